Source: an optimization exercise on an open RTL-to-GDS flow (aim: small area and few clock cycles). Production flows keep margins and buffers that such runs may drop. At most, simulation tests tie the RTL to the original design; equivalence was not proved. Runs are listed by start time; runs that overlapped did not see each other's results, and the first one shown may already differ from the original design. Some runs may be left out. An edit can pass the tests and still lose a function that they never use. Only the layout flow was run in runs 1, 3, 4, 9, 10, 12 and 13; the RTL was not checked for function there. Power and IR drop assume default switching activity.

## flow/constraint.sdc

```tcl
create_clock -name core_clock -period 10.0 [get_ports {clk}]
set_input_delay 2.0000 -clock core_clock [delete_from_list [all_inputs] [get_ports {clk}]]
set_output_delay 2.0000 -clock core_clock [all_outputs]
set_load 0.01 [all_outputs]
```

## flow/config.mk

```make
export PLATFORM = sky130hd
export DESIGN_NAME = match_token_emitter
export DESIGN_NICKNAME = match_token_emitter
export VERILOG_FILES = /design/flow/design.v
export SDC_FILE = /design/flow/constraint.sdc
export NUM_CORES = 4
export LEC_CHECK = 0
export CAP_MARGIN = 20
export CORE_MARGIN = 2
export CORE_UTILIZATION = 40
export SLEW_MARGIN = 20
```

## flow/design.v

```verilog
`timescale 1ns / 1ps
package mte_pkg;
  localparam int POS_BITS = 32;
  localparam int MIN_LEN_BITS = 8;
  localparam logic [MIN_LEN_BITS-1:0] MIN_LEN_RESET = MIN_LEN_BITS'(32);
  localparam logic MODE_MATCH     = 1'b0;
  localparam logic MODE_BLOCK_END = 1'b1;
  typedef logic [POS_BITS-1:0] pos_t;
  typedef struct packed {
    logic        mode;
    logic [31:0] dest_pos;
    logic [31:0] src_pos;
    logic [31:0] match_len;
    logic [31:0] block_len;
  } item_t;
  typedef struct packed {
    logic        is_block_end;
    logic [31:0] literal_start;
    logic [31:0] literal_len;
    logic [31:0] src_offset;
    logic [31:0] kept_len;
    logic [31:0] block_unmatched;
    logic [31:0] block_matched;
    logic [31:0] block_overlap;
  } token_t;
  typedef struct packed {
    pos_t cursor;
    pos_t unmatched_count;
    pos_t matched_count;
    pos_t overlap_count;
  } state_t;
endpackage
`timescale 1ns / 1ps
module mte_step (
  input  mte_pkg::item_t                        item,
  input  mte_pkg::state_t                       state,
  input  logic [mte_pkg::MIN_LEN_BITS-1:0]      min_len,
  output logic                                  emit,
  output mte_pkg::token_t                       token,
  output mte_pkg::state_t                       state_next
);
  always_comb begin
    mte_pkg::pos_t             d;
    mte_pkg::pos_t             s;
    mte_pkg::pos_t             len;
    mte_pkg::pos_t             blen;
    mte_pkg::pos_t             ov;
    mte_pkg::pos_t             len_kept;
    mte_pkg::pos_t             d_kept;
    mte_pkg::pos_t             s_kept;
    mte_pkg::pos_t             ov_add;
    mte_pkg::pos_t             lit;
    mte_pkg::pos_t             unm;
    logic [mte_pkg::POS_BITS:0] end_pos;
    logic                      behind;
    d    = item.dest_pos[mte_pkg::POS_BITS-1:0];
    s    = item.src_pos[mte_pkg::POS_BITS-1:0];
    len  = item.match_len[mte_pkg::POS_BITS-1:0];
    blen = item.block_len[mte_pkg::POS_BITS-1:0];
    behind = d < state.cursor;
    ov     = state.cursor - d;
    if (behind) begin
      len_kept = len - ov;
      d_kept   = state.cursor;
      s_kept   = s + ov;
      ov_add   = ov;
    end else begin
      len_kept = len;
      d_kept   = d;
      s_kept   = s;
      ov_add   = '0;
    end
    lit     = d_kept - state.cursor;
    end_pos = {1'b0, d_kept} + {1'b0, len_kept};
    emit       = 1'b0;
    token      = '0;
    state_next = state;
    unm        = '0;
    if (item.mode == mte_pkg::MODE_BLOCK_END) begin
      lit = (blen > state.cursor) ? blen - state.cursor : '0;
      unm = state.unmatched_count + lit;
      emit                  = 1'b1;
      token.is_block_end    = 1'b1;
      token.literal_start   = 32'(state.cursor);
      token.literal_len     = 32'(lit);
      token.block_unmatched = 32'(unm);
      token.block_matched   = 32'(state.matched_count);
      token.block_overlap   = 32'(state.overlap_count);
      state_next            = '0;
    end else if ((behind && ov >= len) ||
                 (len_kept < mte_pkg::POS_BITS'(min_len))) begin
      state_next.overlap_count = state.overlap_count + len;
    end else begin
      emit                       = 1'b1;
      token.literal_start        = 32'(state.cursor);
      token.literal_len          = 32'(lit);
      token.src_offset           = 32'(s_kept);
      token.kept_len             = 32'(len_kept);
      state_next.overlap_count   = state.overlap_count + ov_add;
      state_next.matched_count   = state.matched_count + len_kept;
      state_next.unmatched_count = state.unmatched_count + lit;
      state_next.cursor = end_pos[mte_pkg::POS_BITS] ? '1
                                                     : end_pos[mte_pkg::POS_BITS-1:0];
    end
  end
endmodule
`timescale 1ns / 1ps
module match_token_emitter (
  input  logic                              clk,
  input  logic                              rst,
  input  logic                              item_valid,
  output logic                              item_ready,
  input  mte_pkg::item_t                    item,
  output logic                              token_valid,
  input  logic                              token_ready,
  output mte_pkg::token_t                   token,
  input  logic                              cfg_valid,
  output logic                              cfg_ready,
  input  logic [mte_pkg::MIN_LEN_BITS-1:0]  cfg_min_match_len
);
  logic [mte_pkg::MIN_LEN_BITS-1:0] min_len;
  logic                             held_valid;
  mte_pkg::item_t                   held;
  mte_pkg::state_t                  state;
  mte_pkg::state_t                  state_next;
  mte_pkg::token_t                  token_next;
  logic                             emit;
  logic                             advance;
  assign cfg_ready  = 1'b1;
  assign advance    = held_valid && (!token_valid || token_ready);
  assign item_ready = !held_valid || advance;
  always_ff @(posedge clk) begin
    if (rst) begin
      min_len <= mte_pkg::MIN_LEN_RESET;
    end else if (cfg_valid && cfg_ready) begin
      min_len <= cfg_min_match_len;
    end
  end
  always_ff @(posedge clk) begin
    if (rst) begin
      held_valid <= 1'b0;
    end else if (item_ready) begin
      held_valid <= item_valid;
    end
  end
  always_ff @(posedge clk) begin
    if (item_valid && item_ready) begin
      held <= item;
    end
  end
  mte_step u_step (
    .item       (held),
    .state      (state),
    .min_len    (min_len),
    .emit       (emit),
    .token      (token_next),
    .state_next (state_next)
  );
  always_ff @(posedge clk) begin
    if (rst) begin
      state       <= '0;
      token_valid <= 1'b0;
    end else if (advance) begin
      state       <= state_next;
      token_valid <= emit;
    end else if (token_ready) begin
      token_valid <= 1'b0;
    end
  end
  always_ff @(posedge clk) begin
    if (advance) begin
      token <= token_next;
    end
  end
endmodule
```

## flow/run.sh

```bash
#!/bin/bash
# synth_recipe.tcl (not shown) runs the flow's synth.tcl, then flattens the netlist and writes it again
# the make line also repeats each setting of config.mk as NAME=value (left out here)
make -C /OpenROAD-flow-scripts/flow DESIGN_CONFIG=/design/flow/config.mk WORK_HOME=/design/flow/orfs CLKGATE_MAP_FILE= SYNTH_SCRIPT=/design/flow/synth_recipe.tcl finish
```

==> results of run 1 <==
-- routing by layer --
layer  up-vias  global-route usage [%]
li1      14725                       -
met1     14051                    33.8
met2       972                    41.2
met3       214                    3.78
met4        10                    10.3
met5         -                       0
-- worst paths after layout --
path,endpoint,slack [ns],start,cells past startpoint
min,state[53],0.47,state[53],1
min reg2reg,state[53],0.47,state[53],1
max,state[30],0.62,state[96],45
max reg2reg,state[30],0.62,state[96],45
-- logic make-up (layout without fill, tap and decap cells) --
| kind of cell | Yosys count | in the layout | share of synthesized area (%) |
|---|---|---|---|
| other | 1 | 2 | 0.0108 |
| DFF | 492 | 492 | 38.5 |
| adders and majority gates | 340 | 340 | 12.4 |
| xor gates and xnor gates | 254 | 254 | 6.44 |
| and+or+nand+nor | 1251 | 1251 | 16.9 |
| AOI/OAI and AO/OA | 1118 | 1118 | 21.2 |
| muxes | 20 | 20 | 0.583 |
| buffers and inverters | 341 | 741 | 3.95 |
-- worst max-delay path, delay by kind of cell (launching register included) --
family | cells | cell delay [ns]
XOR/XNOR | 3 | 0.66
flip-flops | 1 | 0.35
AO/OA/AOI/OAI | 27 | 5.12
AND/OR/NAND/NOR | 6 | 1.02
buffers and inverters | 4 | 0.54
adder cells (fa/ha/maj) | 5 | 1.59
-- cell usage in the layout (no fill, tap or decap), types with 138 or more instances in the layout --
cell	synthesis	layout
ha_1	324	324
xnor2_1	155	155
inv_1	198	198
a21oi_1	334	334
clkdlybuf4s50_1	0	367
nor2_1	366	365
a21o_1	142	142
o21ai_0	194	193
nand2_1	373	372
dfxtp_1	138	138
edfxtp_1	354	354
-- final cells by class --
type	instances	share of cell area [%]
Antenna cell	1	0.00599
Clock buffer	73	3.73
Clock inverter	35	0.940
Inverter	200	1.82
Multi-Input combinational cell	2984	48.0
Sequential cell	492	32.1
Tap cell	1155	3.46
Timing Repair Buffer	433	10.0
-- power by group through the flow --
stage          Combinational, µW  Clock (µW)  Sequential (µW)
2_1_floorplan               1460           0             2450
3_3_place_gp                2110           0             2450
3_5_place_dp                2100           0             2450
4_1_cts                     2120        2230             2400
5_1_grt                     2350        2310             2420
6_report                    2140        2190             2400
-- what timing repair did --
| action | 4_1_cts | 5_1_grt |
|---|---|---|
| setup buffers | 0 | 1 |
| resized for setup | 0 | 5 |
| setup endpoints to repair | 0 | 6 |
-- state kept, by name, indices dropped and copies added (netlist names) --
name and cells:
held 129, held_valid 1, min_len 8, state 128
token 225, token_valid 1
-- metrics by stage --
stage               hold slack (ns)  utilization, %  setup TNS (ns)  instances
finish                        0.468            48.3               0       5373
global route                  0.480            48.3         -0.0105       5373
CTS                           0.459            48.3               0       5371
detailed placement            0.451            46.0               0       5263
global placement              0.443            46.0               0       5263
floorplan                     0.424               -               0       3817
==> results_dict.tcl, run 1 <==
set metrics [dict create \
    pwr-share-seq_pct 35.7 \
    ys_top_cells_by_area "edfxtp_1 31%, ha_1 12%, dfxtp_1 7.9%" \
    leakage_uw 0.0170 \
    drt_wl_total_um 117000 \
    cts_buffers 57 \
    cp_slowest_cell "a2111oi_0" \
    synth_top_area_cell "edfxtp_1" \
    path_clk_slew_ns 0.07 \
    fin_skew_ns 0.0323 \
    max_freq_mhz 107 \
    worstSetupPathType "reg -> reg" \
    wire_per_inst_um 21.8 \
    syn_area_mm2 0.0348 \
    post-route-min-period_ns 9.38 \
    crit_arrival_ns 9.93 \
    setup_slack_ns 0.619 \
    fin_nets 4644 \
    power_density_mw_per_mm2 161 \
    setup_violations 0 \
    grt_max_degree 74 \
    top_layer_used "met5" \
    maxSlewViolCount 0 \
    worst_path_most_repeated_cell "a21o_1" \
    grt_pass1_wl_um 174000 \
    hpwlAfterDp_um 90200 \
    cts_root_buffer "clkbuf_16" \
    final_area_mm2 0.0418 \
    cts_tree "done" \
    hp-class "reg -> reg" \
    gr-total-overflow 0 \
    multiInputGateArea_mm2 0.0200 \
    core_mm2 0.0865 \
    drive_above_1_share_pct 5.07 \
    met2_length_um 52800 \
    die_height_um 299 \
    path_max_fanout 6 \
    p_total_uw 6730 \
    relSlewSlack_pct 30.5 \
    worstMarginPinSlew_ns 1.03 \
    ys_ff_latch 492 \
    synth_top_area_share_pct 30.6 \
    place_congestion 0.981 \
    maxCapViolCount 0 \
    drtIter0Drc 2243 \
    grt_pass1_vias 28915 \
    antenna_found_initial 9 \
    seqCellArea_mm2 0.0134 \
    min_period_over_period_pct 93.8 \
    p_switching_uw 2270 \
    clk_latency_ns 0.65 \
    yosys_most_used_dff "edfxtp_1" \
    drc 0 \
    h-tree-depth 2 \
    ir_worst_vdd_mv 0.119 \
    synth_edf_count 354 \
    fillers 8321 \
    wl_met1_um 52000 \
    place_area_mm2 0.0398 \
    vias 29972 \
    syn_area_per_cell_um2 9.11 \
    p_comb_share_pct 31.8 \
    cpPeakStageDelay_ns 0.43 \
    place_worst_setup_slack_ns 0.422 \
    io_pins 370 \
    numPortBuffers 368 \
    synthArstFlopShare_pct 0 \
    synthCells 3817 \
    power.share.switching_pct 33.7 \
    cts_sinks 492 \
    synth.most_common_cell "nand2_1" \
    clock_path_buffers 3 \
    synth_cell_types 98 \
    die_x_um 299 \
    syn_nets 4293 \
    ant_nets 0 \
    start_kind "register" \
    required_ns 10.55 \
    area.growth.synth_to_final_pct 20.2 \
    dieArea_mm2 0.0893 \
    p_clk_share_pct 32.5 \
    crit_path_end_kind "register" \
    dr.pass1.iters 5 \
    ys_warn_count 2 \
    p_int_uw 4470 \
    finalHoldViolations 0 \
    status "no timing/DRC/antenna violations" \
    seq_area_frac_synth_pct 38.5 \
    start_util_pct 40.2 \
    grt_usage_pct 25.3 \
    row_count 108 \
    cts_hold_buffers 0 \
    synth_common_cells "373 x nand2_1, 366 x nor2_1, 354 x edfxtp_1" \
    viasPerCell 5.58 \
    route.met3.wl_um 6860 \
]
==> inputs of run 2 (changes only) <==
==> flow/design.v (replaced) <==
`timescale 1ns / 1ps
package mte_pkg;
  localparam int POS_BITS = 32;
  localparam int MIN_LEN_BITS = 8;
  localparam logic [MIN_LEN_BITS-1:0] MIN_LEN_RESET = MIN_LEN_BITS'(32);
  localparam logic MODE_MATCH     = 1'b0;
  localparam logic MODE_BLOCK_END = 1'b1;
  typedef logic [POS_BITS-1:0] pos_t;
  typedef struct packed {
    logic        mode;
    logic [31:0] dest_pos;
    logic [31:0] src_pos;
    logic [31:0] match_len;
    logic [31:0] block_len;
  } item_t;
  typedef struct packed {
    logic        is_block_end;
    logic [31:0] literal_start;
    logic [31:0] literal_len;
    logic [31:0] src_offset;
    logic [31:0] kept_len;
    logic [31:0] block_unmatched;
    logic [31:0] block_matched;
    logic [31:0] block_overlap;
  } token_t;
  typedef struct packed {
    pos_t cursor;
    pos_t unmatched_count;
    pos_t matched_count;
    pos_t overlap_count;
  } state_t;
endpackage
`timescale 1ns / 1ps
module mte_step (
  input  mte_pkg::item_t                        item,
  input  mte_pkg::state_t                       state,
  input  logic [mte_pkg::MIN_LEN_BITS-1:0]      min_len,
  output logic                                  emit,
  output mte_pkg::token_t                       token,
  output mte_pkg::state_t                       state_next
);
  logic        mode;
  logic [31:0] d, s, len, x, c;
  logic [31:0] t, tm, lit, kept, s_kept, unm, ov_op;
  logic        behind;
  logic [32:0] k;
  logic [32:0] end_pos;
  logic [7:0]  thr;
  logic        keep;
  assign mode = item.mode;
  assign d    = item.dest_pos;
  assign s    = item.src_pos;
  assign len  = item.match_len;
  assign c    = state.cursor;
  assign x    = mode ? item.block_len : d;
  assign {behind, t} = {1'b0, x} - {1'b0, c};
  assign lit    = behind ? 32'd0 : t;
  assign tm     = behind ? t : 32'd0;
  assign k      = {1'b0, len} + {behind, tm};
  assign kept   = k[31:0];
  assign s_kept = s - tm;
  assign unm    = state.unmatched_count + lit;
  assign end_pos = {1'b0, d} + {1'b0, len};
  assign thr    = min_len | {7'd0, behind && ~|min_len};
  assign keep   = !k[32] && ((|k[31:8]) || (k[7:0] >= thr));
  assign emit   = mode || keep;
  assign ov_op  = keep ? ~tm : len;
  always_comb begin
    token                 = '0;
    token.is_block_end    = mode;
    token.literal_start   = c;
    token.literal_len     = lit;
    token.src_offset      = mode ? 32'd0 : s_kept;
    token.kept_len        = mode ? 32'd0 : kept;
    token.block_unmatched = mode ? unm : 32'd0;
    token.block_matched   = mode ? state.matched_count : 32'd0;
    token.block_overlap   = mode ? state.overlap_count : 32'd0;
    state_next = state;
    state_next.overlap_count = state.overlap_count + ov_op + {31'd0, keep};
    if (keep) begin
      state_next.cursor          = end_pos[32] ? 32'hFFFF_FFFF : end_pos[31:0];
      state_next.matched_count   = state.matched_count + kept;
      state_next.unmatched_count = unm;
    end
    if (mode) state_next = '0;
  end
endmodule
`timescale 1ns / 1ps
module match_token_emitter (
  input  logic                              clk,
  input  logic                              rst,
  input  logic                              item_valid,
  output logic                              item_ready,
  input  mte_pkg::item_t                    item,
  output logic                              token_valid,
  input  logic                              token_ready,
  output mte_pkg::token_t                   token,
  input  logic                              cfg_valid,
  output logic                              cfg_ready,
  input  logic [mte_pkg::MIN_LEN_BITS-1:0]  cfg_min_match_len
);
  logic [mte_pkg::MIN_LEN_BITS-1:0] min_len;
  mte_pkg::state_t                  state;
  mte_pkg::state_t                  state_next;
  logic                             emit;
  assign cfg_ready   = 1'b1;
  assign item_ready  = token_ready || !emit;
  assign token_valid = item_valid && token_ready && emit;
  always_ff @(posedge clk) begin
    if (rst) begin
      min_len <= mte_pkg::MIN_LEN_RESET;
    end else if (cfg_valid && cfg_ready) begin
      min_len <= cfg_min_match_len;
    end
  end
  mte_step u_step (
    .item       (item),
    .state      (state),
    .min_len    (min_len),
    .emit       (emit),
    .token      (token),
    .state_next (state_next)
  );
  always_ff @(posedge clk) begin
    if (rst) begin
      state <= '0;
    end else if (item_valid && item_ready) begin
      state <= state_next;
    end
  end
endmodule
==> results_dict.tcl, run 2 <==
set metrics [dict create \
    status "complete, but fails checks" \
    so_faults "negative setup slack" \
    fin_cells 3990 \
    clk_latency_ns 0.50 \
    relSlewSlack_pct 23.6 \
    area.growth.synth_to_final_pct 59.3 \
    finalHoldViolations 0 \
    min_period_over_period_pct 104 \
    numPortBuffers 368 \
    syn_area_per_cell_um2 7.33 \
    setup_slack_ns -0.372 \
    syn_area_mm2 0.0180 \
    setup_violations 10 \
    grt_usage_pct 33.7 \
    grt_max_degree 82 \
    ys_ff_latch 136 \
    final_area_mm2 0.0287 \
    regMostFlops "state" \
    ys_top_cells_by_area "ha_1 16%, dfxtp_1 15%, nor2_1 7.0%" \
    cp_slowest_cell "fa_2" \
    seqCellArea_mm2 0.00272 \
    path_max_fanout 6 \
    dieArea_mm2 0.0467 \
    worstMarginPinSlew_ns 1.14 \
    synth_top_area_share_pct 15.8 \
    final_cell_mix "637 x buf_4, 337 x clkdlybuf4s50_1, 317 x nor2_1" \
    hold_ws_ns 0.469 \
    final_common_cell "buf_4" \
    die_height_um 216 \
    cts_sinks 136 \
    row_count 77 \
    synth_cell_types 84 \
    vias 21860 \
    crit_path_end_kind "register" \
    drtIter0Drc 1522 \
    synthArstFlopShare_pct 0 \
    gr-total-overflow 0 \
    cpPeakStageDelay_ns 0.55 \
    synth_top_area_cell "ha_1" \
    viasPerCell 5.48 \
    clock_path_buffers 2 \
    largest_register_ffs 128 \
    ir_worst_vdd_mv 0.116 \
    path_clk_slew_ns 0.07 \
    start_util_pct 40.6 \
    rsz0062_at_grt "true" \
    ys_warn_count 2 \
    post-route-min-period_ns 10.37 \
    fin_nets 3762 \
    p_total_uw 5340 \
    finish.utilization_pct 64.7 \
    power_density_mw_per_mm2 186 \
    die_x_um 216 \
    worstSetupPathType "in -> reg" \
    maxCapViolCount 0 \
    synth_common_cells "333 x nor2_1, 227 x ha_1, 201 x a21oi_1" \
    cts_tree "done" \
    synth_edf_count 0 \
    start_kind "input pin" \
    placed_cells 3887 \
    grt_pass1_vias 21020 \
    synth.most_common_cell "nor2_1" \
    hp-class "reg -> reg" \
    crit_arrival_ns 10.71 \
    syn_nets 2832 \
    hpwlAfterDp_um 66000 \
    synthCells 2455 \
    max_freq_mhz 96.4 \
    drc 0 \
    core_mm2 0.0443 \
    drt_wl_total_um 81600 \
    seq_area_frac_synth_pct 15.1 \
    fin_skew_ns 0.0122 \
    wire_per_inst_um 20.4 \
    cts_buffers 17 \
    antenna_found_initial 4 \
    place_area_mm2 0.0267 \
    cts_root_buffer "clkbuf_16" \
    dr.pass1.iters 5 \
    leakage_uw 0.0133 \
    grt_pass1_wl_um 120000 \
    place_congestion 0.984 \
    reg.largest.list "state: 128 flops, min_len: 8 flops" \
    io_pins 370 \
    drive_above_1_share_pct 26.9 \
    h-tree-depth 4 \
    yosys_most_used_dff "dfxtp_1" \
    ant_nets 0 \
    maxSlewViolCount 0 \
    required_ns 10.34 \
    fillers 3960 \
    multiInputGateArea_mm2 0.0152 \
]
[run 2: changes by cell type after synthesis, sizes merged, moves of 39 or more]
cell    change
ha         -97
and2       +42
nand2     -210
edfxtp    -354
inv        -59
nand3      -46
o21ai      -60
a21o       -61
o31ai      -39
a21oi     -135
[run 2: report_power, final]
part / total, µW / leakage [µW] / switching, µW / internal (µW)
combinational: 3990 / 0.0119 / 1970 / 2020
clock: 707 / 0.000290 / 300 / 407
sequential: 638 / 0.00110 / 47.8 / 590
[run 2: final cells by class]
class,instances,area share (%)
diodes,1,0.00873
clock buffers,19,1.58
clock inverters,12,0.581
inverters,141,1.86
multi-input cells,2062,53.0
flip-flops and latches,136,9.50
well taps,592,2.59
repair buffers,1027,30.9
[run 2: metal layers]
layer	routed length (µm)	share of wire (%)	track usage, %	vias up
li1	-	-	-	10584
met1	35500	44	42.9	10349
met2	37500	46	56.1	752
met3	5280	6.5	6.38	169
met4	3240	4.0	13.1	6
met5	36	0.044	0	-
[run 2: stage by stage]
step	TNS (ns)	setup WS, ns
2_1_floorplan	-0.753	-0.339
3_3_place_gp	-30.86	-1.51
3_5_place_dp	-34.54	-1.59
4_1_cts	-2.56	-0.508
5_1_grt	-6.50	-0.657
6_report	-1.78	-0.372
[run 2: logic make-up (layout without fill, tap and decap cells)]
logic type      Yosys count  in the layout  share of synthesized area [%]
xor+xnor                184            184                           8.96
simple gates            853            853                           22.6
compound gates          722            722                           26.4
other cells               1              2                         0.0209
flops                   136            136                           15.1
buf+inv                 257           1199                           6.31
fa+ha+maj               235            235                           16.7
mux                      67             67                           3.95
[run 2: what timing repair did]
item	in CTS	in global routing
endpoints found under the hold margin	0	0
cloned	3	2
setup buffers	45	25
hold buffers	0	0
endpoints found under the setup margin	56	58
pin swaps	83	79
gates resized for setup	146	92
[run 2: worst max-delay path, delay by kind of cell]
family,cells,cell delay (ns)
AOI/OAI and AO/OA,23,4.26
adders and majority gates,5,1.66
buffers and inverters,11,1.35
and+or+nand+nor,5,0.92
muxes,1,0.31
xor gates and xnor gates,1,0.19
[run 2: final timing paths]
path / endpoint / start / slack (ns) / depth (start not counted)
worst min register to register: state[85] / state[85] / 0.47 / 2
worst max register to register: state[30] / state[96] / 1.24 / 45
worst max-delay path: state[30] / item[128] / -0.37 / 46
worst min-delay path: state[85] / state[85] / 0.47 / 2
Testbench counts for the RTL of run 2, summed over its fixed seeds: cycles 24,000.
==> inputs of run 3 (changes only) <==
--- a/flow/design.v
+++ b/flow/design.v
@@ -32,4 +32,37 @@
 endpackage
 `timescale 1ns / 1ps
+module mte_add #(
+  parameter int W = 32
+) (
+  input  logic [W-1:0] a,
+  input  logic [W-1:0] b,
+  input  logic         ci,
+  output logic [W-1:0] s,
+  output logic         co
+);
+  localparam int N = W + 1;
+  localparam int L = $clog2(N);
+  logic [N-1:0] p, g;
+  logic [N-1:0] gg [0:L];
+  logic [N-1:0] pp [0:L];
+  assign p = {a ^ b, 1'b0};
+  assign g = {a & b, ci};
+  assign gg[0] = g;
+  assign pp[0] = p;
+  for (genvar l = 0; l < L; l++) begin : g_lvl
+    for (genvar i = 0; i < N; i++) begin : g_bit
+      if ((i >> l) % 2 == 1) begin : g_op
+        localparam int J = ((i >> l) << l) - 1;
+        assign gg[l+1][i] = gg[l][i] | (pp[l][i] & gg[l][J]);
+        assign pp[l+1][i] = pp[l][i] & pp[l][J];
+      end else begin : g_pass
+        assign gg[l+1][i] = gg[l][i];
+        assign pp[l+1][i] = pp[l][i];
+      end
+    end
+  end
+  assign s  = p[N-1:1] ^ gg[L][N-2:0];
+  assign co = gg[L][N-1];
+endmodule
 module mte_step (
   input  mte_pkg::item_t                        item,
@@ -42,10 +75,7 @@
   logic        mode;
   logic [31:0] d, s, len, x, c;
-  logic [31:0] t, tm, lit, kept, s_kept, unm, ov_op;
-  logic        behind;
-  logic [32:0] k;
-  logic [32:0] end_pos;
+  logic [31:0] t, lit, kb, kept, s_back, s_kept, unm, ov_op, m_sum, o_sum, e;
+  logic        ahead, behind, kneg, e_co, keep, keep_b, keep_a;
   logic [7:0]  thr;
-  logic        keep;
   assign mode = item.mode;
   assign d    = item.dest_pos;
@@ -54,16 +84,26 @@
   assign c    = state.cursor;
   assign x    = mode ? item.block_len : d;
-  assign {behind, t} = {1'b0, x} - {1'b0, c};
+  mte_add #(32) u_t (.a(x), .b(~c), .ci(1'b1), .s(t), .co(ahead));
+  assign behind = !ahead;
   assign lit    = behind ? 32'd0 : t;
-  assign tm     = behind ? t : 32'd0;
-  assign k      = {1'b0, len} + {behind, tm};
-  assign kept   = k[31:0];
-  assign s_kept = s - tm;
-  assign unm    = state.unmatched_count + lit;
-  assign end_pos = {1'b0, d} + {1'b0, len};
-  assign thr    = min_len | {7'd0, behind && ~|min_len};
-  assign keep   = !k[32] && ((|k[31:8]) || (k[7:0] >= thr));
+  logic [32:0] ka, kc, kf;
+  assign ka = {1'b0, d} ^ {1'b0, len} ^ {1'b1, ~c};
+  assign kc = ({1'b0, d} & {1'b0, len}) | ({1'b0, d} & {1'b1, ~c}) | ({1'b0, len} & {1'b1, ~c});
+  mte_add #(33) u_k (.a(ka), .b({kc[31:0], 1'b1}), .ci(1'b0), .s(kf), .co());
+  assign kb   = kf[31:0];
+  assign kneg = kf[32];
+  assign thr    = min_len | {7'd0, ~|min_len};
+  assign keep_b = !kneg && ((|kb[31:8]) || (kb[7:0] >= thr));
+  assign keep_a = (|len[31:8]) || (len[7:0] >= min_len);
+  assign keep   = behind ? keep_b : keep_a;
   assign emit   = mode || keep;
-  assign ov_op  = keep ? ~tm : len;
+  assign kept   = behind ? kb : len;
+  mte_add #(32) u_s (.a(s), .b(~t), .ci(1'b1), .s(s_back), .co());
+  assign s_kept = behind ? s_back : s;
+  mte_add #(32) u_u (.a(state.unmatched_count), .b(lit), .ci(1'b0), .s(unm), .co());
+  mte_add #(32) u_m (.a(state.matched_count), .b(kept), .ci(1'b0), .s(m_sum), .co());
+  assign ov_op = keep ? (behind ? ~t : 32'd0) : len;
+  mte_add #(32) u_o (.a(state.overlap_count), .b(ov_op), .ci(keep && behind), .s(o_sum), .co());
+  mte_add #(32) u_e (.a(d), .b(len), .ci(1'b0), .s(e), .co(e_co));
   always_comb begin
     token                 = '0;
@@ -77,8 +117,8 @@
     token.block_overlap   = mode ? state.overlap_count : 32'd0;
     state_next = state;
-    state_next.overlap_count = state.overlap_count + ov_op + {31'd0, keep};
+    state_next.overlap_count = o_sum;
     if (keep) begin
-      state_next.cursor          = end_pos[32] ? 32'hFFFF_FFFF : end_pos[31:0];
-      state_next.matched_count   = state.matched_count + kept;
+      state_next.cursor          = e_co ? 32'hFFFF_FFFF : e;
+      state_next.matched_count   = m_sum;
       state_next.unmatched_count = unm;
     end
--- a/flow/config.mk
+++ b/flow/config.mk
@@ -6,4 +6,5 @@
 export NUM_CORES = 4
 export LEC_CHECK = 0
+export ABC_AREA = 1
 export CAP_MARGIN = 20
 export CORE_MARGIN = 2
==> results_dict.tcl, run 3 <==
set metrics [dict create \
    status "no timing/DRC/antenna violations" \
    p_clk_share_pct 22.3 \
    crit_arrival_ns 7.65 \
    synth_common_cells "717 x nand2_1, 478 x inv_1, 333 x a21oi_1" \
    drtIter0Drc 1418 \
    placed_cells 3932 \
    core_mm2 0.0464 \
    reg.largest.list "state: 128 flops, min_len: 8 flops" \
    max_freq_mhz 104 \
    seqCellArea_mm2 0.00272 \
    grt_pass1_wl_um 107000 \
    synth.most_common_cell "nand2_1" \
    antenna_found_initial 6 \
    cts_tree "done" \
    drc 0 \
    ys_ff_latch 136 \
    regMostFlops "state" \
    worstSetupPathType "in -> out" \
    finalSetupTns_ns 0 \
    fin_cells 3976 \
    fin_skew_ns 0.0124 \
    place_congestion 0.925 \
    syn_nets 3406 \
    setup_violations 0 \
    worstMarginPinSlew_ns 0.931 \
    clk_latency_ns 0.50 \
    finalHoldViolations 0 \
    dieArea_mm2 0.0485 \
    die_x_um 220 \
    hp-class "reg -> reg" \
    fillers 4619 \
    synthArstFlopShare_pct 0 \
    grt_pass1_vias 19674 \
    seq_area_frac_synth_pct 14.6 \
    io_pins 370 \
    dr.pass1.iters 6 \
    syn_area_mm2 0.0187 \
    area.growth.synth_to_final_pct 30.2 \
    synth_top_area_share_pct 15.5 \
    hpwlAfterDp_um 56100 \
    path_max_fanout 3 \
    power_density_mw_per_mm2 137 \
    start_util_pct 40.3 \
    final_cell_mix "714 x nand2_1, 477 x inv_1, 344 x clkdlybuf4s50_1" \
    largest_register_ffs 128 \
    ys_warn_count 8 \
    start_kind "input pin" \
    synth_cell_types 51 \
    p_int_uw 1880 \
    h-tree-depth 4 \
    row_count 79 \
    synth_top_area_cell "ha_1" \
    ys_top_cells_by_area "ha_1 15%, dfxtp_1 15%, nand2_1 14%" \
    p_switching_uw 1460 \
    cts_root_buffer "clkbuf_16" \
    cpPeakStageDelay_ns 0.65 \
    syn_area_per_cell_um2 6.29 \
    vias 20380 \
    wire_per_inst_um 17.5 \
    gr-total-overflow 0 \
    cp_slowest_cell "clkdlybuf4s50_1" \
    leakage_uw 0.0123 \
    required_ns 8.00 \
    power.share.switching_pct 43.9 \
    min_period_over_period_pct 96.5 \
    path_clk_slew_ns 0.06 \
    drt_wl_total_um 69500 \
    cts_buffers 17 \
    synthCells 2969 \
    p_comb_share_pct 59.8 \
    viasPerCell 5.13 \
    post-route-min-period_ns 9.65 \
    die_height_um 220 \
    relSlewSlack_pct 37.3 \
    grt_max_degree 68 \
    cts_sinks 136 \
    cts_hold_buffers 0 \
    clock_path_buffers 2 \
    p_total_uw 3340 \
    maxCapViolCount 0 \
    numPortBuffers 368 \
    pwr-share-seq_pct 17.9 \
    synth_edf_count 0 \
    multiInputGateArea_mm2 0.0135 \
    fin_nets 3791 \
    grt_usage_pct 28.7 \
    maxSlewViolCount 0 \
    ir_worst_vdd_mv 0.0995 \
    ant_nets 0 \
    final_common_cell "nand2_1" \
    crit_path_end_kind "output pin" \
    yosys_most_used_dff "dfxtp_1" \
    drive_above_1_share_pct 8.14 \
]
run 3: layout make-up:
class	count	area share, %
diodes	3	0.0309
clock buffers	19	1.86
clock inverters	12	0.818
inverters	488	7.56
multi-input cells	2206	55.6
flip-flops and latches	136	11.2
well taps	607	3.12
repair buffers	505	19.8
run 3: stage by stage:
stage          utilization (%)  hold WS (ns)  cell area (µm²)  worst slack, ns
2_1_floorplan                -         0.448            18700            0.102
3_3_place_gp              50.6         0.457            23400         -0.00564
3_5_place_dp              50.6         0.463            23400          -0.0380
4_1_cts                   52.0         0.473            24100          0.00759
5_1_grt                   52.5         0.491            24300          -0.0487
6_report                  52.5         0.473            24300            0.353
run 3: layer usage:
metal  vias up  share of wire [%]  routed length, µm  global-route usage, %
li1      10272                  -                  -                      -
met3       103                5.8               4020                   5.11
met2       582                 44              30900                   45.5
met1      9417                 47              32400                   39.2
met4         6                3.0               2050                   9.78
met5         -              0.065                 45                      0
run 3: worst paths after layout:
path / start / endpoint / slack (ns) / depth (start not counted)
max: item[98] / token[159] / 0.35 / 32
min: state[81] / state[81] / 0.47 / 2
max reg2reg: state[111] / state[31] / 2.65 / 42
min reg2reg: state[81] / state[81] / 0.47 / 2
run 3: power by group through the flow:
| stage | clock network (µW) | registers [µW] | logic (µW) |
|---|---|---|---|
| after CTS | 762 | 597 | 1970 |
| final | 744 | 597 | 2000 |
| after global placement | 0 | 608 | 1930 |
| after detailed placement | 0 | 609 | 1960 |
| after global routing | 777 | 601 | 2230 |
| after floorplan | 0 | 600 | 1220 |
run 3: critical path: cells and delay by family:
family | cells | cell delay [ns]
adder cells (fa/ha/maj) | 3 | 0.80
AND/OR/NAND/NOR | 8 | 0.61
XOR/XNOR | 2 | 0.54
AO/OA/AOI/OAI | 11 | 1.89
buffers and inverters | 8 | 1.79
run 3: logic make-up after synthesis:
group                    share of synthesized area [%]
AND/OR/NAND/NOR                                   27.8
buffers and inverters                             13.6
flip-flops                                        14.6
AO/OA/AOI/OAI                                     17.1
other                                           0.0201
adder cells (fa/ha/maj)                           22.3
XOR/XNOR                                          4.59
run 3: repair_timing:
action	CTS	global route
setup endpoints to repair	7	27
setup buffers	1	9
gates resized for setup	5	54
gates cloned	0	0
hold endpoints to repair	0	0
pin swaps	0	11
==> inputs of run 4 (changes only) <==
--- a/flow/config.mk
+++ b/flow/config.mk
@@ -10,3 +10,4 @@
 export CORE_MARGIN = 2
 export CORE_UTILIZATION = 40
+export GPL_TIMING_DRIVEN = 0
 export SLEW_MARGIN = 20
==> results_dict.tcl, run 4 <==
set metrics [dict create \
    hold_depth 2 \
    wire_per_inst_um 20.0 \
    p_total_uw 3290 \
    final_common_cell "nand2_1" \
    synthArstFlopShare_pct 0 \
    io_pins 370 \
    die_height_um 220 \
    synth.most_common_cell "nand2_1" \
    crit_arrival_ns 7.84 \
    numPortBuffers 368 \
    seq_area_frac_synth_pct 14.6 \
    place_worst_setup_slack_ns -4.09 \
    synth_top_area_share_pct 15.5 \
    finalSetupTns_ns 0 \
    setup_violations 0 \
    syn_area_mm2 0.0187 \
    grt_usage_pct 32.6 \
    largest_register_ffs 128 \
    drtIter0Drc 1684 \
    power_density_mw_per_mm2 134 \
    cp_slowest_cell "clkdlybuf4s50_1" \
    grt_max_degree 20 \
    core_mm2 0.0464 \
    worst_path_most_repeated_cell "nand2_1" \
    maxCapViolCount 0 \
    regMostFlops "state" \
    setup_slack_ns 0.157 \
    cts_sinks 136 \
    cts_root_buffer "clkbuf_16" \
    drc 0 \
    gr-total-overflow 0 \
    critPathTopFamily "buffers and inverters" \
    placed_cells 3944 \
    clock_path_buffers 2 \
    start_kind "input pin" \
    synth_cell_types 51 \
    dr.pass1.iters 5 \
    min_period_over_period_pct 98.4 \
    dieArea_mm2 0.0485 \
    final_cell_mix "700 x nand2_1, 473 x inv_1, 343 x clkdlybuf4s50_1" \
    viasPerCell 5.26 \
    post-route-min-period_ns 9.84 \
    rsz0062_at_grt "true" \
    area.growth.synth_to_final_pct 31.3 \
    ys_ff_latch 136 \
    place_congestion 0.951 \
    synth_common_cells "717 x nand2_1, 478 x inv_1, 333 x a21oi_1" \
    ir_worst_vdd_mv 0.107 \
    reg.largest.list "state: 128 flops, min_len: 8 flops" \
    crit_path_end_kind "output pin" \
    status "no timing/DRC/antenna violations" \
    synth_top_area_cell "ha_1" \
    max_freq_mhz 102 \
    vias 21126 \
    antenna_found_initial 2 \
    row_count 79 \
    ys_warn_count 8 \
    worstRegToRegCells 42 \
    hp-class "reg -> reg" \
    cts_tree "done" \
    path_buf_inv 9 \
    fin_skew_ns 0.0172 \
    finalHoldViolations 0 \
    start_util_pct 40.3 \
    cpPeakStageDelay_ns 0.63 \
    grt_pass1_vias 19969 \
    worst-path-stages 32 \
    cts_hold_buffers 0 \
    cts_buffers 17 \
    synth_edf_count 0 \
    path_clk_slew_ns 0.07 \
    yosys_most_used_dff "dfxtp_1" \
    fin_nets 3836 \
    die_x_um 220 \
    maxSlewViolCount 0 \
    ant_nets 0 \
    syn_nets 3406 \
    drt_wl_total_um 80300 \
    synthCells 2969 \
    relSlewSlack_pct 25.0 \
    worstSetupPathType "in -> out" \
    h-tree-depth 4 \
    required_ns 8.00 \
    path_max_fanout 10 \
    worstMarginPinSlew_ns 1.12 \
    ys_top_cells_by_area "ha_1 15%, dfxtp_1 15%, nand2_1 14%" \
    syn_area_per_cell_um2 6.29 \
    leakage_uw 0.0122 \
    clk_latency_ns 0.50 \
    drive_above_1_share_pct 9.50 \
    hpwlAfterDp_um 66700 \
    grt_pass1_wl_um 117000 \
    fin_cells 4020 \
]
## run 4: logic make-up after synthesis
group | Yosys count | synth area share [%]
other cells | 1 | 0.0201
flops | 136 | 14.6
fa+ha+maj | 295 | 22.3
xor+xnor | 98 | 4.59
buf+inv | 627 | 13.6
compound gates | 581 | 17.1
simple gates | 1231 | 27.8
## run 4: through the flow
step | util [%] | hold WS, ns | instance area (µm²)
final | 52.9 | 0.471 | 24500
after floorplan | - | 0.448 | 18700
after global routing | 52.9 | 0.494 | 24500
after detailed placement | 49.9 | 0.462 | 23100
after CTS | 52.3 | 0.472 | 24300
after global placement | 49.9 | 0.457 | 23100
## run 4: power by group
part / switching (µW) / total [µW] / internal, µW
sequential: 28.4 / 598 / 570
clock: 296 / 645 / 349
combinational: 1210 / 2040 / 830
total: 1540 / 3290 / 1750
## run 4: cell type report
| class | count | area, µm² |
|---|---|---|
| clock inverter | 13 | 123 |
| fill | 4733 | 21800 |
| buffer | 138 | 961 |
| multi-input combinational | 2206 | 13700 |
| clock buffer | 19 | 443 |
| inverter | 488 | 1840 |
| timing repair buffer | 412 | 3960 |
| tap | 607 | 759 |
| sequential | 136 | 2720 |
| antenna | 1 | 2.50 |
## run 4: timing repair
| item | 4_1_cts | 5_1_grt |
|---|---|---|
| setup buffers | 27 | 17 |
| resized for setup | 169 | 86 |
| pin swaps | 22 | 31 |
| endpoints found under the setup margin | 203 | 49 |
| cloned | 1 | 0 |
## run 4: final timing paths
check / start / to / slack (ns)
setup / recovery: item[128] / token[159] / 0.16
hold / removal: state[87] / state[87] / 0.47
setup reg to reg: state[120] / state[31] / 2.50
hold reg to reg: state[87] / state[87] / 0.47
## run 4: metal layers
layer	global-route usage, %	wire length, µm	vias to the layer above
li1	-	-	10386
met1	43.1	35700	9842
met2	53.6	36600	760
met3	4.49	5070	138
met4	13.2	2960	0
met5	0	0	-
## run 4: worst register-to-register path, delay by kind of cell (launching register included)
| family | cells | cell delay [ns] |
|---|---|---|
| compound gates | 9 | 1.80 |
| fa+ha+maj | 4 | 1.73 |
| buf+inv | 7 | 0.92 |
| flops | 1 | 0.36 |
| simple gates | 22 | 2.61 |
==> inputs of run 5 (changes only) <==
--- a/flow/design.v
+++ b/flow/design.v
@@ -42,5 +42,5 @@
 );
   localparam int N = W + 1;
-  localparam int L = $clog2(N);
+  localparam int L = 6;   
   logic [N-1:0] p, g;
   logic [N-1:0] gg [0:L];
--- a/flow/config.mk
+++ b/flow/config.mk
@@ -10,4 +10,3 @@
 export CORE_MARGIN = 2
 export CORE_UTILIZATION = 40
-export GPL_TIMING_DRIVEN = 0
 export SLEW_MARGIN = 20
==> results_dict.tcl, run 5 <==
set metrics [dict create \
    path_max_fanout 3 \
    grt_pass1_wl_um 107000 \
    seq_area_frac_synth_pct 14.6 \
    clock_path_buffers 2 \
    area.growth.synth_to_final_pct 30.2 \
    power_density_mw_per_mm2 137 \
    h-tree-depth 4 \
    worstMarginPinSlew_ns 0.931 \
    leakage_uw 0.0123 \
    final_common_cell "nand2_1" \
    regMostFlops "state" \
    post-route-min-period_ns 9.65 \
    dr.pass1.iters 6 \
    io_pins 370 \
    core_mm2 0.0464 \
    grt_usage_pct 28.7 \
    maxCapViolCount 0 \
    gr-total-overflow 0 \
    rrSetupSlack_ns 2.65 \
    finalHoldViolations 0 \
    clk_latency_ns 0.50 \
    synthArstFlopShare_pct 0 \
    min_from "state[81]" \
    ys_top_cells_by_area "ha_1 15%, dfxtp_1 15%, nand2_1 14%" \
    path_clk_slew_ns 0.06 \
    drtIter0Drc 1418 \
    start_util_pct 40.3 \
    rr_startpoint "state[111]" \
    synth_top_area_share_pct 15.5 \
    cts_root_buffer "clkbuf_16" \
    die_x_um 220 \
    start_kind "input pin" \
    finish.utilization_pct 52.5 \
    required_ns 8.00 \
    hpwlAfterDp_um 56100 \
    min_period_over_period_pct 96.5 \
    ant_nets 0 \
    antenna_found_initial 6 \
    ir_worst_vdd_mv 0.0995 \
    status "no timing/DRC/antenna violations" \
    cts_tree "done" \
    final_cell_mix "714 x nand2_1, 477 x inv_1, 344 x clkdlybuf4s50_1" \
    syn_area_mm2 0.0187 \
    largest_register_ffs 128 \
    reg.largest.list "state: 128 flops, min_len: 8 flops" \
    dieArea_mm2 0.0485 \
    grt_pass1_vias 19674 \
    setup_violations 0 \
    synth_edf_count 0 \
    cts_sinks 136 \
    synth_top_area_cell "ha_1" \
    max_freq_mhz 104 \
    cts_buffers 17 \
    row_count 79 \
    hold_depth 2 \
    drt_wl_total_um 69500 \
    ys_warn_count 8 \
    cp_slowest_cell "clkdlybuf4s50_1" \
    drc 0 \
    maxSlewViolCount 0 \
    min_to "state[81]" \
    viasPerCell 5.13 \
    syn_nets 3406 \
    numPortBuffers 368 \
    p_total_uw 3340 \
    drive_above_1_share_pct 8.14 \
    die_height_um 220 \
    worstRegToRegCells 42 \
    crit_arrival_ns 7.65 \
    wire_per_inst_um 17.5 \
    fin_nets 3791 \
    vias 20380 \
    synth_cell_types 51 \
    synth_common_cells "717 x nand2_1, 478 x inv_1, 333 x a21oi_1" \
    hp-class "reg -> reg" \
    crit_path_end_kind "output pin" \
    place_congestion 0.925 \
    grt_max_degree 68 \
    yosys_most_used_dff "dfxtp_1" \
    cpPeakStageDelay_ns 0.65 \
    worstSetupPathType "in -> out" \
    r2r-end "state[31]" \
    syn_area_per_cell_um2 6.29 \
    synth.most_common_cell "nand2_1" \
    ys_ff_latch 136 \
    fin_skew_ns 0.0124 \
    relSlewSlack_pct 37.3 \
    synthCells 2969 \
]
[run 5: changes by cell type in the layout (fill, tap and decap cells not counted), moves of 5 or more]
cell,before,now
inv_2,11,6
nand2_2,23,11
buf_4,80,130
clkbuf_2,9,3
buf_2,35,1
nor2_1,231,236
clkbuf_1,51,0
nand2_1,700,714
dlymetal6s2s_1,4,18
clkbuf_16,24,17
a21oi_1,322,330
a21oi_2,22,14
[run 5: routing by layer]
metal	GRT usage [%]	routed length, µm
met1	39.2	32400
met2	45.5	30900
met3	5.11	4020
met4	9.78	2050
met5	0	45
[run 5: kinds of logic after synthesis]
logic type / count (synthesis) / synth area share [%]
and+or+nand+nor: 1231 / 27.8
buffers and inverters: 627 / 13.6
AOI/OAI and AO/OA: 581 / 17.1
adders and majority gates: 295 / 22.3
DFF: 136 / 14.6
xor gates and xnor gates: 98 / 4.59
other: 1 / 0.0201
[run 5: critical path: cells and delay by family]
kind / cells / cell delay, ns
buffers and inverters: 8 / 1.79
XOR/XNOR: 2 / 0.54
AO/OA/AOI/OAI: 11 / 1.89
AND/OR/NAND/NOR: 8 / 0.61
adder cells (fa/ha/maj): 3 / 0.80
[run 5: cell type report]
| cell class | count | area, µm² |
|---|---|---|
| diodes | 3 | 7.51 |
| clock buffers | 19 | 453 |
| clock inverters | 12 | 199 |
| fillers | 4619 | 22000 |
| inverters | 488 | 1840 |
| multi-input cells | 2206 | 13500 |
| flip-flops and latches | 136 | 2720 |
| well taps | 607 | 759 |
| repair buffers | 505 | 4810 |
[run 5: metrics by stage]
step	hold WS [ns]	instances	instance area, µm²	TNS (ns)	setup WS, ns
4_1_cts	0.473	3964	24100	0	0.00759
3_3_place_gp	0.457	3932	23400	-0.00564	-0.00564
5_1_grt	0.491	3976	24300	-0.356	-0.0487
3_5_place_dp	0.463	3932	23400	-0.0728	-0.0380
2_1_floorplan	0.448	2969	18700	0	0.102
6_report	0.473	3976	24300	0	0.353
[run 5: where the power goes]
part           switching [µW]  internal (µW)
Clock                     292            452
Sequential               27.3            570
Combinational            1150            853
[run 5: what timing repair did]
item,in CTS,in global routing
endpoints found under the setup margin,7,27
setup buffers,1,9
hold buffers,0,0
resized for setup,5,54
cloned,0,0
pin swaps,0,11
[run 5: how the worst max path moves through the flow]
stage | start | end | slack [ns]
after floorplan | item[128] | token[80] | 0.10
after global routing | item[98] | token[89] | -0.05
after detailed placement | item[98] | token[80] | -0.04
after CTS | item[98] | token[79] | 0.008
after global placement | item[98] | token[95] | -0.006
final | item[98] | token[159] | 0.35
Testbench counts for the RTL of run 5, summed over its fixed seeds: cycles 24,000.
==> inputs of run 6 (changes only) <==
==> flow/flow/run.sh (new file) <==
#!/bin/bash
# The standard layout, with the input and output port buffers made from the
# smallest buffer cell (buf_1) instead of the cell buffer_ports picks itself.
# Each tool's full output goes to the log of its step under orfs/logs/, and
# make's own output to standard.log in this folder.
set -euo pipefail
bash standard.sh "BUFFER_PORTS_ARGS=-buffer_cell sky130_fd_sc_hd__buf_1" finish > standard.log 2>&1
==> flow/standard.sh (new file) <==
#!/bin/bash
# synth_recipe.tcl (not shown) runs the flow's synth.tcl, then flattens the netlist and writes it again
# the make line also repeats each setting of config.mk as NAME=value (left out here)
make -C /OpenROAD-flow-scripts/flow DESIGN_CONFIG=/design/flow/config.mk WORK_HOME=/design/flow/orfs CLKGATE_MAP_FILE= SYNTH_SCRIPT=/design/flow/synth_recipe.tcl "${@:-finish}"
--- a/flow/config.mk
+++ b/flow/config.mk
@@ -10,3 +10,4 @@
 export CORE_MARGIN = 2
 export CORE_UTILIZATION = 40
+export GPL_TIMING_DRIVEN = 0
 export SLEW_MARGIN = 20
removed: flow/run.sh
==> results_dict.tcl, run 6 <==
set metrics [dict create \
    finalHoldViolations 0 \
    yosys_most_used_dff "dfxtp_1" \
    syn_area_mm2 0.0187 \
    regMostFlops "state" \
    worst_path_most_repeated_cell "nor2_1" \
    post-route-min-period_ns 9.72 \
    ir_worst_vdd_mv 0.0994 \
    synth_common_cells "717 x nand2_1, 478 x inv_1, 333 x a21oi_1" \
    ys_top_cells_by_area "ha_1 15%, dfxtp_1 15%, nand2_1 14%" \
    cpPeakStageDelay_ns 0.41 \
    hpwlAfterDp_um 62000 \
    die_height_um 220 \
    start_kind "input pin" \
    max_freq_mhz 103 \
    syn_nets 3406 \
    antenna_found_initial 12 \
    synth_cell_types 51 \
    min_period_over_period_pct 97.2 \
    final_cell_mix "705 x nand2_1, 473 x inv_1, 361 x buf_1" \
    ys_warn_count 8 \
    relSlewSlack_pct 22.7 \
    h-tree-depth 4 \
    grt_max_degree 17 \
    numPortBuffers 368 \
    ys_ff_latch 136 \
    rrSetupSlack_ns 2.48 \
    reg.largest.list "state: 128 flops, min_len: 8 flops" \
    grt_usage_pct 30.4 \
    seq_area_frac_synth_pct 14.6 \
    fin_nets 3822 \
    setup_violations 0 \
    die_x_um 220 \
    maxCapViolCount 0 \
    clock_path_buffers 2 \
    synth_top_area_share_pct 15.5 \
    ant_nets 0 \
    cts_root_buffer "clkbuf_16" \
    largest_register_ffs 128 \
    wire_per_inst_um 18.6 \
    cp_slowest_cell "fa_2" \
    status "no timing/DRC/antenna violations" \
    fin_skew_ns 0.0128 \
    synthCells 2969 \
    worstSetupPathType "in -> out" \
    r2r-end "state[31]" \
    drive_above_1_share_pct 8.39 \
    worstRegToRegCells 42 \
    hold_depth 2 \
    place_congestion 0.953 \
    io_pins 370 \
    grt_pass1_vias 18640 \
    leakage_uw 0.0111 \
    min_to "state[88]" \
    maxSlewViolCount 0 \
    worstMarginPinSlew_ns 1.16 \
    row_count 79 \
    cts_sinks 136 \
    viasPerCell 5.10 \
    hold_ws_ns 0.470 \
    drt_wl_total_um 74800 \
    vias 20468 \
    p_total_uw 3130 \
    area.growth.synth_to_final_pct 18.6 \
    hp-class "reg -> reg" \
    path_clk_slew_ns 0.06 \
    cts_tree "done" \
    crit_path_end_kind "output pin" \
    dr.pass1.iters 7 \
    drc 0 \
    synth_edf_count 0 \
    cts_buffers 17 \
    required_ns 8.00 \
    start_util_pct 40.3 \
    min_from "state[88]" \
    fillers 5026 \
    synth_top_area_cell "ha_1" \
    syn_area_per_cell_um2 6.29 \
    synthArstFlopShare_pct 0 \
    rr_startpoint "state[115]" \
    final_common_cell "nand2_1" \
    power_density_mw_per_mm2 141 \
    gr-total-overflow 0 \
    dieArea_mm2 0.0485 \
    drtIter0Drc 1536 \
    clk_latency_ns 0.50 \
    path_max_fanout 10 \
    synth.most_common_cell "nand2_1" \
    rsz0062_at_grt "false" \
    grt_pass1_wl_um 109000 \
    crit_arrival_ns 7.72 \
    core_mm2 0.0464 \
]
-- run 6: cell types whose count changed in the layout (fill, tap and decap cells not counted), moves of 5 or more --
cell | previous run | this run
buf_1 | 0 | 361
clkdlybuf4s50_1 | 344 | 0
buf_4 | 130 | 68
clkbuf_1 | 0 | 53
buf_2 | 1 | 24
dlymetal6s2s_1 | 18 | 0
clkbuf_2 | 3 | 12
nand2_1 | 714 | 705
a21oi_1 | 330 | 323
a21oi_2 | 14 | 21
nand2_2 | 11 | 18
clkbuf_16 | 17 | 22
inv_2 | 6 | 11
-- run 6: what timing repair did --
item / 4_1_cts / 5_1_grt
pin swaps: 14 / 22
gates cloned: 1 / 0
gates resized for setup: 79 / 66
endpoints found under the setup margin: 170 / 41
setup buffers: 18 / 12
hold buffers: 0 / 0
-- run 6: metal layers --
| layer | GRT usage [%] | vias up | wire length, µm |
|---|---|---|---|
| li1 | - | 10360 | - |
| met1 | 39.0 | 9243 | 32100 |
| met2 | 48.6 | 701 | 33200 |
| met3 | 6.47 | 150 | 5870 |
| met4 | 14.7 | 14 | 3450 |
| met5 | 0 | - | 106 |
-- run 6: cell families after synthesis --
family                     share of synthesized area [%]
AOI/OAI and AO/OA                                   17.1
xor gates and xnor gates                            4.59
adders and majority gates                           22.3
buffers and inverters                               13.6
DFF                                                 14.6
other                                             0.0201
and+or+nand+nor                                     27.8
-- run 6: how the worst max path moves through the flow --
stage / from / end / slack, ns / cells past startpoint
finish: item[128] / token[95] / 0.28 / 38
detailed placement: item[128] / token[87] / -3.09 / 45
CTS: item[128] / token[94] / 0.006 / 42
global route: item[128] / token[79] / 0.009 / 39
global placement: item[128] / token[87] / -3.15 / 45
floorplan: item[128] / token[80] / 0.10 / 42
-- run 6: final cells by class --
class / count / area, µm² / area share, %
Clock buffer: 19 / 453 / 2.04
Inverter: 488 / 1840 / 8.30
Buffer: 137 / 911 / 4.11
Timing Repair Buffer: 399 / 1640 / 7.39
Tap cell: 607 / 759 / 3.43
Sequential cell: 136 / 2720 / 12.3
Antenna cell: 5 / 12.5 / 0.0565
Multi-Input combinational cell: 2206 / 13700 / 61.6
Clock inverter: 13 / 166 / 0.751
-- run 6: critical path, delay by kind of cell --
family | cells | cell delay, ns
xor gates and xnor gates | 1 | 0.17
buffers and inverters | 9 | 1.37
and+or+nand+nor | 19 | 1.82
AOI/OAI and AO/OA | 6 | 1.27
adders and majority gates | 3 | 1.05
-- run 6: report_power, final --
group / internal, µW / switching, µW / total (µW)
Sequential: 570 / 27.9 / 598
Combinational: 649 / 1180 / 1830
Clock: 407 / 300 / 707
Total: 1630 / 1510 / 3130
-- run 6: per-stage QoR --
stage	utilization (%)	instances	setup TNS [ns]	worst slack [ns]	cell area [µm²]
6_report	47.8	4010	0	0.283	22200
5_1_grt	47.8	4009	0	0.00883	22200
3_3_place_gp	44.9	3944	-175.83	-3.15	20800
3_5_place_dp	44.9	3944	-167.99	-3.09	20800
4_1_cts	47.2	3995	0	0.00601	21900
2_1_floorplan	-	2969	0	0.102	18700
==> inputs of run 7 (changes only) <==
--- a/flow/config.mk
+++ b/flow/config.mk
@@ -9,5 +9,4 @@
 export CAP_MARGIN = 20
 export CORE_MARGIN = 2
-export CORE_UTILIZATION = 40
-export GPL_TIMING_DRIVEN = 0
+export CORE_UTILIZATION = 65
 export SLEW_MARGIN = 20
==> results_dict.tcl, run 7 <==
set metrics [dict create \
    clk_latency_ns 0.46 \
    worst_path_most_repeated_cell "nand2_1" \
    maxCapViolCount 0 \
    syn_area_per_cell_um2 6.29 \
    relSlewSlack_pct 23.8 \
    min_period_over_period_pct 95.3 \
    leakage_uw 0.0106 \
    regMostFlops "state" \
    crit_path_end_kind "output pin" \
    synth_top_area_share_pct 15.5 \
    ir_worst_vdd_mv 0.115 \
    p_total_uw 2980 \
    power_density_mw_per_mm2 143 \
    synth_top_area_cell "ha_1" \
    ys_warn_count 8 \
    power.share.switching_pct 47.4 \
    cts_root_buffer "clkbuf_16" \
    status "no timing/DRC/antenna violations" \
    gr-total-overflow 0 \
    worstMarginPinSlew_ns 1.14 \
    worstSetupPathType "in -> out" \
    row_count 62 \
    largest_register_ffs 128 \
    antenna_found_initial 10 \
    critPathTopFamily "simple AND/OR/NAND/NOR gates" \
    multiInputGateArea_mm2 0.0134 \
    io_pins 370 \
    setup_violations 0 \
    synthCells 2969 \
    path_clk_slew_ns 0.07 \
    cp_slowest_cell "fa_2" \
    numPortBuffers 368 \
    crit_arrival_ns 7.53 \
    h-tree-depth 4 \
    hpwlAfterDp_um 47900 \
    grt_pass1_wl_um 96800 \
    fillers 2495 \
    dr.pass1.iters 6 \
    start_kind "input pin" \
    path_max_fanout 25 \
    finish.utilization_pct 73.1 \
    cts_buffers 17 \
    core_mm2 0.0285 \
    cpPeakStageDelay_ns 0.48 \
    seq_area_frac_synth_pct 14.6 \
    vias 20776 \
    clock_path_buffers 2 \
    p_clk_share_pct 22.8 \
    hold_ws_ns 0.474 \
    seqCellArea_mm2 0.00272 \
    hp-class "reg -> reg" \
    synth_edf_count 0 \
    die_height_um 174 \
    place_area_mm2 0.0201 \
    synth_common_cells "717 x nand2_1, 478 x inv_1, 333 x a21oi_1" \
    grt_pass1_vias 19358 \
    final_common_cell "nand2_1" \
    maxSlewViolCount 0 \
    ant_nets 0 \
    die_x_um 174 \
    synthArstFlopShare_pct 0 \
    wire_per_inst_um 16.8 \
    required_ns 8.00 \
    fin_nets 3688 \
    cts_sinks 136 \
    finalHoldViolations 0 \
    post-route-min-period_ns 9.53 \
    max_freq_mhz 105 \
    final_area_mm2 0.0208 \
    fin_skew_ns 0.0107 \
    cts_tree "done" \
    grt_max_degree 104 \
    ys_ff_latch 136 \
    dieArea_mm2 0.0301 \
    final_cell_mix "717 x nand2_1, 477 x inv_1, 366 x buf_1" \
    finalSetupTns_ns 0 \
    drtIter0Drc 1992 \
    area.growth.synth_to_final_pct 11.4 \
    synth_cell_types 51 \
    syn_area_mm2 0.0187 \
    yosys_most_used_dff "dfxtp_1" \
    ys_top_cells_by_area "ha_1 15%, dfxtp_1 15%, nand2_1 14%" \
    p_switching_uw 1410 \
    drt_wl_total_um 61300 \
    place_congestion 0.968 \
    p_int_uw 1570 \
    syn_nets 3406 \
    synth.most_common_cell "nand2_1" \
    viasPerCell 5.68 \
    reg.largest.list "state: 128 flops, min_len: 8 flops" \
    cts_hold_buffers 0 \
    pwr-share-seq_pct 20.1 \
    start_util_pct 65.6 \
    path_buf_inv 6 \
    p_comb_share_pct 57.1 \
    grt_usage_pct 39.8 \
    drc 0 \
    drive_above_1_share_pct 4.54 \
]
## run 7: cell count changes in the layout (fill, tap and decap cells not counted), sizes merged
cell    change
buf        -61
clkbuf     -73
inv         -4
clkinv      +3
diode       +7
## run 7: power by group through the flow
stage	clock, µW	sequential, µW	combinational (µW)
floorplan	0	600	1220
global placement	0	608	1590
detailed placement	0	609	1640
CTS	681	597	1660
global route	701	601	1890
finish	681	598	1700
## run 7: cells by family after synthesis
logic type / after synthesis / synth area share [%]
and+or+nand+nor: 1231 / 27.8
buffers and inverters: 627 / 13.6
AOI/OAI and AO/OA: 581 / 17.1
adders and majority gates: 295 / 22.3
DFF: 136 / 14.6
xor gates and xnor gates: 98 / 4.59
other: 1 / 0.0201
## run 7: area by class of cell
type	instances	share of cell area (%)
flip-flops and latches	136	13.1
multi-input cells	2206	64.6
repair buffers	402	8.16
clock inverters	12	0.721
well taps	384	2.31
diodes	12	0.144
inverters	488	8.85
clock buffers	19	2.18
## run 7: timing repair
item,4_1_cts,5_1_grt
setup buffers,0,2
gates resized for setup,0,9
endpoints found under the setup margin,0,19
## run 7: worst min-delay path, cell delays in order, from the launching register on
cell and delay [ns]:
dfxtp_1 0.31, nand2_1 0.06, a21oi_1 0.05
## run 7: metal layers
metal | vias to the layer above | GRT usage, % | routed length [µm]
met5 | - | 0 | 0
met2 | 1054 | 62.4 | 27400
met3 | 158 | 6.25 | 5940
met1 | 9476 | 52.8 | 25200
li1 | 10088 | - | -
met4 | 0 | 21.0 | 2730
## run 7: through the flow
stage | worst slack [ns] | instances
3_3_place_gp | 0.408 | 3613
5_1_grt | -0.0254 | 3655
3_5_place_dp | 0.287 | 3613
2_1_floorplan | 0.102 | 2969
6_report | 0.470 | 3659
4_1_cts | 0.273 | 3644
## run 7: final timing paths
check / slack, ns / to / cells past startpoint / startpoint
setup / recovery: 0.47 / token[80] / 37 / item[99]
hold / removal: 0.47 / state[88] / 2 / state[88]
setup reg to reg: 2.47 / state[31] / 41 / state[113]
hold reg to reg: 0.47 / state[88] / 2 / state[88]
==> inputs of run 8 (changes only) <==
--- a/flow/config.mk
+++ b/flow/config.mk
@@ -9,4 +9,4 @@
 export CAP_MARGIN = 20
 export CORE_MARGIN = 2
-export CORE_UTILIZATION = 65
+export CORE_UTILIZATION = 40
 export SLEW_MARGIN = 20
==> results_dict.tcl, run 8 <==
set metrics [dict create \
    worstSetupPathType "in -> out" \
    setup_violations 0 \
    rr_startpoint "state[111]" \
    vias 20033 \
    synth_top_area_cell "ha_1" \
    r2r-end "state[31]" \
    numPortBuffers 368 \
    cts_buffers 17 \
    crit_path_end_kind "output pin" \
    ant_nets 0 \
    cp_slowest_cell "fa_2" \
    row_count 79 \
    status "no timing/DRC/antenna violations" \
    rsz0062_at_grt "false" \
    fin_cells 3891 \
    start_kind "input pin" \
    die_height_um 220 \
    place_area_mm2 0.0205 \
    required_ns 8.00 \
    synth_common_cells "717 x nand2_1, 478 x inv_1, 333 x a21oi_1" \
    grt.busiest_layer "met2" \
    hold_depth 2 \
    maxSlewViolCount 0 \
    cts_hold_buffers 0 \
    path_clk_slew_ns 0.07 \
    min_to "state[72]" \
    min_from "state[72]" \
    area.growth.synth_to_final_pct 13.4 \
    placed_cells 3848 \
    fin_nets 3701 \
    ys_warn_count 8 \
    grt_use_met3_pct 5.06 \
    gr-total-overflow 0 \
    grt_usage_pct 27.3 \
    fin_skew_ns 0.0136 \
    crit_arrival_ns 7.44 \
    reg.largest.list "state: 128 flops, min_len: 8 flops" \
    yosys_most_used_dff "dfxtp_1" \
    synthArstFlopShare_pct 0 \
    relSlewSlack_pct 28.9 \
    cpPeakStageDelay_ns 0.44 \
    die_x_um 220 \
    cts_sinks 136 \
    regMostFlops "state" \
    finalSetupTns_ns 0 \
    synth_top_area_share_pct 15.5 \
    dieArea_mm2 0.0485 \
    h-tree-depth 4 \
    ir_worst_vdd_mv 0.127 \
    fillers 4969 \
    cts_root_buffer "clkbuf_16" \
    maxCapViolCount 0 \
    dr.pass1.iters 5 \
    drtIter0Drc 1393 \
    worst_path_most_repeated_cell "nand2_1" \
    largest_register_ffs 128 \
    final_cell_mix "716 x nand2_1, 477 x inv_1, 365 x buf_1" \
    grt_max_degree 79 \
    synth_edf_count 0 \
    syn_nets 3406 \
    viasPerCell 5.15 \
    worstMarginPinSlew_ns 1.07 \
    path_max_fanout 38 \
    core_mm2 0.0464 \
    rrSetupSlack_ns 2.79 \
    syn_area_mm2 0.0187 \
    drt_wl_total_um 66600 \
    ys_ff_latch 136 \
    synth.most_common_cell "nand2_1" \
    finalHoldViolations 0 \
    start_util_pct 40.3 \
    wire_per_inst_um 17.1 \
    max_freq_mhz 106 \
    clk_latency_ns 0.51 \
    synthCells 2969 \
    grt.met1_usage_pct 36.8 \
    final_area_mm2 0.0212 \
    hpwlAfterDp_um 54000 \
    cts_tree "done" \
    setup_slack_ns 0.560 \
    place_worst_setup_slack_ns 0.267 \
    synth_cell_types 51 \
    grt_pass1_vias 18702 \
    final_common_cell "nand2_1" \
    worstRegToRegCells 40 \
    io_pins 370 \
    seq_area_frac_synth_pct 14.6 \
    post-route-min-period_ns 9.44 \
    grt_pass1_wl_um 102000 \
    drive_above_1_share_pct 5.04 \
    min_period_over_period_pct 94.4 \
    hp-class "reg -> reg" \
    place_congestion 0.946 \
    ys_top_cells_by_area "ha_1 15%, dfxtp_1 15%, nand2_1 14%" \
    antenna_found_initial 8 \
    drc 0 \
    power_density_mw_per_mm2 142 \
    leakage_uw 0.0106 \
    syn_area_per_cell_um2 6.29 \
    clock_path_buffers 2 \
    hold_ws_ns 0.473 \
    gr-usage-met2_pct 42.9 \
]
[run 8: final cells by class]
| class | instances | area, µm² | area share [%] |
|---|---|---|---|
| Sequential cell | 136 | 2720 | 12.9 |
| Timing Repair Buffer | 415 | 1780 | 8.38 |
| Antenna cell | 7 | 17.5 | 0.0827 |
| Multi-Input combinational cell | 2206 | 13400 | 63.4 |
| Clock buffer | 17 | 425 | 2.01 |
| Inverter | 488 | 1840 | 8.69 |
| Clock inverter | 15 | 203 | 0.957 |
| Tap cell | 607 | 759 | 3.58 |
[run 8: timing repair]
action	4_1_cts	5_1_grt
resized for setup	0	16
endpoints found under the setup margin	0	23
setup buffers	0	4
[run 8: cell families after synthesis]
family	share of synthesized area (%)
DFF	14.6
buffers and inverters	13.6
and+or+nand+nor	27.8
other	0.0201
xor gates and xnor gates	4.59
AOI/OAI and AO/OA	17.1
adders and majority gates	22.3
[run 8: power breakdown]
group	switching, µW	internal [µW]	leakage (µW)
Clock	301	416	0.000292
Sequential	27.9	570	0.00110
Combinational	1110	598	0.00922
Total	1430	1580	0.0106
[run 8: per-layer routing]
| metal | vias to the layer above | part of all wire (%) |
|---|---|---|
| li1 | 10101 | - |
| met1 | 9210 | 46 |
| met2 | 615 | 44 |
| met3 | 105 | 5.9 |
| met4 | 2 | 3.3 |
| met5 | - | 0.020 |
[run 8: stage by stage]
stage	power (µW)	utilization, %
floorplan	1820	-
finish	3020	45.7
global placement	2260	44.2
detailed placement	2290	44.2
global route	3270	45.7
CTS	3030	45.5
[run 8: how the worst max path moves through the flow]
stage,start,endpoint,slack [ns],depth (start not counted)
floorplan,item[128],token[80],0.10,42
CTS,item[128],token[80],0.25,38
global placement,item[128],token[80],0.31,38
finish,item[128],token[95],0.56,35
global route,item[98],token[95],0.02,36
detailed placement,item[128],token[80],0.27,38
[run 8: worst max-delay path, delay by kind of cell]
family | cells | cell delay, ns
buffers and inverters | 6 | 0.86
adders and majority gates | 3 | 1.16
AOI/OAI and AO/OA | 6 | 1.00
xor gates and xnor gates | 1 | 0.19
and+or+nand+nor | 19 | 2.15
==> inputs of run 9 (changes only) <==
--- a/flow/design.v
+++ b/flow/design.v
@@ -75,7 +75,6 @@
   logic        mode;
   logic [31:0] d, s, len, x, c;
-  logic [31:0] t, lit, kb, kept, s_back, s_kept, unm, ov_op, m_sum, o_sum, e;
+  logic [31:0] t, lit, kb, kept, s_back, s_kept, unm_t, unm, ov_op, m_sum, o_sum, e;
   logic        ahead, behind, kneg, e_co, keep, keep_b, keep_a;
-  logic [7:0]  thr;
   assign mode = item.mode;
   assign d    = item.dest_pos;
@@ -92,7 +91,13 @@
   mte_add #(33) u_k (.a(ka), .b({kc[31:0], 1'b1}), .ci(1'b0), .s(kf), .co());
   assign kb   = kf[31:0];
-  assign kneg = kf[32];
-  assign thr    = min_len | {7'd0, ~|min_len};
-  assign keep_b = !kneg && ((|kb[31:8]) || (kb[7:0] >= thr));
+  logic [7:0]  thr;
+  logic [33:0] za, zb, zc, zs;
+  assign thr = min_len | {7'd0, ~|min_len};
+  assign za  = {1'b1, ka};
+  assign zb  = {kc, 1'b1};
+  assign zc  = {26'h3FF_FFFF, ~thr};
+  mte_add #(34) u_z (.a(za ^ zb ^ zc), .b({((za & zb) | (za & zc) | (zb & zc)), 1'b1}),
+                     .ci(1'b0), .s(zs), .co());
+  assign keep_b = !zs[33];
   assign keep_a = (|len[31:8]) || (len[7:0] >= min_len);
   assign keep   = behind ? keep_b : keep_a;
@@ -101,5 +106,6 @@
   mte_add #(32) u_s (.a(s), .b(~t), .ci(1'b1), .s(s_back), .co());
   assign s_kept = behind ? s_back : s;
-  mte_add #(32) u_u (.a(state.unmatched_count), .b(lit), .ci(1'b0), .s(unm), .co());
+  mte_add #(32) u_u (.a(state.unmatched_count), .b(t), .ci(1'b0), .s(unm_t), .co());
+  assign unm = behind ? state.unmatched_count : unm_t;
   mte_add #(32) u_m (.a(state.matched_count), .b(kept), .ci(1'b0), .s(m_sum), .co());
   assign ov_op = keep ? (behind ? ~t : 32'd0) : len;
--- a/flow/config.mk
+++ b/flow/config.mk
@@ -6,7 +6,6 @@
 export NUM_CORES = 4
 export LEC_CHECK = 0
-export ABC_AREA = 1
 export CAP_MARGIN = 20
 export CORE_MARGIN = 2
-export CORE_UTILIZATION = 40
+export CORE_UTILIZATION = 65
 export SLEW_MARGIN = 20
==> results_dict.tcl, run 9 <==
set metrics [dict create \
    status "no timing/DRC/antenna violations" \
    maxSlewViolCount 0 \
    drtIter0Drc 1680 \
    grt.busiest_layer "met2" \
    final_common_cell "buf_1" \
    synth_edf_count 0 \
    synth_common_cells "313 x inv_1, 280 x ha_1, 252 x nor2_1" \
    path_buf_inv 4 \
    synthArstFlopShare_pct 0 \
    required_ns 8.00 \
    dieArea_mm2 0.0308 \
    path_max_fanout 77 \
    synthAdderAreaFrac_pct 25.6 \
    relSlewSlack_pct 29.6 \
    fin_cells 3268 \
    hp-class "reg -> reg" \
    synth_cell_types 86 \
    synthMuxAreaShare_pct 3.15 \
    drc 0 \
    core_mm2 0.0289 \
    numPortBuffers 368 \
    io_pins 370 \
    synth_comb_area_leader "adder cells" \
    drive_above_1_share_pct 4.00 \
    grt.met1_usage_pct 50.7 \
    place_congestion 0.999 \
    min_period_over_period_pct 97.3 \
    crit_arrival_ns 7.73 \
    fin_nets 3355 \
    viasPerCell 6.11 \
    synth_top_area_cell "ha_1" \
    drt_wl_total_um 64200 \
    synth_compound_area_share_pct 21.2 \
    syn_area_mm2 0.0191 \
    die_height_um 176 \
    cts_buffers 17 \
    ant_nets 0 \
    ys_warn_count 12 \
    synth.most_common_cell "inv_1" \
    crit_path_end_kind "output pin" \
    row_count 62 \
    grt_max_degree 114 \
    grt_pass1_vias 19123 \
    grt_use_met3_pct 8.64 \
    cpPeakStageDelay_ns 0.47 \
    cp_slowest_cell "a211oi_1" \
    final_cell_mix "366 x buf_1, 312 x inv_1, 280 x ha_1" \
    setup_violations 0 \
    area.growth.synth_to_final_pct 11.5 \
    dr.pass1.iters 6 \
    power_density_mw_per_mm2 147 \
    yosys_most_used_dff "dfxtp_1" \
    grt_pass1_wl_um 99900 \
    largest_register_ffs 128 \
    synthCells 2572 \
    regMostFlops "state" \
    seq_area_frac_synth_pct 14.2 \
    synth-xor-area-share_pct 7.00 \
    grt_usage_pct 40.9 \
    finalSetupTns_ns 0 \
    h-tree-depth 4 \
    finalHoldViolations 0 \
    wire_per_inst_um 19.7 \
    yosys.area_share.simple_pct 19.4 \
    hpwlAfterDp_um 50400 \
    cts_tree "done" \
    leakage_uw 0.0101 \
    fin_skew_ns 0.0160 \
    fillers 2406 \
    path_clk_slew_ns 0.07 \
    worst_path_most_repeated_cell "a21o_1" \
    ir_worst_vdd_mv 0.122 \
    reg.largest.list "state: 128 flops, min_len: 8 flops" \
    start_util_pct 66.4 \
    cts_root_buffer "clkbuf_16" \
    syn_nets 3064 \
    clock_path_buffers 2 \
    ys_ff_latch 136 \
    die_x_um 176 \
    worstSetupPathType "in -> out" \
    cts_sinks 136 \
    syn_area_per_cell_um2 7.45 \
    gr-total-overflow 0 \
    ys_top_cells_by_area "ha_1 18%, dfxtp_1 14%, fa_1 7.3%" \
    antenna_found_initial 10 \
    gr-usage-met2_pct 65.9 \
    start_kind "input pin" \
    clk_latency_ns 0.45 \
    synth_top_area_share_pct 18.3 \
    worstMarginPinSlew_ns 1.05 \
    placed_cells 3228 \
    vias 19980 \
    critPathTopFamily "compound AO/OA/AOI/OAI gates" \
    maxCapViolCount 0 \
    max_freq_mhz 103 \
    post-route-min-period_ns 9.73 \
]
[run 9: cell count changes in the layout (fill, tap and decap cells not counted), moves of 23 or more]
cell / delta
a21o_1: +63
a21oi_1: -176
a22oi_1: +23
and2_1: +104
ha_1: +49
inv_1: -165
mux2i_1: +58
nand2_1: -488
nand3_1: -113
o21a_1: +35
o21ai_0: +43
xnor2_1: +53
[run 9: metrics by stage]
step / worst slack [ns] / power, µW / area [µm²] / hold slack, ns / utilization, %
6_report: 0.274 / 3140 / 21400 / 0.478 / 74.0
5_1_grt: -0.00620 / 3360 / 21300 / 0.509 / 73.9
4_1_cts: 0.179 / 3100 / 21300 / 0.480 / 73.8
3_5_place_dp: 0.191 / 2460 / 20700 / 0.469 / 71.8
3_3_place_gp: 0.334 / 2410 / 20700 / 0.458 / 71.8
2_1_floorplan: 0.489 / 1950 / 19100 / 0.445 / -
[run 9: path summary, 6_finish.rpt]
kind                end  slack (ns)  cells after the start       from
min reg2reg   state[55]        0.48                      2  state[55]
min           state[55]        0.48                      2  state[55]
max          token[158]        0.27                     25  item[128]
max reg2reg   state[63]        2.49                     28  state[97]
[run 9: cell families (layout without fill, tap and decap cells)]
| logic type | after synthesis | in the layout |
|---|---|---|
| DFF | 136 | 136 |
| buffers and inverters | 445 | 749 |
| AOI/OAI and AO/OA | 635 | 635 |
| and+or+nand+nor | 792 | 792 |
| adders and majority gates | 350 | 350 |
| xor gates and xnor gates | 153 | 153 |
| muxes | 60 | 60 |
| other | 1 | 9 |
[run 9: area by class of cell]
| type | instances | area [µm²] | share of cell area [%] |
|---|---|---|---|
| diodes | 8 | 20.0 | 0.0938 |
| clock buffers | 17 | 425 | 1.99 |
| multi-input cells | 1991 | 14700 | 68.9 |
| well taps | 384 | 480 | 2.25 |
| clock inverters | 15 | 131 | 0.615 |
| inverters | 315 | 1180 | 5.54 |
| flip-flops and latches | 136 | 2720 | 12.8 |
| repair buffers | 402 | 1670 | 7.82 |
[run 9: tightest hold or removal path: stages, from the launching register on]
cell and delay [ns]:
dfxtp_1 0.33, nand2_1 0.06, a21oi_1 0.05
[run 9: repair_timing]
action,in CTS,in global routing
setup buffers,0,0
hold buffers,0,0
endpoints found under the setup margin,0,13
resized for setup,0,8
[run 9: where the power goes]
group	total [µW]	switching, µW	leakage, µW	internal, µW
registers	603	32.2	0.00110	571
logic	1910	1160	0.00873	748
clock network	633	306	0.000273	328
total	3140	1500	0.0101	1650
[run 9: routing by layer]
layer / wire, µm / vias to the layer above / share of wire [%]
li1: - / 9308 / -
met1: 25000 / 9322 / 39
met4: 3930 / 4 / 6.1
met2: 28600 / 1091 / 45
met5: 27 / - / 0.042
met3: 6710 / 255 / 10
==> inputs of run 10 (changes only) <==
--- a/flow/design.v
+++ b/flow/design.v
@@ -69,4 +69,5 @@
   input  mte_pkg::state_t                       state,
   input  logic [mte_pkg::MIN_LEN_BITS-1:0]      min_len,
+  input  logic                                  take,
   output logic                                  emit,
   output mte_pkg::token_t                       token,
@@ -76,5 +77,7 @@
   logic [31:0] d, s, len, x, c;
   logic [31:0] t, lit, kb, kept, s_back, s_kept, unm_t, unm, ov_op, m_sum, o_sum, e;
-  logic        ahead, behind, kneg, e_co, keep, keep_b, keep_a;
+  logic        ahead, behind, kneg, e_co, keep, keep_b, keep_a, grow, add_m;
+  logic [31:0] m_op;
+  logic [7:0]  thr;
   assign mode = item.mode;
   assign d    = item.dest_pos;
@@ -91,13 +94,7 @@
   mte_add #(33) u_k (.a(ka), .b({kc[31:0], 1'b1}), .ci(1'b0), .s(kf), .co());
   assign kb   = kf[31:0];
-  logic [7:0]  thr;
-  logic [33:0] za, zb, zc, zs;
-  assign thr = min_len | {7'd0, ~|min_len};
-  assign za  = {1'b1, ka};
-  assign zb  = {kc, 1'b1};
-  assign zc  = {26'h3FF_FFFF, ~thr};
-  mte_add #(34) u_z (.a(za ^ zb ^ zc), .b({((za & zb) | (za & zc) | (zb & zc)), 1'b1}),
-                     .ci(1'b0), .s(zs), .co());
-  assign keep_b = !zs[33];
+  assign kneg = kf[32];
+  assign thr    = min_len | {7'd0, ~|min_len};
+  assign keep_b = !kneg && ((|kb[31:8]) || (kb[7:0] >= thr));
   assign keep_a = (|len[31:8]) || (len[7:0] >= min_len);
   assign keep   = behind ? keep_b : keep_a;
@@ -108,7 +105,10 @@
   mte_add #(32) u_u (.a(state.unmatched_count), .b(t), .ci(1'b0), .s(unm_t), .co());
   assign unm = behind ? state.unmatched_count : unm_t;
-  mte_add #(32) u_m (.a(state.matched_count), .b(kept), .ci(1'b0), .s(m_sum), .co());
-  assign ov_op = keep ? (behind ? ~t : 32'd0) : len;
-  mte_add #(32) u_o (.a(state.overlap_count), .b(ov_op), .ci(keep && behind), .s(o_sum), .co());
+  assign grow  = take && !mode;
+  assign add_m = grow && keep;
+  assign m_op  = add_m ? kept : 32'd0;
+  mte_add #(32) u_m (.a(state.matched_count), .b(m_op), .ci(1'b0), .s(m_sum), .co());
+  assign ov_op = !grow ? 32'd0 : keep ? (behind ? ~t : 32'd0) : len;
+  mte_add #(32) u_o (.a(state.overlap_count), .b(ov_op), .ci(add_m && behind), .s(o_sum), .co());
   mte_add #(32) u_e (.a(d), .b(len), .ci(1'b0), .s(e), .co(e_co));
   always_comb begin
@@ -122,12 +122,12 @@
     token.block_matched   = mode ? state.matched_count : 32'd0;
     token.block_overlap   = mode ? state.overlap_count : 32'd0;
-    state_next = state;
+    state_next               = state;
     state_next.overlap_count = o_sum;
-    if (keep) begin
+    state_next.matched_count = m_sum;
+    if (add_m) begin
       state_next.cursor          = e_co ? 32'hFFFF_FFFF : e;
-      state_next.matched_count   = m_sum;
       state_next.unmatched_count = unm;
     end
-    if (mode) state_next = '0;
+    if (take && mode) state_next = '0;
   end
 endmodule
@@ -164,4 +164,5 @@
     .state      (state),
     .min_len    (min_len),
+    .take       (item_valid && item_ready),
     .emit       (emit),
     .token      (token),
@@ -171,5 +172,5 @@
     if (rst) begin
       state <= '0;
-    end else if (item_valid && item_ready) begin
+    end else begin
       state <= state_next;
     end
--- a/flow/config.mk
+++ b/flow/config.mk
@@ -6,4 +6,5 @@
 export NUM_CORES = 4
 export LEC_CHECK = 0
+export ABC_AREA = 1
 export CAP_MARGIN = 20
 export CORE_MARGIN = 2
==> results_dict.tcl, run 10 <==
set metrics [dict create \
    reg.largest.list "state: 128 flops, min_len: 8 flops" \
    p_total_uw 2890 \
    fin_skew_ns 0.0173 \
    viasPerCell 5.69 \
    h-tree-depth 4 \
    hpwlAfterDp_um 46900 \
    ys_ff_latch 136 \
    seq_area_frac_synth_pct 15.2 \
    post_cts_buffers 0 \
    final_common_cell "inv_1" \
    synth_top_area_share_pct 16.1 \
    row_count 60 \
    min_period_over_period_pct 94.2 \
    clock_path_buffers 2 \
    maxSlewViolCount 0 \
    power.share.switching_pct 48.2 \
    maxCapViolCount 0 \
    start_kind "input pin" \
    core_mm2 0.0270 \
    path_clk_slew_ns 0.07 \
    cts_root_buffer "clkbuf_16" \
    synth_cell_types 48 \
    setup_slack_ns 0.578 \
    start_util_pct 66.4 \
    drtIter0Drc 1904 \
    synthArstFlopShare_pct 0 \
    p_int_uw 1490 \
    cts_sinks 136 \
    cts_hold_buffers 0 \
    max_freq_mhz 106 \
    dieArea_mm2 0.0290 \
    antenna_found_initial 4 \
    largest_register_ffs 128 \
    p_switching_uw 1390 \
    syn_area_mm2 0.0179 \
    critPathTopFamily "compound AO/OA/AOI/OAI gates" \
    cts_buffers 17 \
    syn_nets 3284 \
    hold_ws_ns 0.474 \
    ir_worst_vdd_mv 0.109 \
    worstMarginPinSlew_ns 0.939 \
    synthCells 2847 \
    leakage_uw 0.0107 \
    wire_per_inst_um 16.8 \
    worstSetupPathType "in -> out" \
    die_x_um 170 \
    finalHoldViolations 0 \
    final_cell_mix "566 x inv_1, 501 x nand2_1, 365 x buf_1" \
    syn_area_per_cell_um2 6.30 \
    pwr-share-seq_pct 20.8 \
    p_clk_share_pct 22.4 \
    vias 19916 \
    cpPeakStageDelay_ns 0.56 \
    place_congestion 1.04 \
    grt_max_degree 143 \
    finalSetupTns_ns 0 \
    numPortBuffers 368 \
    regMostFlops "state" \
    cts_tree "done" \
    rrSetupSlack_ns 2.17 \
    area.growth.synth_to_final_pct 11.2 \
    synth_edf_count 0 \
    ys_top_cells_by_area "ha_1 16%, dfxtp_1 15%, inv_1 12%" \
    path_buf_inv 6 \
    grt_pass1_wl_um 92500 \
    place_worst_setup_slack_ns 0.0607 \
    crit_arrival_ns 7.42 \
    yosys_most_used_dff "dfxtp_1" \
    fin_nets 3578 \
    clk_latency_ns 0.45 \
    grt_pass1_vias 18341 \
    crit_path_end_kind "output pin" \
    synth_common_cells "567 x inv_1, 502 x nand2_1, 336 x nor2_1" \
    ant_nets 0 \
    setup_violations 0 \
    drc 0 \
    hp-class "reg -> reg" \
    ys_warn_count 8 \
    gr-total-overflow 0 \
    dr.pass1.iters 6 \
    drt_wl_total_um 58800 \
    power_density_mw_per_mm2 145 \
    p_comb_share_pct 56.7 \
    io_pins 370 \
    path_max_fanout 23 \
    required_ns 8.00 \
    cp_slowest_cell "a21boi_0" \
    drive_above_1_share_pct 3.23 \
    grt_usage_pct 40.2 \
    die_height_um 170 \
    synth_top_area_cell "ha_1" \
    synth.most_common_cell "inv_1" \
    status "no timing/DRC/antenna violations" \
    relSlewSlack_pct 37.4 \
    post-route-min-period_ns 9.42 \
]
[run 10: changes by cell type in the layout (fill, tap and decap cells not counted), moves of 25 or more]
cell     change
a21o_1      -65
mux2i_1     -50
o21ai_1     +57
nand2_1    +273
o21a_1      -27
xnor2_1     -68
inv_1      +254
ha_1        -49
nand3_1     +27
a22oi_1     -25
nor2_1      +83
and2_1     -103
a21oi_1    +119
[run 10: what timing repair did]
action                                 4_1_cts  5_1_grt
endpoints found under the hold margin        0        0
gates resized for setup                      0       13
setup endpoints to repair                    0       35
[run 10: kinds of logic after synthesis]
logic type / share of synthesized area, %
mux: 0.446
fa+ha+maj: 23.2
compound gates: 18.8
buf+inv: 15.7
xor+xnor: 4.00
simple gates: 22.7
flops: 15.2
other cells: 0.0209
[run 10: per-stage QoR]
step           util, %  instance area, µm²  std cells
6_report          73.8               20000       3499
5_1_grt           73.8               19900       3495
4_1_cts           73.7               19900       3495
3_5_place_dp      71.6               19300       3463
3_3_place_gp      71.6               19300       3463
2_1_floorplan        -               17900       2847
[run 10: metal layers]
metal | vias up | track usage [%] | share of wire (%)
li1 | 9625 | - | -
met5 | - | 0 | 0
met4 | 0 | 18.8 | 4.4
met2 | 1088 | 63.0 | 44
met3 | 176 | 7.93 | 11
met1 | 9027 | 53.3 | 41
[run 10: tightest hold or removal path, cell delays in order (launching register included)]
cell and delay (ns):
dfxtp_1 0.31, inv_1 0.06, a21oi_1 0.05
[run 10: power groups by stage]
| stage | combinational, µW | clock (µW) | sequential, µW |
|---|---|---|---|
| 2_1_floorplan | 1160 | 0 | 602 |
| 3_3_place_gp | 1540 | 0 | 611 |
| 3_5_place_dp | 1590 | 0 | 612 |
| 4_1_cts | 1610 | 642 | 600 |
| 5_1_grt | 1840 | 662 | 604 |
| 6_report | 1640 | 647 | 602 |
[run 10: cell type report]
cell class | instances | area [µm²]
Timing Repair Buffer | 396 | 1610
Clock buffer | 18 | 429
Sequential cell | 136 | 2720
Inverter | 574 | 2160
Clock inverter | 14 | 139
Tap cell | 341 | 427
Multi-Input combinational cell | 2016 | 12400
Antenna cell | 4 | 10.0
Fill cell | 2375 | 7080
[run 10: worst paths after layout]
path              startpoint          to  cells after the start
setup / recovery   item[128]  token[156]                     30
hold reg to reg    state[76]   state[76]                      2
hold / removal     state[76]   state[76]                      2
setup reg to reg  state[112]   state[31]                     51
==> inputs of run 11 (changes only) <==
==> flow/design.v: back to that of run 5 <==
--- a/flow/config.mk
+++ b/flow/config.mk
@@ -10,3 +10,4 @@
 export CORE_MARGIN = 2
 export CORE_UTILIZATION = 65
+export CTS_BUF_LIST = sky130_fd_sc_hd__clkbuf_8
 export SLEW_MARGIN = 20
==> results_dict.tcl, run 11 <==
set metrics [dict create \
    antenna_found_initial 9 \
    synthCells 2969 \
    required_ns 8.00 \
    cpPeakStageDelay_ns 0.48 \
    drtIter0Drc 1988 \
    syn_area_mm2 0.0187 \
    relSlewSlack_pct 23.3 \
    finish.utilization_pct 72.4 \
    power_density_mw_per_mm2 136 \
    clk_latency_ns 0.51 \
    reg.largest.list "state: 128 flops, min_len: 8 flops" \
    finalHoldViolations 0 \
    fin_nets 3688 \
    synthMuxAreaShare_pct 0 \
    final_common_cell "nand2_1" \
    cp_slowest_cell "fa_2" \
    ys_top_cells_by_area "ha_1 15%, dfxtp_1 15%, nand2_1 14%" \
    io_pins 370 \
    numPortBuffers 368 \
    yosys_most_used_dff "dfxtp_1" \
    syn_area_per_cell_um2 6.29 \
    synth_common_cells "717 x nand2_1, 478 x inv_1, 333 x a21oi_1" \
    ys_warn_count 8 \
    synthAdderAreaFrac_pct 22.3 \
    place_congestion 0.968 \
    worstSetupPathType "in -> out" \
    seq_area_frac_synth_pct 14.6 \
    crit_path_end_kind "output pin" \
    core_mm2 0.0285 \
    area.growth.synth_to_final_pct 10.3 \
    grt_max_degree 104 \
    gr-total-overflow 0 \
    synthArstFlopShare_pct 0 \
    leakage_uw 0.0105 \
    grt_pass1_vias 19257 \
    yosys.area_share.simple_pct 27.8 \
    viasPerCell 5.67 \
    synth_edf_count 0 \
    cts_sinks 136 \
    worst_path_most_repeated_cell "nand2_1" \
    vias 20742 \
    cts_root_buffer "clkbuf_8" \
    finalSetupTns_ns 0 \
    path_max_fanout 25 \
    fin_skew_ns 0.0181 \
    synth_top_area_cell "ha_1" \
    drive_above_1_share_pct 4.54 \
    status "no timing/DRC/antenna violations" \
    worstMarginPinSlew_ns 1.15 \
    path_buf_inv 6 \
    ant_nets 0 \
    grt_pass1_wl_um 96300 \
    dieArea_mm2 0.0301 \
    synth_top_area_share_pct 15.5 \
    hp-class "reg -> reg" \
    wire_per_inst_um 16.6 \
    synth_compound_area_share_pct 17.1 \
    max_freq_mhz 105 \
    cts_buffers 17 \
    clock_path_buffers 2 \
    syn_nets 3406 \
    regMostFlops "state" \
    die_height_um 174 \
    path_clk_slew_ns 0.09 \
    drt_wl_total_um 60800 \
    synth_cell_types 51 \
    grt_usage_pct 39.5 \
    final_cell_mix "717 x nand2_1, 477 x inv_1, 366 x buf_1" \
    critPathTopFamily "compound AO/OA/AOI/OAI gates" \
    crit_arrival_ns 7.53 \
    setup_violations 0 \
    min_period_over_period_pct 95.3 \
    dr.pass1.iters 6 \
    h-tree-depth 4 \
    cts_tree "done" \
    synth-xor-area-share_pct 4.59 \
    hpwlAfterDp_um 47900 \
    maxSlewViolCount 0 \
    start_kind "input pin" \
    synth.most_common_cell "nand2_1" \
    p_total_uw 2810 \
    row_count 62 \
    post-route-min-period_ns 9.53 \
    die_x_um 174 \
    cts_hold_buffers 0 \
    ys_ff_latch 136 \
    drc 0 \
    start_util_pct 65.6 \
    largest_register_ffs 128 \
    maxCapViolCount 0 \
    synth_comb_area_leader "simple AND/OR/NAND/NOR gates" \
    fillers 2535 \
    ir_worst_vdd_mv 0.0871 \
]
[run 11: cell types whose count changed after synthesis, moves of 53 or more]
| cell | previous run | this run |
|---|---|---|
| nor2_1 | 336 | 236 |
| a21oi_1 | 276 | 333 |
| nand2_1 | 502 | 717 |
| nand3_1 | 72 | 158 |
| inv_1 | 567 | 478 |
| o21ai_1 | 58 | 5 |
[run 11: through the flow]
stage	instance area [µm²]	setup WS (ns)	std cells	hold slack [ns]
after floorplan	18700	0.102	2969	0.448
after global placement	20100	0.408	3613	0.459
after detailed placement	20100	0.287	3613	0.460
after CTS	20500	0.273	3644	0.474
after global routing	20600	-0.0390	3654	0.496
final	20600	0.470	3657	0.478
[run 11: area by class of cell]
type | count | area, µm² | area share (%)
clock inverters | 12 | 150 | 0.728
clock buffers | 19 | 262 | 1.27
inverters | 488 | 1840 | 8.93
flip-flops and latches | 136 | 2720 | 13.2
diodes | 10 | 25.0 | 0.121
repair buffers | 402 | 1700 | 8.24
multi-input cells | 2206 | 13400 | 65.2
well taps | 384 | 480 | 2.33
[run 11: kinds of logic (layout without fill, tap and decap cells)]
logic type / count (synthesis) / count (layout)
compound gates: 581 / 581
xor+xnor: 98 / 98
other cells: 1 / 11
buf+inv: 627 / 921
flops: 136 / 136
simple gates: 1231 / 1231
fa+ha+maj: 295 / 295
[run 11: final timing paths]
path	cells after the start	endpoint	startpoint	slack (ns)
max reg2reg	41	state[31]	state[113]	2.50
min	2	state[87]	state[87]	0.48
max	36	token[79]	item[99]	0.47
min reg2reg	2	state[87]	state[87]	0.48
[run 11: worst reg2reg max path: cells and delay by family (launching register included)]
family | cells | cell delay, ns
AOI/OAI and AO/OA | 11 | 2.34
buffers and inverters | 4 | 0.47
DFF | 1 | 0.37
and+or+nand+nor | 22 | 2.50
adders and majority gates | 4 | 1.65
[run 11: power by group]
part	total, µW	internal, µW	switching [µW]
Clock	516	257	258
Combinational	1700	595	1100
Sequential	598	569	28.4
Total	2810	1420	1390
[run 11: layer usage]
metal / share of wire [%] / vias to the layer above / track usage, %
met3: 9.4 / 170 / 6.27
met5: 0 / - / 0
met4: 4.7 / 0 / 20.7
met2: 44 / 1077 / 61.8
met1: 42 / 9415 / 52.7
li1: - / 10080 / -
[run 11: what timing repair did]
action                                  in CTS  in global routing
gates resized for setup                      0                  9
endpoints found under the setup margin       0                 19
setup buffers                                0                  2
Testbench counts for the RTL of run 11, summed over its fixed seeds: cycles 24,000.
==> inputs of run 12 (changes only) <==
--- a/flow/design.v
+++ b/flow/design.v
@@ -33,5 +33,6 @@
 `timescale 1ns / 1ps
 module mte_add #(
-  parameter int W = 32
+  parameter int W  = 32,
+  parameter int BK = 0
 ) (
   input  logic [W-1:0] a,
@@ -43,25 +44,42 @@
   localparam int N = W + 1;
   localparam int L = 6;   
-  logic [N-1:0] p, g;
-  logic [N-1:0] gg [0:L];
-  logic [N-1:0] pp [0:L];
+  logic [N-1:0] p, g, cy;
   assign p = {a ^ b, 1'b0};
   assign g = {a & b, ci};
-  assign gg[0] = g;
-  assign pp[0] = p;
-  for (genvar l = 0; l < L; l++) begin : g_lvl
-    for (genvar i = 0; i < N; i++) begin : g_bit
-      if ((i >> l) % 2 == 1) begin : g_op
-        localparam int J = ((i >> l) << l) - 1;
-        assign gg[l+1][i] = gg[l][i] | (pp[l][i] & gg[l][J]);
-        assign pp[l+1][i] = pp[l][i] & pp[l][J];
-      end else begin : g_pass
-        assign gg[l+1][i] = gg[l][i];
-        assign pp[l+1][i] = pp[l][i];
+  always_comb begin
+    logic [N-1:0] gx, px;
+    gx = g;
+    px = p;
+    if (BK == 0) begin
+      for (int l = 0; l < L; l++) begin
+        for (int i = N - 1; i >= 0; i--) begin
+          if ((i >> l) % 2 == 1) begin
+            gx[i] = gx[i] | (px[i] & gx[((i >> l) << l) - 1]);
+            px[i] = px[i] & px[((i >> l) << l) - 1];
+          end
+        end
+      end
+    end else begin
+      for (int l = 0; l < L; l++) begin
+        for (int i = N - 1; i >= 0; i--) begin
+          if ((i + 1) % (2 << l) == 0) begin
+            gx[i] = gx[i] | (px[i] & gx[i - (1 << l)]);
+            px[i] = px[i] & px[i - (1 << l)];
+          end
+        end
+      end
+      for (int l = L - 2; l >= 0; l--) begin
+        for (int i = N - 1; i >= 0; i--) begin
+          if ((i + 1) % (2 << l) == (1 << l) && i >= (2 << l)) begin
+            gx[i] = gx[i] | (px[i] & gx[i - (1 << l)]);
+            px[i] = px[i] & px[i - (1 << l)];
+          end
+        end
       end
     end
+    cy = gx;
   end
-  assign s  = p[N-1:1] ^ gg[L][N-2:0];
-  assign co = gg[L][N-1];
+  assign s  = p[N-1:1] ^ cy[N-2:0];
+  assign co = cy[N-1];
 endmodule
 module mte_step (
@@ -69,4 +87,5 @@
   input  mte_pkg::state_t                       state,
   input  logic [mte_pkg::MIN_LEN_BITS-1:0]      min_len,
+  input  logic                                  take,
   output logic                                  emit,
   output mte_pkg::token_t                       token,
@@ -75,6 +94,7 @@
   logic        mode;
   logic [31:0] d, s, len, x, c;
-  logic [31:0] t, lit, kb, kept, s_back, s_kept, unm, ov_op, m_sum, o_sum, e;
-  logic        ahead, behind, kneg, e_co, keep, keep_b, keep_a;
+  logic [31:0] t, lit, kb, kept, s_back, s_kept, unm_t, unm, ov_op, m_sum, o_sum, e;
+  logic        ahead, behind, kneg, e_co, keep, keep_b, keep_a, grow, add_m;
+  logic [31:0] m_op;
   logic [7:0]  thr;
   assign mode = item.mode;
@@ -99,11 +119,15 @@
   assign emit   = mode || keep;
   assign kept   = behind ? kb : len;
-  mte_add #(32) u_s (.a(s), .b(~t), .ci(1'b1), .s(s_back), .co());
+  mte_add #(32, 1) u_s (.a(s), .b(~t), .ci(1'b1), .s(s_back), .co());
   assign s_kept = behind ? s_back : s;
-  mte_add #(32) u_u (.a(state.unmatched_count), .b(lit), .ci(1'b0), .s(unm), .co());
-  mte_add #(32) u_m (.a(state.matched_count), .b(kept), .ci(1'b0), .s(m_sum), .co());
-  assign ov_op = keep ? (behind ? ~t : 32'd0) : len;
-  mte_add #(32) u_o (.a(state.overlap_count), .b(ov_op), .ci(keep && behind), .s(o_sum), .co());
-  mte_add #(32) u_e (.a(d), .b(len), .ci(1'b0), .s(e), .co(e_co));
+  mte_add #(32, 1) u_u (.a(state.unmatched_count), .b(t), .ci(1'b0), .s(unm_t), .co());
+  assign unm = behind ? state.unmatched_count : unm_t;
+  assign grow  = take && !mode;
+  assign add_m = grow && keep;
+  assign m_op  = add_m ? kept : 32'd0;
+  mte_add #(32, 1) u_m (.a(state.matched_count), .b(m_op), .ci(1'b0), .s(m_sum), .co());
+  assign ov_op = !grow ? 32'd0 : keep ? (behind ? ~t : 32'd0) : len;
+  mte_add #(32, 1) u_o (.a(state.overlap_count), .b(ov_op), .ci(add_m && behind), .s(o_sum), .co());
+  mte_add #(32, 1) u_e (.a(d), .b(len), .ci(1'b0), .s(e), .co(e_co));
   always_comb begin
     token                 = '0;
@@ -116,12 +140,12 @@
     token.block_matched   = mode ? state.matched_count : 32'd0;
     token.block_overlap   = mode ? state.overlap_count : 32'd0;
-    state_next = state;
+    state_next               = state;
     state_next.overlap_count = o_sum;
-    if (keep) begin
+    state_next.matched_count = m_sum;
+    if (add_m) begin
       state_next.cursor          = e_co ? 32'hFFFF_FFFF : e;
-      state_next.matched_count   = m_sum;
       state_next.unmatched_count = unm;
     end
-    if (mode) state_next = '0;
+    if (take && mode) state_next = '0;
   end
 endmodule
@@ -158,4 +182,5 @@
     .state      (state),
     .min_len    (min_len),
+    .take       (item_valid && item_ready),
     .emit       (emit),
     .token      (token),
@@ -165,5 +190,5 @@
     if (rst) begin
       state <= '0;
-    end else if (item_valid && item_ready) begin
+    end else begin
       state <= state_next;
     end
==> flow/flow/run.sh (replaced) <==
#!/bin/bash
# The standard layout, with two changes: the input and output port buffers
# are made from the smallest buffer cell (buf_1) instead of the cell
# buffer_ports picks itself, and synthesis leaves the adders to abc instead
# of mapping them onto the library's full- and half-adder cells first
# (ADDER_MAP_FILE empty). Registers come out of synthesis as in the standard
# flow. Each tool's full output goes to the log of its step under orfs/logs/,
# and make's own output to standard.log in this folder.
set -euo pipefail
bash standard.sh "BUFFER_PORTS_ARGS=-buffer_cell sky130_fd_sc_hd__buf_1" "ADDER_MAP_FILE=" finish > standard.log 2>&1
--- a/flow/config.mk
+++ b/flow/config.mk
@@ -10,4 +10,3 @@
 export CORE_MARGIN = 2
 export CORE_UTILIZATION = 65
-export CTS_BUF_LIST = sky130_fd_sc_hd__clkbuf_8
 export SLEW_MARGIN = 20
==> results_dict.tcl, run 12 <==
set metrics [dict create \
    path_max_fanout 31 \
    p_comb_share_pct 49.3 \
    drtIter0Drc 2287 \
    final_area_mm2 0.0199 \
    maxSlewViolCount 0 \
    io_pins 370 \
    synth_common_cells "1051 x nand2_1, 489 x inv_1, 430 x nor2_1" \
    numPortBuffers 368 \
    power_density_mw_per_mm2 131 \
    clk_latency_ns 0.45 \
    place_congestion 1.03 \
    leakage_uw 0.0105 \
    fin_nets 3864 \
    p_switching_uw 1200 \
    synthCells 3450 \
    largest_register_ffs 128 \
    synth_top_area_cell "nand2_1" \
    syn_area_mm2 0.0180 \
    ant_nets 0 \
    rsz0062_at_grt "false" \
    ys_warn_count 5 \
    grt_pass1_wl_um 95700 \
    setup_violations 0 \
    grt_max_degree 122 \
    finalHoldViolations 0 \
    relSlewSlack_pct 32.7 \
    start_kind "input pin" \
    seq_area_frac_synth_pct 15.1 \
    gr-total-overflow 0 \
    status "no timing/DRC/antenna violations" \
    cts_root_buffer "clkbuf_16" \
    p_total_uw 2610 \
    start_util_pct 66.5 \
    drive_above_1_share_pct 5.27 \
    cts_hold_buffers 0 \
    area.growth.synth_to_final_pct 10.5 \
    reg.largest.list "state: 128 flops, min_len: 8 flops" \
    syn_area_per_cell_um2 5.21 \
    cts_tree "done" \
    synth.most_common_cell "nand2_1" \
    drt_wl_total_um 60800 \
    synth_cell_types 62 \
    die_x_um 170 \
    vias 23024 \
    antenna_found_initial 8 \
    ctsResizeCount 0 \
    dieArea_mm2 0.0290 \
    pwr-share-seq_pct 22.7 \
    final_common_cell "nand2_1" \
    synth_edf_count 0 \
    path_clk_slew_ns 0.06 \
    row_count 60 \
    synth_top_area_share_pct 21.9 \
    hpwlAfterDp_um 47000 \
    yosys_most_used_dff "dfxtp_1" \
    cpPeakStageDelay_ns 0.56 \
    crit_arrival_ns 7.14 \
    regMostFlops "state" \
    cts_buffers 17 \
    finalSetupTns_ns 0 \
    max_freq_mhz 109 \
    die_height_um 170 \
    h-tree-depth 4 \
    cp_slowest_cell "xor2_1" \
    post-route-min-period_ns 9.14 \
    place_area_mm2 0.0192 \
    clock_path_buffers 2 \
    drc 0 \
    p_int_uw 1410 \
    viasPerCell 5.64 \
    post_cts_buffers 0 \
    grt_pass1_vias 20466 \
    cts_sinks 136 \
    min_period_over_period_pct 91.4 \
    ir_worst_vdd_mv 0.123 \
    ys_ff_latch 136 \
    synthArstFlopShare_pct 0 \
    worst_path_most_repeated_cell "nand2_1" \
    grt_usage_pct 40.8 \
    dr.pass1.iters 12 \
    maxCapViolCount 0 \
    power.share.switching_pct 45.9 \
    final_cell_mix "1051 x nand2_1, 487 x inv_1, 429 x nor2_1" \
    hp-class "reg -> reg" \
    fin_skew_ns 0.0205 \
    crit_path_end_kind "output pin" \
    ys_top_cells_by_area "nand2_1 22%, dfxtp_1 15%, inv_1 10%" \
    syn_nets 3592 \
    worstSetupPathType "in -> out" \
    required_ns 8.00 \
    core_mm2 0.0270 \
    wire_per_inst_um 14.9 \
    p_clk_share_pct 28.1 \
    worstMarginPinSlew_ns 1.01 \
]
-- run 12: changes by cell type in the layout (fill, tap and decap cells not counted), moves of 30 or more --
cell | before | now
nand2_2 | 8 | 38
nand3_1 | 158 | 197
nor2_1 | 236 | 429
a21oi_1 | 333 | 251
fa_1 | 63 | 0
nand2_1 | 717 | 1051
o21ai_0 | 137 | 278
ha_1 | 231 | 0
xor2_1 | 52 | 83
-- run 12: through the flow --
stage                     hold slack [ns]  utilization (%)  worst slack, ns  std cells
after floorplan                     0.448                -             2.48       3450
after global placement              0.474             71.1             1.27       4044
after detailed placement            0.492             71.1             1.12       4044
after CTS                           0.501             73.4            0.975       4076
after global routing                0.524             73.5            0.322       4081
final                               0.496             73.5            0.859       4083
-- run 12: layout make-up --
cell class / instances / area (µm²)
multi-input combinational: 2662 / 12600
fill: 2480 / 7160
sequential: 136 / 2720
inverter: 527 / 1980
timing repair buffer: 378 / 1470
clock buffer: 21 / 450
tap: 341 / 427
clock inverter: 11 / 195
antenna: 7 / 17.5
-- run 12: final timing paths --
check	cells after the start	end	from	slack, ns
max	31	token[158]	item[128]	0.86
min	2	min_len[0]	min_len[0]	0.50
max reg2reg	33	state[62]	state[96]	3.45
min reg2reg	2	min_len[0]	min_len[0]	0.50
-- run 12: worst max-delay path, delay by kind of cell --
family	cells	cell delay, ns
AO/OA/AOI/OAI	4	0.75
buffers and inverters	3	0.83
XOR/XNOR	1	0.56
AND/OR/NAND/NOR	23	2.96
-- run 12: routing by layer --
layer	vias up	part of all wire (%)	global-route usage, %
li1	11433	-	-
met1	10074	40	50.5
met2	1281	43	66.0
met3	234	11	7.02
met4	2	5.9	24.9
met5	-	0.020	0
-- run 12: cells by family after synthesis --
logic type      count (synthesis)  share of synthesized area, %
xor+xnor                      123                          6.07
mux                             5                         0.278
fa+ha+maj                       1                        0.0557
other cells                     1                        0.0209
compound gates                667                          20.2
buf+inv                       652                          14.8
simple gates                 1865                          43.5
flops                         136                          15.1
-- run 12: power groups by stage --
stage	logic, µW	clock network (µW)	registers (µW)
after floorplan	938	0	594
after global placement	1210	0	600
after detailed placement	1240	0	602
after CTS	1260	728	590
after global routing	1440	752	594
final	1290	732	591
==> inputs of run 13 (changes only) <==
--- a/flow/design.v
+++ b/flow/design.v
@@ -104,11 +104,9 @@
   assign c    = state.cursor;
   assign x    = mode ? item.block_len : d;
-  mte_add #(32) u_t (.a(x), .b(~c), .ci(1'b1), .s(t), .co(ahead));
+  mte_add #(32, 1) u_t (.a(x), .b(~c), .ci(1'b1), .s(t), .co(ahead));
   assign behind = !ahead;
   assign lit    = behind ? 32'd0 : t;
-  logic [32:0] ka, kc, kf;
-  assign ka = {1'b0, d} ^ {1'b0, len} ^ {1'b1, ~c};
-  assign kc = ({1'b0, d} & {1'b0, len}) | ({1'b0, d} & {1'b1, ~c}) | ({1'b0, len} & {1'b1, ~c});
-  mte_add #(33) u_k (.a(ka), .b({kc[31:0], 1'b1}), .ci(1'b0), .s(kf), .co());
+  logic [32:0] kf;
+  mte_add #(33, 1) u_k (.a({1'b0, len}), .b({1'b1, t}), .ci(1'b0), .s(kf), .co());
   assign kb   = kf[31:0];
   assign kneg = kf[32];
--- a/flow/config.mk
+++ b/flow/config.mk
@@ -10,3 +10,4 @@
 export CORE_MARGIN = 2
 export CORE_UTILIZATION = 65
+export CTS_BUF_LIST = sky130_fd_sc_hd__clkbuf_8
 export SLEW_MARGIN = 20
==> results_dict.tcl, run 13 <==
set metrics [dict create \
    multiInputGateArea_mm2 0.0115 \
    drt_wl_total_um 58900 \
    path_clk_slew_ns 0.08 \
    drive_above_1_share_pct 5.75 \
    clock_path_buffers 2 \
    ant_nets 0 \
    cts_buffers 17 \
    fin_skew_ns 0.0274 \
    numPortBuffers 368 \
    status "no timing/DRC/antenna violations" \
    fin_nets 3657 \
    synth_cell_types 58 \
    synthMuxAreaShare_pct 0.357 \
    synth_top_area_share_pct 21.2 \
    gr-total-overflow 0 \
    clk_latency_ns 0.49 \
    post-route-min-period_ns 9.30 \
    die_height_um 165 \
    synth_top_area_cell "nand2_1" \
    cpPeakStageDelay_ns 0.22 \
    relSlewSlack_pct 34.0 \
    drc 0 \
    seqCellArea_mm2 0.00272 \
    synth_common_cells "951 x nand2_1, 467 x inv_1, 463 x nor2_1" \
    viasPerCell 5.61 \
    finish.utilization_pct 73.4 \
    syn_nets 3381 \
    min_period_over_period_pct 93.0 \
    area.growth.synth_to_final_pct 10.2 \
    pwr-share-seq_pct 24.0 \
    seq_area_frac_synth_pct 16.2 \
    grt_pass1_vias 19589 \
    leakage_uw 0.00982 \
    p_comb_share_pct 53.9 \
    grt_pass1_wl_um 92200 \
    ys_warn_count 4 \
    cts_tree "done" \
    place_congestion 1.03 \
    drtIter0Drc 2320 \
    worstMarginPinSlew_ns 0.990 \
    synthArstFlopShare_pct 0 \
    start_kind "input pin" \
    syn_area_mm2 0.0168 \
    final_cell_mix "948 x nand2_1, 465 x inv_1, 462 x nor2_1" \
    hold_ws_ns 0.496 \
    cts_root_buffer "clkbuf_8" \
    ys_top_cells_by_area "nand2_1 21%, dfxtp_1 16%, inv_1 10%" \
    synth_compound_area_share_pct 19.4 \
    crit_path_end_kind "output pin" \
    ys_ff_latch 136 \
    maxSlewViolCount 0 \
    ir_worst_vdd_mv 0.0994 \
    required_ns 8.00 \
    yosys.area_share.simple_pct 43.0 \
    p_int_uw 1210 \
    largest_register_ffs 128 \
    grt_usage_pct 42.2 \
    post_cts_buffers 0 \
    finalHoldViolations 0 \
    crit_arrival_ns 7.30 \
    h-tree-depth 4 \
    synth_edf_count 0 \
    vias 21668 \
    rsz0062_at_grt "false" \
    io_pins 370 \
    worst_path_most_repeated_cell "nand2_1" \
    cts_sinks 136 \
    core_mm2 0.0253 \
    final_common_cell "nand2_1" \
    hp-class "reg -> reg" \
    wire_per_inst_um 15.3 \
    synth-xor-area-share_pct 5.50 \
    synthAdderAreaFrac_pct 0 \
    max_freq_mhz 108 \
    row_count 58 \
    dr.pass1.iters 7 \
    start_util_pct 66.6 \
    setup_violations 0 \
    fillers 2326 \
    reg.largest.list "state: 128 flops, min_len: 8 flops" \
    synth.most_common_cell "nand2_1" \
    synth_comb_area_leader "simple AND/OR/NAND/NOR gates" \
    die_x_um 165 \
    p_clk_share_pct 22.1 \
    path_max_fanout 16 \
    power_density_mw_per_mm2 134 \
    cp_slowest_cell "o21ai_2" \
    maxCapViolCount 0 \
    antenna_found_initial 0 \
    synthCells 3239 \
    hpwlAfterDp_um 46300 \
    power.share.switching_pct 51.3 \
    finalSetupTns_ns 0 \
    grt_max_degree 98 \
    worstSetupPathType "in -> out" \
    regMostFlops "state" \
    dieArea_mm2 0.0272 \
    syn_area_per_cell_um2 5.19 \
    yosys_most_used_dff "dfxtp_1" \
    p_switching_uw 1270 \
]
-- run 13: cell types whose count changed in the layout (fill, tap and decap cells not counted), moves of 16 or more --
cell,change
xor2_1,-32
nor2_1,+33
nand3_1,-39
inv_1,-22
clkbuf_16,-17
clkbuf_8,+16
a21oi_1,-49
o21ai_1,+17
nand2_1,-103
-- run 13: path summary, 6_finish.rpt --
path / from / slack [ns] / cells past startpoint / endpoint
worst max-delay path: item[128] / 0.70 / 47 / token[94]
worst min register to register: state[76] / 0.50 / 2 / state[76]
worst min-delay path: state[76] / 0.50 / 2 / state[76]
worst max register to register: state[101] / 3.27 / 47 / state[62]
-- run 13: critical path, delay by kind of cell --
family                 cells  cell delay [ns]
AO/OA/AOI/OAI              8             1.23
XOR/XNOR                   2             0.34
buffers and inverters      4             0.58
AND/OR/NAND/NOR           33             3.09
-- run 13: repair_timing --
action / 4_1_cts / 5_1_grt
hold endpoints to repair: 0 / 0
hold buffers: 0 / 0
resized for setup: 0 / 15
endpoints found under the setup margin: 0 / 11
-- run 13: power groups by stage --
stage / Clock, µW / Combinational, µW / Sequential (µW)
final: 548 / 1330 / 595
after global routing: 562 / 1480 / 598
after CTS: 546 / 1300 / 593
after detailed placement: 0 / 1290 / 606
after global placement: 0 / 1260 / 604
after floorplan: 0 / 941 / 599
-- run 13: cell type report --
class / count / share of cell area [%]
Antenna cell: 1 / 0.0135
Clock buffer: 17 / 1.26
Clock inverter: 15 / 1.07
Inverter: 512 / 10.4
Multi-Input combinational cell: 2463 / 62.1
Sequential cell: 136 / 14.7
Tap cell: 330 / 2.23
Timing Repair Buffer: 385 / 8.22
-- run 13: cells by family (layout without fill, tap and decap cells) --
family / Yosys count / after routing
other cells: 1 / 2
flops: 136 / 136
compound gates: 608 / 608
xor+xnor: 103 / 103
buf+inv: 640 / 929
mux: 6 / 6
simple gates: 1745 / 1745
-- run 13: per-layer routing --
layer	vias up	wire length, µm	part of all wire [%]	track usage, %
met5	-	0	0	0
met4	0	4530	7.7	29.4
met3	324	5490	9.3	7.63
met2	1230	26900	46	71.9
met1	9447	22000	37	47.8
li1	10667	-	-	-
-- run 13: stage by stage --
stage	total power, µW	setup slack (ns)	cell area [µm²]	cells
finish	2480	0.704	18500	3859
detailed placement	1890	0.392	18100	3826
global placement	1870	0.640	18100	3826
global route	2640	0.00245	18500	3858
floorplan	1540	1.63	16800	3239
CTS	2440	0.350	18500	3858
==> inputs of run 14 (changes only) <==
--- a/flow/design.v
+++ b/flow/design.v
@@ -94,6 +94,6 @@
   logic        mode;
   logic [31:0] d, s, len, x, c;
-  logic [31:0] t, lit, kb, kept, s_back, s_kept, unm_t, unm, ov_op, m_sum, o_sum, e;
-  logic        ahead, behind, kneg, e_co, keep, keep_b, keep_a, grow, add_m;
+  logic [31:0] t, lit, kb, kept, s_back, s_kept, unm, ov_op, m_sum, o_sum, e;
+  logic        ahead, behind, kneg, e_co, keep, grow, add_m;
   logic [31:0] m_op;
   logic [7:0]  thr;
@@ -108,17 +108,17 @@
   assign lit    = behind ? 32'd0 : t;
   logic [32:0] kf;
-  mte_add #(33, 1) u_k (.a({1'b0, len}), .b({1'b1, t}), .ci(1'b0), .s(kf), .co());
+  logic        on_len;
+  assign on_len = behind && !mode;
+  mte_add #(33, 1) u_k (.a({1'b0, on_len ? len : state.unmatched_count}), .b({behind, t}),
+                        .ci(1'b0), .s(kf), .co());
   assign kb   = kf[31:0];
   assign kneg = kf[32];
-  assign thr    = min_len | {7'd0, ~|min_len};
-  assign keep_b = !kneg && ((|kb[31:8]) || (kb[7:0] >= thr));
-  assign keep_a = (|len[31:8]) || (len[7:0] >= min_len);
-  assign keep   = behind ? keep_b : keep_a;
+  assign thr    = min_len | {7'd0, behind && ~|min_len};
+  assign keep   = !(behind && kneg) && ((|kept[31:8]) || (kept[7:0] >= thr));
   assign emit   = mode || keep;
   assign kept   = behind ? kb : len;
   mte_add #(32, 1) u_s (.a(s), .b(~t), .ci(1'b1), .s(s_back), .co());
   assign s_kept = behind ? s_back : s;
-  mte_add #(32, 1) u_u (.a(state.unmatched_count), .b(t), .ci(1'b0), .s(unm_t), .co());
-  assign unm = behind ? state.unmatched_count : unm_t;
+  assign unm = behind ? state.unmatched_count : kf[31:0];
   assign grow  = take && !mode;
   assign add_m = grow && keep;
--- a/flow/config.mk
+++ b/flow/config.mk
@@ -11,3 +11,4 @@
 export CORE_UTILIZATION = 65
 export CTS_BUF_LIST = sky130_fd_sc_hd__clkbuf_8
+export CTS_CLUSTER_SIZE = 10
 export SLEW_MARGIN = 20
==> results_dict.tcl, run 14 <==
set metrics [dict create \
    status "no timing/DRC/antenna violations" \
    worstMarginPinSlew_ns 0.802 \
    synth_top_area_share_pct 22.2 \
    min_from "state[75]" \
    drive_above_1_share_pct 4.88 \
    ys_ff_latch 136 \
    rrSetupSlack_ns 2.73 \
    worst_path_most_repeated_cell "nand2_1" \
    core_mm2 0.0250 \
    drt_wl_total_um 60000 \
    syn_nets 3317 \
    ys_top_cells_by_area "nand2_1 22%, dfxtp_1 17%, inv_1 12%" \
    vias 21416 \
    clk_latency_ns 0.51 \
    min_period_over_period_pct 95.3 \
    io_pins 370 \
    required_ns 8.00 \
    wire_per_inst_um 15.8 \
    place_congestion 1.01 \
    dr.pass1.iters 9 \
    reg.largest.list "state: 128 flops, min_len: 8 flops" \
    final_common_cell "nand2_1" \
    synth_common_cells "971 x nand2_1, 503 x inv_1, 433 x nor2_1" \
    synthArstFlopShare_pct 0 \
    seqCellArea_mm2 0.00272 \
    power_density_mw_per_mm2 143 \
    dieArea_mm2 0.0265 \
    grt_usage_pct 43.6 \
    synthCells 3175 \
    post-route-min-period_ns 9.53 \
    cp_slowest_cell "buf_4" \
    h-tree-depth 4 \
    grt_pass1_wl_um 92300 \
    rsz0062_at_grt "true" \
    cts_buffers 17 \
    path_buf_inv 5 \
    area.growth.synth_to_final_pct 10.7 \
    crit_path_end_kind "output pin" \
    synth_edf_count 0 \
    grt_max_degree 72 \
    synth_cell_types 55 \
    ir_worst_vdd_mv 0.0829 \
    worstSetupPathType "in -> out" \
    seq_area_frac_synth_pct 16.6 \
    gr-total-overflow 0 \
    antenna_found_initial 0 \
    multiInputGateArea_mm2 0.0110 \
    viasPerCell 5.65 \
    hp-class "reg -> reg" \
    relSlewSlack_pct 46.5 \
    ys_warn_count 4 \
    largest_register_ffs 128 \
    rr_startpoint "state[103]" \
    numPortBuffers 368 \
    crit_start "item[128]" \
    hold_ws_ns 0.480 \
    syn_area_per_cell_um2 5.17 \
    min_to "state[75]" \
    n_antenna_cell 0 \
    post_cts_buffers 0 \
    max_freq_mhz 105 \
    clock_path_buffers 2 \
    synth.most_common_cell "nand2_1" \
    setup_violations 0 \
    die_x_um 163 \
    cts_root_buffer "clkbuf_8" \
    leakage_uw 0.00987 \
    fillers 2362 \
    maxSlewViolCount 0 \
    r2r-end "state[30]" \
    placed_cells 3759 \
    fin_cells 3791 \
    yosys_most_used_dff "dfxtp_1" \
    grt_pass1_vias 19006 \
    synth_top_area_cell "nand2_1" \
    final_cell_mix "970 x nand2_1, 500 x inv_1, 433 x nor2_1" \
    drc 0 \
    cts_sinks 136 \
    hold_depth 2 \
    path_max_fanout 31 \
    cpPeakStageDelay_ns 0.39 \
    syn_area_mm2 0.0164 \
    fin_nets 3591 \
    finalHoldViolations 0 \
    path_clk_slew_ns 0.08 \
    crit_arrival_ns 7.53 \
    die_height_um 163 \
    ant_nets 0 \
    maxCapViolCount 0 \
    row_count 58 \
    critPathTopFamily "simple AND/OR/NAND/NOR gates" \
    hpwlAfterDp_um 46600 \
    drtIter0Drc 2323 \
    cts_tree "done" \
    start_util_pct 65.8 \
    start_kind "input pin" \
    fin_skew_ns 0.0287 \
    worstRegToRegCells 56 \
    regMostFlops "state" \
]
[run 14: per-stage QoR]
stage	utilization [%]	setup TNS, ns	instance area, µm²	power [µW]	setup WS, ns
2_1_floorplan	-	0	16400	1610	1.24
6_report	72.8	0	18200	2600	0.471
4_1_cts	72.5	0	18100	2540	0.264
3_3_place_gp	70.8	0	17700	1980	0.500
3_5_place_dp	70.8	0	17700	2010	0.264
5_1_grt	72.8	-0.458	18200	2770	-0.129
[run 14: how the worst max path moves through the flow]
stage / cells after the start / endpoint
floorplan: 52 / token[158]
global placement: 50 / token[158]
detailed placement: 50 / token[158]
CTS: 50 / token[158]
global route: 50 / token[158]
finish: 42 / item_ready
[run 14: cell families (layout without fill, tap and decap cells)]
family          after synthesis  in the layout  synth area share (%)
xor+xnor                     85             85                  4.54
other cells                   1              1                0.0228
simple gates               1741           1742                  43.9
compound gates              551            551                  18.3
flops                       136            136                  16.6
buf+inv                     660            945                  16.6
mux                           1              1                0.0610
[run 14: worst reg2reg max path, delay by kind of cell, from the launching register on]
kind	cells	cell delay (ns)
buf+inv	3	0.42
flops	1	0.39
compound gates	2	0.65
simple gates	51	5.72
[run 14: power breakdown]
| group | switching, µW | total, µW | internal [µW] |
|---|---|---|---|
| Sequential | 26.0 | 599 | 573 |
| Clock | 288 | 541 | 253 |
| Combinational | 1030 | 1460 | 432 |
[run 14: area by class of cell]
| class | count | share of cell area, % |
|---|---|---|
| clock inverter | 14 | 1.03 |
| sequential | 136 | 15.0 |
| clock buffer | 17 | 1.29 |
| timing repair buffer | 396 | 8.89 |
| multi-input combinational | 2380 | 60.8 |
| tap | 330 | 2.27 |
| inverter | 518 | 10.8 |
[run 14: routing by layer]
layer | routed length, µm | part of all wire, % | track usage [%] | up-vias
li1 | - | - | - | 10434
met1 | 22200 | 37 | 51.6 | 9360
met2 | 27100 | 45 | 73.3 | 1295
met3 | 5850 | 9.7 | 5.78 | 327
met4 | 4880 | 8.1 | 29.8 | 0
met5 | 0 | 0 | 0 | -
[run 14: repair_timing]
item / in CTS / in global routing
hold buffers: 0 / 0
resized for setup: 0 / 19
endpoints found under the setup margin: 0 / 19
Testbench counts for the RTL of run 14, summed over its fixed seeds: cycles 24,000.
==> inputs of run 15 (changes only) <==
--- a/flow/config.mk
+++ b/flow/config.mk
@@ -10,5 +10,3 @@
 export CORE_MARGIN = 2
 export CORE_UTILIZATION = 65
-export CTS_BUF_LIST = sky130_fd_sc_hd__clkbuf_8
-export CTS_CLUSTER_SIZE = 10
 export SLEW_MARGIN = 20
==> results_dict.tcl, run 15 <==
set metrics [dict create \
    wire_per_inst_um 16.0 \
    die_x_um 163 \
    largest_register_ffs 128 \
    multiInputGateArea_mm2 0.0110 \
    grt_pass1_wl_um 93400 \
    place_area_mm2 0.0177 \
    maxCapViolCount 0 \
    cts_root_buffer "clkbuf_16" \
    seqCellArea_mm2 0.00272 \
    worst_path_most_repeated_cell "nand2_1" \
    die_height_um 163 \
    dr.pass1.iters 7 \
    final_common_cell "nand2_1" \
    p_switching_uw 1360 \
    numPortBuffers 368 \
    fin_nets 3591 \
    core_mm2 0.0250 \
    final_cell_mix "970 x nand2_1, 500 x inv_1, 433 x nor2_1" \
    path_max_fanout 31 \
    synth_edf_count 0 \
    synthCells 3175 \
    fillers 2327 \
    place_congestion 1.01 \
    power.share.switching_pct 49.3 \
    p_int_uw 1400 \
    cts_tree "done" \
    synth.most_common_cell "nand2_1" \
    maxSlewViolCount 0 \
    path_buf_inv 5 \
    ys_top_cells_by_area "nand2_1 22%, dfxtp_1 17%, inv_1 12%" \
    antenna_found_initial 0 \
    yosys_most_used_dff "dfxtp_1" \
    synth_top_area_cell "nand2_1" \
    worstMarginPinSlew_ns 0.792 \
    gr-total-overflow 0 \
    path_clk_slew_ns 0.06 \
    ys_warn_count 4 \
    reg.largest.list "state: 128 flops, min_len: 8 flops" \
    drt_wl_total_um 60700 \
    synthArstFlopShare_pct 0 \
    row_count 58 \
    drc 0 \
    grt_max_degree 72 \
    drive_above_1_share_pct 4.88 \
    final_area_mm2 0.0184 \
    grt_usage_pct 44.0 \
    p_comb_share_pct 52.7 \
    place_worst_setup_slack_ns 0.264 \
    h-tree-depth 4 \
    p_clk_share_pct 25.6 \
    pwr-share-seq_pct 21.6 \
    hp-class "reg -> reg" \
    placed_cells 3759 \
    relSlewSlack_pct 47.2 \
    cts_hold_buffers 0 \
    syn_area_per_cell_um2 5.17 \
    syn_nets 3317 \
    max_freq_mhz 105 \
    setup_violations 0 \
    worstSetupPathType "in -> out" \
    regMostFlops "state" \
    start_util_pct 65.8 \
    power_density_mw_per_mm2 151 \
    grt_pass1_vias 19242 \
    synth_common_cells "971 x nand2_1, 503 x inv_1, 433 x nor2_1" \
    cp_slowest_cell "buf_4" \
    post_cts_buffers 0 \
    vias 21551 \
    setup_slack_ns 0.515 \
    critPathTopFamily "simple AND/OR/NAND/NOR gates" \
    hpwlAfterDp_um 46600 \
    rsz0062_at_grt "true" \
    fin_skew_ns 0.0143 \
    post-route-min-period_ns 9.49 \
    clk_latency_ns 0.45 \
    ant_nets 0 \
    drtIter0Drc 2421 \
    finalHoldViolations 0 \
    ctsResizeCount 0 \
    area.growth.synth_to_final_pct 11.8 \
    min_period_over_period_pct 94.9 \
    synth_cell_types 55 \
    dieArea_mm2 0.0265 \
    ys_ff_latch 136 \
    clock_path_buffers 2 \
    status "no timing/DRC/antenna violations" \
    fin_cells 3792 \
    synth_top_area_share_pct 22.2 \
    syn_area_mm2 0.0164 \
    start_kind "input pin" \
    ir_worst_vdd_mv 0.118 \
    cts_sinks 136 \
    viasPerCell 5.68 \
    cts_buffers 17 \
    crit_path_end_kind "output pin" \
    crit_arrival_ns 7.49 \
    seq_area_frac_synth_pct 16.6 \
    cpPeakStageDelay_ns 0.38 \
    required_ns 8.00 \
    leakage_uw 0.00995 \
    io_pins 370 \
]
==> run 15: cell counts after synthesis <==
No cell type changed its count.
==> run 15: layer usage <==
metal / GRT usage (%) / share of wire (%) / vias to the layer above
met5: 0 / 0 / -
met4: 31.1 / 8.0 / 0
met3: 7.00 / 9.5 / 325
met2: 74.0 / 45 / 1303
met1: 51.2 / 37 / 9480
li1: - / - / 10443
==> run 15: final cells by class <==
class | count | area share, %
Antenna cell | 1 | 0.0136
Multi-Input combinational cell | 2380 | 60.1
Tap cell | 330 | 2.25
Clock buffer | 17 | 2.32
Timing Repair Buffer | 396 | 8.80
Clock inverter | 14 | 1.02
Sequential cell | 136 | 14.8
Inverter | 518 | 10.6
==> run 15: power groups by stage <==
stage / registers [µW] / logic, µW / clock network [µW]
3_5_place_dp: 610 / 1400 / 0
2_1_floorplan: 602 / 1010 / 0
4_1_cts: 598 / 1410 / 701
6_report: 599 / 1460 / 710
3_3_place_gp: 609 / 1370 / 0
5_1_grt: 602 / 1610 / 725
==> run 15: cells by family after synthesis <==
family	share of synthesized area (%)
other	0.0228
XOR/XNOR	4.54
AO/OA/AOI/OAI	18.3
flip-flops	16.6
buffers and inverters	16.6
multiplexers	0.0610
AND/OR/NAND/NOR	43.9
==> run 15: path summary, 6_finish.rpt <==
check             startpoint          to  slack, ns  cells after the start
setup / recovery   item[128]  item_ready       0.51                     40
hold / removal     state[75]   state[75]       0.49                      2
setup reg to reg  state[103]   state[31]       2.73                     54
hold reg to reg    state[75]   state[75]       0.49                      2
==> run 15: per-stage QoR <==
step / total power, µW / hold WS (ns) / utilization [%] / TNS, ns
after floorplan: 1610 / 0.439 / - / 0
after global placement: 1980 / 0.457 / 70.8 / 0
after detailed placement: 2010 / 0.469 / 70.8 / 0
after CTS: 2710 / 0.480 / 73.3 / 0
after global routing: 2940 / 0.492 / 73.5 / -0.422
final: 2770 / 0.486 / 73.5 / 0
==> run 15: worst reg2reg max path, delay by kind of cell, from the launching register on <==
kind	cells	cell delay, ns
and+or+nand+nor	48	5.57
AOI/OAI and AO/OA	3	0.78
buffers and inverters	3	0.41
DFF	1	0.38
==> inputs of run 16 (changes only) <==
==> flow/flow/run.sh (replaced) <==
#!/bin/bash
# The standard layout with three changes:
#  - synthesis leaves the adders to abc instead of mapping them onto the
#    library's full- and half-adder cells first (ADDER_MAP_FILE empty);
#  - after the standard synthesis, the combinational logic of its netlist is
#    mapped again by abc for area (flow/remap.abc); every register stays the
#    instance, name and cell the standard synthesis gave it;
#  - the input and output port buffers are made from the smallest buffer
#    cell (buf_1) instead of the cell buffer_ports picks itself.
# Logs in this folder: synth.log (make, synthesis), remap.log (yosys, the
# second mapping), remap_eq.log (yosys, its equivalence proof), standard.log
# (make, the rest); each ORFS step also keeps
# its tool's full output under orfs/logs/.
set -euo pipefail
W=$(pwd)
R=$W/orfs/results/sky130hd/match_token_emitter/base
PLAT=$FLOW_HOME/platforms/sky130hd
LIB=$PLAT/lib/sky130_fd_sc_hd__tt_025C_1v80.lib
YOSYS=$(command -v yosys || echo "$FLOW_HOME/../tools/install/yosys/bin/yosys")
ARGS=("BUFFER_PORTS_ARGS=-buffer_cell sky130_fd_sc_hd__buf_1" "ADDER_MAP_FILE=")

bash standard.sh "${ARGS[@]}" synth > synth.log 2>&1

# the platform's don't-use cells, as the standard synthesis hands them to abc
DONT_USE=$(awk '/DONT_USE_CELLS \+=/{f=1} f{print} f&&!/\\$/{exit}' "$PLAT/config.mk" \
  | grep -o 'sky130_fd_sc_hd__[a-z0-9_]*' | sed 's/^/-dont_use /' | tr '\n' ' ')
cp "$R/1_2_yosys.v" "$R/1_2_yosys_standard.v"
cat > remap.ys <<EOT
read_liberty -ignore_miss_func $LIB
read_verilog $R/1_2_yosys_standard.v
hierarchy -check -top $FLOW_TOP
setattr -mod -set keep_hierarchy 1 sky130_fd_sc_hd__dfxtp_1
flatten
opt_clean -purge
abc -script $W/flow/remap.abc -liberty $LIB $DONT_USE
opt_clean -purge
hilomap -singleton -hicell sky130_fd_sc_hd__conb_1 HI -locell sky130_fd_sc_hd__conb_1 LO
splitnets
opt_clean -purge
read_liberty -lib -overwrite $LIB
hierarchy -check -top $FLOW_TOP
check -assert
stat -liberty $LIB
select $FLOW_TOP
write_verilog -noattr -noexpr -selected $R/1_2_yosys_remap.v
EOT
# the second mapping is kept only if it is proven to do what the standard
# netlist does, register for register
cat > remap_eq.ys <<EOT
read_liberty -ignore_miss_func $LIB
read_verilog $R/1_2_yosys_standard.v
rename $FLOW_TOP gold
read_verilog $R/1_2_yosys_remap.v
rename $FLOW_TOP gate
flatten gold gate
rename -hide gold/w:_* gate/w:_*
opt_clean -purge
equiv_make gold gate eq
hierarchy -top eq
equiv_simple
equiv_induct -seq 1
equiv_status -assert
EOT
if "$YOSYS" -s remap.ys > remap.log 2>&1 && "$YOSYS" -s remap_eq.ys > remap_eq.log 2>&1; then
  cp "$R/1_2_yosys_remap.v" "$R/1_2_yosys.v"
  rm -f "$R/1_synth.odb" "$R/1_synth.sdc"
fi

bash standard.sh "${ARGS[@]}" finish > standard.log 2>&1
==> flow/flow/remap.abc (new file) <==
strash
dch
map -a
topo
==> results_dict.tcl, run 16 <==
set metrics [dict create \
    status "aborted with a tool error" \
    lastStage "4_1_cts" \
    toolErrorMsg "[ERROR DPL-0038] Utilization greater than 100%, impossible to legalize" \
    place_congestion 1.03 \
    ys_warn_count 4 \
    placed_cells 3809 \
    h-tree-depth 4 \
    die_height_um 151 \
    numPortBuffers 368 \
    syn_area_mm2 0.0141 \
    cts_buffers 17 \
    io_pins 370 \
    cts_root_buffer "clkbuf_16" \
    syn_nets 2799 \
    hpwlAfterDp_um 56100 \
    synthCells 2657 \
    place_area_mm2 0.0201 \
    die_x_um 151 \
    syn_area_per_cell_um2 5.31 \
    ctsResizeCount 425 \
    post_cts_buffers 88 \
    start_util_pct 66.7 \
    cts_hold_buffers 0 \
    row_count 53 \
    clock_path_buffers 2 \
]
## run 16: power by group through the flow
stage / clock network (µW) / registers (µW) / logic, µW
3_5_place_dp: 0 / 606 / 1840
3_3_place_gp: 0 / 603 / 1720
2_1_floorplan: 0 / 603 / 931
## run 16: through the flow
step	setup WS (ns)	setup TNS, ns
2_1_floorplan	-6.45	-720.53
3_5_place_dp	-2.48	-108.24
3_3_place_gp	-1.49	-45.50
## run 16: worst max path at each step
stage | startpoint | end | slack [ns] | cells after the start
floorplan | item[128] | state[31] | -6.45 | 67
global placement | item[128] | state[30] | -1.49 | 68
detailed placement | item[128] | state[30] | -2.48 | 68
==> inputs of run 17 (changes only) <==
==> flow/flow/remap.abc (replaced) <==
strash
&get -n
&st
&dch
&nf
&put
topo
stime -c
buffer -c
upsize -c -D 6000
dnsize -c -D 6000
==> results_dict.tcl, run 17 <==
set metrics [dict create \
    cts_root_buffer "clkbuf_16" \
    synthCells 2136 \
    ys_warn_count 4 \
    postGrtWorstEndpoint "state[31]$_SDFF_PP0_/D" \
    hpwlAfterDp_um 47700 \
    status "aborted with a tool error" \
    clock_path_buffers 2 \
    h-tree-depth 4 \
    io_pins 370 \
    place_congestion 1.06 \
    grt_max_degree 86 \
    start_util_pct 65.9 \
    numPortBuffers 368 \
    cts_buffers 17 \
    lastStage "5_1_grt" \
    die_height_um 155 \
    syn_area_per_cell_um2 6.97 \
    grt_usage_pct 106 \
    syn_area_mm2 0.0149 \
    gr-total-overflow 2422 \
    worst-ep-kind "register input" \
    toolErrorMsg "[ERROR GRT-0232] Routing congestion too high. Check the congestion heatmap in the GUI." \
    row_count 55 \
    syn_nets 2278 \
    die_x_um 155 \
]
-- run 17: routing by layer --
| metal | track usage (%) | GRT overflow |
|---|---|---|
| met2 | 137 | 1763 |
| met5 | 60.5 | 8 |
| met4 | 122 | 543 |
| met1 | 91.1 | 55 |
| met3 | 83.1 | 53 |
-- run 17: power by group through the flow --
| stage | Sequential (µW) | Clock [µW] | Combinational [µW] |
|---|---|---|---|
| after floorplan | 609 | 0 | 984 |
| after global placement | 613 | 0 | 1740 |
| after detailed placement | 615 | 0 | 1790 |
| after CTS | 604 | 661 | 1860 |
-- run 17: how the worst max path moves through the flow --
stage / startpoint / to / slack, ns / cells past startpoint
after global placement: item[128] / token[158] / -0.31 / 33
after detailed placement: item[128] / state[22] / -0.80 / 39
after CTS: item[128] / token[158] / 0.003 / 34
after floorplan: item[128] / token[157] / 0.05 / 29
-- run 17: stage by stage --
stage	cell area (µm²)	instances	worst slack [ns]	hold slack, ns	util [%]
after CTS	20700	3197	0.00344	0.502	91.6
after global placement	19800	3155	-0.305	0.449	87.5
after floorplan	14900	2136	0.0505	0.437	-
after detailed placement	19800	3155	-0.800	0.476	87.5
-- run 17: timing repair --
item,CTS
setup endpoints to repair,38
hold buffers,0
pin swaps,27
gates resized for setup,49
setup buffers,10
==> inputs of run 18 (changes only) <==
==> flow/flow/remap.abc (replaced) <==
strash
&get -n
&st
&dch
&nf -R 1000
&put
topo
stime -c
buffer -c
upsize -c -D 6000
dnsize -c -D 6000
==> results_dict.tcl, run 18 <==
set metrics [dict create \
    status "aborted with a tool error" \
    lastStage "5_1_grt" \
    toolErrorMsg "[ERROR GRT-0116] Global routing finished with congestion. Check the congestion regions in the DRC Viewer." \
    h-tree-depth 4 \
    cts_root_buffer "clkbuf_16" \
    cts_buffers 17 \
    start_util_pct 66.1 \
    numPortBuffers 368 \
    grt_pass1_wl_um 150000 \
    ys_warn_count 4 \
    io_pins 370 \
    grt_max_degree 119 \
    syn_area_per_cell_um2 7.06 \
    cts_hold_buffers 0 \
    grt_usage_pct 82.5 \
    synthCells 2045 \
    syn_nets 2187 \
    die_x_um 153 \
    place_congestion 0.962 \
    clock_path_buffers 2 \
    row_count 54 \
    hpwlAfterDp_um 43600 \
    place_worst_setup_slack_ns -1.11 \
    die_height_um 153 \
    syn_area_mm2 0.0144 \
    gr-total-overflow 187 \
    grt_pass1_vias 25186 \
    placed_cells 3056 \
]
-- run 18: stage by stage --
| stage | area [µm²] | power (µW) | hold slack (ns) |
|---|---|---|---|
| floorplan | 14600 | 1580 | 0.466 |
| detailed placement | 19200 | 2360 | 0.502 |
| global placement | 19200 | 2300 | 0.492 |
| CTS | 20800 | 3230 | 0.511 |
-- run 18: power by group through the flow --
stage	combinational, µW	clock [µW]	sequential [µW]
CTS	1990	645	598
detailed placement	1750	0	610
global placement	1690	0	608
floorplan	976	0	605
-- run 18: what timing repair did --
| action | in CTS |
|---|---|
| setup buffers | 102 |
| endpoints found under the setup margin | 75 |
| pin swaps | 27 |
| gates cloned | 2 |
| gates resized for setup | 48 |
-- run 18: worst min-delay path by stage --
stage,to,cells past startpoint,from
2_1_floorplan,min_len[5],2,min_len[5]
3_3_place_gp,min_len[0],2,min_len[0]
3_5_place_dp,state[82],2,state[82]
4_1_cts,state[82],2,state[82]
-- run 18: per-layer routing --
metal | GRT usage [%] | overflow
met5 | 39.3 | 1
met4 | 87.6 | 79
met3 | 65.9 | 2
met2 | 99.2 | 99
met1 | 80.6 | 6
==> inputs of run 19 (changes only) <==
==> flow/flow/remap.abc (replaced) <==
strash
dch
map -B 0.9
topo
stime -c
buffer -c
upsize -c -D 6000
dnsize -c -D 6000
==> results_dict.tcl, run 19 <==
set metrics [dict create \
    hpwlAfterDp_um 44400 \
    setup_slack_ns 0.515 \
    die_height_um 160 \
    final_common_cell "nand2_1" \
    rrSetupSlack_ns 2.56 \
    clock_path_buffers 2 \
    rr_startpoint "state[101]" \
    ant_nets 0 \
    dieArea_mm2 0.0256 \
    gr-total-overflow 0 \
    regMostFlops "state" \
    grt_max_degree 96 \
    cts_root_buffer "clkbuf_16" \
    post-route-min-period_ns 9.48 \
    maxSlewViolCount 0 \
    grt_usage_pct 43.8 \
    worstSetupPathType "in -> out" \
    ir_worst_vdd_mv 0.109 \
    min_period_over_period_pct 94.8 \
    cp_slowest_cell "or2_2" \
    drt_wl_total_um 59100 \
    dr.pass1.iters 9 \
    cpPeakStageDelay_ns 0.30 \
    synthCells 3142 \
    r2r-end "state[26]" \
    setup_violations 0 \
    hold_depth 2 \
    numPortBuffers 368 \
    start_kind "input pin" \
    clk_latency_ns 0.45 \
    syn_area_per_cell_um2 5.03 \
    syn_nets 3284 \
    cp-endpoint "token[154]" \
    io_pins 370 \
    required_ns 8.00 \
    crit_start "item[128]" \
    cts_sinks 136 \
    core_mm2 0.0241 \
    place_worst_setup_slack_ns -0.0102 \
    fin_nets 3618 \
    ys_warn_count 4 \
    h-tree-depth 4 \
    grt_pass1_vias 19990 \
    finalSetupTns_ns 0 \
    status "no timing/DRC/antenna violations" \
    cts_tree "done" \
    vias 22058 \
    start_util_pct 65.6 \
    syn_area_mm2 0.0158 \
    largest_register_ffs 128 \
    power_density_mw_per_mm2 152 \
    path_max_fanout 20 \
    drtIter0Drc 2291 \
    grt_pass1_wl_um 91700 \
    wire_per_inst_um 15.5 \
    placed_cells 3777 \
    row_count 57 \
    path_clk_slew_ns 0.07 \
    worstMarginPinSlew_ns 1.06 \
    crit_arrival_ns 7.48 \
    finalHoldViolations 0 \
    die_x_um 160 \
    reg.largest.list "state: 128 flops, min_len: 8 flops" \
    antenna_found_initial 3 \
    cts_buffers 17 \
    max_freq_mhz 105 \
    viasPerCell 5.78 \
    drive_above_1_share_pct 3.75 \
    final_cell_mix "1140 x nand2_1, 528 x inv_1, 367 x buf_1" \
    drc 0 \
    leakage_uw 0.0104 \
    hp-class "reg -> reg" \
    maxCapViolCount 0 \
    final_area_mm2 0.0183 \
    place_congestion 1.01 \
    place_area_mm2 0.0176 \
    worstRegToRegCells 55 \
    crit_path_end_kind "output pin" \
    fin_skew_ns 0.0159 \
    fin_cells 3814 \
    fillers 2174 \
    worst_path_most_repeated_cell "nand2_1" \
    area.growth.synth_to_final_pct 15.5 \
    relSlewSlack_pct 29.6 \
]
-- run 19: per-layer routing --
layer | vias up | share of wire, % | track usage [%]
li1 | 10530 | - | -
met1 | 9634 | 35 | 47.8
met2 | 1456 | 45 | 74.2
met3 | 434 | 11 | 8.96
met4 | 4 | 8.8 | 34.5
met5 | - | 0.046 | 0
-- run 19: power breakdown --
part	internal [µW]	leakage, µW	switching (µW)
clock	334	0.000287	322
sequential	574	0.00111	25.2
combinational	450	0.00898	1080
-- run 19: final cells by class --
| class | count | area [µm²] | area share (%) |
|---|---|---|---|
| clock buffer | 17 | 425 | 2.33 |
| antenna | 1 | 2.50 | 0.0137 |
| sequential | 136 | 2720 | 14.9 |
| multi-input combinational | 2387 | 10800 | 59.3 |
| tap | 324 | 405 | 2.22 |
| clock inverter | 15 | 150 | 0.822 |
| inverter | 532 | 2010 | 11.0 |
| timing repair buffer | 402 | 1720 | 9.40 |
-- run 19: repair_timing --
item                                    4_1_cts  5_1_grt
hold endpoints to repair                      0        0
gates cloned                                  0        1
hold buffers                                  0        0
resized for setup                             1       24
endpoints found under the setup margin        1       31
pin swaps                                     0        2
setup buffers                                 0        3
-- run 19: worst min path at each step --
stage / from / endpoint / slack, ns
4_1_cts: state[69] / state[69] / 0.47
5_1_grt: state[69] / state[69] / 0.49
2_1_floorplan: state[73] / state[73] / 0.44
3_3_place_gp: state[73] / state[73] / 0.45
3_5_place_dp: state[69] / state[69] / 0.45
6_report: state[69] / state[69] / 0.46
-- run 19: per-stage QoR --
stage	hold slack [ns]	power, µW	utilization [%]
after floorplan	0.439	1610	-
after global placement	0.449	2020	72.8
after detailed placement	0.454	2060	72.8
after CTS	0.465	2710	75.2
after global routing	0.490	2960	75.7
final	0.464	2780	75.7
-- run 19: worst max-delay path: cells and delay by family --
kind                   cells  cell delay [ns]
XOR/XNOR                   2             0.35
buffers and inverters      8             1.04
AO/OA/AOI/OAI              9             1.32
AND/OR/NAND/NOR           28             2.78
==> inputs of run 20 (changes only) <==
==> flow/flow/run.sh (replaced) <==
#!/bin/bash
# The standard layout, with two changes: the input and output port buffers
# are made from the smallest buffer cell (buf_1) instead of the cell
# buffer_ports picks itself, and synthesis leaves the adders to abc instead
# of mapping them onto the library's full- and half-adder cells first
# (ADDER_MAP_FILE empty). Registers come out of synthesis as in the standard
# flow. Each tool's full output goes to the log of its step under orfs/logs/,
# and make's own output to standard.log in this folder.
set -euo pipefail
bash standard.sh "BUFFER_PORTS_ARGS=-buffer_cell sky130_fd_sc_hd__buf_1" "ADDER_MAP_FILE=" finish > standard.log 2>&1
--- a/flow/config.mk
+++ b/flow/config.mk
@@ -10,3 +10,4 @@
 export CORE_MARGIN = 2
 export CORE_UTILIZATION = 65
+export CTS_BUF_LIST = sky130_fd_sc_hd__clkbuf_8 sky130_fd_sc_hd__clkbuf_16
 export SLEW_MARGIN = 20
removed: flow/flow/remap.abc
==> results_dict.tcl, run 20 <==
set metrics [dict create \
    yosys_most_used_dff "dfxtp_1" \
    crit_arrival_ns 7.49 \
    synth_compound_area_share_pct 18.3 \
    rsz0062_at_grt "true" \
    yosys.area_share.simple_pct 43.9 \
    synthAdderAreaFrac_pct 0 \
    placed_cells 3759 \
    core_mm2 0.0250 \
    start_kind "input pin" \
    viasPerCell 5.68 \
    crit_path_end_kind "output pin" \
    ir_worst_vdd_mv 0.118 \
    rr_startpoint "state[103]" \
    max_freq_mhz 105 \
    reg.largest.list "state: 128 flops, min_len: 8 flops" \
    synth-xor-area-share_pct 4.54 \
    maxSlewViolCount 0 \
    worst_path_most_repeated_cell "nand2_1" \
    regMostFlops "state" \
    status "no timing/DRC/antenna violations" \
    seqCellArea_mm2 0.00272 \
    grt_max_degree 72 \
    synth_top_area_share_pct 22.2 \
    synthMuxAreaShare_pct 0.0610 \
    ys_top_cells_by_area "nand2_1 22%, dfxtp_1 17%, inv_1 12%" \
    vias 21551 \
    cts_hold_buffers 0 \
    largest_register_ffs 128 \
    cts_buffers 17 \
    seq_area_frac_synth_pct 16.6 \
    synth_top_area_cell "nand2_1" \
    grt_pass1_vias 19242 \
    path_clk_slew_ns 0.06 \
    synth_cell_types 55 \
    final_area_mm2 0.0184 \
    drc 0 \
    io_pins 370 \
    p_total_uw 2770 \
    rrSetupSlack_ns 2.73 \
    ys_ff_latch 136 \
    hp-class "reg -> reg" \
    drt_wl_total_um 60700 \
    row_count 58 \
    relSlewSlack_pct 47.2 \
    clock_path_buffers 2 \
    cpPeakStageDelay_ns 0.38 \
    numPortBuffers 368 \
    wire_per_inst_um 16.0 \
    finish.utilization_pct 73.5 \
    dr.pass1.iters 7 \
    drive_above_1_share_pct 4.88 \
    antenna_found_initial 0 \
    synthCells 3175 \
    synthArstFlopShare_pct 0 \
    h-tree-depth 4 \
    crit_start "item[128]" \
    area.growth.synth_to_final_pct 11.8 \
    finalHoldViolations 0 \
    ant_nets 0 \
    syn_area_per_cell_um2 5.17 \
    cts_tree "done" \
    required_ns 8.00 \
    dieArea_mm2 0.0265 \
    syn_nets 3317 \
    setup_violations 0 \
    synth_edf_count 0 \
    post-route-min-period_ns 9.49 \
    place_congestion 1.01 \
    syn_area_mm2 0.0164 \
    drtIter0Drc 2421 \
    cts_sinks 136 \
    start_util_pct 65.8 \
    fillers 2327 \
    maxCapViolCount 0 \
    cp-endpoint "item_ready" \
    synth_comb_area_leader "simple AND/OR/NAND/NOR gates" \
    fin_cells 3792 \
    gr-total-overflow 0 \
    synth.most_common_cell "nand2_1" \
    worstSetupPathType "in -> out" \
    fin_nets 3591 \
    leakage_uw 0.00995 \
    worstMarginPinSlew_ns 0.792 \
    path_max_fanout 31 \
    die_x_um 163 \
    synth_common_cells "971 x nand2_1, 503 x inv_1, 433 x nor2_1" \
    ys_warn_count 4 \
    final_common_cell "nand2_1" \
    min_period_over_period_pct 94.9 \
    cp_slowest_cell "buf_4" \
    multiInputGateArea_mm2 0.0110 \
    worstRegToRegCells 54 \
    grt_usage_pct 44.0 \
    fin_skew_ns 0.0143 \
    place_area_mm2 0.0177 \
    cts_root_buffer "clkbuf_16" \
    power_density_mw_per_mm2 151 \
    clk_latency_ns 0.45 \
    die_height_um 163 \
    final_cell_mix "970 x nand2_1, 500 x inv_1, 433 x nor2_1" \
    hpwlAfterDp_um 46600 \
    r2r-end "state[31]" \
    grt_pass1_wl_um 93400 \
]
==> run 20: worst min-delay path by stage <==
stage,start,to,slack [ns],depth (start not counted)
final,state[75],state[75],0.49,2
after global routing,state[75],state[75],0.49,2
after CTS,state[75],state[75],0.48,2
after detailed placement,state[64],state[64],0.47,2
after global placement,state[79],state[79],0.46,2
after floorplan,state[77],state[77],0.44,2
==> run 20: cells by family after synthesis <==
group | Yosys count
simple gates | 1741
compound gates | 551
xor+xnor | 85
mux | 1
other cells | 1
flops | 136
buf+inv | 660
==> run 20: metrics by stage <==
stage / hold slack, ns / TNS [ns] / worst slack [ns]
6_report: 0.486 / 0 / 0.515
5_1_grt: 0.492 / -0.422 / -0.140
2_1_floorplan: 0.439 / 0 / 1.24
4_1_cts: 0.480 / 0 / 0.258
3_3_place_gp: 0.457 / 0 / 0.500
3_5_place_dp: 0.469 / 0 / 0.264
==> run 20: layout make-up <==
type	instances	share of cell area, %
Tap cell	330	2.25
Inverter	518	10.6
Clock inverter	14	1.02
Antenna cell	1	0.0136
Clock buffer	17	2.32
Timing Repair Buffer	396	8.80
Sequential cell	136	14.8
Multi-Input combinational cell	2380	60.1
==> run 20: where the power goes <==
part / leakage (µW) / switching, µW / total (µW) / internal (µW)
clock network: 0.000299 / 310 / 710 / 400
logic: 0.00855 / 1030 / 1460 / 432
registers: 0.00111 / 26.2 / 599 / 573
total: 0.00995 / 1360 / 2770 / 1400
==> run 20: worst max-delay path: cells and delay by family <==
family                 cells  cell delay (ns)
buffers and inverters      5             1.02
AOI/OAI and AO/OA          1             0.14
and+or+nand+nor           34             4.32
==> run 20: timing repair <==
action                                  in CTS  in global routing
hold endpoints to repair                     0                  0
setup buffers                                0                  0
gates resized for setup                      0                 19
endpoints found under the setup margin       0                 19
==> run 20: metal layers <==
layer  global-route usage [%]  part of all wire [%]  wire length, µm  vias to the layer above
met5                        0                     0                0                        -
met4                     31.1                   8.0             4830                        0
met3                     7.00                   9.5             5760                      325
met2                     74.0                    45            27500                     1303
met1                     51.2                    37            22600                     9480
li1                         -                     -                -                    10443
==> inputs of run 21 (changes only) <==
--- a/flow/config.mk
+++ b/flow/config.mk
@@ -9,5 +9,5 @@
 export CAP_MARGIN = 20
 export CORE_MARGIN = 2
-export CORE_UTILIZATION = 65
-export CTS_BUF_LIST = sky130_fd_sc_hd__clkbuf_8 sky130_fd_sc_hd__clkbuf_16
+export CORE_UTILIZATION = 72
+export CTS_BUF_LIST = sky130_fd_sc_hd__clkbuf_8
 export SLEW_MARGIN = 20
==> results_dict.tcl, run 21 <==
set metrics [dict create \
    antenna_found_initial 1 \
    synth_top_area_share_pct 22.2 \
    drt_wl_total_um 59100 \
    hp-class "reg -> reg" \
    start_util_pct 72.9 \
    synthArstFlopShare_pct 0 \
    cp-endpoint "item_ready" \
    power.share.switching_pct 52.1 \
    dieArea_mm2 0.0240 \
    ant_nets 0 \
    rr_startpoint "state[103]" \
    drive_above_1_share_pct 4.89 \
    maxCapViolCount 0 \
    final_common_cell "nand2_1" \
    status "no timing/DRC/antenna violations" \
    place_congestion 1.06 \
    clock_path_buffers 2 \
    leakage_uw 0.00985 \
    seq_area_frac_synth_pct 16.6 \
    start_kind "input pin" \
    setup_violations 0 \
    finalHoldViolations 0 \
    vias 21782 \
    gr-total-overflow 0 \
    viasPerCell 5.82 \
    io_pins 370 \
    ys_ff_latch 136 \
    top_layer_used "met5" \
    grt_pass1_vias 19482 \
    power_density_mw_per_mm2 142 \
    setup_slack_ns 0.328 \
    rrSetupSlack_ns 2.64 \
    cts_sinks 136 \
    reg.largest.list "state: 128 flops, min_len: 8 flops" \
    drtIter0Drc 2730 \
    rsz0062_at_grt "true" \
    yosys_most_used_dff "dfxtp_1" \
    wl_met1_um 21200 \
    hpwlAfterDp_um 44400 \
    fin_nets 3588 \
    p_comb_share_pct 57.0 \
    synth_edf_count 0 \
    ys_warn_count 4 \
    synth_top_area_cell "nand2_1" \
    regMostFlops "state" \
    synthCells 3175 \
    max_freq_mhz 103 \
    worstRegToRegCells 53 \
    die_x_um 155 \
    r2r-end "state[30]" \
    post-route-min-period_ns 9.67 \
    worst_path_most_repeated_cell "nand2_1" \
    syn_area_mm2 0.0164 \
    die_height_um 155 \
    synth_common_cells "971 x nand2_1, 503 x inv_1, 433 x nor2_1" \
    cpPeakStageDelay_ns 0.39 \
    area.growth.synth_to_final_pct 10.0 \
    grt_pass1_wl_um 92900 \
    pwr-share-seq_pct 23.3 \
    crit_start "item[128]" \
    drc 0 \
    placed_cells 3710 \
    worstMarginPinSlew_ns 1.07 \
    path_max_fanout 31 \
    p_total_uw 2570 \
    grt_usage_pct 47.7 \
    relSlewSlack_pct 28.3 \
    maxSlewViolCount 0 \
    route.met3.wl_um 6840 \
    min_period_over_period_pct 96.7 \
    synth_cell_types 55 \
    finish.utilization_pct 80.3 \
    required_ns 8.00 \
    min_from "state[83]" \
    cts_root_buffer "clkbuf_8" \
    clk_latency_ns 0.50 \
    p_int_uw 1230 \
    core_mm2 0.0225 \
    path_clk_slew_ns 0.08 \
    dr.pass1.iters 9 \
    row_count 55 \
    grt_max_degree 104 \
    crit_path_end_kind "output pin" \
    p_switching_uw 1340 \
    place_worst_setup_slack_ns 0.306 \
    n_antenna_cell 0 \
    syn_nets 3317 \
    h-tree-depth 4 \
    crit_arrival_ns 7.67 \
    wire_per_inst_um 15.8 \
    largest_register_ffs 128 \
    met2_length_um 25500 \
    fin_cells 3743 \
    numPortBuffers 368 \
    cts_buffers 17 \
    final_cell_mix "970 x nand2_1, 501 x inv_1, 431 x nor2_1" \
    ir_worst_vdd_mv 0.0956 \
    syn_area_per_cell_um2 5.17 \
    cts_tree "done" \
    worstSetupPathType "in -> out" \
    p_clk_share_pct 19.7 \
    fin_skew_ns 0.0248 \
    synth.most_common_cell "nand2_1" \
    ys_top_cells_by_area "nand2_1 22%, dfxtp_1 17%, inv_1 12%" \
    cp_slowest_cell "buf_4" \
]
run 21: cell types whose count changed in the layout (fill, tap and decap cells not counted), sizes merged:
cell    previous run  this run
nand3            185       184
clkbuf            18        20
diode              1         0
clkinv             6         7
bufinv             3         2
buf              395       391
run 21: cell families (layout without fill, tap and decap cells):
family	count (synthesis)	count (layout)	synth area share [%]
AND/OR/NAND/NOR	1741	1741	43.9
XOR/XNOR	85	85	4.54
flip-flops	136	136	16.6
multiplexers	1	1	0.0610
AO/OA/AOI/OAI	551	551	18.3
other	1	1	0.0228
buffers and inverters	660	943	16.6
run 21: worst min-delay path by stage:
stage                     cells past startpoint   endpoint  slack, ns
after floorplan                               2  state[77]       0.44
after global placement                        2  state[95]       0.46
after detailed placement                      2  state[95]       0.47
after global routing                          2  state[95]       0.50
final                                         2  state[83]       0.48
after CTS                                     2  state[83]       0.48
run 21: power by group through the flow:
stage / clock (µW) / sequential (µW) / combinational [µW]
6_report: 507 / 599 / 1470
5_1_grt: 518 / 602 / 1610
4_1_cts: 499 / 597 / 1390
3_5_place_dp: 0 / 609 / 1380
3_3_place_gp: 0 / 608 / 1350
2_1_floorplan: 0 / 602 / 1010
run 21: timing repair:
action / 4_1_cts / 5_1_grt
gates resized for setup: 0 / 24
setup buffers: 0 / 2
hold buffers: 0 / 0
endpoints found under the setup margin: 0 / 39
run 21: per-layer routing:
metal	track usage [%]	vias up
li1	-	10426
met1	55.8	9512
met2	75.5	1448
met3	10.3	394
met4	38.3	2
met5	0	-
run 21: stage by stage:
stage | instance area, µm² | hold slack (ns) | setup TNS [ns]
6_report | 18100 | 0.482 | 0
5_1_grt | 18100 | 0.504 | -0.527
4_1_cts | 18000 | 0.480 | 0
3_5_place_dp | 17600 | 0.468 | 0
3_3_place_gp | 17600 | 0.455 | 0
2_1_floorplan | 16400 | 0.439 | 0
run 21: critical path: cells and delay by family:
family / cells / cell delay, ns
AO/OA/AOI/OAI: 2 / 0.36
buffers and inverters: 7 / 1.46
AND/OR/NAND/NOR: 30 / 3.81
run 21: cell type report:
class | count | area (µm²)
clock inverter | 14 | 163
sequential | 136 | 2720
timing repair buffer | 394 | 1600
fill | 1873 | 4440
tap | 285 | 357
inverter | 518 | 1960
multi-input combinational | 2379 | 11000
clock buffer | 17 | 234
==> inputs of run 22 (changes only) <==
--- a/flow/config.mk
+++ b/flow/config.mk
@@ -11,3 +11,4 @@
 export CORE_UTILIZATION = 72
 export CTS_BUF_LIST = sky130_fd_sc_hd__clkbuf_8
+export GPL_ROUTABILITY_DRIVEN = 0
 export SLEW_MARGIN = 20
==> results_dict.tcl, run 22 <==
set metrics [dict create \
    worstSetupPathType "in -> out" \
    synthCells 3175 \
    cpPeakStageDelay_ns 0.54 \
    seq_area_frac_synth_pct 16.6 \
    maxCapViolCount 0 \
    ir_worst_vdd_mv 0.110 \
    setup_violations 0 \
    crit_path_end_kind "output pin" \
    synth_edf_count 0 \
    final_area_mm2 0.0181 \
    maxSlewViolCount 0 \
    fin_cells 3739 \
    worst_path_most_repeated_cell "nand2_1" \
    ant_nets 0 \
    drtIter0Drc 2622 \
    synth_cell_types 55 \
    cp_slowest_cell "xor2_1" \
    synth_common_cells "971 x nand2_1, 503 x inv_1, 433 x nor2_1" \
    place_area_mm2 0.0176 \
    clk_latency_ns 0.48 \
    worstMarginPinSlew_ns 1.06 \
    cts_root_buffer "clkbuf_8" \
    numPortBuffers 368 \
    p_total_uw 2590 \
    path_clk_slew_ns 0.09 \
    path_max_fanout 26 \
    post-route-min-period_ns 9.48 \
    fin_nets 3584 \
    die_x_um 155 \
    h-tree-depth 4 \
    antenna_found_initial 0 \
    cts_sinks 136 \
    leakage_uw 0.00985 \
    final_common_cell "nand2_1" \
    synth.most_common_cell "nand2_1" \
    die_height_um 155 \
    final_cell_mix "968 x nand2_1, 501 x inv_1, 433 x nor2_1" \
    syn_area_mm2 0.0164 \
    synth_top_area_cell "nand2_1" \
    drt_wl_total_um 58300 \
    start_util_pct 72.9 \
    cts_tree "done" \
    placed_cells 3707 \
    grt_pass1_wl_um 91100 \
    synthArstFlopShare_pct 0 \
    max_freq_mhz 105 \
    reg.largest.list "state: 128 flops, min_len: 8 flops" \
    finalSetupTns_ns 0 \
    grt_pass1_vias 19621 \
    hold_ws_ns 0.478 \
    n_antenna_cell 0 \
    crit_arrival_ns 7.48 \
    wire_per_inst_um 15.6 \
    fin_skew_ns 0.0186 \
    viasPerCell 5.82 \
    io_pins 370 \
    grt_max_degree 112 \
    cts_buffers 17 \
    clock_path_buffers 2 \
    grt_usage_pct 46.6 \
    syn_nets 3317 \
    status "no timing/DRC/antenna violations" \
    dr.pass1.iters 8 \
    drive_above_1_share_pct 4.72 \
    start_kind "input pin" \
    syn_area_per_cell_um2 5.17 \
    fillers 1914 \
    core_mm2 0.0225 \
    required_ns 8.00 \
    finalHoldViolations 0 \
    ys_top_cells_by_area "nand2_1 22%, dfxtp_1 17%, inv_1 12%" \
    ys_warn_count 4 \
    area.growth.synth_to_final_pct 10.1 \
    row_count 55 \
    regMostFlops "state" \
    hp-class "reg -> reg" \
    gr-total-overflow 0 \
    yosys_most_used_dff "dfxtp_1" \
    cts_hold_buffers 0 \
    hpwlAfterDp_um 44000 \
    dieArea_mm2 0.0240 \
    ys_ff_latch 136 \
    synth_top_area_share_pct 22.2 \
    drc 0 \
    vias 21778 \
    power_density_mw_per_mm2 143 \
    largest_register_ffs 128 \
    relSlewSlack_pct 29.5 \
    min_period_over_period_pct 94.8 \
]
## run 22: cell types whose count changed in the layout (fill, tap and decap cells not counted), sizes merged
| cell | delta |
|---|---|
| buf | -2 |
| clkbuf | -2 |
| bufinv | +1 |
| clkinvlp | -1 |
## run 22: worst paths after layout
path,end,cells after the start,start,slack [ns]
max,token[158],46,item[128],0.52
min,state[81],2,state[81],0.48
max reg2reg,state[62],54,state[100],2.55
min reg2reg,state[81],2,state[81],0.48
## run 22: metrics by stage
stage	util, %	setup WS (ns)
6_report	80.4	0.516
5_1_grt	80.4	-0.0336
4_1_cts	80.0	0.170
3_5_place_dp	78.1	0.249
3_3_place_gp	78.1	0.601
2_1_floorplan	-	1.24
## run 22: per-layer routing
metal  global-route usage (%)  up-vias  share of wire, %
met3                     8.11      428                11
met5                        0        -                 0
met4                     40.8        0                10
li1                         -    10436                 -
met1                     53.4     9434                36
met2                     75.2     1480                43
## run 22: cell type report
type                            instances  area (µm²)  share of cell area [%]
Multi-Input combinational cell       2379       11000                    61.1
Tap cell                              285         357                    1.97
Clock buffer                           17         234                    1.29
Sequential cell                       136        2720                    15.1
Timing Repair Buffer                  390        1580                    8.75
Clock inverter                         14         189                    1.04
Inverter                              518        1950                    10.8
## run 22: worst max-delay path: cells and delay by family
| family | cells | cell delay, ns |
|---|---|---|
| and+or+nand+nor | 33 | 3.12 |
| AOI/OAI and AO/OA | 8 | 1.17 |
| buffers and inverters | 4 | 0.62 |
| xor gates and xnor gates | 1 | 0.54 |
## run 22: cell families after synthesis
kind of cell | count (synthesis) | synth area share, %
flops | 136 | 16.6
other cells | 1 | 0.0228
mux | 1 | 0.0610
buf+inv | 660 | 16.6
xor+xnor | 85 | 4.54
compound gates | 551 | 18.3
simple gates | 1741 | 43.9
## run 22: power breakdown
part	internal [µW]	switching, µW
Clock	254	279
Combinational	432	1020
Sequential	573	26.0
## run 22: timing repair
item / 4_1_cts / 5_1_grt
endpoints found under the setup margin: 0 / 25
gates resized for setup: 0 / 22
setup buffers: 0 / 1
==> inputs of run 23 (changes only) <==
--- a/flow/config.mk
+++ b/flow/config.mk
@@ -11,4 +11,4 @@
 export CORE_UTILIZATION = 72
 export CTS_BUF_LIST = sky130_fd_sc_hd__clkbuf_8
-export GPL_ROUTABILITY_DRIVEN = 0
+export PLACE_DENSITY = 0.9
 export SLEW_MARGIN = 20
==> results_dict.tcl, run 23 <==
set metrics [dict create \
    status "no timing/DRC/antenna violations" \
    syn_nets 3317 \
    yosys_most_used_dff "dfxtp_1" \
    place_congestion 1.11 \
    die_height_um 155 \
    dieArea_mm2 0.0240 \
    core_mm2 0.0225 \
    crit_arrival_ns 7.49 \
    drt_wl_total_um 59300 \
    finish.utilization_pct 80.1 \
    final_area_mm2 0.0180 \
    worstRegToRegCells 57 \
    cts_hold_buffers 0 \
    grt_usage_pct 47.6 \
    ys_ff_latch 136 \
    fin_skew_ns 0.0172 \
    io_pins 370 \
    ctsResizeCount 0 \
    post-route-min-period_ns 9.49 \
    path_max_fanout 18 \
    cts_buffers 17 \
    reg.largest.list "state: 128 flops, min_len: 8 flops" \
    ys_warn_count 4 \
    worst_path_most_repeated_cell "nand2_1" \
    synthArstFlopShare_pct 0 \
    hpwlAfterDp_um 45300 \
    max_freq_mhz 105 \
    antenna_found_initial 1 \
    drc 0 \
    dr.pass1.iters 12 \
    critPathTopFamily "simple AND/OR/NAND/NOR gates" \
    regMostFlops "state" \
    finalHoldViolations 0 \
    worst-path-stages 48 \
    synthCells 3175 \
    cts_sinks 136 \
    seq_area_frac_synth_pct 16.6 \
    synth.most_common_cell "nand2_1" \
    drive_above_1_share_pct 4.69 \
    viasPerCell 5.90 \
    start_kind "input pin" \
    grt_pass1_vias 19848 \
    start_util_pct 72.9 \
    synth_edf_count 0 \
    clock_path_buffers 2 \
    cts_tree "done" \
    relSlewSlack_pct 35.2 \
    synth_cell_types 55 \
    clk_latency_ns 0.48 \
    synth_common_cells "971 x nand2_1, 503 x inv_1, 433 x nor2_1" \
    area.growth.synth_to_final_pct 9.82 \
    vias 22049 \
    hp-class "reg -> reg" \
    wire_per_inst_um 15.9 \
    ant_nets 0 \
    crit_path_end_kind "output pin" \
    grt_pass1_wl_um 93200 \
    path_clk_slew_ns 0.10 \
    min_period_over_period_pct 94.9 \
    worstSetupPathType "in -> out" \
    p_total_uw 2570 \
    row_count 55 \
    synth_top_area_cell "nand2_1" \
    cp_slowest_cell "o21a_1" \
    syn_area_mm2 0.0164 \
    maxCapViolCount 0 \
    post_cts_buffers 0 \
    fin_nets 3583 \
    final_common_cell "nand2_1" \
    path_buf_inv 5 \
    fillers 1885 \
    largest_register_ffs 128 \
    syn_area_per_cell_um2 5.17 \
    grt_max_degree 121 \
    leakage_uw 0.00982 \
    gr-total-overflow 0 \
    ys_top_cells_by_area "nand2_1 22%, dfxtp_1 17%, inv_1 12%" \
    synth_top_area_share_pct 22.2 \
    cts_root_buffer "clkbuf_8" \
    h-tree-depth 4 \
    place_area_mm2 0.0176 \
    hold_ws_ns 0.477 \
    die_x_um 155 \
    required_ns 8.00 \
    worstMarginPinSlew_ns 0.971 \
    power_density_mw_per_mm2 142 \
    ir_worst_vdd_mv 0.0977 \
    final_cell_mix "969 x nand2_1, 501 x inv_1, 432 x nor2_1" \
    cpPeakStageDelay_ns 0.22 \
    setup_violations 0 \
    numPortBuffers 368 \
    drtIter0Drc 2667 \
    hold_depth 2 \
    maxSlewViolCount 0 \
]
==> run 23: cell type report <==
| class | instances | area [µm²] | share of cell area [%] |
|---|---|---|---|
| flip-flops and latches | 136 | 2720 | 15.1 |
| clock inverters | 14 | 159 | 0.881 |
| diodes | 1 | 2.50 | 0.0139 |
| multi-input cells | 2379 | 11000 | 61.1 |
| well taps | 285 | 357 | 1.98 |
| repair buffers | 389 | 1570 | 8.69 |
| clock buffers | 18 | 248 | 1.37 |
| inverters | 518 | 1950 | 10.8 |
==> run 23: cells by family (layout without fill, tap and decap cells) <==
kind of cell              after synthesis  after routing  synth area share, %
xor gates and xnor gates               85             85                 4.54
muxes                                   1              1               0.0610
AOI/OAI and AO/OA                     551            551                 18.3
and+or+nand+nor                      1741           1741                 43.9
DFF                                   136            136                 16.6
buffers and inverters                 660            939                 16.6
other                                   1              2               0.0228
==> run 23: worst register-to-register path, delay by kind of cell (launching register included) <==
| kind | cells | cell delay (ns) |
|---|---|---|
| simple gates | 50 | 5.52 |
| buf+inv | 5 | 0.85 |
| flops | 1 | 0.39 |
| xor+xnor | 1 | 0.37 |
| compound gates | 1 | 0.16 |
==> run 23: metrics by stage <==
| stage | std cells | worst slack, ns | setup TNS (ns) |
|---|---|---|---|
| final | 3740 | 0.513 | 0 |
| after global routing | 3739 | -0.135 | -0.340 |
| after CTS | 3739 | 0.225 | 0 |
| after detailed placement | 3707 | 0.286 | 0 |
| after global placement | 3707 | 0.557 | 0 |
| after floorplan | 3175 | 1.24 | 0 |
==> run 23: path summary, 6_finish.rpt <==
path | slack, ns | to | start
min reg2reg | 0.48 | state[77] | state[77]
max reg2reg | 2.66 | state[30] | state[98]
max | 0.51 | token[154] | item[128]
min | 0.48 | state[77] | state[77]
==> run 23: report_power, final <==
part | internal (µW) | leakage, µW | total (µW) | switching [µW]
clock | 216 | 0.000201 | 508 | 293
sequential | 573 | 0.00111 | 599 | 26.8
combinational | 427 | 0.00851 | 1460 | 1030
==> run 23: routing by layer <==
metal  global-route usage [%]  part of all wire, %
met4                     38.0                  9.5
met2                     76.9                   43
met1                     53.8                   35
met3                     11.3                   13
met5                        0                    0

## what the ideal ports hide
Ports are ideal in the flow. The routed layouts listed here were re-timed in OpenROAD.
Step 1: set_driving_cell puts a clkbuf_16 on clk and a buf_2 on each other input, an assumption about the parent block.
Step 2, shift: input delay + t, output delay - t, t = (earliest + latest rising clock arrival at the registers) / 2. This alone moves slack from input paths to output paths.
Three values: ideal, step 1, step 2; two values: the first two.
run	t, ns	setup WS [ns]	worst setup path after step 2	cell pins on the clock port's net
run 1	0.702	0.619 / 0.619 / 0.619	register to register	1
run 2	0.553	-0.372 / -0.373 / -0.926	input to register	1
run 3	0.545	0.353 / 0.325 / 0.144	input to register	1
run 4	0.544	0.157 / 0.133 / 0.013	input to register	1
run 5	0.545	0.353 / 0.325 / 0.144	input to register	1
run 6	0.542	0.283 / 0.261 / 0.261	input to output	1
run 7	0.508	0.470 / 0.347 / 0.335	input to register	1
run 8	0.555	0.560 / 0.521 / 0.521	input to output	1
run 9	0.495	0.274 / 0.239 / 0.239	input to output	1
run 10	0.486	0.578 / 0.552 / 0.129	input to register	1
run 11	0.556	0.470 / 0.346 / 0.346	input to output	1
run 12	0.493	0.859 / 0.829 / 0.829	input to output	1
run 13	0.527	0.704 / 0.680 / 0.680	input to output	1
run 14	0.545	0.471 / 0.448 / 0.283	input to register	1
run 15	0.494	0.515 / 0.491 / 0.293	input to register	1
run 19	0.498	0.515 / 0.477 / 0.389	input to register	1
run 20	0.494	0.515 / 0.491 / 0.293	input to register	1
run 21	0.538	0.328 / 0.269 / 0.062	input to register	1
run 22	0.526	0.516 / 0.460 / 0.272	input to register	1
run 23	0.520	0.513 / 0.478 / 0.289	input to register	1
The setup slack of run 2, which loses most, moves by -0.001 ns with the drivers and by -0.554 ns with both steps.
